Context: an optimization exercise on an open-source flow, tuned for small area and a short achievable clock period. The choices shown serve that exercise and are no tape-out recipe. At most, simulation tests tie the RTL to the original design; equivalence was not proved. The runs stand in the order in which they began. Some may have run side by side, so a run need not build on the results above it, and the first need not be the original design. The series may have gaps, and a smaller design here may also do less where the tests do not look. The RTL of runs 2, 5 to 9, 13 and 19 was laid out without a check of its function.

--- design.v ---
module vc_circular_buffer #(
    parameter int FLIT_W      = 64,
    parameter int NUM_VC      = 4,
    parameter int BUFFER_SIZE = 8,
    parameter int OFF_THR     = BUFFER_SIZE - 2,
    parameter int ON_THR      = 1,
    localparam int VC_W       = (NUM_VC > 1) ? $clog2(NUM_VC) : 1,
    localparam int CNT_W      = $clog2(BUFFER_SIZE + 1)
) (
    input  logic                    clk,
    input  logic                    rst_n,
    input  logic                    write_i,
    input  logic [VC_W-1:0]         write_vc_i,
    input  logic [FLIT_W-1:0]       input_Data,
    input  logic                    read_i,
    input  logic [VC_W-1:0]         read_vc_i,
    output logic [FLIT_W-1:0]       output_Data,
    output logic [NUM_VC-1:0]       buf_empty,
    output logic [NUM_VC-1:0]       buf_full,
    output logic [NUM_VC-1:0]       buf_On_Off,
    output logic [NUM_VC*CNT_W-1:0] occupancy,
    output logic                    overflow_o,
    output logic                    underflow_o
);
    localparam int PTR_W = $clog2(BUFFER_SIZE);
    localparam logic [PTR_W-1:0] PTR_LAST = PTR_W'(BUFFER_SIZE - 1);
    localparam logic [CNT_W-1:0] CNT_FULL = CNT_W'(BUFFER_SIZE);
    localparam logic [CNT_W-1:0] CNT_OFF  = CNT_W'(OFF_THR);
    localparam logic [CNT_W-1:0] CNT_ON   = CNT_W'(ON_THR);
    logic [FLIT_W-1:0] mem [NUM_VC][BUFFER_SIZE];
    logic [PTR_W-1:0]  wr_ptr_q [NUM_VC];
    logic [PTR_W-1:0]  rd_ptr_q [NUM_VC];
    logic [CNT_W-1:0]  count_q [NUM_VC];
    logic [CNT_W-1:0]  count_d [NUM_VC];
    logic [NUM_VC-1:0] wr_dec;
    logic [NUM_VC-1:0] rd_dec;
    logic [NUM_VC-1:0] wr_sel;
    logic [NUM_VC-1:0] rd_sel;
    logic [NUM_VC-1:0] wr_ok;
    logic [NUM_VC-1:0] rd_ok;
    logic [NUM_VC-1:0] on_off_q;
    logic              ovf_hit;
    logic              unf_hit;
    logic              overflow_q;
    logic              underflow_q;
    function automatic logic [PTR_W-1:0] ptr_inc(input logic [PTR_W-1:0] p);
        ptr_inc = (p == PTR_LAST) ? '0 : p + PTR_W'(1);
    endfunction
    always_comb begin
        wr_dec    = NUM_VC'(1) << write_vc_i;
        rd_dec    = NUM_VC'(1) << read_vc_i;
        wr_sel    = write_i ? wr_dec : '0;
        rd_sel    = read_i ? rd_dec : '0;
        wr_ok     = '0;
        rd_ok     = '0;
        ovf_hit   = 1'b0;
        unf_hit   = 1'b0;
        buf_empty = '0;
        buf_full  = '0;
        occupancy = '0;
        for (int v = 0; v < NUM_VC; v++) begin
            rd_ok[v] = rd_sel[v] && (count_q[v] != '0);
            wr_ok[v] = wr_sel[v] && ((count_q[v] != CNT_FULL) || rd_ok[v]);
            count_d[v] = count_q[v] + CNT_W'(wr_ok[v]) - CNT_W'(rd_ok[v]);
            if (wr_sel[v] && !wr_ok[v]) ovf_hit = 1'b1;
            if (rd_sel[v] && !rd_ok[v]) unf_hit = 1'b1;
            buf_empty[v] = (count_q[v] == '0);
            buf_full[v]  = (count_q[v] == CNT_FULL);
            occupancy[v*CNT_W +: CNT_W] = count_q[v];
        end
    end
    always_comb begin
        output_Data = '0;
        for (int v = 0; v < NUM_VC; v++) begin
            if (rd_dec[v]) output_Data = mem[v][rd_ptr_q[v]];
        end
    end
    always_ff @(posedge clk or negedge rst_n) begin
        if (!rst_n) begin
            for (int v = 0; v < NUM_VC; v++) begin
                wr_ptr_q[v] <= '0;
                rd_ptr_q[v] <= '0;
                count_q[v]  <= '0;
                on_off_q[v] <= 1'b1;
            end
            overflow_q  <= 1'b0;
            underflow_q <= 1'b0;
        end else begin
            for (int v = 0; v < NUM_VC; v++) begin
                if (wr_ok[v]) wr_ptr_q[v] <= ptr_inc(wr_ptr_q[v]);
                if (rd_ok[v]) rd_ptr_q[v] <= ptr_inc(rd_ptr_q[v]);
                count_q[v] <= count_d[v];
                if (count_d[v] >= CNT_OFF) begin
                    on_off_q[v] <= 1'b0;
                end else if (count_d[v] <= CNT_ON) begin
                    on_off_q[v] <= 1'b1;
                end
            end
            overflow_q  <= overflow_q | ovf_hit;
            underflow_q <= underflow_q | unf_hit;
        end
    end
    always_ff @(posedge clk) begin
        for (int v = 0; v < NUM_VC; v++) begin
            if (wr_ok[v]) mem[v][wr_ptr_q[v]] <= input_Data;
        end
    end
    assign buf_On_Off  = on_off_q;
    assign overflow_o  = overflow_q;
    assign underflow_o = underflow_q;
endmodule
--- run.sh ---
#!/bin/bash
# synth_recipe.tcl (not shown) runs the flow's synth.tcl, then flattens the netlist and writes it again
# the make line also repeats each setting of config.mk as NAME=value (left out here)
make -C /OpenROAD-flow-scripts/flow DESIGN_CONFIG=/design/flow/config.mk WORK_HOME=/design/flow/orfs CLKGATE_MAP_FILE= SYNTH_SCRIPT=/design/flow/synth_recipe.tcl finish
--- config.mk ---
export PLATFORM = sky130hd
export DESIGN_NAME = vc_circular_buffer
export DESIGN_NICKNAME = vc_circular_buffer
export VERILOG_FILES = /design/flow/design.v
export SDC_FILE = /design/flow/constraint.sdc
export NUM_CORES = 4
export LEC_CHECK = 0
export CAP_MARGIN = 20
export CORE_MARGIN = 2
export CORE_UTILIZATION = 40
export SLEW_MARGIN = 20
--- constraint.sdc ---
create_clock -name core_clock -period 5.5 [get_ports {clk}]
set_input_delay 1.1000 -clock core_clock [delete_from_list [all_inputs] [get_ports {clk}]]
set_output_delay 1.1000 -clock core_clock [all_outputs]
set_load 0.01 [all_outputs]
==> results of run 1 <==
[final timing paths]
path,start,to,slack [ps],cells past startpoint
max in group asynchronous,rst_n,rd_ptr_q[2][0]$_DFFE_PN0P_,4600,2
hold reg to reg,underflow_q$_DFF_PN0_,underflow_q$_DFF_PN0_,460,1
hold / removal,rst_n,count_q[3][2]$_DFF_PN0_,370,2
min in group core_clock,underflow_q$_DFF_PN0_,underflow_q$_DFF_PN0_,460,1
setup reg to reg,count_q[0][2]$_DFF_PN0_,on_off_q[0]$_DFFE_PN1P_,2110,12
setup / recovery,rd_ptr_q[2][1]$_DFFE_PN0P_,output_Data[51],220,7
[layout by cell type, fill, tap and decap left out, types with 56 or more instances in the layout]
cell type / count
mux4_2: 318
buf_4: 104
edfxtp_1: 2048
clkdlybuf4s50_1: 128
buf_12: 56
ha_1: 56
a22oi_1: 189
nand3_1: 90
clkbuf_16: 210
mux2i_1: 468
[through the flow]
| step | cell area, sq um | hold slack [ps] | std cells | worst slack [ps] |
|---|---|---|---|---|
| final | 93900 | 371 | 7018 | 219 |
| after global routing | 93900 | 391 | 7018 | 48.2 |
| after detailed placement | 87300 | 448 | 6623 | 683 |
| after CTS | 94000 | 337 | 7017 | 60.0 |
| after global placement | 87300 | 450 | 6623 | 637 |
| after floorplan | 81400 | 493 | 3842 | 1300 |
[cell families after synthesis]
| group | count (synthesis) |
|---|---|
| buf+inv | 261 |
| fa+ha+maj | 64 |
| flops | 2094 |
| xor+xnor | 8 |
| mux | 846 |
| simple gates | 214 |
| compound gates | 355 |
[layout make-up]
type | count | area, sq um
Sequential cell | 2094 | 62700
Multi-Input combinational cell | 1487 | 17600
Clock inverter | 134 | 1260
Timing Repair Buffer | 325 | 3370
Fill cell | 16700 | 108000
Clock buffer | 259 | 5440
Inverter | 47 | 176
Tap cell | 2672 | 3340
[flip-flops by register name, summed over array words and instances, names as in the netlist]
| name | flops |
|---|---|
| overflow_q | 1 |
| rd_ptr_q | 12 |
| underflow_q | 1 |
| on_off_q | 4 |
| count_q | 16 |
| wr_ptr_q | 12 |
| mem | 2048 |
[routing by layer]
| metal | vias up | wire length, microns | global-route usage (%) |
|---|---|---|---|
| met5 | - | 30 | 0 |
| met4 | 4 | 5750 | 5.99 |
| met3 | 309 | 11500 | 3.01 |
| met2 | 1232 | 98100 | 31.8 |
| met1 | 21000 | 85200 | 26.7 |
| li1 | 16700 | - | - |
[repair_timing]
item | 4_1_cts | 5_1_grt
gates cloned | 0 | 0
setup buffers | 1 | 1
hold buffers | 0 | 0
endpoints found under the setup margin | 1 | 1
==> impl_results.md, run 1 <==
- Initial Utilization: 40.2%
- Ys flop type: edfxtp_1
- Via count: 39,300
- #FFs+latches synth: 2,094
- Mux share of post-synthesis cell area: 15.5%
- Mapped cell area: 0.0814 sq mm
- Final Hold Viols: 0
- Fmax: 189 MHz
- Worst setup SP type: flop
- Row cnt: 165
- Min Tclk post-route: 5280 ps
- Drt pass-1 iters: 6
- Syn_area_per_cell: 21.2 sq um
- Number of I/O port buffers: 165
- Outcome: complete, no violations
- Share of the synthesized area in the top cell type: 75.5%
- CTS Buf Count: 209
- Crit path max fanout: 34
- WP data arrival: 4180 ps
- Worst hold path class: in2async
- Leading area contributor after synthesis: edfxtp_1
- Top post-synthesis cells by area: edfxtp_1, mux4_2, mux2i_1
- Die Ht: 455 microns
- Syn nets: 3,974
- Yosys cell types: 55
- CTS Sinks: 2,094
- CP max stage cell: clkdlybuf4s50_1
- Critical path class: reg2out
- Vias in the first global route: 40,300
- EDFF count, synth: 2,048
- IO Count: 166
- Post-Route Skew: 53.7 ps
- Setup TNS: 0 ps
- Nets: 4,296
- Routed vias/inst: 5.60
- DRT Wirelength: 201 mm
- Drt drc: 0
- XOR/XNOR Fraction of Synth Area: 0.0861%
- Final ANT Viol Nets: 0
- Global-route wire length before repair: 289 mm
- Synth warn: 5
- Clk buf depth: 3
- Ratio of cells with drive above 1 in the final layout: 21.4%
- Worst path top cell family by delay: buffers and inverters
- Cells after Synth: 3,842
- Layout area overhead: 15.3%
- Simple-gate share of the synthesized area: 1.48%
- Largest net degree at the start of global routing: 65
- Reg clk slew, reported paths: 60 ps
- Initial antenna violation count: 4
- Req. time, crit path: 4400 ps
- DR iter-0 viols: 3,916
- Final Max Slew Viols: 0
- Die Area: 0.207 sq mm
- Period utilisation layout: 96.0%
- Slew headroom: 26.9%
- Worst-Margin Slew: 1100 ps
- Overall routing resource usage: 19.3%
- Compound-cell area share of the yosys netlist: 3.28%
- CORE AREA: 0.202 sq mm
- Clock latency (worst-skew pair): 850 ps
- CP cell instances: buf_4 -> buf_4 -> mux2i_1 -> a22oi_1 -> nand3_1 -> a31oi_1 -> clkdlybuf4s50_1
- ANT cells: 0
- Max Cap Violations: 0
- Gr ovfl total: 0
- Adder-cell share of the synthesized area: 1.01%
- Finish-stage setup viols: 0
- PostCTS Resize Cnt: 0
- Main combinational cell family by area after synthesis: multiplexers
- Post-synthesis async set-or-reset flop share: 2.20%
- CTS tree: done
- Layout Utilization: 46.4%
- Cell mode on critical path: buf_4
- Post-DP HPWL: 119 mm
- Die span in x: 455 microns
- GPL Wtd Cong: 0.753
- Register area share after synthesis: 77.0%
- Post-synth top cells: edfxtp_1, mux2i_1, mux4_2, a22oi_1, nand3_1
- RSZ-0062 raised after global routing: false
- Top-count cell post-synth: edfxtp_1
- Max stage delay on crit path: 660 ps
- CP bufs+invs: 3
- Wirelength per Cell: 28.6 microns
- Root Buffer Master: clkbuf_16
- Critical Path Sink Type: output pin
- Htree depth: 4
Power of run 1 is not shown: the default activity estimate is doubtful for this run.
==> run 2: changes to the inputs <==
--- a/design.v
+++ b/design.v
@@ -24,4 +24,2 @@
 );
-    localparam int PTR_W = $clog2(BUFFER_SIZE);
-    localparam logic [PTR_W-1:0] PTR_LAST = PTR_W'(BUFFER_SIZE - 1);
     localparam logic [CNT_W-1:0] CNT_FULL = CNT_W'(BUFFER_SIZE);
@@ -29,7 +27,7 @@
     localparam logic [CNT_W-1:0] CNT_ON   = CNT_W'(ON_THR);
-    logic [FLIT_W-1:0] mem [NUM_VC][BUFFER_SIZE];
-    logic [PTR_W-1:0]  wr_ptr_q [NUM_VC];
-    logic [PTR_W-1:0]  rd_ptr_q [NUM_VC];
-    logic [CNT_W-1:0]  count_q [NUM_VC];
-    logic [CNT_W-1:0]  count_d [NUM_VC];
+    logic [FLIT_W-1:0]      mem [NUM_VC][BUFFER_SIZE];
+    logic [BUFFER_SIZE-1:0] wr_oh_q [NUM_VC];
+    logic [BUFFER_SIZE-1:0] rd_oh_q [NUM_VC];
+    logic [CNT_W-1:0]       count_q [NUM_VC];
+    logic [CNT_W-1:0]       count_d [NUM_VC];
     logic [NUM_VC-1:0] wr_dec;
@@ -45,5 +43,2 @@
     logic              underflow_q;
-    function automatic logic [PTR_W-1:0] ptr_inc(input logic [PTR_W-1:0] p);
-        ptr_inc = (p == PTR_LAST) ? '0 : p + PTR_W'(1);
-    endfunction
     always_comb begin
@@ -71,7 +66,12 @@
     end
+    logic [FLIT_W-1:0] head [NUM_VC];
     always_comb begin
+        for (int v = 0; v < NUM_VC; v++) begin
+            head[v] = '0;
+            for (int i = 0; i < BUFFER_SIZE; i++)
+                head[v] = head[v] | (mem[v][i] & {FLIT_W{rd_oh_q[v][i]}});
+        end
         output_Data = '0;
-        for (int v = 0; v < NUM_VC; v++) begin
-            if (rd_dec[v]) output_Data = mem[v][rd_ptr_q[v]];
-        end
+        for (int v = 0; v < NUM_VC; v++)
+            output_Data = output_Data | (head[v] & {FLIT_W{rd_dec[v]}});
     end
@@ -80,4 +80,4 @@
             for (int v = 0; v < NUM_VC; v++) begin
-                wr_ptr_q[v] <= '0;
-                rd_ptr_q[v] <= '0;
+                wr_oh_q[v]  <= BUFFER_SIZE'(1);
+                rd_oh_q[v]  <= BUFFER_SIZE'(1);
                 count_q[v]  <= '0;
@@ -89,4 +89,4 @@
             for (int v = 0; v < NUM_VC; v++) begin
-                if (wr_ok[v]) wr_ptr_q[v] <= ptr_inc(wr_ptr_q[v]);
-                if (rd_ok[v]) rd_ptr_q[v] <= ptr_inc(rd_ptr_q[v]);
+                if (wr_ok[v]) wr_oh_q[v] <= {wr_oh_q[v][BUFFER_SIZE-2:0], wr_oh_q[v][BUFFER_SIZE-1]};
+                if (rd_ok[v]) rd_oh_q[v] <= {rd_oh_q[v][BUFFER_SIZE-2:0], rd_oh_q[v][BUFFER_SIZE-1]};
                 count_q[v] <= count_d[v];
@@ -103,5 +103,5 @@
     always_ff @(posedge clk) begin
-        for (int v = 0; v < NUM_VC; v++) begin
-            if (wr_ok[v]) mem[v][wr_ptr_q[v]] <= input_Data;
-        end
+        for (int v = 0; v < NUM_VC; v++)
+            for (int i = 0; i < BUFFER_SIZE; i++)
+                if (wr_ok[v] && wr_oh_q[v][i]) mem[v][i] <= input_Data;
     end
--- a/config.mk
+++ b/config.mk
@@ -7,2 +7,3 @@
 export LEC_CHECK = 0
+export ABC_CLOCK_PERIOD_IN_PS = 3300
 export CAP_MARGIN = 20
@@ -10,2 +11,3 @@
 export CORE_UTILIZATION = 40
+export SETUP_SLACK_MARGIN = 2.2
 export SLEW_MARGIN = 20
==> impl_results.md, run 2 <==
- CP cell instances: buf_16 -> or2_4 -> buf_12 -> buf_12 -> buf_12 -> a221oi_2 -> nand4_1 -> and4_4 -> buf_6
- Die Ht: 442 microns
- Area occupied by multi-input gates: 0.0138 sq mm
- IO Count: 166
- Cells after Synth: 3,961
- Number of I/O port buffers: 165
- Length in cells of the worst reg-to-reg path: 7
- Crit path depth: 9
- Critical path endpoint: output_Data[46]
- Max stage delay on crit path: 360 ps
- DRT Wirelength: 281 mm
- RR Startpoint: count_q[3][2]$_DFF_PN0_
- Crit path max fanout: 6
- Synth warn: 7
- Post-Route Skew: 56.3 ps
- RSZ-0062 raised after global routing: true
- GPL Wtd Cong: 0.790
- Most frequent cells in the layout: edfxtp_1, a22oi_1, nand4_1
- Worst-Margin Slew: 1140 ps
- Max Cap Violations: 0
- RR Endpoint: mem[25][36]$_DFFE_PP_
- Ratio of cells with drive above 1 in the final layout: 25.4%
- Die span in x: 442 microns
- Gr ovfl total: 0
- Storage element area: 0.0638 sq mm
- Final Hold Viols: 0
- Cts hold-fix bufs: 0
- Mapped cell area: 0.0767 sq mm
- Register area share after synthesis: 83.0%
- Die Area: 0.195 sq mm
- Critical path origin: read_vc_i[0]
- Row cnt: 160
- Global-route wire length before repair: 377 mm
- Via count: 47,700
- Fmax: 262 MHz
- Initial antenna violation count: 32
- CP bufs+invs: 5
- Outcome: complete, no violations
- Commonest non-fill, non-tap cell in the layout: edfxtp_1
- Worst setup SP type: primary input
- DR iter-0 viols: 7,711
- Drt pass-1 iters: 5
- Critical Path Sink Type: output pin
- Finish-stage setup viols: 0
- Routed vias/inst: 6.60
- Leading area contributor after synthesis: edfxtp_1
- Req. time, crit path: 4400 ps
- #FFs+latches synth: 2,134
- Period utilisation layout: 69.4%
- Min Tclk post-route: 3820 ps
- Final ANT Viol Nets: 0
- Clk buf depth: 3
- Post-DP HPWL: 130 mm
- Syn_area_per_cell: 19.4 sq um
- Pre-CTS WS: 356 ps
- Final Max Slew Viols: 0
- Syn nets: 4,061
- Yosys cell types: 46
- Post-synth top cells: edfxtp_1, a22oi_1, nand4_1, a221oi_1, clkbuf_1
- Ys flop type: edfxtp_1
- Reg clk slew, reported paths: 60 ps
- Worst hold path class: in2async
- Largest net degree at the start of global routing: 65
- Worst path top cell family by delay: buffers and inverters
- Hold slack: 320 ps
- Largest register FFs: 2,048
- CORE AREA: 0.190 sq mm
- Slew headroom: 23.7%
- Share of the synthesized area in the top cell type: 80.1%
- Setup TNS: 0 ps
- Drt drc: 0
- EDFF count, synth: 2,048
- Overall routing resource usage: 27.9%
- Reg2reg setup slack: 2390 ps
- Clock latency (worst-skew pair): 880 ps
- WP data arrival: 2720 ps
- Top-count cell post-synth: edfxtp_1
- CTS tree: done
- Fin cells: 7,225
- CTS Sinks: 2,134
- Vias in the first global route: 44,900
- Nets: 4,627
- Wirelength per Cell: 38.9 microns
- Layout area overhead: 25.1%
- Critical path class: in2out
- Cell mode on critical path: buf_12
- CTS Buf Count: 205
- Post-synthesis async set-or-reset flop share: 4.03%
- Top post-synthesis cells by area: edfxtp_1, a22oi_1, a221oi_1
- Htree depth: 4
- CP max stage cell: or2_4
- Initial Utilization: 40.3%
- Fillers: 14,900
- Placed Cells incl. Taps: 6,524
- Worst setup margin: 1680 ps
- Root Buffer Master: clkbuf_16
[run 2: cell types whose count changed after synthesis, moves of 52 or more]
cell      change
a221oi_1    +233
a22oi_1     +579
and4_1       +64
buf_2        -70
buf_4        -52
clkbuf_1    +168
mux2_1       +62
mux2_2       -54
mux2i_1     -468
mux4_2      -318
nand3_1      -89
nand4_1     +256
[run 2: per-stage QoR]
stage | utilization [%] | area, sq um
global placement | 43.4 | 82600
CTS | 50.0 | 95200
finish | 50.4 | 96000
global route | 50.4 | 96000
detailed placement | 43.4 | 82600
floorplan | - | 76800
[run 2: timing repair]
action                                  in CTS  in global routing
endpoints found under the setup margin    1370                 85
gates cloned                                21                  6
pin swaps                                  202                 93
gates resized for setup                    774                 86
setup buffers                              258                 21
[run 2: final cells by class]
type / instances / area share, %
inverters: 36 / 0.141
repair buffers: 618 / 8.79
well taps: 2511 / 3.27
flip-flops and latches: 2134 / 66.4
multi-input cells: 1532 / 14.4
diodes: 19 / 0.0495
clock inverters: 121 / 1.29
clock buffers: 254 / 5.62
[run 2: worst min path at each step]
stage                     slack, ps                        end  cells past startpoint                 startpoint
final                           320    count_q[2][2]$_DFF_PN0_                      1                      rst_n
after global routing            370    count_q[2][2]$_DFF_PN0_                      1                      rst_n
after CTS                       320    count_q[2][2]$_DFF_PN0_                      1                      rst_n
after detailed placement        450      underflow_q$_DFF_PN0_                      1      underflow_q$_DFF_PN0_
after global placement          460      underflow_q$_DFF_PN0_                      1      underflow_q$_DFF_PN0_
after floorplan                 470  wr_oh_q[0][1]$_DFFE_PN0N_                      1  wr_oh_q[0][1]$_DFFE_PN0N_
[run 2: logic make-up after synthesis]
group,after synthesis,synth area share [%]
AND/OR/NAND/NOR,384,3.33
multiplexers,64,0.944
XOR/XNOR,8,0.0913
flip-flops,2134,83.0
AO/OA/AOI/OAI,1043,10.6
buffers and inverters,296,1.48
adder cells (fa/ha/maj),32,0.548
[run 2: worst register-to-register path: cells and delay by family, from the launching register on]
family                     cells  cell delay (ps)
and+or+nand+nor                3             1120
DFF                            1              350
adders and majority gates      1              180
AOI/OAI and AO/OA              1              510
buffers and inverters          2              570
[run 2: metal layers]
| layer | routed length, microns | global-route usage, % | vias to the layer above | part of all wire [%] |
|---|---|---|---|---|
| met5 | 90 | 0 | - | 0.032 |
| met4 | 13700 | 11.9 | 12 | 4.9 |
| met3 | 39200 | 8.52 | 712 | 14 |
| met2 | 126000 | 41.7 | 3834 | 45 |
| met1 | 102000 | 38.0 | 25000 | 36 |
| li1 | - | - | 18200 | - |
Power of run 2 is not shown: the default activity estimate is doubtful for this run.
==> run 3: changes to the inputs <==
--- a/design.v
+++ b/design.v
@@ -24,2 +24,3 @@
 );
+    localparam int BODY = BUFFER_SIZE - 1;
     localparam logic [CNT_W-1:0] CNT_FULL = CNT_W'(BUFFER_SIZE);
@@ -27,7 +28,8 @@
     localparam logic [CNT_W-1:0] CNT_ON   = CNT_W'(ON_THR);
-    logic [FLIT_W-1:0]      mem [NUM_VC][BUFFER_SIZE];
-    logic [BUFFER_SIZE-1:0] wr_oh_q [NUM_VC];
-    logic [BUFFER_SIZE-1:0] rd_oh_q [NUM_VC];
-    logic [CNT_W-1:0]       count_q [NUM_VC];
-    logic [CNT_W-1:0]       count_d [NUM_VC];
+    logic [FLIT_W-1:0] head_q [NUM_VC];
+    logic [FLIT_W-1:0] body_q [NUM_VC][BODY];
+    logic [BODY-1:0]   bwp_q [NUM_VC];
+    logic [BODY-1:0]   brp_q [NUM_VC];
+    logic [CNT_W-1:0]  count_q [NUM_VC];
+    logic [CNT_W-1:0]  count_d [NUM_VC];
     logic [NUM_VC-1:0] wr_dec;
@@ -38,2 +40,5 @@
     logic [NUM_VC-1:0] rd_ok;
+    logic [NUM_VC-1:0] head_from_in;
+    logic [NUM_VC-1:0] head_from_body;
+    logic [NUM_VC-1:0] body_wr;
     logic [NUM_VC-1:0] on_off_q;
@@ -64,14 +69,20 @@
             occupancy[v*CNT_W +: CNT_W] = count_q[v];
+            head_from_in[v]   = wr_ok[v] && ((count_q[v] == '0) ||
+                                             (count_q[v] == CNT_W'(1) && rd_ok[v]));
+            head_from_body[v] = rd_ok[v] && (count_q[v] > CNT_W'(1));
+            body_wr[v]        = wr_ok[v] && !head_from_in[v];
         end
     end
-    logic [FLIT_W-1:0] head [NUM_VC];
+    logic [FLIT_W-1:0] body_front [NUM_VC];
     always_comb begin
         for (int v = 0; v < NUM_VC; v++) begin
-            head[v] = '0;
-            for (int i = 0; i < BUFFER_SIZE; i++)
-                head[v] = head[v] | (mem[v][i] & {FLIT_W{rd_oh_q[v][i]}});
+            body_front[v] = '0;
+            for (int i = 0; i < BODY; i++)
+                body_front[v] = body_front[v] | (body_q[v][i] & {FLIT_W{brp_q[v][i]}});
         end
+    end
+    always_comb begin
         output_Data = '0;
         for (int v = 0; v < NUM_VC; v++)
-            output_Data = output_Data | (head[v] & {FLIT_W{rd_dec[v]}});
+            output_Data = output_Data | (head_q[v] & {FLIT_W{rd_dec[v]}});
     end
@@ -80,4 +91,4 @@
             for (int v = 0; v < NUM_VC; v++) begin
-                wr_oh_q[v]  <= BUFFER_SIZE'(1);
-                rd_oh_q[v]  <= BUFFER_SIZE'(1);
+                bwp_q[v]    <= BODY'(1);
+                brp_q[v]    <= BODY'(1);
                 count_q[v]  <= '0;
@@ -89,4 +100,4 @@
             for (int v = 0; v < NUM_VC; v++) begin
-                if (wr_ok[v]) wr_oh_q[v] <= {wr_oh_q[v][BUFFER_SIZE-2:0], wr_oh_q[v][BUFFER_SIZE-1]};
-                if (rd_ok[v]) rd_oh_q[v] <= {rd_oh_q[v][BUFFER_SIZE-2:0], rd_oh_q[v][BUFFER_SIZE-1]};
+                if (body_wr[v])        bwp_q[v] <= {bwp_q[v][BODY-2:0], bwp_q[v][BODY-1]};
+                if (head_from_body[v]) brp_q[v] <= {brp_q[v][BODY-2:0], brp_q[v][BODY-1]};
                 count_q[v] <= count_d[v];
@@ -103,5 +114,8 @@
     always_ff @(posedge clk) begin
-        for (int v = 0; v < NUM_VC; v++)
-            for (int i = 0; i < BUFFER_SIZE; i++)
-                if (wr_ok[v] && wr_oh_q[v][i]) mem[v][i] <= input_Data;
+        for (int v = 0; v < NUM_VC; v++) begin
+            if (head_from_in[v])        head_q[v] <= input_Data;
+            else if (head_from_body[v]) head_q[v] <= body_front[v];
+            for (int i = 0; i < BODY; i++)
+                if (body_wr[v] && bwp_q[v][i]) body_q[v][i] <= input_Data;
+        end
     end
--- a/config.mk
+++ b/config.mk
@@ -7,3 +7,3 @@
 export LEC_CHECK = 0
-export ABC_CLOCK_PERIOD_IN_PS = 3300
+export ABC_CLOCK_PERIOD_IN_PS = 3100
 export CAP_MARGIN = 20
@@ -11,3 +11,3 @@
 export CORE_UTILIZATION = 40
-export SETUP_SLACK_MARGIN = 2.2
+export SETUP_SLACK_MARGIN = 2.4
 export SLEW_MARGIN = 20
==> impl_results.md, run 3 <==
- Die span in x: 447 microns
- Layout area overhead: 17.7%
- Initial Utilization: 40.3%
- Die Area: 0.200 sq mm
- Clk buf depth: 3
- EDFF count, synth: 2,048
- DRT Wirelength: 255 mm
- Cts hold-fix bufs: 0
- Number of I/O port buffers: 165
- WP data arrival: 2280 ps
- Storage element area: 0.0636 sq mm
- Final Max Slew Viols: 0
- Gr ovfl total: 0
- Row cnt: 162
- CTS Buf Count: 203
- CORE AREA: 0.195 sq mm
- Req. time, crit path: 4400 ps
- Grt met3 use: 4.81%
- Fmax: 296 MHz
- Crit path max fanout: 6
- Final ANT Viol Nets: 0
- Post-Route Skew: 42.7 ps
- Syn nets: 4,061
- Max stage delay on crit path: 660 ps
- Most used routing layer: met2
- Drt pass-1 iters: 9
- Met2 usage: 39.5%
- Ratio of cells with drive above 1 in the final layout: 23.9%
- Layout Utilization: 47.4%
- Register area share after synthesis: 80.7%
- GPL Wtd Cong: 0.859
- Share of the synthesized area in the top cell type: 78.2%
- Most frequent cells in the layout: edfxtp_1, a22oi_1, mux2_2
- #FFs+latches synth: 2,126
- Drt drc: 0
- Nets: 4,463
- Ys flop type: edfxtp_1
- Reg clk slew, reported paths: 60 ps
- Slew headroom: 14.3%
- Period utilisation layout: 61.5%
- Outcome: complete, no violations
- DR iter-0 viols: 6,984
- Vias in the first global route: 42,100
- CP max stage cell: mux4_2
- RSZ-0062 raised after global routing: true
- Setup TNS: 0 ps
- Leading area contributor after synthesis: edfxtp_1
- Root Buffer Master: clkbuf_16
- Routed vias/inst: 6.17
- Top-count cell post-synth: edfxtp_1
- Post-DP HPWL: 137 mm
- Largest net degree at the start of global routing: 67
- Post-synthesis async set-or-reset flop share: 3.67%
- Worst hold path class: in2async
- CP cell instances: buf_16 -> buf_12 -> mux4_2 -> buf_6
- Critical path class: in2out
- IO Count: 166
- Finish-stage setup viols: 0
- Initial antenna violation count: 32
- CP bufs+invs: 3
- Wirelength per Cell: 35.6 microns
- Commonest non-fill, non-tap cell in the layout: edfxtp_1
- Fillers: 16,100
- CTS tree: done
- Overall routing resource usage: 24.7%
- CTS Sinks: 2,126
- Die Ht: 447 microns
- Synth warn: 8
- Worst-Margin Slew: 1290 ps
- Met1 usage: 32.9%
- Top post-synthesis cells by area: edfxtp_1, a22oi_1, mux2_2
- Worst setup SP type: primary input
- Yosys cell types: 51
- Mapped cell area: 0.0786 sq mm
- Critical Path Sink Type: output pin
- Htree depth: 4
- Global-route wire length before repair: 343 mm
- Syn_area_per_cell: 19.8 sq um
- Post-synth top cells: edfxtp_1, a22oi_1, mux2_2, nand3_1, a222oi_1
- Cells after Synth: 3,961
- Via count: 44,200
- Worst path top cell family by delay: multiplexers
- Final Hold Viols: 0
- Largest register FFs: 1,792
- Min Tclk post-route: 3380 ps
- Clock latency (worst-skew pair): 850 ps
- Max Cap Violations: 0
- Area occupied by multi-input gates: 0.0146 sq mm
run 3: changes by cell type after synthesis, sizes merged, moves of 12 or more:
cell,before,now
nand3,1,258
a221oi,256,0
inv,36,24
mux4,0,64
and4,64,1
nand4,257,1
a22oi,768,512
buf,27,99
mux2,64,312
clkbuf,233,144
a222oi,0,256
run 3: layer usage:
metal	vias to the layer above	wire [microns]	part of all wire [%]
li1	17800	-	-
met1	23400	96200	38
met2	2658	122000	48
met3	404	25800	10
met4	8	11300	4.4
met5	-	37	0.014
run 3: path summary, 6_finish.rpt:
check	from	slack [ps]	cells after the start	endpoint
max	read_vc_i[0]	2120	4	output_Data[46]
min	rst_n	210	1	count_q[3][2]$_DFF_PN0_
max reg2reg	count_q[1][2]$_DFF_PN0_	2610	9	head_q[1][35]$_DFFE_PP_
min reg2reg	underflow_q$_DFF_PN0_	490	1	underflow_q$_DFF_PN0_
max in group asynchronous	rst_n	4210	2	brp_q[0][4]$_DFFE_PN0P_
min in group core_clock	underflow_q$_DFF_PN0_	490	1	underflow_q$_DFF_PN0_
run 3: cell type report:
class | count | area share, %
clock inverters | 118 | 1.20
repair buffers | 410 | 4.81
diodes | 15 | 0.0406
well taps | 2624 | 3.55
inverters | 24 | 0.0973
flip-flops and latches | 2126 | 68.7
multi-input cells | 1598 | 15.8
clock buffers | 258 | 5.84
run 3: cell families (layout without fill, tap and decap cells):
family	Yosys count	in the layout	synth area share, %
AOI/OAI and AO/OA	804	804	8.53
DFF	2126	2126	80.7
and+or+nand+nor	348	378	2.34
xor gates and xnor gates	8	8	0.0891
buffers and inverters	267	810	1.46
adders and majority gates	32	32	0.535
other	0	15	0
muxes	376	376	6.30
run 3: stage by stage:
step / instances / setup WS, ps / area (sq um) / hold WS, ps
5_1_grt: 7164 / 2130 / 92500 / 217
3_3_place_gp: 6650 / 975 / 84200 / 456
2_1_floorplan: 3961 / 2310 / 78800 / 483
6_report: 7173 / 2120 / 92500 / 211
3_5_place_dp: 6650 / 1010 / 84200 / 463
4_1_cts: 7117 / 2080 / 92000 / 177
run 3: what timing repair did:
action                                   CTS  global route
gates resized for setup                  414            37
endpoints found under the setup margin  1413           536
setup buffers                             58            34
pin swaps                                 23            14
gates cloned                              33             7
Power of run 3 is not shown: the default activity estimate is doubtful for this run.
==> run 4: changes to the inputs <==
--- a/config.mk
+++ b/config.mk
@@ -11,3 +11,6 @@
 export CORE_UTILIZATION = 40
+export CTS_CLUSTER_DIAMETER = 100
+export CTS_CLUSTER_SIZE = 30
 export SETUP_SLACK_MARGIN = 2.4
 export SLEW_MARGIN = 20
+export TNS_END_PERCENT = 5
==> impl_results.md, run 4 <==
- IO Count: 166
- Routed vias/inst: 6.17
- Layout area overhead: 11.0%
- Largest net degree at the start of global routing: 67
- Max Cap Violations: 0
- Post-Route Skew: 41.4 ps
- Reg2reg setup slack: 2570 ps
- Critical Path Sink Type: output pin
- Length in cells of the worst reg-to-reg path: 4
- Fillers: 16,400
- #FFs+latches synth: 2,126
- Simple-gate share of the synthesized area: 2.34%
- Via count: 42,100
- Syn nets: 4,061
- Yosys cell types: 51
- WP data arrival: 2300 ps
- Clock latency (worst-skew pair): 760 ps
- Req. time, crit path: 4400 ps
- Post-synthesis async set-or-reset flop share: 3.67%
- Reg clk slew, reported paths: 110 ps
- Fin cells: 6,816
- Global-route wire length before repair: 331 mm
- Worst-Margin Slew: 1140 ps
- Nets: 4,251
- Row cnt: 162
- Top-count cell post-synth: edfxtp_1
- Adder-cell share of the synthesized area: 0.535%
- EDFF count, synth: 2,048
- Worst hold path class: in2async
- Final Max Slew Viols: 0
- Die Ht: 447 microns
- Placed Cells incl. Taps: 6,659
- CTS Buf Count: 82
- Drt drc: 0
- Wirelength per Cell: 35.2 microns
- Gr ovfl total: 0
- Outcome: complete, no violations
- Final ANT Viol Nets: 0
- Mux share of post-synthesis cell area: 6.30%
- Cts hold-fix bufs: 0
- Setup TNS: 0 ps
- Drt pass-1 iters: 9
- Share of the synthesized area in the top cell type: 78.2%
- DRT Wirelength: 240 mm
- XOR/XNOR Fraction of Synth Area: 0.0891%
- RR Endpoint: head_q[2][13]$_DFFE_PP_
- Main combinational cell family by area after synthesis: compound AO/OA/AOI/OAI gates
- RR Startpoint: brp_q[2][0]$_DFFE_PN1P_
- Clk buf depth: 3
- Die Area: 0.200 sq mm
- Finish-stage setup viols: 0
- Fmax: 294 MHz
- Initial antenna violation count: 28
- Initial Utilization: 40.3%
- GPL Wtd Cong: 0.862
- Largest register FFs: 1,792
- Overall routing resource usage: 23.6%
- Min Tclk post-route: 3400 ps
- DR iter-0 viols: 6,960
- CORE AREA: 0.195 sq mm
- Vias in the first global route: 40,300
- Mapped cell area: 0.0786 sq mm
- Htree depth: 3
- Ys flop type: edfxtp_1
- Ratio of cells with drive above 1 in the final layout: 18.5%
- Commonest non-fill, non-tap cell in the layout: edfxtp_1
- Slew headroom: 23.6%
- CTS Sinks: 2,126
- Post-DP HPWL: 143 mm
- CTS tree: done
- Final Hold Viols: 0
- Top post-synthesis cells by area: edfxtp_1, a22oi_1, mux2_2
- Leading area contributor after synthesis: edfxtp_1
- Register area share after synthesis: 80.7%
- Critical path class: in2out
- Crit path max fanout: 7
- Cells after Synth: 3,961
- Die span in x: 447 microns
- Synth warn: 8
- Period utilisation layout: 61.9%
- Post-synth top cells: edfxtp_1, a22oi_1, mux2_2, nand3_1, a222oi_1
- Number of I/O port buffers: 165
- Root Buffer Master: clkbuf_16
- Most frequent cells in the layout: edfxtp_1, a22oi_1, mux2_2
- Compound-cell area share of the yosys netlist: 8.53%
- RSZ-0062 raised after global routing: true
- Syn_area_per_cell: 19.8 sq um
- Worst setup SP type: primary input
run 4: cell counts after synthesis:
Identical to the previous run, type by type.
run 4: worst max path at each step:
stage                     cells past startpoint  slack (ps)         start                       end
after floorplan                               5        1730  read_vc_i[0]   body_q[15][0]$_DFFE_PP_
after global placement                        6        1190        read_i  body_q[10][31]$_DFFE_PP_
after detailed placement                      6        1120        read_i   body_q[7][30]$_DFFE_PP_
after CTS                                     4        2100  read_vc_i[0]           output_Data[51]
after global routing                          6        2070        read_i   body_q[22][9]$_DFFE_PP_
final                                         4        2100  read_vc_i[0]           output_Data[49]
run 4: repair_timing:
| item | in CTS | in global routing |
|---|---|---|
| resized for setup | 339 | 4 |
| endpoints found under the setup margin | 1243 | 1641 |
| cloned | 16 | 5 |
| pin swaps | 8 | 5 |
| setup buffers | 8 | 3 |
run 4: area by class of cell:
| cell class | instances | area, sq um | share of cell area (%) |
|---|---|---|---|
| multi-input cells | 1582 | 14300 | 16.4 |
| clock inverters | 5 | 72.6 | 0.0832 |
| flip-flops and latches | 2126 | 63600 | 72.9 |
| diodes | 10 | 25.0 | 0.0287 |
| well taps | 2624 | 3280 | 3.76 |
| inverters | 24 | 90.1 | 0.103 |
| clock buffers | 110 | 2310 | 2.64 |
| repair buffers | 335 | 3580 | 4.10 |
run 4: cells by family (layout without fill, tap and decap cells):
logic type,after synthesis,count (layout)
and+or+nand+nor,348,362
xor gates and xnor gates,8,8
AOI/OAI and AO/OA,804,804
adders and majority gates,32,32
buffers and inverters,267,474
muxes,376,376
other,0,10
DFF,2126,2126
run 4: critical path, stage by stage:
cell	delay (ps)
buf_16	180
buf_12	170
mux4_2	650
buf_6	180
run 4: per-stage QoR:
stage,hold WS [ps],cell area (sq um),setup WS [ps],utilization [%]
after floorplan,474,78700,1730,-
after global routing,316,87200,2070,44.7
after global placement,484,84200,1190,43.1
after detailed placement,474,84200,1120,43.1
after CTS,282,87100,2100,44.6
final,298,87200,2100,44.7
run 4: metal layers:
layer / vias up / wire [microns] / global-route usage [%]
met5: - / 48 / 0
met4: 8 / 8920 / 8.04
met3: 280 / 21900 / 3.80
met2: 2342 / 115000 / 38.5
met1: 22300 / 93500 / 32.3
li1: 17100 / - / -
Power of run 4 is not shown: the default activity estimate is doubtful for this run.
==> run 5: changes to the inputs <==
--- a/design.v
+++ b/design.v
@@ -75,15 +75,21 @@
     end
-    logic [FLIT_W-1:0] body_front [NUM_VC];
-    always_comb begin
-        for (int v = 0; v < NUM_VC; v++) begin
-            body_front[v] = '0;
-            for (int i = 0; i < BODY; i++)
-                body_front[v] = body_front[v] | (body_q[v][i] & {FLIT_W{brp_q[v][i]}});
+    logic [FLIT_W-1:0] head_d [NUM_VC];
+    for (genvar v = 0; v < NUM_VC; v++) begin : g_head
+        logic [BODY:0]          hsel;
+        logic [(BODY+1)*FLIT_W-1:0] hsrc;
+        always_comb begin
+            hsel = {head_from_in[v], head_from_in[v] ? BODY'(0) : brp_q[v]};
+            hsrc[BODY*FLIT_W +: FLIT_W] = input_Data;
+            for (int i = 0; i < BODY; i++) hsrc[i*FLIT_W +: FLIT_W] = body_q[v][i];
         end
+        vc_onehot_mux #(.N(BODY + 1), .W(FLIT_W)) u_hmux (
+            .sel(hsel), .d(hsrc), .y(head_d[v])
+        );
     end
-    always_comb begin
-        output_Data = '0;
-        for (int v = 0; v < NUM_VC; v++)
-            output_Data = output_Data | (head_q[v] & {FLIT_W{rd_dec[v]}});
-    end
+    logic [NUM_VC*FLIT_W-1:0] heads;
+    always_comb
+        for (int v = 0; v < NUM_VC; v++) heads[v*FLIT_W +: FLIT_W] = head_q[v];
+    vc_onehot_mux #(.N(NUM_VC), .W(FLIT_W)) u_omux (
+        .sel(rd_dec), .d(heads), .y(output_Data)
+    );
     always_ff @(posedge clk or negedge rst_n) begin
@@ -115,4 +121,3 @@
         for (int v = 0; v < NUM_VC; v++) begin
-            if (head_from_in[v])        head_q[v] <= input_Data;
-            else if (head_from_body[v]) head_q[v] <= body_front[v];
+            if (head_from_in[v] || head_from_body[v]) head_q[v] <= head_d[v];
             for (int i = 0; i < BODY; i++)
@@ -125 +130,14 @@
 endmodule
+module vc_onehot_mux #(
+    parameter int N = 2,
+    parameter int W = 1
+) (
+    input  logic [N-1:0]   sel,
+    input  logic [N*W-1:0] d,
+    output logic [W-1:0]   y
+);
+    always_comb begin
+        y = '0;
+        for (int i = 0; i < N; i++) y = y | (d[i*W +: W] & {W{sel[i]}});
+    end
+endmodule
--- a/config.mk
+++ b/config.mk
@@ -7,3 +7,3 @@
 export LEC_CHECK = 0
-export ABC_CLOCK_PERIOD_IN_PS = 3100
+export ABC_CLOCK_PERIOD_IN_PS = 3000
 export CAP_MARGIN = 20
@@ -13,4 +13,5 @@
 export CTS_CLUSTER_SIZE = 30
-export SETUP_SLACK_MARGIN = 2.4
+export SETUP_SLACK_MARGIN = 2.5
 export SLEW_MARGIN = 20
+export SYNTH_HIERARCHICAL = 1
 export TNS_END_PERCENT = 5
==> impl_results.md, run 5 <==
- Leading area contributor after synthesis: edfxtp_1
- Outcome: complete, no violations
- Syn nets: 4,246
- RR Startpoint: count_q[0][2]$_DFF_PN0_
- Worst setup SP type: primary input
- Via count: 43,900
- RR Endpoint: head_q[0][34]$_DFFE_PP_
- Initial Utilization: 40.2%
- Reg2reg setup slack: 2510 ps
- Yosys cell types: 41
- Length in cells of the worst reg-to-reg path: 9
- EDFF count, synth: 2,048
- Ratio of cells with drive above 1 in the final layout: 16.7%
- Routed vias/inst: 6.20
- Period utilisation layout: 63.9%
- DRT Wirelength: 242 mm
- Setup TNS: 0 ps
- Drt drc: 0
- Clk buf depth: 3
- GPL Wtd Cong: 0.797
- Root Buffer Master: clkbuf_16
- Largest register FFs: 1,792
- Layout area overhead: 11.1%
- Ys flop type: edfxtp_1
- Drt pass-1 iters: 5
- Crit path max fanout: 5
- Critical path endpoint: output_Data[12]
- Max Cap Violations: 0
- Row cnt: 163
- RSZ-0062 raised after global routing: true
- Die span in x: 449 microns
- Min Tclk post-route: 3510 ps
- Die Ht: 449 microns
- IO Count: 166
- Vias in the first global route: 42,300
- Post-synth top cells: edfxtp_1, a22oi_1, nand4_1, buf_6, nand2_1
- Final ANT Viol Nets: 0
- WP data arrival: 2410 ps
- Commonest non-fill, non-tap cell in the layout: edfxtp_1
- Post-DP HPWL: 129 mm
- Gr ovfl total: 0
- Final Max Slew Viols: 0
- Syn_area_per_cell: 19.1 sq um
- Post-synthesis async set-or-reset flop share: 3.67%
- Top post-synthesis cells by area: edfxtp_1, a22oi_1, buf_6
- Worst-Margin Slew: 1230 ps
- Slew headroom: 18.0%
- Overall routing resource usage: 23.4%
- Clock latency (worst-skew pair): 770 ps
- #FFs+latches synth: 2,126
- Worst hold path class: in2async
- Share of the synthesized area in the top cell type: 77.8%
- Number of I/O port buffers: 165
- CORE AREA: 0.197 sq mm
- CTS Sinks: 2,126
- Wirelength per Cell: 34.2 microns
- DR iter-0 viols: 6,210
- Largest net degree at the start of global routing: 65
- Fillers: 16,700
- Cells after Synth: 4,142
- CTS Buf Count: 83
- Critical path class: in2out
- Synth warn: 22
- Critical Path Sink Type: output pin
- Req. time, crit path: 4400 ps
- Post-Route Skew: 59.6 ps
- Reg clk slew, reported paths: 110 ps
- Final Hold Viols: 0
- Nets: 4,517
- Most frequent cells in the layout: edfxtp_1, a22oi_1, nand4_1
- CTS tree: done
- Fmax: 285 MHz
- Critical path origin: read_vc_i[0]
- Top-count cell post-synth: edfxtp_1
- Initial antenna violation count: 15
- Htree depth: 3
- Register area share after synthesis: 80.3%
- Die Area: 0.201 sq mm
- Mapped cell area: 0.0791 sq mm
- Finish-stage setup viols: 0
- Global-route wire length before repair: 335 mm
==> run 5: cells by family (layout without fill, tap and decap cells) <==
| logic type | Yosys count | count (layout) | synth area share [%] |
|---|---|---|---|
| flip-flops | 2126 | 2126 | 80.3 |
| AND/OR/NAND/NOR | 437 | 455 | 3.20 |
| other | 0 | 7 | 0 |
| AO/OA/AOI/OAI | 1185 | 1185 | 11.3 |
| adder cells (fa/ha/maj) | 36 | 36 | 0.595 |
| multiplexers | 59 | 59 | 0.840 |
| buffers and inverters | 291 | 574 | 3.68 |
| XOR/XNOR | 8 | 8 | 0.0886 |
==> run 5: how the worst min path moves through the flow <==
stage,start,to,slack [ps],depth (start not counted)
6_report,rst_n,count_q[2][2]$_DFF_PN0_,230,1
5_1_grt,rst_n,count_q[2][2]$_DFF_PN0_,230,1
4_1_cts,rst_n,count_q[2][2]$_DFF_PN0_,190,1
3_5_place_dp,brp_q[3][5]$_DFFE_PN0P_,brp_q[3][6]$_DFFE_PN0P_,520,1
3_3_place_gp,brp_q[2][5]$_DFFE_PN0P_,brp_q[2][6]$_DFFE_PN0P_,510,1
2_1_floorplan,bwp_q[1][6]$_DFFE_PN0P_,bwp_q[1][6]$_DFFE_PN0P_,490,1
==> run 5: per-layer routing <==
layer / share of wire, % / GRT usage [%] / vias to the layer above
met1: 39 / 32.3 / 23400
met5: 0.033 / 0 / -
met4: 3.1 / 7.04 / 12
met3: 10 / 4.81 / 316
met2: 47 / 37.5 / 2375
li1: - / - / 17800
==> run 5: critical path, stage by stage <==
cell	delay [ps]
buf_16	130
nor2b_4	140
buf_8	130
buf_12	130
a22oi_2	420
nand2_1	160
buf_2	180
==> run 5: what timing repair did <==
action                                  in CTS  in global routing
endpoints found under the setup margin    2405               1329
resized for setup                          513                 64
hold buffers                                 0                  0
pin swaps                                   69                 43
endpoints found under the hold margin        0                  0
setup buffers                               48                 14
cloned                                      31                  1
==> run 5: final cells by class <==
type | count | area [sq um] | share of cell area, %
inverter | 35 | 138 | 0.157
timing repair buffer | 424 | 4740 | 5.40
sequential | 2126 | 63500 | 72.3
tap | 2640 | 3300 | 3.76
multi-input combinational | 1743 | 13800 | 15.7
antenna | 7 | 17.5 | 0.0199
clock inverter | 9 | 128 | 0.145
clock buffer | 106 | 2210 | 2.51
==> run 5: through the flow <==
stage	setup slack [ps]	cells	instance area [sq um]	hold WS [ps]	utilization (%)
final	1990	7090	87800	226	44.6
after global routing	1980	7086	87800	227	44.6
after CTS	2070	7067	87500	188	44.4
after detailed placement	369	6873	83400	516	42.4
after global placement	407	6873	83400	506	42.4
after floorplan	2270	4142	79100	488	-
Power of run 5 is not shown: the default activity estimate is doubtful for this run.
==> run 6: changes to the inputs <==
--- a/design.v
+++ b/design.v
@@ -42,2 +42,3 @@
     logic [NUM_VC-1:0] head_from_body;
+    logic [NUM_VC-1:0] head_load;
     logic [NUM_VC-1:0] body_wr;
@@ -69,4 +70,5 @@
             occupancy[v*CNT_W +: CNT_W] = count_q[v];
-            head_from_in[v]   = wr_ok[v] && ((count_q[v] == '0) ||
-                                             (count_q[v] == CNT_W'(1) && rd_ok[v]));
+            head_from_in[v]   = wr_sel[v] && ((count_q[v] == '0) ||
+                                              (count_q[v] == CNT_W'(1) && rd_sel[v]));
+            head_load[v]      = rd_sel[v] || (wr_sel[v] && (count_q[v] == '0));
             head_from_body[v] = rd_ok[v] && (count_q[v] > CNT_W'(1));
@@ -121,3 +123,3 @@
         for (int v = 0; v < NUM_VC; v++) begin
-            if (head_from_in[v] || head_from_body[v]) head_q[v] <= head_d[v];
+            if (head_load[v]) head_q[v] <= head_d[v];
             for (int i = 0; i < BODY; i++)
--- a/config.mk
+++ b/config.mk
@@ -10,3 +10,3 @@
 export CORE_MARGIN = 2
-export CORE_UTILIZATION = 40
+export CORE_UTILIZATION = 55
 export CTS_CLUSTER_DIAMETER = 100
==> impl_results.md, run 6 <==
- Outcome: complete, no violations
- Die Area: 0.147 sq mm
- Row cnt: 139
- Post-synth top cells: edfxtp_1, a22oi_1, nand4_1, buf_6, nand2_1
- Reg clk slew, reported paths: 110 ps
- Design Area, Final: 0.0882 sq mm
- Number of I/O port buffers: 165
- Worst path top cell family by delay: buffers and inverters
- Synth warn: 22
- Overall routing resource usage: 32.6%
- Slew headroom: 18.9%
- Final Max Slew Viols: 0
- Wirelength per Cell: 37.5 microns
- Htree depth: 3
- Syn_area_per_cell: 19.1 sq um
- Commonest non-fill, non-tap cell in the layout: edfxtp_1
- Crit path max fanout: 7
- Clk buf depth: 3
- Critical Path Sink Type: output pin
- CTS Sinks: 2,126
- Gr ovfl total: 0
- Max stage delay on crit path: 250 ps
- CP max stage cell: and2_4
- Cells after Synth: 4,140
- RR Endpoint: head_q[3][42]$_DFFE_PP_
- CP bufs+invs: 5
- Length in cells of the worst reg-to-reg path: 10
- Mapped cell area: 0.0790 sq mm
- Period utilisation layout: 64.0%
- IO Count: 166
- Main combinational cell family by area after synthesis: compound AO/OA/AOI/OAI gates
- Mux share of post-synthesis cell area: 0.830%
- Largest net degree at the start of global routing: 67
- Layout area overhead: 11.6%
- Reg2reg setup slack: 2550 ps
- Nets: 4,609
- Post-Route Skew: 32.4 ps
- Setup TNS: 0 ps
- GPL Wtd Cong: 0.791
- Finish-stage setup viols: 0
- Cell mode on critical path: buf_12
- Critical path class: in2out
- Fin cells: 6,440
- Fmax: 284 MHz
- Top post-synthesis cells by area: edfxtp_1, a22oi_1, buf_6
- Placed Cells incl. Taps: 6,151
- Yosys cell types: 44
- XOR/XNOR Fraction of Synth Area: 0.0887%
- CP cell instances: buf_12 -> and2_4 -> buf_12 -> buf_16 -> buf_6 -> a22oi_2 -> nand2_1 -> buf_2
- RR Startpoint: count_q[3][3]$_DFF_PN0_
- Via count: 44,900
- Drt drc: 0
- Most frequent cells in the layout: edfxtp_1, a22oi_1, nand4_1
- Post-synthesis async set-or-reset flop share: 3.67%
- Ratio of cells with drive above 1 in the final layout: 18.5%
- CORE AREA: 0.143 sq mm
- Worst setup SP type: primary input
- Final ANT Viol Nets: 0
- DRT Wirelength: 242 mm
- Cell area after placement: 0.0829 sq mm
- WP data arrival: 2420 ps
- Min Tclk post-route: 3520 ps
- Drt pass-1 iters: 6
- Die span in x: 383 microns
- CTS Buf Count: 81
- RSZ-0062 raised after global routing: true
- Largest register FFs: 1,792
- Leading area contributor after synthesis: edfxtp_1
- Syn nets: 4,244
- Root Buffer Master: clkbuf_16
- Compound-cell area share of the yosys netlist: 11.3%
- Clock latency (worst-skew pair): 740 ps
- Initial antenna violation count: 10
- Initial Utilization: 55.2%
- Die Ht: 383 microns
- Simple-gate share of the synthesized area: 3.13%
- DR iter-0 viols: 6,971
- Vias in the first global route: 42,800
- Routed vias/inst: 6.98
- #FFs+latches synth: 2,126
- CTS tree: done
- Cts hold-fix bufs: 0
- Register area share after synthesis: 80.3%
- Post-DP HPWL: 121 mm
- Worst-Margin Slew: 1210 ps
- Final Hold Viols: 0
- Global-route wire length before repair: 333 mm
- Share of the synthesized area in the top cell type: 77.8%
- EDFF count, synth: 2,048
- Adder-cell share of the synthesized area: 0.595%
- Max Cap Violations: 0
- Req. time, crit path: 4400 ps
- Top-count cell post-synth: edfxtp_1
- Ys flop type: edfxtp_1
- Worst hold path class: in2async
run 6: cell count changes after synthesis, sizes merged, moves of 3 or more:
cell    previous run  this run
o21a               6         2
nor3b              5         8
nor2b             22        32
nor3               7         1
nand3              5         2
inv               35        39
nand2b             7         3
and2              44        30
a211oi             0         3
run 6: worst reg2reg max path, cell delays in order, from the launching register on:
cell and delay (ps):
dfrtp_1 380, buf_6 110, inv_4 30, ha_4 160, nand2b_4 110, a211oi_4 40
buf_4 230, nor2b_4 820, buf_4 530, a22oi_1 240, nand4_1 150
run 6: cell type report:
| class | instances | area [sq um] |
|---|---|---|
| flip-flops and latches | 2126 | 63500 |
| fillers | 10200 | 55000 |
| clock inverters | 4 | 46.3 |
| clock buffers | 110 | 2260 |
| diodes | 1 | 2.50 |
| well taps | 1903 | 2380 |
| repair buffers | 533 | 6080 |
| multi-input cells | 1724 | 13800 |
| inverters | 39 | 151 |
run 6: logic make-up after synthesis:
| logic type | Yosys count |
|---|---|
| and+or+nand+nor | 427 |
| DFF | 2126 |
| muxes | 58 |
| xor gates and xnor gates | 8 |
| AOI/OAI and AO/OA | 1187 |
| adders and majority gates | 36 |
| buffers and inverters | 298 |
run 6: per-stage QoR:
step / utilization (%) / hold WS, ps / setup slack [ps]
after floorplan: - / 489 / 1980
after global placement: 57.9 / 476 / 663
after detailed placement: 57.9 / 490 / 668
after CTS: 61.3 / 149 / 1970
after global routing: 61.6 / 173 / 1970
final: 61.6 / 178 / 1980
run 6: what timing repair did:
action	4_1_cts	5_1_grt
endpoints found under the hold margin	0	0
resized for setup	511	34
pin swaps	113	12
setup buffers	116	28
cloned	25	4
endpoints found under the setup margin	2125	1857
run 6: worst max-delay path by stage:
stage / startpoint / end / slack [ps] / cells after the start
detailed placement: read_vc_i[1] / output_Data[48] / 670 / 6
CTS: read_vc_i[1] / output_Data[18] / 1970 / 9
floorplan: read_vc_i[1] / body_q[10][0]$_DFFE_PP_ / 1980 / 6
finish: read_vc_i[1] / output_Data[29] / 1980 / 8
global route: read_vc_i[1] / output_Data[18] / 1970 / 9
global placement: read_vc_i[1] / output_Data[48] / 660 / 6
run 6: layer usage:
metal | share of wire, % | global-route usage, % | wire [microns]
met5 | 0.020 | 0 | 48
met4 | 3.4 | 10.2 | 8150
met3 | 12 | 7.05 | 28500
met2 | 45 | 49.1 | 109000
met1 | 40 | 48.0 | 95400
Power of run 6 is not shown: the default activity estimate is doubtful for this run.
==> run 7: changes to the inputs <==
==> flow/run.sh (new file) <==
#!/bin/bash
# The standard layout with two changes: the read_vc_i and output_Data pins
# are placed on one edge (flow/io.tcl, run before pin placement), and the
# resizer may change a cell's footprint when it sizes it.
set -euo pipefail
W=$(pwd)
bash standard.sh PRE_IO_PLACEMENT_TCL="$W/flow/io.tcl" MATCH_CELL_FOOTPRINT=0 finish > "$W/standard_flow.log" 2>&1
==> flow/io.tcl (new file) <==
# Put the read-VC select and the data output on one edge, so the head
# registers and the output select sit next to both.
set pins {read_vc_i[0] read_vc_i[1]}
for {set b 0} {$b < 64} {incr b} { lappend pins "output_Data\[$b\]" }
set_io_pin_constraint -pin_names $pins -region bottom:*
==> standard.sh (new file) <==
#!/bin/bash
# synth_recipe.tcl (not shown) runs the flow's synth.tcl, then flattens the netlist and writes it again
# the make line also repeats each setting of config.mk as NAME=value (left out here)
make -C /OpenROAD-flow-scripts/flow DESIGN_CONFIG=/design/flow/config.mk WORK_HOME=/design/flow/orfs CLKGATE_MAP_FILE= SYNTH_SCRIPT=/design/flow/synth_recipe.tcl "${@:-finish}"
--- a/config.mk
+++ b/config.mk
@@ -10,3 +10,3 @@
 export CORE_MARGIN = 2
-export CORE_UTILIZATION = 55
+export CORE_UTILIZATION = 40
 export CTS_CLUSTER_DIAMETER = 100
removed: run.sh
==> impl_results.md, run 7 <==
- Critical path origin: read_vc_i[0]
- IO Count: 166
- Storage element area: 0.0635 sq mm
- Initial antenna violation count: 14
- Area occupied by multi-input gates: 0.0137 sq mm
- Length in cells of the worst reg-to-reg path: 8
- CTS Buf Count: 81
- GPL Wtd Cong: 0.844
- Commonest non-fill, non-tap cell in the layout: edfxtp_1
- Req. time, crit path: 4400 ps
- Nets: 4,569
- Drt drc: 0
- Wirelength per Cell: 35.1 microns
- Largest register FFs: 1,792
- Reg clk slew, reported paths: 120 ps
- DR iter-0 viols: 6,467
- CTS Sinks: 2,126
- Htree depth: 3
- Setup TNS: 0 ps
- Outcome: complete, no violations
- Final ANT Viol Nets: 0
- Clk buf depth: 3
- Post-synthesis async set-or-reset flop share: 3.67%
- RR Endpoint: head_q[0][59]$_DFFE_PP_
- EDFF count, synth: 2,048
- Synth warn: 22
- Register area share after synthesis: 80.3%
- Most frequent cells in the layout: edfxtp_1, a22oi_1, nand4_1
- Finish-stage setup viols: 0
- Share of the synthesized area in the top cell type: 77.8%
- Slew headroom: 30.2%
- Mapped cell area: 0.0790 sq mm
- Critical path class: in2out
- Overall routing resource usage: 24.5%
- Clock latency (worst-skew pair): 760 ps
- Die Area: 0.201 sq mm
- Number of I/O port buffers: 165
- Layout area overhead: 11.6%
- Post-DP HPWL: 148 mm
- Layout Utilization: 44.8%
- Critical Path Sink Type: output pin
- Worst-Margin Slew: 1040 ps
- Routed vias/inst: 6.21
- Initial Utilization: 40.1%
- Root Buffer Master: clkbuf_16
- Yosys cell types: 44
- RR Startpoint: count_q[0][1]$_DFF_PN0_
- Final Hold Viols: 0
- Critical path endpoint: output_Data[30]
- Largest net degree at the start of global routing: 65
- Drt pass-1 iters: 8
- Vias in the first global route: 41,700
- Min Tclk post-route: 3490 ps
- Worst setup SP type: primary input
- Ys flop type: edfxtp_1
- Top-count cell post-synth: edfxtp_1
- DRT Wirelength: 251 mm
- Final Max Slew Viols: 0
- Post-Route Skew: 49.1 ps
- Leading area contributor after synthesis: edfxtp_1
- Worst hold path class: in2async
- RSZ-0062 raised after global routing: true
- Cts hold-fix bufs: 0
- #FFs+latches synth: 2,126
- Global-route wire length before repair: 343 mm
- Max Cap Violations: 0
- Crit path max fanout: 7
- Post-synth top cells: edfxtp_1, a22oi_1, nand4_1, buf_6, nand2_1
- Die Ht: 448 microns
- Fmax: 287 MHz
- WP data arrival: 2390 ps
- Syn nets: 4,244
- Via count: 44,400
- Top post-synthesis cells by area: edfxtp_1, a22oi_1, buf_6
- Gr ovfl total: 0
- CORE AREA: 0.197 sq mm
- Period utilisation layout: 63.5%
- CTS tree: done
- Cells after Synth: 4,140
- Row cnt: 163
- Die span in x: 448 microns
- Syn_area_per_cell: 19.1 sq um
- Fillers: 16,600
- Reg2reg setup slack: 2550 ps
- Ratio of cells with drive above 1 in the final layout: 17.1%
-- run 7: cell counts after synthesis --
No cell type changed its count.
-- run 7: area by class of cell --
| class | instances | share of cell area, % |
|---|---|---|
| clock inverters | 6 | 0.0724 |
| clock buffers | 113 | 2.53 |
| repair buffers | 486 | 5.86 |
| well taps | 2640 | 3.75 |
| flip-flops and latches | 2126 | 72.0 |
| inverters | 39 | 0.169 |
| diodes | 5 | 0.0142 |
| multi-input cells | 1731 | 15.6 |
-- run 7: how the worst min path moves through the flow --
stage	startpoint	to	slack [ps]	depth (start not counted)
2_1_floorplan	bwp_q[2][3]$_DFFE_PN0P_	bwp_q[2][3]$_DFFE_PN0P_	490	1
4_1_cts	rst_n	bwp_q[2][6]$_DFFE_PN0P_	260	1
3_5_place_dp	overflow_q$_DFF_PN0_	overflow_q$_DFF_PN0_	490	1
3_3_place_gp	underflow_q$_DFF_PN0_	underflow_q$_DFF_PN0_	480	1
5_1_grt	rst_n	bwp_q[3][3]$_DFFE_PN0P_	270	1
6_report	rst_n	bwp_q[2][6]$_DFFE_PN0P_	280	1
-- run 7: critical path, stage by stage --
cell and delay (ps):
buf_16 120, nor2b_4 130, buf_12 150, buf_8 150
buf_12 150, buf_12 140, a22oi_2 150, nand2_1 120
clkbuf_2 140
-- run 7: through the flow --
step | std cells | area [sq um] | hold slack [ps] | setup slack [ps]
after global placement | 6912 | 84000 | 475 | 441
final | 7146 | 88100 | 278 | 2010
after detailed placement | 6913 | 84000 | 489 | 438
after floorplan | 4140 | 79100 | 489 | 1980
after global routing | 7142 | 88100 | 272 | 2020
after CTS | 7132 | 88000 | 257 | 2050
-- run 7: per-layer routing --
| metal | GRT usage (%) | vias to the layer above | wire (microns) |
|---|---|---|---|
| met5 | 0 | - | 53 |
| met4 | 13.0 | 8 | 15900 |
| met3 | 4.14 | 414 | 22600 |
| met2 | 38.9 | 2552 | 118000 |
| met1 | 32.5 | 23400 | 94400 |
| li1 | - | 17900 | - |
-- run 7: logic make-up (layout without fill, tap and decap cells) --
family / count (synthesis) / count (layout) / synth area share (%)
flops: 2126 / 2126 / 80.3
compound gates: 1187 / 1187 / 11.3
simple gates: 427 / 442 / 3.13
buf+inv: 298 / 644 / 3.72
mux: 58 / 58 / 0.830
fa+ha+maj: 36 / 36 / 0.595
xor+xnor: 8 / 8 / 0.0887
other cells: 0 / 5 / 0
-- run 7: repair_timing --
action                                  in CTS  in global routing
pin swaps                                  104                 17
endpoints found under the hold margin        0                  0
gates resized for setup                    364                 39
setup buffers                               71                  8
endpoints found under the setup margin    2192               1057
cloned                                      29                  1
Power of run 7 is not shown: the default activity estimate is doubtful for this run.
==> run 8: changes to the inputs <==
--- a/design.v
+++ b/design.v
@@ -82,3 +82,3 @@
         always_comb begin
-            hsel = {head_from_in[v], head_from_in[v] ? BODY'(0) : brp_q[v]};
+            hsel = {head_from_in[v], (count_q[v] > CNT_W'(1)) ? brp_q[v] : BODY'(0)};
             hsrc[BODY*FLIT_W +: FLIT_W] = input_Data;
==> run.sh (new file) <==
#!/bin/bash
# synth_recipe.tcl (not shown) runs the flow's synth.tcl, then flattens the netlist and writes it again
# the make line also repeats each setting of config.mk as NAME=value (left out here)
make -C /OpenROAD-flow-scripts/flow DESIGN_CONFIG=/design/flow/config.mk WORK_HOME=/design/flow/orfs CLKGATE_MAP_FILE= SYNTH_SCRIPT=/design/flow/synth_recipe.tcl finish
--- a/config.mk
+++ b/config.mk
@@ -12,3 +12,3 @@
 export CTS_CLUSTER_DIAMETER = 100
-export CTS_CLUSTER_SIZE = 30
+export CTS_CLUSTER_SIZE = 26
 export SETUP_SLACK_MARGIN = 2.5
removed: flow/run.sh
removed: flow/io.tcl
removed: standard.sh
==> impl_results.md, run 8 <==
- Die Area: 0.201 sq mm
- Critical path class: in2out
- Design Area, Final: 0.0872 sq mm
- Nets: 4,473
- Worst hold path class: in2async
- Syn nets: 4,226
- Number of I/O port buffers: 165
- Root Buffer Master: clkbuf_16
- Worst-Margin Slew: 1030 ps
- Crit path max fanout: 8
- Cell area after placement: 0.0829 sq mm
- Htree depth: 3
- Syn_area_per_cell: 19.1 sq um
- Fmax: 287 MHz
- Pre-CTS WS: 795 ps
- Cells after Synth: 4,126
- RSZ-0062 raised after global routing: true
- Mapped cell area: 0.0789 sq mm
- Layout area overhead: 10.4%
- Yosys cell types: 42
- Area occupied by multi-input gates: 0.0131 sq mm
- Leading area contributor after synthesis: edfxtp_1
- Drt pass-1 iters: 5
- Initial antenna violation count: 9
- CORE AREA: 0.197 sq mm
- Synth warn: 22
- Post-synth top cells: edfxtp_1, a22oi_1, nand4_1, buf_6
- Storage element area: 0.0635 sq mm
- Critical Path Sink Type: output pin
- Post-Route Skew: 34.7 ps
- CTS Buf Count: 93
- Setup TNS: 0 ps
- Clock latency (worst-skew pair): 760 ps
- Wirelength per Cell: 32.3 microns
- Slew headroom: 30.9%
- Finish-stage setup viols: 0
- Top post-synthesis cells by area: edfxtp_1, a22oi_1, buf_6
- Final ANT Viol Nets: 0
- Row cnt: 163
- Most frequent cells in the layout: edfxtp_1, a22oi_1, nand4_1
- Worst setup margin: 2020 ps
- DRT Wirelength: 228 mm
- Largest register FFs: 1,792
- Max Cap Violations: 0
- Outcome: complete, no violations
- CTS Sinks: 2,126
- CTS tree: done
- DR iter-0 viols: 5,386
- Post-DP HPWL: 128 mm
- WP data arrival: 2380 ps
- Initial Utilization: 40.1%
- Final Hold Viols: 0
- Commonest non-fill, non-tap cell in the layout: edfxtp_1
- Overall routing resource usage: 22.1%
- Register area share after synthesis: 80.4%
- Ys flop type: edfxtp_1
- Top-count cell post-synth: edfxtp_1
- #FFs+latches synth: 2,126
- Clk buf depth: 3
- Vias in the first global route: 40,900
- Post-synthesis async set-or-reset flop share: 3.67%
- Req. time, crit path: 4400 ps
- Die Ht: 448 microns
- Worst setup SP type: primary input
- Global-route wire length before repair: 316 mm
- GPL Wtd Cong: 0.789
- Gr ovfl total: 0
- Reg clk slew, reported paths: 110 ps
- Share of the synthesized area in the top cell type: 77.9%
- Largest net degree at the start of global routing: 65
- IO Count: 166
- Placed Cells incl. Taps: 6,823
- Fillers: 16,900
- Die span in x: 448 microns
- Min Tclk post-route: 3480 ps
- Cts hold-fix bufs: 0
- Routed vias/inst: 6.03
- Final Max Slew Viols: 0
- Period utilisation layout: 63.3%
- Drt drc: 0
- Fin cells: 7,059
- EDFF count, synth: 2,048
- Ratio of cells with drive above 1 in the final layout: 14.6%
- Via count: 42,500
run 8: per-stage QoR:
stage          hold slack (ps)  utilization [%]
6_report                   236             44.3
3_3_place_gp               478             42.2
4_1_cts                    199             44.2
3_5_place_dp               480             42.2
5_1_grt                    233             44.3
2_1_floorplan              489                -
run 8: path summary, 6_finish.rpt:
| check | start | to | slack, ps | cells after the start |
|---|---|---|---|---|
| min reg2reg | overflow_q$_DFF_PN0_ | overflow_q$_DFF_PN0_ | 520 | 2 |
| max in group asynchronous | rst_n | count_q[0][2]$_DFF_PN0_ | 4120 | 2 |
| max reg2reg | count_q[1][2]$_DFF_PN0_ | head_q[1][41]$_DFFE_PP_ | 2560 | 7 |
| max | read_vc_i[1] | output_Data[6] | 2020 | 9 |
| min in group core_clock | overflow_q$_DFF_PN0_ | overflow_q$_DFF_PN0_ | 520 | 2 |
| min | rst_n | count_q[2][3]$_DFF_PN0_ | 240 | 1 |
run 8: critical path, stage by stage:
cell and delay (ps):
buf_16 110, and2b_4 180, buf_12 150, buf_6 140, buf_12 130, buf_16 150
a22oi_2 170, nand2_1 80, buf_6 130
run 8: repair_timing:
item,CTS,global route
setup buffers,58,15
pin swaps,47,12
setup endpoints to repair,1491,764
endpoints found under the hold margin,0,0
cloned,18,4
resized for setup,396,36
run 8: layout make-up:
type / count / share of cell area, %
sequential: 2126 / 72.8
tap: 2640 / 3.79
clock buffer: 129 / 2.90
inverter: 33 / 0.142
multi-input combinational: 1707 / 15.1
clock inverter: 10 / 0.156
antenna: 2 / 0.00574
timing repair buffer: 412 / 5.11
run 8: per-layer routing:
| layer | wire length (microns) | vias to the layer above | GRT usage [%] |
|---|---|---|---|
| met2 | 106000 | 1937 | 34.8 |
| met1 | 97600 | 22700 | 32.5 |
| met5 | 58 | - | 0 |
| li1 | - | 17700 | - |
| met4 | 5330 | 10 | 5.12 |
| met3 | 19000 | 228 | 3.20 |
run 8: kinds of logic after synthesis:
| kind of cell | share of synthesized area (%) |
|---|---|
| DFF | 80.4 |
| AOI/OAI and AO/OA | 11.3 |
| and+or+nand+nor | 3.14 |
| buffers and inverters | 3.73 |
| muxes | 0.813 |
| adders and majority gates | 0.533 |
| xor gates and xnor gates | 0.0888 |
Power of run 8 is not shown: the default activity estimate is doubtful for this run.
==> run 9: changes to the inputs <==
==> flow/run.sh (new file) <==
#!/bin/bash
# The standard layout with two changes: the read_vc_i and output_Data pins
# are placed on one edge (flow/io.tcl, run before pin placement), and the
# resizer may change a cell's footprint when it sizes it.
set -euo pipefail
W=$(pwd)
bash standard.sh PRE_IO_PLACEMENT_TCL="$W/flow/io.tcl" MATCH_CELL_FOOTPRINT=0 finish > "$W/standard_flow.log" 2>&1
==> flow/io.tcl (new file) <==
# Put the read-VC select in the middle of the data outputs, packed on a short
# stretch of one edge, so the head registers and the output select sit next to
# both and the select nets stay short.
set pins {}
for {set b 0} {$b < 32} {incr b} { lappend pins "output_Data\[$b\]" }
lappend pins {read_vc_i[0]} {read_vc_i[1]}
for {set b 32} {$b < 64} {incr b} { lappend pins "output_Data\[$b\]" }
set_io_pin_constraint -group -order -pin_names $pins -region bottom:140-300
==> standard.sh (new file) <==
#!/bin/bash
# synth_recipe.tcl (not shown) runs the flow's synth.tcl, then flattens the netlist and writes it again
# the make line also repeats each setting of config.mk as NAME=value (left out here)
make -C /OpenROAD-flow-scripts/flow DESIGN_CONFIG=/design/flow/config.mk WORK_HOME=/design/flow/orfs CLKGATE_MAP_FILE= SYNTH_SCRIPT=/design/flow/synth_recipe.tcl "${@:-finish}"
removed: run.sh
==> impl_results.md, run 9 <==
- Outcome: complete, no violations
- Leading area contributor after synthesis: edfxtp_1
- Hold slack: 360 ps
- Commonest non-fill, non-tap cell in the layout: edfxtp_1
- Row cnt: 163
- Routed vias/inst: 6.22
- Clk buf depth: 3
- RSZ-0062 raised after global routing: true
- Slew headroom: 29.9%
- Die Area: 0.201 sq mm
- Fmax: 286 MHz
- Top post-synthesis cells by area: edfxtp_1, a22oi_1, buf_6
- Post-DP HPWL: 157 mm
- Htree depth: 3
- Drt drc: 0
- Length in cells of the worst reg-to-reg path: 7
- Die span in x: 448 microns
- Crit path depth: 8
- Crit path max fanout: 5
- Nets: 4,443
- CTS Sinks: 2,126
- IO Count: 166
- Initial antenna violation count: 16
- CTS tree: done
- Ratio of cells with drive above 1 in the final layout: 13.8%
- Top-count cell post-synth: edfxtp_1
- Cells after Synth: 4,126
- CP cell instances: buf_6 -> buf_12 -> and2b_4 -> clkbuf_16 -> clkbuf_16 -> a22oi_2 -> nand2_2 -> buf_6
- Wirelength per Cell: 35.4 microns
- Syn nets: 4,226
- Number of I/O port buffers: 165
- Syn_area_per_cell: 19.1 sq um
- Final Max Slew Viols: 0
- Largest net degree at the start of global routing: 79
- Largest register FFs: 1,792
- Ys flop type: edfxtp_1
- Post-Route Skew: 33.6 ps
- Setup TNS: 0 ps
- WP data arrival: 2400 ps
- Synth warn: 22
- Vias in the first global route: 40,300
- Initial Utilization: 40.1%
- Critical path class: in2out
- GPL Wtd Cong: 0.942
- Drt pass-1 iters: 6
- Global-route wire length before repair: 338 mm
- Share of the synthesized area in the top cell type: 77.9%
- Critical Path Sink Type: output pin
- Worst hold path class: in2async
- Die Ht: 448 microns
- Min Tclk post-route: 3500 ps
- Yosys cell types: 42
- Overall routing resource usage: 24.2%
- Clock latency (worst-skew pair): 770 ps
- Reg clk slew, reported paths: 110 ps
- Layout area overhead: 9.89%
- Final Hold Viols: 0
- Most frequent cells in the layout: edfxtp_1, a22oi_1, nand4_1
- Max stage delay on crit path: 370 ps
- Worst path top cell family by delay: buffers and inverters
- CP bufs+invs: 5
- Final ANT Viol Nets: 0
- EDFF count, synth: 2,048
- Register area share after synthesis: 80.4%
- #FFs+latches synth: 2,126
- Worst setup SP type: primary input
- CORE AREA: 0.197 sq mm
- Period utilisation layout: 63.6%
- CTS Buf Count: 92
- Max Cap Violations: 0
- Storage element area: 0.0635 sq mm
- Post-synthesis async set-or-reset flop share: 3.67%
- Post-synth top cells: edfxtp_1, a22oi_1, nand4_1, buf_6
- DR iter-0 viols: 7,011
- Gr ovfl total: 0
- Req. time, crit path: 4400 ps
- Mapped cell area: 0.0789 sq mm
- CP max stage cell: and2b_4
- Area occupied by multi-input gates: 0.0131 sq mm
- Fillers: 17,000
- Finish-stage setup viols: 0
- Worst-Margin Slew: 1050 ps
- DRT Wirelength: 248 mm
- Via count: 43,600
- Root Buffer Master: clkbuf_16
[run 9: what timing repair did]
item / 4_1_cts / 5_1_grt
hold buffers: 0 / 0
gates cloned: 17 / 3
pin swaps: 49 / 10
setup buffers: 24 / 6
endpoints found under the setup margin: 1123 / 936
resized for setup: 316 / 33
[run 9: final timing paths]
path,start,endpoint,slack [ps]
setup / recovery,read_vc_i[0],output_Data[11],2000
hold / removal,rst_n,count_q[2][3]$_DFF_PN0_,360
setup reg to reg,count_q[1][2]$_DFF_PN0_,head_q[1][56]$_DFFE_PP_,2250
hold reg to reg,brp_q[3][1]$_DFFE_PN0P_,brp_q[3][2]$_DFFE_PN0P_,510
max in group asynchronous,rst_n,count_q[0][3]$_DFF_PN0_,4590
min in group core_clock,brp_q[3][1]$_DFFE_PN0P_,brp_q[3][2]$_DFFE_PN0P_,510
[run 9: layout make-up]
type	count	area share, %
Clock inverter	7	0.110
Clock buffer	112	2.79
Timing Repair Buffer	382	4.85
Tap cell	2640	3.81
Inverter	33	0.143
Antenna cell	4	0.0115
Multi-Input combinational cell	1708	15.1
Sequential cell	2126	73.2
[run 9: metal layers]
| layer | part of all wire, % | global-route usage (%) | routed length, microns |
|---|---|---|---|
| met1 | 39 | 33.8 | 97200 |
| met2 | 44 | 35.9 | 110000 |
| met3 | 11 | 5.73 | 26900 |
| met4 | 5.6 | 11.6 | 14000 |
| met5 | 0.021 | 0 | 52 |
[run 9: metrics by stage]
stage | instance area, sq um | std cells | utilization (%) | setup WS (ps)
after floorplan | 79000 | 4126 | - | 1840
after global placement | 83100 | 6839 | 42.3 | 953
after detailed placement | 83100 | 6839 | 42.3 | 927
after CTS | 86500 | 6999 | 44.0 | 2030
after global routing | 86700 | 7010 | 44.1 | 2020
final | 86700 | 7012 | 44.1 | 2000
[run 9: cells by family (layout without fill, tap and decap cells)]
group	count (synthesis)	count (layout)	share of synthesized area (%)
flops	2126	2126	80.4
compound gates	1182	1182	11.3
simple gates	426	430	3.14
buf+inv	296	534	3.73
mux	56	56	0.813
fa+ha+maj	32	32	0.533
xor+xnor	8	8	0.0888
other cells	0	4	0
[run 9: worst reg2reg max path: cells and delay by family (launching register included)]
kind                     cells  cell delay [ps]
AND/OR/NAND/NOR              3             1490
adder cells (fa/ha/maj)      1              250
flip-flops                   1              380
buffers and inverters        2              680
AO/OA/AOI/OAI                1              200
Power of run 9 is not shown: the default activity estimate is doubtful for this run.
==> run 10: changes to the inputs <==
--- a/design.v
+++ b/design.v
@@ -90,8 +90,16 @@
     end
-    logic [NUM_VC*FLIT_W-1:0] heads;
-    always_comb
-        for (int v = 0; v < NUM_VC; v++) heads[v*FLIT_W +: FLIT_W] = head_q[v];
-    vc_onehot_mux #(.N(NUM_VC), .W(FLIT_W)) u_omux (
-        .sel(rd_dec), .d(heads), .y(output_Data)
-    );
+    localparam int OUT_SLICES = 4;
+    localparam int SLICE_W    = FLIT_W / OUT_SLICES;
+    for (genvar s = 0; s < OUT_SLICES; s++) begin : g_out
+        logic [NUM_VC-1:0]         ssel;
+        logic [NUM_VC*SLICE_W-1:0] sd;
+        always_comb
+            for (int v = 0; v < NUM_VC; v++) sd[v*SLICE_W +: SLICE_W] = head_q[v][s*SLICE_W +: SLICE_W];
+        vc_decode #(.NUM_VC(NUM_VC), .VC_W(VC_W)) u_odec (
+            .vc(read_vc_i), .sel(ssel)
+        );
+        vc_onehot_mux #(.N(NUM_VC), .W(SLICE_W)) u_omux (
+            .sel(ssel), .d(sd), .y(output_Data[s*SLICE_W +: SLICE_W])
+        );
+    end
     always_ff @(posedge clk or negedge rst_n) begin
@@ -145 +153,10 @@
 endmodule
+module vc_decode #(
+    parameter int NUM_VC = 4,
+    parameter int VC_W   = 2
+) (
+    input  logic [VC_W-1:0]   vc,
+    output logic [NUM_VC-1:0] sel
+);
+    assign sel = NUM_VC'(1) << vc;
+endmodule
==> run.sh (new file) <==
#!/bin/bash
# synth_recipe.tcl (not shown) runs the flow's synth.tcl, then flattens the netlist and writes it again
# the make line also repeats each setting of config.mk as NAME=value (left out here)
make -C /OpenROAD-flow-scripts/flow DESIGN_CONFIG=/design/flow/config.mk WORK_HOME=/design/flow/orfs CLKGATE_MAP_FILE= SYNTH_SCRIPT=/design/flow/synth_recipe.tcl finish
removed: flow/run.sh
removed: flow/io.tcl
removed: standard.sh
==> impl_results.md, run 10 <==
- Outcome: complete, no violations
- Layout area overhead: 10.6%
- Clk buf depth: 3
- Post-synth top cells: edfxtp_1, a22oi_1, nand4_1, buf_6, nand2_1
- Wirelength per Cell: 32.8 microns
- Via count: 43,400
- Area occupied by multi-input gates: 0.0135 sq mm
- EDFF count, synth: 2,048
- Reg clk slew, reported paths: 100 ps
- Fillers: 16,800
- Yosys cell types: 47
- Post-Route Skew: 37.3 ps
- Initial antenna violation count: 12
- Number of I/O port buffers: 165
- Die Area: 0.201 sq mm
- Cells after Synth: 4,145
- Slew headroom: 20.4%
- CTS Sinks: 2,126
- CTS tree: done
- DRT Wirelength: 232 mm
- Syn nets: 4,245
- Global-route wire length before repair: 323 mm
- #FFs+latches synth: 2,126
- Vias in the first global route: 42,400
- Syn_area_per_cell: 19.1 sq um
- Routed vias/inst: 6.14
- Commonest non-fill, non-tap cell in the layout: edfxtp_1
- Finish-stage setup viols: 0
- CORE AREA: 0.197 sq mm
- GPL Wtd Cong: 0.788
- Nets: 4,495
- Root Buffer Master: clkbuf_16
- DR iter-0 viols: 5,889
- Initial Utilization: 40.2%
- Ratio of cells with drive above 1 in the final layout: 15.9%
- Die Ht: 449 microns
- Row cnt: 163
- Drt drc: 0
- Crit path max fanout: 8
- Worst hold path class: in2async
- Top post-synthesis cells by area: edfxtp_1, a22oi_1, buf_6
- Htree depth: 3
- Final ANT Viol Nets: 0
- Leading area contributor after synthesis: edfxtp_1
- Share of the synthesized area in the top cell type: 77.8%
- Clock latency (worst-skew pair): 760 ps
- Mapped cell area: 0.0791 sq mm
- RSZ-0062 raised after global routing: true
- Most frequent cells in the layout: edfxtp_1, a22oi_1, nand4_1
- Largest net degree at the start of global routing: 79
- Storage element area: 0.0635 sq mm
- Ys flop type: edfxtp_1
- Period utilisation layout: 63.1%
- Register area share after synthesis: 80.3%
- Worst-Margin Slew: 1190 ps
- Min Tclk post-route: 3470 ps
- CTS Buf Count: 94
- Die span in x: 449 microns
- Top-count cell post-synth: edfxtp_1
- Synth warn: 22
- Largest register FFs: 1,792
- Req. time, crit path: 4400 ps
- Post-DP HPWL: 127 mm
- Cts hold-fix bufs: 0
- WP data arrival: 2370 ps
- Critical Path Sink Type: output pin
- Post-synthesis async set-or-reset flop share: 3.67%
- Final Max Slew Viols: 0
- Fmax: 288 MHz
- Final Hold Viols: 0
- Critical path class: in2out
- Overall routing resource usage: 22.3%
- Setup TNS: 0 ps
- Max Cap Violations: 0
- Gr ovfl total: 0
- IO Count: 166
- Drt pass-1 iters: 5
- Worst setup SP type: primary input
[run 10: changes by cell type after synthesis, moves of 2 or more]
cell | before | now
nor2b_1 | 2 | 8
xnor2_1 | 1 | 3
nand2_1 | 66 | 68
nor2_1 | 14 | 18
xor2_1 | 7 | 5
and2b_2 | 0 | 4
buf_8 | 0 | 4
buf_6 | 231 | 229
and2_2 | 2 | 4
and2_1 | 58 | 56
[run 10: worst max-delay path, cell delays in order]
cell     delay (ps)
buf_12          130
buf_12          150
nor2b_4         140
buf_12          130
buf_12          140
buf_12          140
a22oi_2         150
nand2_1         110
buf_2           160
[run 10: metrics by stage]
step	hold WS (ps)	setup slack [ps]	std cells	area [sq um]	utilization (%)
4_1_cts	512	2040	7053	87200	44.3
5_1_grt	419	2000	7075	87500	44.4
3_3_place_gp	473	580	6848	83100	42.2
2_1_floorplan	488	1840	4145	79100	-
3_5_place_dp	498	605	6848	83100	42.2
6_report	349	2030	7077	87500	44.4
[run 10: per-layer routing]
layer	part of all wire [%]	vias up	GRT usage [%]	wire, microns
li1	-	17800	-	-
met1	40	22900	30.2	91700
met4	3.8	4	8.09	8760
met2	48	2316	36.0	110000
met3	9.1	362	4.31	21100
met5	0.0095	-	0	22
[run 10: what timing repair did]
item | 4_1_cts | 5_1_grt
cloned | 13 | 3
setup buffers | 60 | 14
pin swaps | 67 | 26
endpoints found under the hold margin | 0 | 0
endpoints found under the setup margin | 2061 | 1446
resized for setup | 458 | 35
[run 10: path summary, 6_finish.rpt]
check                                          endpoint                startpoint  slack, ps  cells past startpoint
worst min-delay path            count_q[0][2]$_DFF_PN0_                     rst_n        350                      1
worst max register to register  head_q[0][24]$_DFFE_PP_   count_q[0][1]$_DFF_PN0_       2320                      5
worst min register to register  head_q[2][46]$_DFFE_PP_  body_q[17][46]$_DFFE_PP_        520                      2
max in group asynchronous       brp_q[1][6]$_DFFE_PN0P_                     rst_n       4560                      1
worst max-delay path                    output_Data[41]              read_vc_i[1]       2030                      9
min in group core_clock         head_q[2][46]$_DFFE_PP_  body_q[17][46]$_DFFE_PP_        520                      2
[run 10: final cells by class]
| cell class | instances | share of cell area [%] |
|---|---|---|
| flip-flops and latches | 2126 | 72.6 |
| multi-input cells | 1728 | 15.4 |
| repair buffers | 411 | 5.03 |
| well taps | 2640 | 3.78 |
| clock buffers | 121 | 2.88 |
| clock inverters | 11 | 0.166 |
| inverters | 34 | 0.146 |
| diodes | 6 | 0.0172 |
[run 10: kinds of logic after synthesis]
logic type                 after synthesis  synth area share (%)
AOI/OAI and AO/OA                     1183                  11.3
xor gates and xnor gates                 8                0.0886
adders and majority gates               32                 0.532
buffers and inverters                  298                  3.77
DFF                                   2126                  80.3
muxes                                   56                 0.812
and+or+nand+nor                        442                  3.27
Power of run 10 is not shown: the default activity estimate is doubtful for this run.
==> run 11: changes to the inputs <==
==> flow/run.sh (new file) <==
#!/bin/bash
# The standard layout with two changes: the read_vc_i and output_Data pins
# are placed on one edge (flow/io.tcl, run before pin placement), and the
# resizer may change a cell's footprint when it sizes it.
set -euo pipefail
W=$(pwd)
bash standard.sh PRE_IO_PLACEMENT_TCL="$W/flow/io.tcl" MATCH_CELL_FOOTPRINT=0 finish > "$W/standard_flow.log" 2>&1
==> flow/io.tcl (new file) <==
# Put the read-VC select in the middle of the data outputs, packed on a short
# stretch of one edge, so the head registers and the output select sit next to
# both and the select nets stay short.
set pins {}
for {set b 0} {$b < 32} {incr b} { lappend pins "output_Data\[$b\]" }
lappend pins {read_vc_i[0]} {read_vc_i[1]}
for {set b 32} {$b < 64} {incr b} { lappend pins "output_Data\[$b\]" }
set_io_pin_constraint -group -order -pin_names $pins -region bottom:140-300
==> standard.sh (new file) <==
#!/bin/bash
# synth_recipe.tcl (not shown) runs the flow's synth.tcl, then flattens the netlist and writes it again
# the make line also repeats each setting of config.mk as NAME=value (left out here)
make -C /OpenROAD-flow-scripts/flow DESIGN_CONFIG=/design/flow/config.mk WORK_HOME=/design/flow/orfs CLKGATE_MAP_FILE= SYNTH_SCRIPT=/design/flow/synth_recipe.tcl "${@:-finish}"
removed: run.sh
==> impl_results.md, run 11 <==
- Nets: 4,476
- CORE AREA: 0.197 sq mm
- Htree depth: 3
- Post-synthesis async set-or-reset flop share: 3.67%
- Reg clk slew, reported paths: 110 ps
- Max Cap Violations: 0
- Worst hold path class: in2async
- Post-synth top cells: edfxtp_1, a22oi_1, nand4_1, buf_6, nand2_1
- Initial antenna violation count: 12
- EDFF count, synth: 2,048
- Mux share of post-synthesis cell area: 0.812%
- Outcome: complete, no violations
- Ratio of cells with drive above 1 in the final layout: 16.1%
- RR Startpoint: count_q[3][1]$_DFF_PN0_
- Simple-gate share of the synthesized area: 3.27%
- Via count: 43,800
- Register area share after synthesis: 80.3%
- Commonest non-fill, non-tap cell in the layout: edfxtp_1
- Setup TNS: 0 ps
- Gr ovfl total: 0
- CTS Sinks: 2,126
- XOR/XNOR Fraction of Synth Area: 0.0886%
- Share of the synthesized area in the top cell type: 77.8%
- Clk buf depth: 3
- Initial Utilization: 40.2%
- Drt drc: 0
- Crit path max fanout: 8
- RR Endpoint: head_q[3][62]$_DFFE_PP_
- Critical Path Sink Type: output pin
- Root Buffer Master: clkbuf_16
- Min Tclk post-route: 3300 ps
- Post-Route Skew: 44.0 ps
- Ys flop type: edfxtp_1
- Largest net degree at the start of global routing: 79
- Worst setup SP type: primary input
- CTS Buf Count: 92
- Post-DP HPWL: 154 mm
- Fmax: 303 MHz
- Slew headroom: 27.6%
- Cell mode on critical path: buf_12
- CP max stage cell: a22oi_2
- Routed vias/inst: 6.20
- Reg2reg setup slack: 2500 ps
- Req. time, crit path: 4400 ps
- #FFs+latches synth: 2,126
- Syn_area_per_cell: 19.1 sq um
- Die Area: 0.201 sq mm
- Top-count cell post-synth: edfxtp_1
- Overall routing resource usage: 24.4%
- Leading area contributor after synthesis: edfxtp_1
- Final ANT Viol Nets: 0
- Critical path origin: read_vc_i[1]
- Mapped cell area: 0.0791 sq mm
- RSZ-0062 raised after global routing: true
- Vias in the first global route: 41,000
- Syn nets: 4,245
- Main combinational cell family by area after synthesis: compound AO/OA/AOI/OAI gates
- Layout area overhead: 10.6%
- Period utilisation layout: 60.0%
- Synth warn: 22
- Die span in x: 449 microns
- Yosys cell types: 47
- WP data arrival: 2200 ps
- Hold slack: 366 ps
- CTS tree: done
- Critical path class: in2out
- Final Hold Viols: 0
- DRT Wirelength: 252 mm
- Adder-cell share of the synthesized area: 0.532%
- Drt pass-1 iters: 6
- Number of I/O port buffers: 165
- Die Ht: 449 microns
- Fillers: 16,800
- Top post-synthesis cells by area: edfxtp_1, a22oi_1, buf_6
- DR iter-0 viols: 6,447
- Worst-Margin Slew: 1090 ps
- Row cnt: 163
- CP cell instances: buf_12 -> buf_12 -> nor2b_4 -> buf_6 -> buf_8 -> a22oi_2 -> nand2_1 -> buf_2
- Length in cells of the worst reg-to-reg path: 5
- Finish-stage setup viols: 0
- Clock latency (worst-skew pair): 770 ps
- IO Count: 166
- Cells after Synth: 4,145
- Compound-cell area share of the yosys netlist: 11.3%
- Global-route wire length before repair: 345 mm
- Largest register FFs: 1,792
- Most frequent cells in the layout: edfxtp_1, a22oi_1, nand4_1
- Final Max Slew Viols: 0
- Max stage delay on crit path: 180 ps
- Cts hold-fix bufs: 0
- GPL Wtd Cong: 0.907
- Wirelength per Cell: 35.7 microns
-- run 11: worst max-delay path by stage --
| stage | end | cells after the start | slack (ps) |
|---|---|---|---|
| 2_1_floorplan | head_q[0][0]$_DFFE_PP_ | 2 | 1840 |
| 3_3_place_gp | output_Data[39] | 5 | 900 |
| 3_5_place_dp | output_Data[45] | 5 | 770 |
| 4_1_cts | output_Data[12] | 8 | 2210 |
| 5_1_grt | output_Data[12] | 7 | 2190 |
| 6_report | output_Data[13] | 8 | 2200 |
-- run 11: final cells by class --
type	instances	area [sq um]	area share, %
Clock buffer	122	2440	2.79
Multi-Input combinational cell	1727	13600	15.6
Tap cell	2640	3300	3.78
Timing Repair Buffer	395	4320	4.95
Antenna cell	6	15.0	0.0172
Sequential cell	2126	63500	72.6
Clock inverter	7	103	0.117
Inverter	34	128	0.146
-- run 11: logic make-up (layout without fill, tap and decap cells) --
family          count (synthesis)  count (layout)
other cells                     0               6
xor+xnor                        8               8
buf+inv                       298             558
compound gates               1183            1183
fa+ha+maj                      32              32
flops                        2126            2126
mux                            56              56
simple gates                  442             448
-- run 11: layer usage --
| metal | up-vias | wire (microns) | track usage [%] | share of wire, % |
|---|---|---|---|---|
| li1 | 17800 | - | - | - |
| met1 | 23200 | 94800 | 32.2 | 38 |
| met2 | 2449 | 120000 | 38.9 | 47 |
| met3 | 405 | 24000 | 5.12 | 9.5 |
| met4 | 4 | 13700 | 11.0 | 5.4 |
| met5 | - | 27 | 0 | 0.011 |
-- run 11: worst max-delay path, delay by kind of cell --
family / cells / cell delay (ps)
buf+inv: 5 / 670
compound gates: 1 / 180
simple gates: 2 / 240
-- run 11: through the flow --
step                cells  cell area (sq um)  utilization [%]  setup slack [ps]
floorplan            4145              79100                -              1840
global placement     6842              83300             42.3               896
detailed placement   6842              83300             42.3               769
CTS                  7035              87000             44.2              2210
global route         7052              87400             44.4              2190
finish               7057              87400             44.4              2200
-- run 11: repair_timing --
| action | 4_1_cts | 5_1_grt |
|---|---|---|
| setup buffers | 50 | 14 |
| resized for setup | 403 | 76 |
| cloned | 14 | 2 |
| setup endpoints to repair | 2079 | 1200 |
| pin swaps | 101 | 45 |
Power of run 11 is not shown: the default activity estimate is doubtful for this run.
==> run 12: changes to the inputs <==
--- a/design.v
+++ b/design.v
@@ -43,2 +43,6 @@
     logic [NUM_VC-1:0] head_load;
+    logic [NUM_VC-1:0] cnt_inc;
+    logic [NUM_VC-1:0] cnt_dec;
+    logic [NUM_VC-1:0] off_d;
+    logic [NUM_VC-1:0] on_d;
     logic [NUM_VC-1:0] body_wr;
@@ -75,2 +79,8 @@
             body_wr[v]        = wr_ok[v] && !head_from_in[v];
+            cnt_inc[v]        = wr_ok[v] && !rd_ok[v];
+            cnt_dec[v]        = rd_ok[v] && !wr_ok[v];
+            off_d[v] = ((count_q[v] >= CNT_OFF) && !(count_q[v] == CNT_OFF && cnt_dec[v])) ||
+                       (count_q[v] == CNT_OFF - CNT_W'(1) && cnt_inc[v]);
+            on_d[v]  = ((count_q[v] <= CNT_ON) && !(count_q[v] == CNT_ON && cnt_inc[v])) ||
+                       (count_q[v] == CNT_ON + CNT_W'(1) && cnt_dec[v]);
         end
@@ -90,3 +100,3 @@
     end
-    localparam int OUT_SLICES = 4;
+    localparam int OUT_SLICES = 8;
     localparam int SLICE_W    = FLIT_W / OUT_SLICES;
@@ -119,5 +129,5 @@
                 count_q[v] <= count_d[v];
-                if (count_d[v] >= CNT_OFF) begin
+                if (off_d[v]) begin
                     on_off_q[v] <= 1'b0;
-                end else if (count_d[v] <= CNT_ON) begin
+                end else if (on_d[v]) begin
                     on_off_q[v] <= 1'b1;
==> flow/run.sh (replaced) <==
#!/bin/bash
# The standard layout with three changes: the read_vc_i and output_Data
# pins are placed together on one edge (flow/io.tcl, run before pin
# placement), the port buffers are buf_2 rather than the delay cell
# buffer_ports picks on its own, and the resizer may change a cell's footprint
# when it sizes it.
set -euo pipefail
W=$(pwd)
bash standard.sh PRE_IO_PLACEMENT_TCL="$W/flow/io.tcl" MATCH_CELL_FOOTPRINT=0 \
    BUFFER_PORTS_ARGS="-buffer_cell sky130_fd_sc_hd__buf_2" finish > "$W/standard_flow.log" 2>&1
==> impl_results.md, run 12 <==
- Outcome: complete, no violations
- Row cnt: 163
- #FFs+latches synth: 2,126
- Final Max Slew Viols: 0
- Max stage delay on crit path: 400 ps
- Reg clk slew, reported paths: 110 ps
- Syn_area_per_cell: 18.8 sq um
- Slew headroom: 21.4%
- Period utilisation layout: 63.5%
- Top post-synthesis cells by area: edfxtp_1, a22oi_1, buf_6
- Top-count cell post-synth: edfxtp_1
- Largest net degree at the start of global routing: 65
- Worst-Margin Slew: 1180 ps
- Max Cap Violations: 0
- IO Count: 166
- CP cell instances: buf_16 -> buf_12 -> and2b_4 -> a22oi_2 -> nand2_4 -> buf_6
- Cts hold-fix bufs: 0
- Register area share after synthesis: 79.9%
- CTS Buf Count: 92
- Clk buf depth: 3
- EDFF count, synth: 2,048
- Share of the synthesized area in the top cell type: 77.4%
- Cells after Synth: 4,226
- Min Tclk post-route: 3490 ps
- Post-synthesis async set-or-reset flop share: 3.67%
- Req. time, crit path: 4400 ps
- Initial antenna violation count: 21
- Largest register FFs: 1,792
- Drt pass-1 iters: 6
- Overall routing resource usage: 23.0%
- Initial Utilization: 40.2%
- Routed vias/inst: 6.22
- Setup TNS: 0 ps
- Fmax: 286 MHz
- Post-Route Skew: 55.6 ps
- Die Ht: 450 microns
- Synth warn: 22
- Critical path class: in2out
- DR iter-0 viols: 7,257
- Ys flop type: edfxtp_1
- Root Buffer Master: clkbuf_16
- Layout area overhead: 9.31%
- Commonest non-fill, non-tap cell in the layout: edfxtp_1
- GPL Wtd Cong: 0.921
- Leading area contributor after synthesis: edfxtp_1
- WP data arrival: 2390 ps
- Htree depth: 3
- CTS Sinks: 2,126
- Worst setup SP type: primary input
- Clock latency (worst-skew pair): 770 ps
- Drt drc: 0
- Die span in x: 450 microns
- Most frequent cells in the layout: edfxtp_1, a22oi_1, nand4_1
- Yosys cell types: 60
- Finish-stage setup viols: 0
- Mapped cell area: 0.0794 sq mm
- Worst hold path class: in2async
- Worst path top cell family by delay: buffers and inverters
- CTS tree: done
- Global-route wire length before repair: 330 mm
- Crit path max fanout: 8
- Post-synth top cells: edfxtp_1, a22oi_1, nand4_1, buf_6, nand2_1
- RSZ-0062 raised after global routing: true
- Via count: 43,900
- Die Area: 0.202 sq mm
- CP bufs+invs: 3
- Gr ovfl total: 0
- Final ANT Viol Nets: 0
- Critical Path Sink Type: output pin
- CP max stage cell: a22oi_2
- CORE AREA: 0.197 sq mm
- Ratio of cells with drive above 1 in the final layout: 17.5%
- Wirelength per Cell: 34.4 microns
- Nets: 4,495
- Number of I/O port buffers: 165
- DRT Wirelength: 243 mm
- Vias in the first global route: 41,400
- Syn nets: 4,334
- Post-DP HPWL: 145 mm
- Final Hold Viols: 0
[run 12: worst paths after layout]
| path | from | endpoint | slack (ps) | depth (start not counted) |
|---|---|---|---|---|
| setup / recovery | read_vc_i[0] | output_Data[18] | 2010 | 6 |
| hold / removal | rst_n | bwp_q[0][2]$_DFFE_PN0P_ | 190 | 1 |
| setup reg to reg | count_q[1][2]$_DFF_PN0_ | head_q[1][34]$_DFFE_PP_ | 2420 | 8 |
| hold reg to reg | brp_q[3][2]$_DFFE_PN0P_ | brp_q[3][2]$_DFFE_PN0P_ | 540 | 1 |
| max in group asynchronous | rst_n | count_q[2][1]$_DFF_PN0_ | 4090 | 2 |
| min in group core_clock | brp_q[3][2]$_DFFE_PN0P_ | brp_q[3][2]$_DFFE_PN0P_ | 540 | 1 |
[run 12: timing repair]
action                                   CTS  global route
resized for setup                        250            36
setup buffers                             41            13
endpoints found under the setup margin  2153           340
pin swaps                                 83            23
gates cloned                              12             5
[run 12: cell families after synthesis]
group,share of synthesized area [%]
buffers and inverters,3.57
XOR/XNOR,0.0882
multiplexers,0.837
AO/OA/AOI/OAI,11.5
flip-flops,79.9
adder cells (fa/ha/maj),0.605
AND/OR/NAND/NOR,3.48
[run 12: area by class of cell]
| cell class | count | area, sq um |
|---|---|---|
| Antenna cell | 4 | 10.0 |
| Sequential cell | 2126 | 63500 |
| Multi-Input combinational cell | 1800 | 14300 |
| Clock buffer | 118 | 2440 |
| Tap cell | 2640 | 3300 |
| Timing Repair Buffer | 322 | 3010 |
| Fill cell | 17100 | 111000 |
| Inverter | 45 | 173 |
| Clock inverter | 6 | 100 |
[run 12: per-stage QoR]
stage               worst slack [ps]  utilization [%]  instance area [sq um]  cells  hold slack, ps
finish                          2010             44.0                  86800   7061             188
global route                    2030             44.0                  86800   7057             171
CTS                             2050             43.8                  86500   7039             150
detailed placement               574             41.7                  82300   6862             517
global placement                 538             41.7                  82300   6862             502
floorplan                       2010                -                  79500   4226             489
[run 12: metal layers]
| metal | routed length [microns] | track usage, % | vias to the layer above |
|---|---|---|---|
| met2 | 112000 | 35.8 | 2599 |
| met3 | 26700 | 4.42 | 349 |
| met4 | 10100 | 8.63 | 4 |
| met5 | 96 | 0.308 | - |
| met1 | 94200 | 32.1 | 23100 |
| li1 | - | - | 17900 |
Power of run 12 is not shown: the default activity estimate is doubtful for this run.
==> run 13: changes to the inputs <==
--- a/design.v
+++ b/design.v
@@ -92,3 +92,3 @@
         always_comb begin
-            hsel = {head_from_in[v], (count_q[v] > CNT_W'(1)) ? brp_q[v] : BODY'(0)};
+            hsel = {head_from_in[v], brp_q[v]};
             hsrc[BODY*FLIT_W +: FLIT_W] = input_Data;
@@ -118,3 +118,3 @@
                 bwp_q[v]    <= BODY'(1);
-                brp_q[v]    <= BODY'(1);
+                brp_q[v]    <= '0;
                 count_q[v]  <= '0;
@@ -127,3 +127,8 @@
                 if (body_wr[v])        bwp_q[v] <= {bwp_q[v][BODY-2:0], bwp_q[v][BODY-1]};
-                if (head_from_body[v]) brp_q[v] <= {brp_q[v][BODY-2:0], brp_q[v][BODY-1]};
+                if (count_d[v] > CNT_W'(1)) begin
+                    if (count_q[v] <= CNT_W'(1))  brp_q[v] <= bwp_q[v];
+                    else if (head_from_body[v])   brp_q[v] <= {brp_q[v][BODY-2:0], brp_q[v][BODY-1]};
+                end else begin
+                    brp_q[v] <= '0;
+                end
                 count_q[v] <= count_d[v];
==> impl_results.md, run 13 <==
- Register area share after synthesis: 79.8%
- RSZ-0062 raised after global routing: true
- Main combinational cell family by area after synthesis: compound AO/OA/AOI/OAI gates
- Ratio of cells with drive above 1 in the final layout: 15.9%
- Die span in x: 450 microns
- Vias in the first global route: 42,700
- Share of the synthesized area in the top cell type: 77.4%
- Most frequent cells in the layout: edfxtp_1, a22oi_1, nand4_1
- Storage element area: 0.0636 sq mm
- Drt pass-1 iters: 6
- CORE AREA: 0.197 sq mm
- Adder-cell share of the synthesized area: 0.604%
- Yosys cell types: 55
- Root Buffer Master: clkbuf_16
- Cts hold-fix bufs: 0
- Number of I/O port buffers: 165
- Max Cap Violations: 0
- Die Area: 0.202 sq mm
- Top post-synthesis cells by area: edfxtp_1, a22oi_1, buf_6
- Largest register FFs: 1,792
- Slew headroom: 28.7%
- Critical Path Sink Type: output pin
- CP max stage cell: and2b_4
- CTS Buf Count: 92
- Clock latency (worst-skew pair): 780 ps
- DRT Wirelength: 242 mm
- Gr ovfl total: 0
- CP cell instances: buf_16 -> buf_16 -> buf_4 -> and2b_4 -> buf_4 -> a22oi_1 -> nand2_1 -> buf_2
- Fillers: 17,200
- Top-count cell post-synth: edfxtp_1
- Area occupied by multi-input gates: 0.0141 sq mm
- Period utilisation layout: 65.9%
- #FFs+latches synth: 2,126
- Post-Route Skew: 32.0 ps
- Metal-1 WL: 94.6 mm
- Uppermost layer routed: met5
- Outcome: complete, no violations
- Via count: 44,600
- Final Max Slew Viols: 0
- Reg clk slew, reported paths: 100 ps
- Global-route wire length before repair: 335 mm
- Syn nets: 4,371
- Compound-cell area share of the yosys netlist: 11.7%
- Final ANT Viol Nets: 0
- Overall routing resource usage: 23.3%
- Wirelength per Cell: 34.1 microns
- IO Count: 166
- Placed Cells incl. Taps: 6,898
- Cells after Synth: 4,263
- Htree depth: 3
- Critical path class: in2out
- Met2 WL: 114 mm
- Req. time, crit path: 4400 ps
- Commonest non-fill, non-tap cell in the layout: edfxtp_1
- Pre-CTS WS: 801 ps
- Synth warn: 22
- WP data arrival: 2520 ps
- Initial Utilization: 40.3%
- Simple-gate share of the synthesized area: 3.47%
- Drt drc: 0
- Post-DP HPWL: 137 mm
- Metal3 WL: 24.2 mm
- Post-synth top cells: edfxtp_1, a22oi_1, nand4_1, buf_6, nand2_1
- Ys flop type: edfxtp_1
- Final Hold Viols: 0
- Worst setup margin: 1880 ps
- Finish-stage setup viols: 0
- Leading area contributor after synthesis: edfxtp_1
- EDFF count, synth: 2,048
- Worst path top cell family by delay: buffers and inverters
- Initial antenna violation count: 21
- Mapped cell area: 0.0795 sq mm
- Fmax: 276 MHz
- Mux share of post-synthesis cell area: 0.730%
- Clk buf depth: 3
- Worst-Margin Slew: 1070 ps
- Post-synthesis async set-or-reset flop share: 3.67%
- Worst hold path class: in2async
- Largest net degree at the start of global routing: 65
- Nets: 4,530
- XOR/XNOR Fraction of Synth Area: 0.0881%
- DR iter-0 viols: 6,391
- Worst setup SP type: primary input
- Routed vias/inst: 6.28
- Crit path max fanout: 7
- Hold slack: 225 ps
- Layout area overhead: 9.00%
- GPL Wtd Cong: 0.832
- Setup TNS: 0 ps
- Fin cells: 7,100
- CP bufs+invs: 5
- Min Tclk post-route: 3620 ps
- Syn_area_per_cell: 18.6 sq um
- Die Ht: 450 microns
- Row cnt: 163
- CTS tree: done
- Max stage delay on crit path: 220 ps
- CTS Sinks: 2,126
[run 13: cell types whose count changed after synthesis, moves of 8 or more]
cell / change
a211oi_1: +23
and2_1: -26
inv_1: -11
mux2_2: -19
mux2i_1: +22
nand3_1: +11
nor2_1: +16
nor3b_1: +8
o21ai_0: +11
[run 13: cell type report]
type / count / share of cell area (%)
Tap cell: 2640 / 3.81
Inverter: 34 / 0.150
Antenna cell: 6 / 0.0173
Clock buffer: 118 / 2.79
Clock inverter: 8 / 0.110
Timing Repair Buffer: 337 / 3.46
Sequential cell: 2126 / 73.4
Multi-Input combinational cell: 1831 / 16.3
[run 13: metrics by stage]
step                      utilization (%)  instance area (sq um)
final                                43.9                  86600
after floorplan                         -                  79600
after global placement               41.7                  82400
after CTS                            43.5                  85900
after detailed placement             41.7                  82400
after global routing                 43.9                  86600
[run 13: metal layers]
layer	up-vias	track usage [%]
li1	18100	-
met2	2593	37.0
met5	-	0
met4	6	7.71
met1	23500	31.9
met3	404	4.78
[run 13: timing repair]
action                                  4_1_cts  5_1_grt
resized for setup                           156      115
cloned                                        7        0
setup buffers                                23       40
hold endpoints to repair                      0        0
pin swaps                                    42       22
endpoints found under the setup margin      520      759
[run 13: worst paths after layout]
| kind | startpoint | endpoint | slack, ps | cells past startpoint |
|---|---|---|---|---|
| worst max register to register | count_q[0][2]$_DFF_PN0_ | brp_q[0][1]$_DFFE_PN0P_ | 2100 | 13 |
| min in group core_clock | underflow_q$_DFF_PN0_ | underflow_q$_DFF_PN0_ | 490 | 1 |
| worst max-delay path | read_vc_i[0] | output_Data[54] | 1880 | 8 |
| worst min-delay path | rst_n | bwp_q[1][6]$_DFFE_PN0P_ | 220 | 1 |
| worst min register to register | underflow_q$_DFF_PN0_ | underflow_q$_DFF_PN0_ | 490 | 1 |
| max in group asynchronous | rst_n | brp_q[0][1]$_DFFE_PN0P_ | 4130 | 2 |
[run 13: cell families (layout without fill, tap and decap cells)]
family	count (synthesis)	in the layout
buf+inv	306	497
xor+xnor	8	8
mux	53	53
fa+ha+maj	36	36
simple gates	481	481
compound gates	1253	1253
other cells	0	6
flops	2126	2126
[run 13: worst register-to-register path, stage by stage, from the launching register on]
cell and delay [ps]:
dfrtp_1 440, inv_1 150, ha_1 300, nand3_1 210
inv_1 200, nor2_4 110, ha_1 300, inv_1 40
ha_1 200, fa_1 410, xor2_1 270, nor3b_1 80
mux2_2 350, a211oi_1 230
Power of run 13 is not shown: the default activity estimate is doubtful for this run.
==> run 14: changes to the inputs <==
--- a/design.v
+++ b/design.v
@@ -92,3 +92,3 @@
         always_comb begin
-            hsel = {head_from_in[v], brp_q[v]};
+            hsel = {head_from_in[v], (count_q[v] > CNT_W'(1)) ? brp_q[v] : BODY'(0)};
             hsrc[BODY*FLIT_W +: FLIT_W] = input_Data;
@@ -118,3 +118,3 @@
                 bwp_q[v]    <= BODY'(1);
-                brp_q[v]    <= '0;
+                brp_q[v]    <= BODY'(1);
                 count_q[v]  <= '0;
@@ -127,8 +127,3 @@
                 if (body_wr[v])        bwp_q[v] <= {bwp_q[v][BODY-2:0], bwp_q[v][BODY-1]};
-                if (count_d[v] > CNT_W'(1)) begin
-                    if (count_q[v] <= CNT_W'(1))  brp_q[v] <= bwp_q[v];
-                    else if (head_from_body[v])   brp_q[v] <= {brp_q[v][BODY-2:0], brp_q[v][BODY-1]};
-                end else begin
-                    brp_q[v] <= '0;
-                end
+                if (head_from_body[v]) brp_q[v] <= {brp_q[v][BODY-2:0], brp_q[v][BODY-1]};
                 count_q[v] <= count_d[v];
==> flow/run.sh (replaced) <==
#!/bin/bash
# The standard layout with two changes: the read_vc_i and output_Data pins
# are placed on one edge (flow/io.tcl, run before pin placement), and the
# resizer may change a cell's footprint when it sizes it.
set -euo pipefail
W=$(pwd)
bash standard.sh PRE_IO_PLACEMENT_TCL="$W/flow/io.tcl" MATCH_CELL_FOOTPRINT=0 finish > "$W/standard_flow.log" 2>&1
--- a/flow/io.tcl
+++ b/flow/io.tcl
@@ -7,2 +7,2 @@
 for {set b 32} {$b < 64} {incr b} { lappend pins "output_Data\[$b\]" }
-set_io_pin_constraint -group -order -pin_names $pins -region bottom:140-300
+set_io_pin_constraint -group -order -pin_names $pins -region bottom:190-250
==> impl_results.md, run 14 <==
- Die Ht: 450 microns
- Mapped cell area: 0.0794 sq mm
- Main combinational cell family by area after synthesis: compound AO/OA/AOI/OAI gates
- EDFF count, synth: 2,048
- Top post-synthesis cells by area: edfxtp_1, a22oi_1, buf_6
- Syn_area_per_cell: 18.8 sq um
- Ys flop type: edfxtp_1
- Row cnt: 163
- Tool error: [ERROR PPL-0111] 1 constraint(s) does not have available slots for the pins.
- Syn nets: 4,334
- Yosys cell types: 60
- XOR/XNOR Fraction of Synth Area: 0.0882%
- Cells after Synth: 4,226
- Die span in x: 450 microns
- Leading area contributor after synthesis: edfxtp_1
- Share of the synthesized area in the top cell type: 77.4%
- Outcome: stopped before the end
- Adder-cell share of the synthesized area: 0.605%
- Post-synthesis async set-or-reset flop share: 3.67%
- #FFs+latches synth: 2,126
- Register area share after synthesis: 79.9%
- Simple-gate share of the synthesized area: 3.48%
- Post-synth top cells: edfxtp_1, a22oi_1, nand4_1, buf_6, nand2_1
- Mux share of post-synthesis cell area: 0.837%
- Synth warn: 22
- Failing step: I/O pin placement
- Initial Utilization: 40.2%
- Compound-cell area share of the yosys netlist: 11.5%
- Top-count cell post-synth: edfxtp_1
## run 14: changes by cell type after synthesis, moves of 6 or more
cell      previous run  this run
nand3_1             20         9
nor3b_1              9         1
mux2_4               3         9
a211oi_1            23         0
o211a_1              7         1
o21ai_0             20         9
inv_1               34        45
nor2_1              37        21
mux2_2              28        47
and2_1              30        56
mux2i_1             22         0
clkbuf_1             8         2
## run 14: logic make-up after synthesis
logic type	count (synthesis)
XOR/XNOR	8
AND/OR/NAND/NOR	469
buffers and inverters	311
flip-flops	2126
AO/OA/AOI/OAI	1220
multiplexers	56
adder cells (fa/ha/maj)	36
==> run 15: changes to the inputs <==
--- a/flow/io.tcl
+++ b/flow/io.tcl
@@ -7,2 +7,2 @@
 for {set b 32} {$b < 64} {incr b} { lappend pins "output_Data\[$b\]" }
-set_io_pin_constraint -group -order -pin_names $pins -region bottom:190-250
+set_io_pin_constraint -group -order -pin_names $pins -region bottom:140-300
--- a/config.mk
+++ b/config.mk
@@ -13,3 +13,3 @@
 export CTS_CLUSTER_SIZE = 26
-export SETUP_SLACK_MARGIN = 2.5
+export SETUP_SLACK_MARGIN = 3.0
 export SLEW_MARGIN = 20
==> impl_results.md, run 15 <==
- Outcome: complete, no violations
- Syn nets: 4,334
- Post-Route Skew: 30.8 ps
- CP cell instances: buf_16 -> buf_4 -> nor2b_4 -> buf_12 -> buf_4 -> a22oi_2 -> nand2_2 -> buf_6
- Global-route wire length before repair: 371 mm
- Post-synth top cells: edfxtp_1, a22oi_1, nand4_1, buf_6, nand2_1
- Mux share of post-synthesis cell area: 0.837%
- Top-count cell post-synth: edfxtp_1
- #FFs+latches synth: 2,126
- XOR/XNOR Fraction of Synth Area: 0.0882%
- Crit path max fanout: 8
- Ys flop type: edfxtp_1
- Cts hold-fix bufs: 0
- Area occupied by multi-input gates: 0.0148 sq mm
- Layout area overhead: 13.5%
- Drt pass-1 iters: 6
- Req. time, crit path: 4400 ps
- Most frequent cells in the layout: edfxtp_1, a22oi_1, nand4_1
- Via count: 47,300
- Die span in x: 450 microns
- Top post-synthesis cells by area: edfxtp_1, a22oi_1, buf_6
- Cells after Synth: 4,226
- Period utilisation layout: 62.3%
- Row cnt: 163
- Worst path top cell family by delay: buffers and inverters
- Die Ht: 450 microns
- Fillers: 16,800
- Die Area: 0.202 sq mm
- Final Hold Viols: 0
- Post-synthesis async set-or-reset flop share: 3.67%
- Worst-Margin Slew: 1230 ps
- Final ANT Viol Nets: 0
- EDFF count, synth: 2,048
- Leading area contributor after synthesis: edfxtp_1
- Number of I/O port buffers: 165
- Final Max Slew Viols: 0
- Compound-cell area share of the yosys netlist: 11.5%
- Initial Utilization: 40.2%
- Gr ovfl total: 0
- Setup TNS: 0 ps
- Wirelength per Cell: 38.9 microns
- Main combinational cell family by area after synthesis: compound AO/OA/AOI/OAI gates
- Worst hold path class: in2async
- CTS Buf Count: 92
- Simple-gate share of the synthesized area: 3.48%
- Ratio of cells with drive above 1 in the final layout: 20.5%
- Register area share after synthesis: 79.9%
- Storage element area: 0.0635 sq mm
- Syn_area_per_cell: 18.8 sq um
- CP bufs+invs: 5
- DR iter-0 viols: 8,208
- Clk buf depth: 3
- Crit path depth: 8
- Finish-stage setup viols: 0
- CTS tree: done
- Drt drc: 0
- WP data arrival: 2330 ps
- Post-DP HPWL: 154 mm
- Yosys cell types: 60
- Critical Path Sink Type: output pin
- Cell mode on critical path: buf_4
- Largest register FFs: 1,792
- Synth warn: 22
- GPL Wtd Cong: 0.945
- Max stage delay on crit path: 260 ps
- IO Count: 166
- RSZ-0062 raised after global routing: true
- Htree depth: 3
- CORE AREA: 0.197 sq mm
- Vias in the first global route: 42,500
- Slew headroom: 17.5%
- Overall routing resource usage: 26.7%
- Root Buffer Master: clkbuf_16
- Largest net degree at the start of global routing: 79
- Clock latency (worst-skew pair): 780 ps
- Length in cells of the worst reg-to-reg path: 5
- CP max stage cell: a22oi_2
- Mapped cell area: 0.0794 sq mm
- Worst setup SP type: primary input
- Min Tclk post-route: 3430 ps
- Max Cap Violations: 0
- Reg clk slew, reported paths: 110 ps
- Initial antenna violation count: 22
- Routed vias/inst: 6.47
- Fmax: 292 MHz
- Nets: 4,751
- Adder-cell share of the synthesized area: 0.605%
- CTS Sinks: 2,126
- Commonest non-fill, non-tap cell in the layout: edfxtp_1
- Share of the synthesized area in the top cell type: 77.4%
- DRT Wirelength: 285 mm
- Critical path class: in2out
-- run 15: cell counts after synthesis --
No cell type changed its count.
-- run 15: worst paths after layout --
path                                                end  slack [ps]                     from
min in group core_clock         bwp_q[3][3]$_DFFE_PN0P_         530  bwp_q[3][2]$_DFFE_PN0P_
worst min-delay path            count_q[3][1]$_DFF_PN0_         370                    rst_n
max in group asynchronous       count_q[0][3]$_DFF_PN0_        4510                    rst_n
worst max register to register  head_q[3][14]$_DFFE_PP_        2520  count_q[3][1]$_DFF_PN0_
worst max-delay path                    output_Data[38]        2070             read_vc_i[0]
worst min register to register  bwp_q[3][3]$_DFFE_PN0P_         530  bwp_q[3][2]$_DFFE_PN0P_
-- run 15: area by class of cell --
| cell class | instances | area share, % |
|---|---|---|
| Clock buffer | 106 | 2.61 |
| Sequential cell | 2126 | 70.4 |
| Clock inverter | 10 | 0.167 |
| Antenna cell | 7 | 0.0194 |
| Inverter | 45 | 0.194 |
| Multi-Input combinational cell | 1851 | 16.4 |
| Timing Repair Buffer | 527 | 6.53 |
| Tap cell | 2640 | 3.66 |
-- run 15: metal layers --
layer  routed length [microns]  vias up  share of wire, %  track usage, %
met2                    127000     3439                45            40.1
met3                     36800      485                13            6.31
met1                    105000    24900                37            36.8
li1                          -    18500                 -               -
met5                        26        -            0.0091               0
met4                     15600        4               5.5            12.4
-- run 15: through the flow --
step / std cells / util [%] / instance area (sq um) / hold slack [ps] / setup WS [ps]
floorplan: 4226 / - / 79500 / 489 / 2490
global placement: 6927 / 42.3 / 83500 / 509 / 912
detailed placement: 6928 / 42.3 / 83600 / 488 / 903
CTS: 7239 / 45.0 / 88900 / 527 / 2120
global route: 7309 / 45.7 / 90200 / 386 / 2090
finish: 7312 / 45.7 / 90200 / 368 / 2070
-- run 15: logic make-up after synthesis --
group	count (synthesis)
flip-flops	2126
XOR/XNOR	8
buffers and inverters	311
AO/OA/AOI/OAI	1220
AND/OR/NAND/NOR	469
multiplexers	56
adder cells (fa/ha/maj)	36
-- run 15: worst register-to-register path: cells and delay by family, from the launching register on --
family,cells,cell delay (ps)
compound gates,2,700
buf+inv,1,310
flops,1,570
simple gates,2,1240
-- run 15: timing repair --
item,in CTS,in global routing
gates cloned,67,17
endpoints found under the setup margin,2418,2269
setup buffers,128,48
pin swaps,137,76
resized for setup,494,118
Power of run 15 is not shown: the default activity estimate is doubtful for this run.
==> run 16: changes to the inputs <==
--- a/flow/io.tcl
+++ b/flow/io.tcl
@@ -7,2 +7,2 @@
 for {set b 32} {$b < 64} {incr b} { lappend pins "output_Data\[$b\]" }
-set_io_pin_constraint -group -order -pin_names $pins -region bottom:140-300
+set_io_pin_constraint -group -order -pin_names $pins -region bottom:175-265
--- a/config.mk
+++ b/config.mk
@@ -13,3 +13,3 @@
 export CTS_CLUSTER_SIZE = 26
-export SETUP_SLACK_MARGIN = 3.0
+export SETUP_SLACK_MARGIN = 2.5
 export SLEW_MARGIN = 20
==> impl_results.md, run 16 <==
- Ratio of cells with drive above 1 in the final layout: 16.4%
- Root Buffer Master: clkbuf_16
- Number of I/O port buffers: 165
- Worst setup SP type: primary input
- RSZ-0062 raised after global routing: true
- Uppermost layer routed: met5
- Share of the synthesized area in the top cell type: 77.4%
- Mapped cell area: 0.0794 sq mm
- Metal-1 WL: 99.6 mm
- Initial Utilization: 40.2%
- Htree depth: 3
- Final Hold Viols: 0
- Post-synth top cells: edfxtp_1, a22oi_1, nand4_1, buf_6, nand2_1
- Reg2reg setup slack: 2320 ps
- Finish-stage setup viols: 0
- CTS tree: done
- Layout area overhead: 10.7%
- Gr ovfl total: 0
- EDFF count, synth: 2,048
- Wirelength per Cell: 37.0 microns
- Commonest non-fill, non-tap cell in the layout: edfxtp_1
- Length in cells of the worst reg-to-reg path: 8
- Fillers: 17,000
- Syn_area_per_cell: 18.8 sq um
- Layout Utilization: 44.5%
- Worst hold path class: in2async
- Outcome: complete, no violations
- Metal3 WL: 29.6 mm
- Via count: 45,200
- Syn nets: 4,334
- RR Endpoint: head_q[1][0]$_DFFE_PP_
- WP data arrival: 2220 ps
- Routed vias/inst: 6.30
- Met2 WL: 120 mm
- Die Ht: 450 microns
- Post-Route Skew: 50.2 ps
- Clock latency (worst-skew pair): 770 ps
- Cells after Synth: 4,226
- Crit path max fanout: 8
- Drt pass-1 iters: 6
- Row cnt: 163
- Initial antenna violation count: 28
- Overall routing resource usage: 24.7%
- CORE AREA: 0.197 sq mm
- Largest net degree at the start of global routing: 65
- Clk buf depth: 3
- CTS Buf Count: 93
- Cts hold-fix bufs: 0
- Max Cap Violations: 0
- Setup TNS: 0 ps
- Worst-Margin Slew: 1170 ps
- Vias in the first global route: 41,700
- Post-DP HPWL: 161 mm
- Most frequent cells in the layout: edfxtp_1, a22oi_1, nand4_1
- Critical path class: in2out
- Final ANT Viol Nets: 0
- Top-count cell post-synth: edfxtp_1
- DR iter-0 viols: 7,666
- CTS Sinks: 2,126
- Largest register FFs: 1,792
- Fmax: 302 MHz
- Global-route wire length before repair: 349 mm
- Hold slack: 273 ps
- Final Max Slew Viols: 0
- Drt drc: 0
- Post-synthesis async set-or-reset flop share: 3.67%
- IO Count: 166
- RR Startpoint: count_q[1][2]$_DFF_PN0_
- Leading area contributor after synthesis: edfxtp_1
- Period utilisation layout: 60.3%
- Top post-synthesis cells by area: edfxtp_1, a22oi_1, buf_6
- Ys flop type: edfxtp_1
- Yosys cell types: 60
- Req. time, crit path: 4400 ps
- Critical Path Sink Type: output pin
- Reg clk slew, reported paths: 100 ps
- Die Area: 0.202 sq mm
- Synth warn: 22
- Register area share after synthesis: 79.9%
- DRT Wirelength: 266 mm
- GPL Wtd Cong: 0.981
- Slew headroom: 21.9%
- #FFs+latches synth: 2,126
- Die span in x: 450 microns
- Min Tclk post-route: 3320 ps
- Nets: 4,612
-- run 16: worst max path at each step --
stage / startpoint / to / slack, ps
3_5_place_dp: read_vc_i[0] / body_q[12][24]$_DFFE_PP_ / 1120
4_1_cts: count_q[3][1]$_DFF_PN0_ / buf_full[3] / 2130
5_1_grt: read_vc_i[1] / output_Data[56] / 2190
3_3_place_gp: read_vc_i[0] / body_q[12][24]$_DFFE_PP_ / 1180
2_1_floorplan: write_vc_i[0] / head_q[2][0]$_DFFE_PP_ / 2010
6_report: read_vc_i[1] / output_Data[27] / 2180
-- run 16: worst max-delay path, cell delays in order --
cell and delay (ps):
buf_16 110, buf_4 130, and2b_2 280, buf_4 160, a22oi_2 150, nand2_2 110, buf_2 170
-- run 16: layout make-up --
type / instances / area, sq um / area share, %
clock inverter: 9 / 116 / 0.132
sequential: 2126 / 63500 / 72.2
antenna: 4 / 10.0 / 0.0114
multi-input combinational: 1814 / 14100 / 16.0
timing repair buffer: 424 / 4250 / 4.84
inverter: 45 / 173 / 0.196
clock buffer: 120 / 2470 / 2.81
tap: 2640 / 3300 / 3.76
-- run 16: kinds of logic after synthesis --
family / share of synthesized area (%)
xor+xnor: 0.0882
buf+inv: 3.57
compound gates: 11.5
flops: 79.9
fa+ha+maj: 0.605
simple gates: 3.48
mux: 0.837
-- run 16: what timing repair did --
action,in CTS,in global routing
setup buffers,93,3
gates cloned,19,16
resized for setup,371,15
pin swaps,100,17
endpoints found under the setup margin,1659,1083
-- run 16: through the flow --
step                setup WS, ps  std cells  cell area [sq um]
floorplan                   2010       4226              79500
global placement            1180       6918              83500
detailed placement          1120       6918              83500
CTS                         2130       7159              87700
global route                2190       7178              87900
finish                      2180       7182              87900
-- run 16: layer usage --
| metal | vias to the layer above | track usage [%] |
|---|---|---|
| li1 | 18200 | - |
| met1 | 23700 | 33.2 |
| met2 | 2918 | 38.0 |
| met3 | 461 | 4.95 |
| met4 | 16 | 13.0 |
| met5 | - | 0 |
Power of run 16 is not shown: the default activity estimate is doubtful for this run.
==> run 17: changes to the inputs <==
--- a/flow/io.tcl
+++ b/flow/io.tcl
@@ -7,2 +7,2 @@
 for {set b 32} {$b < 64} {incr b} { lappend pins "output_Data\[$b\]" }
-set_io_pin_constraint -group -order -pin_names $pins -region bottom:175-265
+set_io_pin_constraint -group -order -pin_names $pins -region bottom:140-300
--- a/config.mk
+++ b/config.mk
@@ -13,3 +13,3 @@
 export CTS_CLUSTER_SIZE = 26
-export SETUP_SLACK_MARGIN = 2.5
+export SETUP_SLACK_MARGIN = 2.3
 export SLEW_MARGIN = 20
==> impl_results.md, run 17 <==
- #FFs+latches synth: 2,126
- Overall routing resource usage: 24.2%
- Root Buffer Master: clkbuf_16
- Setup TNS: 0 ps
- CP cell instances: inv_2 -> ha_1 -> and2_1 -> clkdlybuf4s50_1
- Clock latency (worst-skew pair): 760 ps
- Crit path max fanout: 4
- Top post-synthesis cells by area: edfxtp_1, a22oi_1, buf_6
- CTS Sinks: 2,126
- Reg clk slew, reported paths: 100 ps
- Clk buf depth: 3
- Critical Path Sink Type: output pin
- Critical path endpoint: buf_full[0]
- Final Max Slew Viols: 0
- Worst-Margin Slew: 1110 ps
- Final ANT Viol Nets: 0
- Most frequent cells in the layout: edfxtp_1, a22oi_1, nand4_1
- IO Count: 166
- Design Area, Final: 0.0869 sq mm
- RSZ-0062 raised after global routing: true
- Die span in x: 450 microns
- Max stage delay on crit path: 570 ps
- Post-synth top cells: edfxtp_1, a22oi_1, nand4_1, buf_6, nand2_1
- Final Hold Viols: 0
- Number of I/O port buffers: 165
- Finish-stage setup viols: 0
- Vias in the first global route: 40,700
- Critical path class: reg2out
- Syn nets: 4,334
- Fin cells: 7,121
- Worst hold path class: in2async
- Ratio of cells with drive above 1 in the final layout: 12.5%
- Mapped cell area: 0.0794 sq mm
- Critical path origin: count_q[0][2]$_DFF_PN0_
- Cells after Synth: 4,226
- Leading area contributor after synthesis: edfxtp_1
- Row cnt: 163
- CTS tree: done
- Fillers: 17,200
- WP data arrival: 2290 ps
- GPL Wtd Cong: 0.947
- CP max stage cell: clkdlybuf4s50_1
- Top-count cell post-synth: edfxtp_1
- Routed vias/inst: 6.18
- DRT Wirelength: 254 mm
- Synth warn: 22
- Yosys cell types: 60
- Wirelength per Cell: 35.7 microns
- Global-route wire length before repair: 342 mm
- Register area share after synthesis: 79.9%
- Fmax: 295 MHz
- Max Cap Violations: 0
- CORE AREA: 0.197 sq mm
- EDFF count, synth: 2,048
- Ys flop type: edfxtp_1
- Cell area after placement: 0.0833 sq mm
- Placed Cells incl. Taps: 6,912
- Commonest non-fill, non-tap cell in the layout: edfxtp_1
- DR iter-0 viols: 6,410
- Req. time, crit path: 4400 ps
- Area occupied by multi-input gates: 0.0137 sq mm
- Period utilisation layout: 61.7%
- Syn_area_per_cell: 18.8 sq um
- Hold slack: 332 ps
- Initial Utilization: 40.2%
- Post-DP HPWL: 161 mm
- Share of the synthesized area in the top cell type: 77.4%
- Outcome: complete, no violations
- Drt drc: 0
- Die Area: 0.202 sq mm
- Length in cells of the worst reg-to-reg path: 8
- Slew headroom: 26.0%
- Drt pass-1 iters: 6
- Post-Route Skew: 39.7 ps
- Nets: 4,522
- Via count: 44,000
- CTS Buf Count: 92
- Cts hold-fix bufs: 0
- Layout area overhead: 9.41%
- Gr ovfl total: 0
- Die Ht: 450 microns
- Post-synthesis async set-or-reset flop share: 3.67%
- RR Startpoint: count_q[0][3]$_DFF_PN0_
- Storage element area: 0.0635 sq mm
- Min Tclk post-route: 3390 ps
- Largest net degree at the start of global routing: 65
- Htree depth: 3
- Reg2reg setup slack: 2150 ps
- Worst setup SP type: flop
- Initial antenna violation count: 16
- RR Endpoint: head_q[0][54]$_DFFE_PP_
- Largest register FFs: 1,792
[run 17: worst max-delay path, delay by kind of cell, from the launching register on]
family / cells / cell delay [ps]
buffers and inverters: 2 / 690
DFF: 1 / 420
and+or+nand+nor: 1 / 200
adders and majority gates: 1 / 230
[run 17: repair_timing]
item	4_1_cts	5_1_grt
pin swaps	29	8
endpoints found under the setup margin	1510	1290
resized for setup	209	9
gates cloned	8	6
setup buffers	29	4
[run 17: worst min path at each step]
stage	start	endpoint	slack, ps	depth (start not counted)
after floorplan	bwp_q[1][3]$_DFFE_PN0P_	bwp_q[1][3]$_DFFE_PN0P_	490	1
after global placement	overflow_q$_DFF_PN0_	overflow_q$_DFF_PN0_	490	1
after detailed placement	overflow_q$_DFF_PN0_	overflow_q$_DFF_PN0_	470	1
after CTS	rst_n	count_q[0][2]$_DFF_PN0_	290	1
after global routing	rst_n	count_q[2][2]$_DFF_PN0_	320	1
final	rst_n	count_q[2][2]$_DFF_PN0_	330	1
[run 17: per-layer routing]
metal / global-route usage, % / part of all wire [%] / up-vias
met5: 0 / 0.025 / -
met4: 13.0 / 6.4 / 10
met3: 3.53 / 8.2 / 382
met2: 38.2 / 47 / 2388
met1: 32.5 / 39 / 23300
li1: - / - / 18000
[run 17: cell type report]
type	count	share of cell area [%]
multi-input cells	1799	15.8
flip-flops and latches	2126	73.0
inverters	45	0.197
well taps	2640	3.80
clock inverters	7	0.118
clock buffers	145	2.90
repair buffers	350	4.11
diodes	9	0.0259
[run 17: kinds of logic (layout without fill, tap and decap cells)]
kind of cell / after synthesis / count (layout) / share of synthesized area, %
xor+xnor: 8 / 8 / 0.0882
flops: 2126 / 2126 / 79.9
buf+inv: 311 / 547 / 3.57
other cells: 0 / 9 / 0
mux: 56 / 56 / 0.837
simple gates: 469 / 479 / 3.48
compound gates: 1220 / 1220 / 11.5
fa+ha+maj: 36 / 36 / 0.605
[run 17: through the flow]
stage | utilization [%] | worst slack [ps]
detailed placement | 42.2 | 947
global placement | 42.2 | 1030
global route | 44.0 | 2000
CTS | 43.9 | 1960
finish | 44.0 | 2110
floorplan | - | 2010
Power of run 17 is not shown: the default activity estimate is doubtful for this run.
==> run 18: changes to the inputs <==
--- a/config.mk
+++ b/config.mk
@@ -13,3 +13,3 @@
 export CTS_CLUSTER_SIZE = 26
-export SETUP_SLACK_MARGIN = 2.3
+export SETUP_SLACK_MARGIN = 2.5
 export SLEW_MARGIN = 20
==> impl_results.md, run 18 <==
- Syn_area_per_cell: 18.8 sq um
- CORE AREA: 0.197 sq mm
- Ratio of cells with drive above 1 in the final layout: 17.3%
- Largest register FFs: 1,792
- Leading area contributor after synthesis: edfxtp_1
- Critical Path Sink Type: flop
- Largest net degree at the start of global routing: 65
- Final ANT Viol Nets: 0
- Root Buffer Master: clkbuf_16
- Final Max Slew Viols: 0
- EDFF count, synth: 2,048
- Routed vias/inst: 6.23
- Global-route wire length before repair: 351 mm
- Finish-stage setup viols: 0
- Die span in x: 450 microns
- Clk buf depth: 3
- Critical path class: in2reg
- Vias in the first global route: 41,500
- GPL Wtd Cong: 0.975
- #FFs+latches synth: 2,126
- Worst setup SP type: primary input
- RR Endpoint: head_q[0][32]$_DFFE_PP_
- CTS Sinks: 2,126
- Layout area overhead: 10.7%
- Crit path max fanout: 64
- Period utilisation layout: 59.5%
- Drt drc: 0
- Initial antenna violation count: 24
- Post-DP HPWL: 163 mm
- DR iter-0 viols: 7,436
- Row cnt: 163
- Most frequent cells in the layout: edfxtp_1, a22oi_1, nand4_1
- Yosys cell types: 60
- Post-Route Skew: 55.2 ps
- Die Ht: 450 microns
- Worst hold path class: in2async
- Drt pass-1 iters: 6
- Slew headroom: 21.0%
- Commonest non-fill, non-tap cell in the layout: edfxtp_1
- Cells after Synth: 4,226
- Synth warn: 22
- Outcome: complete, no violations
- Mapped cell area: 0.0794 sq mm
- Hold slack: 340 ps
- Register area share after synthesis: 79.9%
- Clock latency (worst-skew pair): 790 ps
- Gr ovfl total: 0
- CTS tree: done
- Post-synth top cells: edfxtp_1, a22oi_1, nand4_1, buf_6, nand2_1
- Nets: 4,610
- Reg clk slew, reported paths: 100 ps
- Share of the synthesized area in the top cell type: 77.4%
- Worst-Margin Slew: 1180 ps
- Syn nets: 4,334
- Die Area: 0.202 sq mm
- Post-synthesis async set-or-reset flop share: 3.67%
- Htree depth: 3
- Number of I/O port buffers: 165
- Overall routing resource usage: 25.0%
- WP data arrival: 3780 ps
- Wirelength per Cell: 36.6 microns
- Initial Utilization: 40.2%
- Cts hold-fix bufs: 0
- Ys flop type: edfxtp_1
- Min Tclk post-route: 3270 ps
- Reg2reg setup slack: 2360 ps
- Setup TNS: 0 ps
- CTS Buf Count: 93
- Via count: 44,800
- Req. time, crit path: 6000 ps
- Length in cells of the worst reg-to-reg path: 9
- Max Cap Violations: 0
- Fmax: 305 MHz
- DRT Wirelength: 264 mm
- IO Count: 166
- Final Hold Viols: 0
- Top-count cell post-synth: edfxtp_1
- RSZ-0062 raised after global routing: true
- Top post-synthesis cells by area: edfxtp_1, a22oi_1, buf_6
- RR Startpoint: count_q[0][2]$_DFF_PN0_
[run 18: cell count changes in the layout (fill, tap and decap cells not counted), sizes merged]
cell,delta
dlymetal6s2s,-43
inv,+4
and3,+1
a21oi,+1
clkinv,-1
clkdlybuf4s50,-6
buf,+109
diode,-5
clkinvlp,+1
clkbuf,+11
and2,+6
[run 18: repair_timing]
action,4_1_cts,5_1_grt
endpoints found under the setup margin,1755,1357
pin swaps,99,19
resized for setup,430,12
gates cloned,18,10
setup buffers,82,17
[run 18: cells by family (layout without fill, tap and decap cells)]
group	Yosys count	after routing	synth area share, %
mux	56	56	0.837
fa+ha+maj	36	36	0.605
flops	2126	2126	79.9
other cells	0	4	0
simple gates	469	486	3.48
xor+xnor	8	8	0.0882
compound gates	1220	1221	11.5
buf+inv	311	622	3.57
[run 18: layout make-up]
| cell class | instances | area [sq um] |
|---|---|---|
| Fill cell | 17000 | 109000 |
| Tap cell | 2640 | 3300 |
| Clock inverter | 11 | 179 |
| Timing Repair Buffer | 429 | 4120 |
| Inverter | 45 | 173 |
| Antenna cell | 4 | 10.0 |
| Sequential cell | 2126 | 63500 |
| Multi-Input combinational cell | 1807 | 14200 |
| Clock buffer | 137 | 2490 |
[run 18: worst max path at each step]
stage / cells after the start / slack [ps] / start / endpoint
4_1_cts: 7 / 2240 / read_vc_i[1] / output_Data[16]
3_5_place_dp: 6 / 990 / read_vc_i[1] / body_q[15][33]$_DFFE_PP_
2_1_floorplan: 2 / 2010 / write_vc_i[0] / head_q[2][0]$_DFFE_PP_
6_report: 6 / 2230 / write_vc_i[1] / head_q[3][56]$_DFFE_PP_
5_1_grt: 6 / 2270 / write_vc_i[1] / head_q[3][56]$_DFFE_PP_
3_3_place_gp: 5 / 1030 / read_vc_i[1] / output_Data[20]
[run 18: layer usage]
layer	global-route usage (%)	vias to the layer above	routed length, microns
met3	5.39	346	29400
met1	34.1	23600	99800
met5	0	-	0
li1	-	18200	-
met4	10.9	0	13500
met2	38.8	2659	121000
[run 18: worst max-delay path, cell delays in order]
cell and delay (ps):
clkdlybuf4s50_1 600, nand3_1 420, a2111oi_2 600, buf_12 410, a22oi_1 130, nand4_1 440
[run 18: metrics by stage]
stage / area, sq um / worst slack (ps) / utilization, % / cells
finish: 87900 / 2230 / 44.5 / 7199
global route: 87900 / 2270 / 44.5 / 7195
CTS: 87700 / 2240 / 44.4 / 7168
detailed placement: 83400 / 994 / 42.3 / 6920
global placement: 83400 / 1030 / 42.3 / 6920
floorplan: 79500 / 2010 / - / 4226
Power of run 18 is not shown: the default activity estimate is doubtful for this run.
==> run 19: changes to the inputs <==
--- a/design.v
+++ b/design.v
@@ -100,3 +100,3 @@
     end
-    localparam int OUT_SLICES = 8;
+    localparam int OUT_SLICES = 16;
     localparam int SLICE_W    = FLIT_W / OUT_SLICES;
==> impl_results.md, run 19 <==
- Top-count cell post-synth: edfxtp_1
- DR iter-0 viols: 6,944
- Outcome: complete, no violations
- Row cnt: 163
- Die Area: 0.202 sq mm
- Vias in the first global route: 42,100
- Commonest non-fill, non-tap cell in the layout: edfxtp_1
- Post-synth top cells: edfxtp_1, a22oi_1, nand4_1, buf_6, nand2_1
- Register area share after synthesis: 80.0%
- Min Tclk post-route: 3300 ps
- Overall routing resource usage: 24.6%
- Period utilisation layout: 60.1%
- Number of I/O port buffers: 165
- GPL Wtd Cong: 0.904
- Largest net degree at the start of global routing: 65
- Initial Utilization: 40.2%
- Clk buf depth: 3
- Yosys cell types: 52
- Placed Cells incl. Taps: 6,975
- Wirelength per Cell: 35.7 microns
- Via count: 45,100
- Fmax: 303 MHz
- Largest register FFs: 1,792
- Die Ht: 449 microns
- Drt drc: 0
- Worst path top cell family by delay: buffers and inverters
- Layout area overhead: 11.2%
- Cells after Synth: 4,226
- DRT Wirelength: 258 mm
- Post-synthesis async set-or-reset flop share: 3.67%
- CP max stage cell: and2b_2
- Leading area contributor after synthesis: edfxtp_1
- Die span in x: 449 microns
- Fillers: 16,900
- CTS Sinks: 2,126
- Worst hold path class: in2async
- Top post-synthesis cells by area: edfxtp_1, a22oi_1, buf_6
- CTS tree: done
- Synth warn: 22
- Drt pass-1 iters: 6
- #FFs+latches synth: 2,126
- Fin cells: 7,232
- EDFF count, synth: 2,048
- IO Count: 166
- Clock latency (worst-skew pair): 790 ps
- Max stage delay on crit path: 250 ps
- Htree depth: 3
- CTS Buf Count: 92
- Req. time, crit path: 4400 ps
- Worst-Margin Slew: 1200 ps
- RSZ-0062 raised after global routing: true
- WP data arrival: 2200 ps
- Final Max Slew Viols: 0
- Final Hold Viols: 0
- CP bufs+invs: 4
- Gr ovfl total: 0
- Initial antenna violation count: 23
- Syn_area_per_cell: 18.8 sq um
- CORE AREA: 0.197 sq mm
- Crit path max fanout: 5
- Nets: 4,628
- Ys flop type: edfxtp_1
- Critical Path Sink Type: output pin
- Mapped cell area: 0.0794 sq mm
- Ratio of cells with drive above 1 in the final layout: 17.0%
- Post-Route Skew: 37.4 ps
- Layout Utilization: 44.8%
- Finish-stage setup viols: 0
- Worst setup SP type: primary input
- Setup TNS: 0 ps
- Max Cap Violations: 0
- Slew headroom: 19.7%
- Post-DP HPWL: 153 mm
- CP cell instances: buf_16 -> buf_12 -> and2b_2 -> buf_4 -> a22oi_2 -> nand2_2 -> buf_6
- Global-route wire length before repair: 349 mm
- Syn nets: 4,334
- Critical path class: in2out
- Share of the synthesized area in the top cell type: 77.5%
- Reg clk slew, reported paths: 100 ps
- Routed vias/inst: 6.23
- Final ANT Viol Nets: 0
- Root Buffer Master: clkbuf_16
- Most frequent cells in the layout: edfxtp_1, a22oi_1, nand4_1
-- run 19: cell count changes after synthesis, sizes merged, moves of 3 or more --
cell | previous run | this run
nor2b | 10 | 18
and2 | 69 | 76
inv | 45 | 42
clkbuf | 11 | 6
nor2 | 21 | 29
buf | 255 | 231
and2b | 8 | 16
-- run 19: cell type report --
cell class / instances / area, sq um / area share, %
flip-flops and latches: 2126 / 63500 / 71.9
diodes: 9 / 22.5 / 0.0255
inverters: 42 / 161 / 0.183
well taps: 2640 / 3300 / 3.74
repair buffers: 411 / 4240 / 4.81
multi-input cells: 1847 / 14400 / 16.3
clock inverters: 6 / 78.8 / 0.0893
clock buffers: 151 / 2610 / 2.95
-- run 19: logic make-up after synthesis --
kind of cell               count (synthesis)  synth area share [%]
DFF                                     2126                  80.0
AOI/OAI and AO/OA                       1224                  11.5
and+or+nand+nor                          497                  3.69
buffers and inverters                    279                  3.35
muxes                                     56                 0.794
adders and majority gates                 36                 0.605
xor gates and xnor gates                   8                0.0883
-- run 19: per-layer routing --
layer / routed length [microns] / GRT usage (%) / vias up
met3: 24100 / 4.43 / 432
met2: 119000 / 38.5 / 2580
li1: - / - / 18300
met4: 17000 / 13.1 / 6
met5: 31 / 0 / -
met1: 97400 / 32.7 / 23700
-- run 19: worst paths after layout --
| kind | start | slack, ps | cells past startpoint | to |
|---|---|---|---|---|
| setup / recovery | read_vc_i[1] | 2200 | 7 | output_Data[12] |
| hold / removal | rst_n | 230 | 1 | count_q[2][3]$_DFF_PN0_ |
| setup reg to reg | count_q[1][2]$_DFF_PN0_ | 2290 | 9 | head_q[1][37]$_DFFE_PP_ |
| hold reg to reg | overflow_q$_DFF_PN0_ | 530 | 1 | overflow_q$_DFF_PN0_ |
| max in group asynchronous | rst_n | 4090 | 2 | count_q[3][1]$_DFF_PN0_ |
| min in group core_clock | overflow_q$_DFF_PN0_ | 530 | 1 | overflow_q$_DFF_PN0_ |
-- run 19: what timing repair did --
item                                    in CTS  in global routing
hold buffers                                 0                  0
endpoints found under the setup margin    1982               1727
pin swaps                                   94                 14
gates cloned                                30                  8
resized for setup                          402                 31
setup buffers                               33                 20
-- run 19: metrics by stage --
step	setup WS, ps	cell area, sq um	hold WS, ps
finish	2200	88300	227
global route	2180	88300	219
CTS	2190	87900	214
detailed placement	912	83900	497
global placement	956	83900	505
floorplan	2080	79400	488
-- run 19: worst register-to-register path: stages (launching register included) --
cell and delay (ps):
dfrtp_1 380, inv_2 80, ha_4 160, buf_4 210, a21oi_1 190, a21o_1 290
and2_4 780, buf_4 490, a22oi_1 160, nand4_1 260
Power of run 19 is not shown: the default activity estimate is doubtful for this run.
==> run 20: changes to the inputs <==
--- a/design.v
+++ b/design.v
@@ -100,3 +100,3 @@
     end
-    localparam int OUT_SLICES = 16;
+    localparam int OUT_SLICES = 8;
     localparam int SLICE_W    = FLIT_W / OUT_SLICES;
--- a/flow/io.tcl
+++ b/flow/io.tcl
@@ -7,2 +7,2 @@
 for {set b 32} {$b < 64} {incr b} { lappend pins "output_Data\[$b\]" }
-set_io_pin_constraint -group -order -pin_names $pins -region bottom:140-300
+set_io_pin_constraint -group -order -pin_names $pins -region bottom:110-250
--- a/config.mk
+++ b/config.mk
@@ -10,3 +10,3 @@
 export CORE_MARGIN = 2
-export CORE_UTILIZATION = 40
+export CORE_UTILIZATION = 50
 export CTS_CLUSTER_DIAMETER = 100
==> impl_results.md, run 20 <==
- Outcome: complete, no violations
- Largest register FFs: 1,792
- XOR/XNOR Fraction of Synth Area: 0.0882%
- Yosys cell types: 60
- Setup TNS: 0 ps
- Cells after Synth: 4,226
- Clk buf depth: 3
- Syn_area_per_cell: 18.8 sq um
- Top-count cell post-synth: edfxtp_1
- Req. time, crit path: 4400 ps
- Layout area overhead: 9.63%
- Period utilisation layout: 59.7%
- Syn nets: 4,334
- Worst hold path class: in2async
- Max Cap Violations: 0
- Routed vias/inst: 6.85
- CP cell instances: buf_16 -> buf_12 -> buf_6 -> nor2_4 -> a22oi_1 -> nand2_1 -> clkbuf_2
- Synth warn: 22
- CTS Sinks: 2,126
- Most used routing layer: met2
- EDFF count, synth: 2,048
- Top post-synthesis cells by area: edfxtp_1, a22oi_1, buf_6
- Post-Route Skew: 44.4 ps
- Die Area: 0.162 sq mm
- Met2 usage: 48.6%
- DRT Wirelength: 262 mm
- IO Count: 166
- Ratio of cells with drive above 1 in the final layout: 16.4%
- Via count: 45,100
- Global-route wire length before repair: 352 mm
- GPL Wtd Cong: 1.03
- Nets: 4,597
- Placed Cells incl. Taps: 6,362
- Area occupied by multi-input gates: 0.0142 sq mm
- Drt pass-1 iters: 6
- Drt drc: 0
- Fillers: 12,100
- Share of the synthesized area in the top cell type: 77.4%
- Compound-cell area share of the yosys netlist: 11.5%
- Fin cells: 6,592
- Post-DP HPWL: 157 mm
- Worst setup SP type: primary input
- Wirelength per Cell: 39.7 microns
- DR iter-0 viols: 6,947
- Largest net degree at the start of global routing: 79
- Grt met3 use: 7.85%
- Final Max Slew Viols: 0
- Post-synthesis async set-or-reset flop share: 3.67%
- RSZ-0062 raised after global routing: true
- Clock latency (worst-skew pair): 760 ps
- Htree depth: 3
- Adder-cell share of the synthesized area: 0.605%
- Initial Utilization: 50.3%
- CORE AREA: 0.158 sq mm
- Worst-Margin Slew: 1170 ps
- Post-synth top cells: edfxtp_1, a22oi_1, nand4_1, buf_6, nand2_1
- Final ANT Viol Nets: 0
- Min Tclk post-route: 3290 ps
- Finish-stage setup viols: 0
- Leading area contributor after synthesis: edfxtp_1
- Reg clk slew, reported paths: 110 ps
- Met1 usage: 40.8%
- Overall routing resource usage: 31.7%
- Critical Path Sink Type: output pin
- Simple-gate share of the synthesized area: 3.48%
- Main combinational cell family by area after synthesis: compound AO/OA/AOI/OAI gates
- Ys flop type: edfxtp_1
- Number of I/O port buffers: 165
- Max stage delay on crit path: 230 ps
- Most frequent cells in the layout: edfxtp_1, a22oi_1, nand4_1
- Die span in x: 403 microns
- Row cnt: 146
- Critical path class: in2out
- Mux share of post-synthesis cell area: 0.837%
- CP max stage cell: nor2_4
- WP data arrival: 2190 ps
- Final Hold Viols: 0
- Gr ovfl total: 0
- Mapped cell area: 0.0794 sq mm
- Fmax: 304 MHz
- Die Ht: 403 microns
- Vias in the first global route: 41,900
- Storage element area: 0.0635 sq mm
- CTS tree: done
- CTS Buf Count: 93
- Slew headroom: 21.9%
- Register area share after synthesis: 79.9%
- Initial antenna violation count: 15
- Commonest non-fill, non-tap cell in the layout: edfxtp_1
- Crit path max fanout: 8
- Root Buffer Master: clkbuf_16
- #FFs+latches synth: 2,126
[run 20: changes by cell type after synthesis, moves of 4 or more]
| cell | delta |
|---|---|
| clkbuf_2 | +8 |
| mux2_2 | -9 |
| and2b_2 | -8 |
| nor2_1 | -8 |
| mux2_4 | +9 |
| buf_2 | +21 |
| and2_1 | -4 |
| nor2b_1 | -8 |
[run 20: cell families (layout without fill, tap and decap cells)]
group | Yosys count | in the layout
compound gates | 1220 | 1220
mux | 56 | 56
buf+inv | 311 | 572
simple gates | 469 | 495
other cells | 0 | 7
flops | 2126 | 2126
fa+ha+maj | 36 | 36
xor+xnor | 8 | 8
[run 20: cell type report]
type	count	area share, %
antenna	7	0.0201
clock buffer	111	2.80
clock inverter	8	0.141
inverter	45	0.198
multi-input combinational	1815	16.3
sequential	2126	72.9
tap	2072	2.98
timing repair buffer	408	4.67
[run 20: per-layer routing]
metal	part of all wire [%]	routed length [microns]
met1	36	93100
met2	46	120000
met3	11	28600
met4	7.6	19800
met5	0.0084	22
[run 20: per-stage QoR]
stage	setup WS [ps]	hold WS (ps)	instance area, sq um	utilization, %
6_report	2210	387	87100	55.1
5_1_grt	2200	412	87100	55.1
4_1_cts	2210	535	87000	55.0
3_5_place_dp	1090	496	82900	52.5
3_3_place_gp	1130	507	82900	52.5
2_1_floorplan	2010	489	79500	-
[run 20: final timing paths]
kind	from	cells after the start	end	slack [ps]
setup / recovery	read_vc_i[0]	7	output_Data[33]	2210
hold / removal	rst_n	1	count_q[3][0]$_DFF_PN0_	390
setup reg to reg	count_q[3][2]$_DFF_PN0_	8	head_q[3][11]$_DFFE_PP_	2310
hold reg to reg	brp_q[0][3]$_DFFE_PN0P_	1	brp_q[0][4]$_DFFE_PN0P_	530
max in group asynchronous	rst_n	1	count_q[0][1]$_DFF_PN0_	4570
min in group core_clock	brp_q[0][3]$_DFFE_PN0P_	1	brp_q[0][4]$_DFFE_PN0P_	530
[run 20: critical path: cells and delay by family]
family          cells  cell delay [ps]
buf+inv             4              550
compound gates      1              130
simple gates        2              410
[run 20: what timing repair did]
action,in CTS,in global routing
endpoints found under the setup margin,1775,1234
gates cloned,29,5
gates resized for setup,427,4
setup buffers,67,3
pin swaps,128,5
hold buffers,0,0
Power of run 20 is not shown: the default activity estimate is doubtful for this run.
==> run 21: changes to the inputs <==
--- a/flow/io.tcl
+++ b/flow/io.tcl
@@ -7,2 +7,2 @@
 for {set b 32} {$b < 64} {incr b} { lappend pins "output_Data\[$b\]" }
-set_io_pin_constraint -group -order -pin_names $pins -region bottom:110-250
+set_io_pin_constraint -group -order -pin_names $pins -region bottom:140-300
--- a/config.mk
+++ b/config.mk
@@ -10,5 +10,6 @@
 export CORE_MARGIN = 2
-export CORE_UTILIZATION = 50
+export CORE_UTILIZATION = 40
 export CTS_CLUSTER_DIAMETER = 100
 export CTS_CLUSTER_SIZE = 26
+export PLACE_DENSITY = 0.75
 export SETUP_SLACK_MARGIN = 2.5
==> impl_results.md, run 21 <==
- Compound-cell area share of the yosys netlist: 11.5%
- WP data arrival: 3810 ps
- Final Hold Viols: 0
- Ys flop type: edfxtp_1
- Layout area overhead: 11.2%
- Row cnt: 163
- Drt pass-1 iters: 6
- Post-Route Skew: 53.7 ps
- Wirelength per Cell: 34.5 microns
- Initial Utilization: 40.2%
- Post-DP HPWL: 144 mm
- Placed Cells incl. Taps: 6,893
- CTS Buf Count: 93
- CTS tree: done
- Outcome: complete, no violations
- Slew headroom: 22.2%
- Post-synth top cells: edfxtp_1, a22oi_1, nand4_1, buf_6, nand2_1
- Largest register FFs: 1,792
- Via count: 45,800
- Top post-synthesis cells by area: edfxtp_1, a22oi_1, buf_6
- Top-count cell post-synth: edfxtp_1
- Finish-stage setup viols: 0
- Nets: 4,626
- Reg clk slew, reported paths: 110 ps
- Layout Utilization: 44.7%
- Final ANT Viol Nets: 0
- Cts hold-fix bufs: 0
- Most frequent cells in the layout: edfxtp_1, a22oi_1, nand4_1
- XOR/XNOR Fraction of Synth Area: 0.0882%
- Max Cap Violations: 0
- Final Max Slew Viols: 0
- Commonest non-fill, non-tap cell in the layout: edfxtp_1
- IO Count: 166
- Mapped cell area: 0.0794 sq mm
- Worst setup SP type: primary input
- Drt drc: 0
- Main combinational cell family by area after synthesis: compound AO/OA/AOI/OAI gates
- Crit path max fanout: 37
- Leading area contributor after synthesis: edfxtp_1
- Req. time, crit path: 5950 ps
- Fmax: 297 MHz
- #FFs+latches synth: 2,126
- Overall routing resource usage: 22.9%
- Vias in the first global route: 42,000
- Die span in x: 450 microns
- Share of the synthesized area in the top cell type: 77.4%
- Simple-gate share of the synthesized area: 3.48%
- Global-route wire length before repair: 329 mm
- Pre-CTS WS: 907 ps
- Htree depth: 3
- CTS Sinks: 2,126
- Worst setup margin: 2130 ps
- Adder-cell share of the synthesized area: 0.605%
- Post-synthesis async set-or-reset flop share: 3.67%
- Syn_area_per_cell: 18.8 sq um
- GPL Wtd Cong: 0.939
- Routed vias/inst: 6.36
- RSZ-0062 raised after global routing: true
- Die Ht: 450 microns
- Initial antenna violation count: 32
- EDFF count, synth: 2,048
- Worst hold path class: in2async
- Yosys cell types: 60
- DRT Wirelength: 249 mm
- Largest net degree at the start of global routing: 79
- CORE AREA: 0.197 sq mm
- Gr ovfl total: 0
- Ratio of cells with drive above 1 in the final layout: 17.7%
- Root Buffer Master: clkbuf_16
- Period utilisation layout: 61.2%
- Setup TNS: 0 ps
- Critical Path Sink Type: flop
- Number of I/O port buffers: 165
- Min Tclk post-route: 3370 ps
- Die Area: 0.202 sq mm
- Syn nets: 4,334
- Clock latency (worst-skew pair): 780 ps
- Fin cells: 7,207
- Clk buf depth: 3
- Synth warn: 22
- Register area share after synthesis: 79.9%
- Worst-Margin Slew: 1170 ps
- Cells after Synth: 4,226
- Critical path class: in2reg
- DR iter-0 viols: 8,286
- Mux share of post-synthesis cell area: 0.837%
==> run 21: metal layers <==
metal | GRT usage, % | part of all wire [%] | vias up
li1 | - | - | 18200
met1 | 29.7 | 33 | 23200
met3 | 6.08 | 15 | 575
met2 | 35.2 | 45 | 3849
met4 | 12.5 | 7.1 | 20
met5 | 0 | 0.059 | -
==> run 21: worst max-delay path, cell delays in order <==
cell and delay, ps:
clkdlybuf4s50_1 650, or3b_4 470, a21oi_4 190, o21a_2 240
and2_4 760, buf_4 330
==> run 21: final cells by class <==
type | count | area [sq um]
multi-input combinational | 1822 | 14300
sequential | 2126 | 63500
timing repair buffer | 430 | 4310
antenna | 10 | 25.0
tap | 2640 | 3300
clock buffer | 124 | 2490
inverter | 45 | 173
clock inverter | 10 | 179
fill | 16600 | 109000
==> run 21: cell families (layout without fill, tap and decap cells) <==
family                   after synthesis  in the layout
AO/OA/AOI/OAI                       1220           1221
flip-flops                          2126           2126
adder cells (fa/ha/maj)               36             36
buffers and inverters                311            609
other                                  0             10
multiplexers                          56             56
XOR/XNOR                               8              8
AND/OR/NAND/NOR                      469            501
==> run 21: stage by stage <==
stage,area [sq um],hold slack (ps)
finish,88300,344
global route,88300,384
CTS,87600,497
detailed placement,83200,480
global placement,83200,486
floorplan,79500,489
==> run 21: path summary, 6_finish.rpt <==
path / startpoint / end / slack (ps) / depth (start not counted)
max: read_i / body_q[6][30]$_DFFE_PP_ / 2130 / 6
min: rst_n / count_q[2][2]$_DFF_PN0_ / 340 / 1
max reg2reg: count_q[3][3]$_DFF_PN0_ / head_q[3][9]$_DFFE_PP_ / 2360 / 7
min reg2reg: overflow_q$_DFF_PN0_ / overflow_q$_DFF_PN0_ / 520 / 1
max in group asynchronous: rst_n / count_q[0][0]$_DFF_PN0_ / 4590 / 1
min in group core_clock: overflow_q$_DFF_PN0_ / overflow_q$_DFF_PN0_ / 520 / 1
==> run 21: timing repair <==
| action | CTS | global route |
|---|---|---|
| resized for setup | 488 | 16 |
| pin swaps | 122 | 23 |
| endpoints found under the setup margin | 1897 | 1293 |
| cloned | 23 | 19 |
| setup buffers | 85 | 43 |
Power of run 21 is not shown: the default activity estimate is doubtful for this run.
==> run 22: changes to the inputs <==
--- a/config.mk
+++ b/config.mk
@@ -13,3 +13,3 @@
 export CTS_CLUSTER_SIZE = 26
-export PLACE_DENSITY = 0.75
+export GPL_ROUTABILITY_DRIVEN = 0
 export SETUP_SLACK_MARGIN = 2.5
==> impl_results.md, run 22 <==
- RSZ-0062 raised after global routing: true
- Top post-synthesis cells by area: edfxtp_1, a22oi_1, buf_6
- Slew headroom: 16.2%
- Critical Path Sink Type: output pin
- Largest net degree at the start of global routing: 65
- Syn_area_per_cell: 18.8 sq um
- CTS Sinks: 2,126
- Initial Utilization: 40.2%
- #FFs+latches synth: 2,126
- Gr ovfl total: 0
- Syn nets: 4,334
- CTS Buf Count: 91
- Finish-stage setup viols: 0
- Critical path class: in2out
- Wirelength per Cell: 36.6 microns
- Period utilisation layout: 61.6%
- Drt pass-1 iters: 6
- Fillers: 16,900
- Ys flop type: edfxtp_1
- IO Count: 166
- Mapped cell area: 0.0794 sq mm
- Nets: 4,591
- Root Buffer Master: clkbuf_16
- Die Ht: 450 microns
- Critical path origin: read_vc_i[1]
- Htree depth: 3
- DR iter-0 viols: 8,039
- Setup TNS: 0 ps
- DRT Wirelength: 263 mm
- Cell area after placement: 0.0834 sq mm
- Area occupied by multi-input gates: 0.0143 sq mm
- EDFF count, synth: 2,048
- Worst-Margin Slew: 1250 ps
- Commonest non-fill, non-tap cell in the layout: edfxtp_1
- Post-synthesis async set-or-reset flop share: 3.67%
- Initial antenna violation count: 29
- Max Cap Violations: 0
- Post-synth top cells: edfxtp_1, a22oi_1, nand4_1, buf_6, nand2_1
- WP data arrival: 2290 ps
- Design Area, Final: 0.0880 sq mm
- Cells after Synth: 4,226
- Min Tclk post-route: 3390 ps
- Outcome: complete, no violations
- Most frequent cells in the layout: edfxtp_1, a22oi_1, nand4_1
- Post-Route Skew: 49.6 ps
- Storage element area: 0.0635 sq mm
- Largest register FFs: 1,792
- Die Area: 0.202 sq mm
- Worst setup SP type: primary input
- Req. time, crit path: 4400 ps
- Vias in the first global route: 41,600
- RR Startpoint: count_q[1][3]$_DFF_PN0_
- Share of the synthesized area in the top cell type: 77.4%
- CTS tree: done
- Final Hold Viols: 0
- Final ANT Viol Nets: 0
- Ratio of cells with drive above 1 in the final layout: 17.0%
- Length in cells of the worst reg-to-reg path: 11
- Reg2reg setup slack: 2260 ps
- Overall routing resource usage: 25.0%
- Reg clk slew, reported paths: 110 ps
- Global-route wire length before repair: 351 mm
- Post-DP HPWL: 159 mm
- Fmax: 295 MHz
- Register area share after synthesis: 79.9%
- Number of I/O port buffers: 165
- RR Endpoint: head_q[1][54]$_DFFE_PP_
- Top-count cell post-synth: edfxtp_1
- Crit path max fanout: 6
- CORE AREA: 0.197 sq mm
- Leading area contributor after synthesis: edfxtp_1
- Die span in x: 450 microns
- Via count: 45,500
- Synth warn: 22
- Drt drc: 0
- Routed vias/inst: 6.32
- Worst hold path class: in2async
- Clock latency (worst-skew pair): 770 ps
- Clk buf depth: 3
- Final Max Slew Viols: 0
- Yosys cell types: 60
- Row cnt: 163
- Layout area overhead: 10.8%
==> run 22: cell counts after synthesis <==
No cell type changed its count.
==> run 22: per-layer routing <==
metal / vias up / global-route usage, % / part of all wire (%)
met5: - / 0 / 0.031
met4: 12 / 12.2 / 5.7
met3: 454 / 6.70 / 13
met2: 3221 / 37.7 / 45
met1: 23600 / 33.6 / 36
li1: 18200 / - / -
==> run 22: cell type report <==
| cell class | instances | share of cell area (%) |
|---|---|---|
| Clock inverter | 5 | 0.0754 |
| Tap cell | 2640 | 3.75 |
| Timing Repair Buffer | 404 | 4.71 |
| Clock buffer | 146 | 2.88 |
| Multi-Input combinational cell | 1815 | 16.2 |
| Antenna cell | 9 | 0.0256 |
| Sequential cell | 2126 | 72.1 |
| Inverter | 45 | 0.196 |
==> run 22: logic make-up after synthesis <==
family                   synth area share [%]
flip-flops                               79.9
AO/OA/AOI/OAI                            11.5
AND/OR/NAND/NOR                          3.48
buffers and inverters                    3.57
multiplexers                            0.837
adder cells (fa/ha/maj)                 0.605
XOR/XNOR                               0.0882
==> run 22: worst max path at each step <==
stage,end,slack (ps),cells past startpoint
floorplan,head_q[2][0]$_DFFE_PP_,2010,2
CTS,buf_full[3],2170,3
detailed placement,output_Data[13],970,5
finish,output_Data[20],2110,7
global route,output_Data[20],2170,7
global placement,output_Data[14],970,5
==> run 22: what timing repair did <==
item | CTS | global route
setup endpoints to repair | 1854 | 1365
hold buffers | 0 | 0
cloned | 26 | 7
gates resized for setup | 438 | 11
pin swaps | 125 | 10
setup buffers | 73 | 21
==> run 22: stage by stage <==
stage	std cells	utilization, %	worst slack (ps)	hold WS (ps)
6_report	7190	44.6	2110	387
2_1_floorplan	4226	-	2010	489
3_5_place_dp	6903	42.2	972	485
5_1_grt	7182	44.6	2170	406
3_3_place_gp	6903	42.2	974	493
4_1_cts	7153	44.4	2170	366
==> run 22: critical path, cell delays in order <==
cell	delay, ps
buf_16	140
nor2b_4	150
buf_6	120
buf_6	100
a22oi_2	350
nand2_1	150
buf_2	160
Power of run 22 is not shown: the default activity estimate is doubtful for this run.

-- port drivers added, routing unchanged --
The flow's constraints put no driver on any port. The routed layouts listed below were extracted and timed again, unchanged, in two steps.
Step 1: set_driving_cell puts a clkbuf_16 on clk and a buf_2 on each other input, an assumption about the parent block.
Step 2 adds t to the input delays and takes it off the output delays; t is the mean of the earliest and latest rising clock arrival at the registers after step 1. Input paths then give back, and output paths get back, about the clock's delay inside the block.
Three values: ideal, step 1, step 2; two values: the first two.
run | t (ns) | slack for setup (ns) | clock arrival spread, ns | worst slew at a driven data input, ns | cell pins on the clock port's net
run 1 | 0.913 | 0.219 / 0.134 / 0.612 | 0.062 / 0.063 | 0.15 | 1
run 2 | 0.939 | 1.682 / 1.607 / 1.396 | 0.060 / 0.060 | 0.25 | 1
run 3 | 0.920 | 2.119 / 1.534 / 1.337 | 0.048 / 0.048 | 0.69 | 1
run 4 | 0.834 | 2.096 / 1.877 / 1.426 | 0.043 / 0.043 | 0.26 | 1
run 5 | 0.824 | 1.987 / 1.927 / 1.390 | 0.060 / 0.059 | 0.18 | 1
run 6 | 0.814 | 1.979 / 1.932 / 1.478 | 0.039 / 0.038 | 0.16 | 1
run 7 | 0.829 | 2.010 / 1.949 / 1.459 | 0.053 / 0.052 | 0.13 | 1
run 8 | 0.825 | 2.016 / 1.935 / 1.556 | 0.042 / 0.042 | 0.12 | 1
run 9 | 0.843 | 2.001 / 1.942 / 1.562 | 0.041 / 0.041 | 0.15 | 1
run 10 | 0.836 | 2.030 / 1.977 / 1.451 | 0.044 / 0.044 | 0.18 | 1
run 11 | 0.839 | 2.201 / 2.108 / 1.616 | 0.049 / 0.049 | 0.22 | 1
run 12 | 0.833 | 2.006 / 1.651 / 1.313 | 0.056 / 0.056 | 0.44 | 1
run 13 | 0.855 | 1.878 / 1.735 / 1.228 | 0.042 / 0.043 | 0.25 | 1
run 15 | 0.857 | 2.074 / 1.915 / 1.393 | 0.035 / 0.035 | 0.25 | 1
run 16 | 0.832 | 2.184 / 1.687 / 1.503 | 0.051 / 0.051 | 0.56 | 1
run 17 | 0.829 | 2.108 / 1.956 / 1.386 | 0.042 / 0.042 | 0.30 | 1
run 18 | 0.843 | 2.225 / 1.762 / 1.435 | 0.057 / 0.057 | 0.63 | 1
run 19 | 0.845 | 2.196 / 1.854 / 1.503 | 0.043 / 0.043 | 0.41 | 1
run 20 | 0.826 | 2.215 / 1.874 / 1.467 | 0.053 / 0.052 | 0.53 | 1
run 21 | 0.843 | 2.133 / 1.726 / 1.346 | 0.061 / 0.060 | 0.62 | 1
run 22 | 0.836 | 2.112 / 1.829 / 1.409 | 0.050 / 0.050 | 0.37 | 1
After both steps every run listed still meets setup and hold. For run 18, which loses most, drivers alone change the setup slack by -0.463 ns; drivers and shift together by -0.790 ns.
